Source: an optimization exercise on an open RTL-to-GDS flow (aim: small area). Production flows keep margins and buffers that such runs may drop.
RTL that was checked went through simulation tests only; none was proved equivalent to the original.
Runs are listed by start time; runs that overlapped did not see each other's results, and the first one shown may already differ from the original design.
Some runs may be left out. An edit can pass the tests and still lose a function that they never use.
No functional check of the RTL was part of runs 1, 2 and 4 to 10.

==> flow/design.v <==
package shmt_pkg;
	localparam int CORDIC_STAGES = 16;
	localparam int ATAN_LEN = 24;
	localparam int CORDIC_N = (CORDIC_STAGES < ATAN_LEN) ? CORDIC_STAGES : ATAN_LEN;
	localparam int XY_W = 36;
	localparam int Z_W = 28;
	localparam int CORDIC_W = 2*XY_W + Z_W + 35;
	localparam logic [ATAN_LEN*Z_W-1:0] ATAN_Q24 = {
		28'd2, 28'd4, 28'd8, 28'd16,
		28'd32, 28'd64, 28'd128, 28'd256,
		28'd512, 28'd1024, 28'd2048, 28'd4096,
		28'd8192, 28'd16384, 28'd32768, 28'd65536,
		28'd131069, 28'd262123, 28'd524117, 28'd1047214,
		28'd2086331, 28'd4110060, 28'd7778716, 28'd13176795
	};
	localparam logic signed [29:0] PI_Q24 = 30'sd52707179;
	localparam logic signed [29:0] TWO_PI_Q24 = 30'sd105414358;
	localparam logic [29:0] INV_GAIN_Q30 = 30'd652032874;
	localparam logic [63:0] NEAR_LIM64 = ((64'd6554 << 30) - 64'd1) / 64'd652032874;
	localparam logic [63:0] RECIP_Q40_64 = ((64'd1 << 40) + 64'd1228) / 64'd1229;
	localparam logic [15:0] BOUND_Q13 = 16'd1229;
	localparam logic [15:0] HALF_PI_Q13 = 16'd12868;
	localparam logic [12:0] ONE_Q12 = 13'd4096;
	localparam logic [16:0] TINY_Q12 = 17'd41;
	localparam logic [30:0] ONE_Q30 = 31'h4000_0000;
	localparam logic [1:0] REG_MAX_LIN = 2'd0;
	localparam logic [1:0] REG_MAX_TURN = 2'd1;
	localparam logic [1:0] REG_MIN_TURN = 2'd2;
	typedef struct packed {
		logic signed [31:0] cur_x;
		logic signed [31:0] cur_y;
		logic signed [15:0] cur_heading;
		logic signed [31:0] target_x;
		logic signed [31:0] target_y;
	} in_word_t;
	typedef struct packed {
		logic [14:0]        linear_cmd;
		logic signed [15:0] angular_cmd;
	} out_word_t;
	typedef struct packed {
		logic signed [15:0] head;
		logic               near;
		logic signed [16:0] w;
		logic               cos_en;
	} side_t;
	typedef struct packed {
		logic signed [XY_W-1:0] x;
		logic signed [XY_W-1:0] y;
		logic signed [Z_W-1:0]  z;
		side_t                  side;
	} cordic_t;
endpackage
import shmt_pkg::*;
module shmt_cell (
	input  logic                  clk,
	input  logic                  arst_n,
	input  logic                  rotate,
	input  logic [4:0]            shamt,
	input  logic signed [shmt_pkg::Z_W-1:0] angle,
	input  logic                  vld_in,
	input  shmt_pkg::cordic_t               d_in,
	output logic                  vld_out,
	output shmt_pkg::cordic_t               d_out
);
	logic signed [XY_W-1:0] xs, ys;
	logic neg;
	shmt_pkg::cordic_t nxt;
	always_comb begin
		xs = d_in.x >>> shamt;
		ys = d_in.y >>> shamt;
		neg = rotate ? (d_in.z >= 0) : (d_in.y < 0);
		nxt = d_in;
		if (neg) begin
			nxt.x = d_in.x - ys;
			nxt.y = d_in.y + xs;
			nxt.z = d_in.z - angle;
		end else begin
			nxt.x = d_in.x + ys;
			nxt.y = d_in.y - xs;
			nxt.z = d_in.z + angle;
		end
	end
	always_ff @(posedge clk or negedge arst_n) begin
		if (!arst_n) begin
			vld_out <= 1'b0;
		end else begin
			vld_out <= vld_in;
		end
	end
	always_ff @(posedge clk) begin
		d_out <= nxt;
	end
endmodule
import shmt_pkg::*;
module sliding_mode_heading_tracker (
	input  logic        clk,
	input  logic        arst_n,
	input  logic        start,
	output logic        busy,
	input  shmt_pkg::in_word_t    pose,
	output logic        result_valid,
	output shmt_pkg::out_word_t   result,
	input  logic        cfg_we,
	input  logic [1:0]  cfg_idx,
	input  logic [14:0] cfg_data
);
	logic [14:0] max_lin_q, max_turn_q, min_turn_q;
	always_ff @(posedge clk or negedge arst_n) begin
		if (!arst_n) begin
			max_lin_q  <= 15'd2048;
			max_turn_q <= 15'd4096;
			min_turn_q <= 15'd410;
		end else if (cfg_we) begin
			case (cfg_idx)
				REG_MAX_LIN:  max_lin_q  <= cfg_data;
				REG_MAX_TURN: max_turn_q <= cfg_data;
				REG_MIN_TURN: min_turn_q <= cfg_data;
				default: ;
			endcase
		end
	end
	assign busy = 1'b0;
	logic accept;
	assign accept = start && !busy;
	logic signed [32:0] dx, dy;
	shmt_pkg::cordic_t vec_init;
	always_comb begin
		dx = 33'(pose.target_x) - 33'(pose.cur_x);
		dy = 33'(pose.target_y) - 33'(pose.cur_y);
		vec_init = '0;
		vec_init.side.head = pose.cur_heading;
		if (dx < 0) begin
			vec_init.x = -(36'(dx));
			vec_init.y = -(36'(dy));
			vec_init.z = (dy >= 0) ? 28'(PI_Q24) : -(28'(PI_Q24));
		end else begin
			vec_init.x = 36'(dx);
			vec_init.y = 36'(dy);
			vec_init.z = '0;
		end
	end
	logic [CORDIC_N:0]              vec_vld;
	logic [CORDIC_N:0][CORDIC_W-1:0] vec_d;
	always_ff @(posedge clk or negedge arst_n) begin
		if (!arst_n) begin
			vec_vld[0] <= 1'b0;
		end else begin
			vec_vld[0] <= accept;
		end
	end
	always_ff @(posedge clk) begin
		vec_d[0] <= vec_init;
	end
	for (genvar g = 0; g < CORDIC_N; g++) begin : g_vec
		shmt_cell u_cell (
			.clk     (clk),
			.arst_n  (arst_n),
			.rotate  (1'b0),
			.shamt   (5'(g)),
			.angle   (ATAN_Q24[g*Z_W +: Z_W]),
			.vld_in  (vec_vld[g]),
			.d_in    (vec_d[g]),
			.vld_out (vec_vld[g+1]),
			.d_out   (vec_d[g+1])
		);
	end
	shmt_pkg::cordic_t vec_o;
	logic signed [29:0] err, err_w;
	logic signed [29:0] e_rnd;
	logic near;
	assign vec_o = vec_d[CORDIC_N];
	always_comb begin
		near = vec_o.x <= $signed({1'b0, NEAR_LIM64[XY_W-2:0]});
		err = 30'(vec_o.z) - (30'(vec_o.side.head) <<< 11);
		if (err > PI_Q24) begin
			err_w = err - TWO_PI_Q24;
		end else if (err < -PI_Q24) begin
			err_w = err + TWO_PI_Q24;
		end else begin
			err_w = err;
		end
		e_rnd = (err_w + 30'sd1024) >>> 11;
	end
	logic               vld_s1;
	logic signed [16:0] e13_s1;
	logic               near_s1;
	always_ff @(posedge clk or negedge arst_n) begin
		if (!arst_n) begin
			vld_s1 <= 1'b0;
		end else begin
			vld_s1 <= vec_vld[CORDIC_N];
		end
	end
	always_ff @(posedge clk) begin
		e13_s1  <= 17'(e_rnd);
		near_s1 <= near;
	end
	logic [15:0] abs_e;
	logic [22:0] numer;
	always_comb begin
		abs_e = (e13_s1 < 0) ? 16'(-e13_s1) : 16'(e13_s1);
		numer = {abs_e[10:0], 12'd0} + 23'd614;
	end
	logic               vld_s2;
	logic signed [16:0] e13_s2;
	logic [15:0]        abs_s2;
	logic               near_s2;
	logic [52:0]        quot_s2;
	always_ff @(posedge clk or negedge arst_n) begin
		if (!arst_n) begin
			vld_s2 <= 1'b0;
		end else begin
			vld_s2 <= vld_s1;
		end
	end
	always_ff @(posedge clk) begin
		e13_s2  <= e13_s1;
		abs_s2  <= abs_e;
		near_s2 <= near_s1;
		quot_s2 <= 53'(numer) * 53'(RECIP_Q40_64[29:0]);
	end
	logic [12:0] sat_mag;
	shmt_pkg::cordic_t rot_init;
	always_comb begin
		sat_mag = (abs_s2 > BOUND_Q13) ? ONE_Q12 : quot_s2[52:40];
		rot_init = '0;
		rot_init.x = 36'(INV_GAIN_Q30);
		rot_init.y = '0;
		rot_init.z = 28'(e13_s2) <<< 11;
		rot_init.side.near = near_s2;
		rot_init.side.cos_en = abs_s2 <= HALF_PI_Q13;
		rot_init.side.w = (e13_s2 < 0) ? (e13_s2 - 17'(sat_mag))
			: (e13_s2 + 17'(sat_mag));
	end
	logic [CORDIC_N:0]              rot_vld;
	logic [CORDIC_N:0][CORDIC_W-1:0] rot_d;
	always_ff @(posedge clk or negedge arst_n) begin
		if (!arst_n) begin
			rot_vld[0] <= 1'b0;
		end else begin
			rot_vld[0] <= vld_s2;
		end
	end
	always_ff @(posedge clk) begin
		rot_d[0] <= rot_init;
	end
	for (genvar g = 0; g < CORDIC_N; g++) begin : g_rot
		shmt_cell u_cell (
			.clk     (clk),
			.arst_n  (arst_n),
			.rotate  (1'b1),
			.shamt   (5'(g)),
			.angle   (ATAN_Q24[g*Z_W +: Z_W]),
			.vld_in  (rot_vld[g]),
			.d_in    (rot_d[g]),
			.vld_out (rot_vld[g+1]),
			.d_out   (rot_d[g+1])
		);
	end
	shmt_pkg::cordic_t rot_o;
	logic [30:0] cos_c;
	assign rot_o = rot_d[CORDIC_N];
	always_comb begin
		if (rot_o.x < 0) begin
			cos_c = '0;
		end else if (rot_o.x > $signed(36'(ONE_Q30))) begin
			cos_c = ONE_Q30;
		end else begin
			cos_c = rot_o.x[30:0];
		end
	end
	logic        vld_s4;
	shmt_pkg::side_t       side_s4;
	logic [45:0] vprod_s4;
	always_ff @(posedge clk or negedge arst_n) begin
		if (!arst_n) begin
			vld_s4 <= 1'b0;
		end else begin
			vld_s4 <= rot_vld[CORDIC_N];
		end
	end
	always_ff @(posedge clk) begin
		side_s4  <= rot_o.side;
		vprod_s4 <= 46'(max_lin_q) * 46'(cos_c);
	end
	logic [14:0]        v_fin;
	logic signed [16:0] w_pre, w_fin;
	logic [16:0]        w_abs;
	always_comb begin
		v_fin = (side_s4.near || !side_s4.cos_en) ? 15'd0 : vprod_s4[44:30];
		w_pre = side_s4.near ? 17'sd0 : side_s4.w;
		w_abs = (w_pre < 0) ? 17'(-w_pre) : 17'(w_pre);
		w_fin = w_pre;
		if (w_abs > 17'(max_turn_q)) begin
			w_fin = (w_pre < 0) ? -$signed(17'(max_turn_q)) : $signed(17'(max_turn_q));
		end else if (w_abs < 17'(min_turn_q) && w_abs >= TINY_Q12) begin
			w_fin = (w_pre < 0) ? -$signed(17'(min_turn_q)) : $signed(17'(min_turn_q));
		end
	end
	always_ff @(posedge clk or negedge arst_n) begin
		if (!arst_n) begin
			result_valid <= 1'b0;
		end else begin
			result_valid <= vld_s4;
		end
	end
	always_ff @(posedge clk) begin
		result.linear_cmd  <= v_fin;
		result.angular_cmd <= w_fin[15:0];
	end
endmodule
==> flow/run.sh <==
#!/bin/bash
# synth_recipe.tcl (not shown) runs the flow's synth.tcl, then flattens the netlist and writes it again
# the make line also repeats each setting of config.mk as NAME=value (left out here)
make -C /OpenROAD-flow-scripts/flow DESIGN_CONFIG=/design/flow/config.mk WORK_HOME=/design/flow/orfs CLKGATE_MAP_FILE= SYNTH_SCRIPT=/design/flow/synth_recipe.tcl finish
==> flow/config.mk <==
export PLATFORM = sky130hd
export DESIGN_NAME = sliding_mode_heading_tracker
export DESIGN_NICKNAME = sliding_mode_heading_tracker
export VERILOG_FILES = /design/flow/design.v
export SDC_FILE = /design/flow/constraint.sdc
export NUM_CORES = 4
export LEC_CHECK = 0
export CAP_MARGIN = 20
export CORE_MARGIN = 2
export CORE_UTILIZATION = 40
export SLEW_MARGIN = 20
==> flow/constraint.sdc <==
create_clock -name core_clock -period 10.0 [get_ports {clk}]
set_input_delay 2.0000 -clock core_clock [delete_from_list [all_inputs] [get_ports {clk}]]
set_output_delay 2.0000 -clock core_clock [all_outputs]
set_load 0.01 [all_outputs]
==> results.py, run 1 <==
metrics = {
    "grt": {
        "grt_max_degree": 63,
        "grtUsageTotal": 0.203,
        "grt_pass1_wl_um": 1070000,
        "antenna_found_initial": 39,
        "grt_remaining_overflow": 0,
        "grt_pass1_vias": 195207,
    },
    "floorplan": {
        "initial_utilization": 0.402,
        "top_level_ports": 198,
        "die_h_um": 802,
        "die_w_um": 802,
        "core_sq_um": 633000,
        "die_area_sq_um": 642000,
        "rows": 292,
    },
    "cts": {
        "root_buffer": "clkbuf_16",
        "hold_buffers": 0,
        "cts_tree": "done",
        "clkSinkCount": 3758,
        "cts_buffers": 425,
        "htree_levels": 5,
        "clock_path_buffers": 4,
        "cts_setup_buffers": 0,
        "ctsResizeCount": 0,
        "clk_pin_slew_ps": 60,
        "clock_latency_ps": 1050,
    },
    "synth": {
        "synth_seq_cells": 3758,
        "synthFlopType": "dfxtp_1",
        "synth_area_sq_um": 254000,
        "synth_top_area_cell": "dfxtp_1",
        "synth_cell_types": 116,
        "ys_warn_count": 2,
        "yosysTopAreaCellShare": 0.289,
        "async_flop_share": 0.0221,
        "syn_inst": 28852,
        "yosysSeqAreaShare": 0.297,
        "synth-edff-count": 0,
        "synth_area_leaders": "dfxtp_1, ha_1, xnor2_1",
        "syn_area_per_cell_sq_um": 8.82,
    },
    "worst_hold_path": {
        "whs_path_depth": 0,
        "min_path_type": "reg2reg",
        "whs_endpoint": "g_rot[11].u_cell.d_out[45]$_DFF_P_",
        "hp-start": "g_rot[10].u_cell.d_out[45]$_DFF_P_",
    },
    "finish": {
        "area_growth_pct": 10.7,
        "layout_common_cells": "dfxtp_1, ha_1, xnor2_1, nor2_1, a21oi_1",
        "layout_commonest_cell": "dfxtp_1",
        "n_fill_cell": 61605,
        "nNetsFinal": 33038,
        "drive_gt1_frac": 0.0439,
    },
    "critical_path": {
        "end_kind": "flip-flop",
        "slowest_stage": "fa_1",
        "crit_type": "reg2reg",
        "cp-startpoint": "g_rot[15].u_cell.d_out[102]$_DFF_P_",
        "timing.rr.end": "vprod_s4[44]$_DFF_P_",
        "path_buf_inv": 8,
        "worstRegToRegCells": 34,
        "cp-start-kind": "flip-flop",
        "crit_family": "adder cells",
        "rrSetupSlack_ps": 1010,
        "cp.required_ps": 10860,
        "critPathMostFrequentCell": "fa_1",
        "r2r_start": "g_rot[15].u_cell.d_out[102]$_DFF_P_",
        "arrival_ps": 9860,
        "crit_fanout": 29,
        "slowest_delay_ps": 530,
    },
    "sta": {
        "grt_setup_unrepaired": "no",
        "hold_viol": 0,
        "fmax_mhz": 111,
        "setup_tns_ps": 0,
        "holdWs_ps": 295,
        "timing_worst_slew_pin_value_ps": 1110,
        "slew_headroom": 0.257,
        "fin_crit_sh": 0.899,
        "finalMaxSlewViolations": 0,
        "setup_violations": 0,
        "post-route-min-period_ps": 8990,
        "fin_skew_ps": 88.4,
    },
    "placed_design": {
        "dpl.hpwl_um": 555000,
        "io_buffers": 196,
        "place_congestion": 0.911,
    },
    "detailed_routing": {
        "routed-via-count": 202136,
        "dr.pass1.iters": 6,
        "wl_per_cell_um": 18.0,
        "post_drt_via_cell_ratio": 5.33,
        "drtIter0Drc": 12404,
        "ant_nets": 0,
        "drc": 0,
        "wl_um": 682000,
    },
    "status": {
        "status": "complete, no violations",
    },
    "job": {
        "maxCapViolations": 0,
    },
}
worst max-delay path by stage:
stage                                       to  slack [ps]  cells after the start
after global placement    vprod_s4[44]$_DFF_P_         870                     32
final                     vprod_s4[44]$_DFF_P_        1010                     34
after global routing      vprod_s4[44]$_DFF_P_         390                     34
after floorplan           vprod_s4[44]$_DFF_P_        1750                     32
after CTS                 vprod_s4[44]$_DFF_P_         880                     33
after detailed placement  vprod_s4[44]$_DFF_P_         940                     33
final cells by class:
class / count / area [sq um] / share of cell area
clock inverters: 243 / 3400 / 0.0121
multi-input cells: 22809 / 170000 / 0.604
clock buffers: 547 / 11800 / 0.0419
inverters: 1854 / 6960 / 0.0247
repair buffers: 353 / 3140 / 0.0111
well taps: 8379 / 10500 / 0.0372
flip-flops and latches: 3758 / 75700 / 0.269
diodes: 8 / 20.0 / 0.0000711
Yosys cell counts, drive strengths merged (161+ instances only):
master  instances
a211oi        169
a21o          891
a21oi        2377
a31oi         259
and2          417
and3          282
clkbuf        370
dfxtp        3675
fa            553
ha           3119
inv          1845
nand2        1601
nand2b        413
nand3         447
nor2         2454
nor2b         348
nor3          693
nor4          250
o21a          418
o21ai        1387
o21bai        419
o31ai         276
o41ai         161
or3           290
xnor2        2638
xor2         1303
through the flow:
step | utilization | area [sq um] | instances | setup WS [ps]
floorplan | - | 254000 | 28858 | 1750
global placement | 0.421 | 266000 | 37153 | 874
detailed placement | 0.421 | 266000 | 37153 | 938
CTS | 0.445 | 282000 | 37943 | 882
global route | 0.445 | 282000 | 37946 | 389
finish | 0.445 | 282000 | 37951 | 1010
kinds of logic (layout without fill, tap and decap cells):
logic type / after synthesis / in the layout / synth area share
and+or+nand+nor: 7789 / 7789 / 0.149
AOI/OAI and AO/OA: 7249 / 7249 / 0.181
xor gates and xnor gates: 3941 / 3941 / 0.136
DFF: 3758 / 3758 / 0.297
adders and majority gates: 3672 / 3672 / 0.197
buffers and inverters: 2291 / 2997 / 0.0340
muxes: 151 / 151 / 0.00633
other: 1 / 15 / 0.0000147
flip-flops by register name, indices dropped and copies added (netlist names), 13 cells and up:
name                  cells
abs_s2                   16
e13_s1                   17
e13_s2                   16
g_rot.u_cell.d_out     1616
g_rot.u_cell.vld_out     16
g_vec.u_cell.d_out     1803
g_vec.u_cell.vld_out     16
max_lin_q                15
max_turn_q               15
min_turn_q               15
quot_s2                  13
result                   31
rot_d                    36
side_s4                  19
vec_d                    91
vprod_s4                 15
layer usage:
layer | up-vias | wire length (um) | GRT usage | part of all wire
met5 | - | 87 | 0 | 0.00013
met4 | 14 | 18400 | 0.0519 | 0.027
met1 | 95397 | 317000 | 0.272 | 0.46
met3 | 874 | 29000 | 0.0232 | 0.043
li1 | 102002 | - | - | -
met2 | 3849 | 317000 | 0.348 | 0.47
Power of run 1 is left out: the tool's default activity adds up to more than one toggle a clock period on the data nets, which glitch-free logic cannot reach.
==> run 2: changes to the inputs <==
==> flow/design.v (replaced) <==
package shmt_pkg;
	localparam int CORDIC_STAGES = 16;
	localparam logic [16*28-1:0] ATAN_Q24 = {
		28'd512, 28'd1024, 28'd2048, 28'd4096,
		28'd8192, 28'd16384, 28'd32768, 28'd65536,
		28'd131069, 28'd262123, 28'd524117, 28'd1047214,
		28'd2086331, 28'd4110060, 28'd7778716, 28'd13176795
	};
	localparam logic signed [28:0] PI_Q24 = 29'sd52707179;
	localparam logic [15:0] NEAR_LIM = 16'd10792;
	localparam logic [15:0] BOUND_Q13 = 16'd1229;
	localparam logic [15:0] HALF_PI_Q13 = 16'd12868;
	localparam logic [16:0] TINY_Q12 = 17'd41;
	localparam logic [30:0] ONE_Q30 = 31'h4000_0000;
	localparam logic [1:0] REG_MAX_LIN = 2'd0;
	localparam logic [1:0] REG_MAX_TURN = 2'd1;
	localparam logic [1:0] REG_MIN_TURN = 2'd2;
	localparam logic [14:0] VEC_REG = 15'b101_0101_0101_0101;
	localparam logic [15:0] ROT_REG = 16'b0001_0010_0100_0000;
	typedef struct packed {
		logic signed [31:0] cur_x;
		logic signed [31:0] cur_y;
		logic signed [15:0] cur_heading;
		logic signed [31:0] target_x;
		logic signed [31:0] target_y;
	} in_word_t;
	typedef struct packed {
		logic [14:0]        linear_cmd;
		logic signed [15:0] angular_cmd;
	} out_word_t;
	localparam int ROT_K = 5;
endpackage
module shmt_padd #(
	parameter int W = 32
) (
	input  logic [W-1:0] a,
	input  logic [W-1:0] b,
	input  logic         ci,
	output logic [W-1:0] s,
	output logic [W-1:0] s1
);
	localparam int L = $clog2(W);
	logic [W-1:0] p, g;
	logic [W-1:0] gg, pp;
	always_comb begin
		p = a ^ b;
		g = a & b;
		gg = g;
		pp = p;
		for (int l = 0; l < L; l++) begin
			for (int j = W - 1; j >= 0; j--) begin
				if (((j + 1) % (2 << l)) == 0) begin
					gg[j] = gg[j] | (pp[j] & gg[j - (1 << l)]);
					pp[j] = pp[j] & pp[j - (1 << l)];
				end
			end
		end
		for (int l = L - 1; l >= 0; l--) begin
			for (int j = W - 1; j >= 0; j--) begin
				if (((j + 1) % (1 << l)) == 0 && ((j + 1) % (2 << l)) != 0 && j >= (2 << l)) begin
					gg[j] = gg[j] | (pp[j] & gg[j - (1 << l)]);
					pp[j] = pp[j] & pp[j - (1 << l)];
				end
			end
		end
	end
	if (W > 1) begin : g_w
		assign s  = p ^ {gg[W-2:0] | (pp[W-2:0] & {(W-1){ci}}), ci};
		assign s1 = p ^ {gg[W-2:0] | pp[W-2:0], 1'b1};
	end else begin : g_1
		assign s  = p ^ ci;
		assign s1 = ~p;
	end
endmodule
module shmt_radd #(
	parameter int W = 32
) (
	input  logic [W-1:0] a,
	input  logic [W-1:0] b,
	input  logic         ci,
	output logic [W-1:0] s
);
	logic [W:0] c;
	assign c[0] = ci;
	for (genvar i = 0; i < W; i++) begin : g_b
		assign s[i] = a[i] ^ b[i] ^ c[i];
		assign c[i+1] = (a[i] & b[i]) | (a[i] & c[i]) | (b[i] & c[i]);
	end
endmodule
module shmt_t1_lut (input logic [5:0] i, output logic [27:0] o);
	always_comb begin
		case (i)
			6'd0: o = 28'h1be4609;
			6'd1: o = 28'h2c2653;
			6'd2: o = 28'hd0e2d1;
			6'd3: o = 28'hf3ec31b;
			6'd4: o = 28'h140d831;
			6'd5: o = 28'hfaeb87b;
			6'd6: o = 28'h5374f9;
			6'd7: o = 28'hec15543;
			6'd8: o = 28'h17e9a93;
			6'd9: o = 28'hfec7add;
			6'd10: o = 28'h91375b;
			6'd11: o = 28'heff17a5;
			6'd12: o = 28'h1012cbb;
			6'd13: o = 28'hf6f0d05;
			6'd14: o = 28'h13c983;
			6'd15: o = 28'he81a9cd;
			6'd16: o = 28'h1be4609;
			6'd17: o = 28'h2c2653;
			6'd18: o = 28'hd0e2d1;
			6'd19: o = 28'hf3ec31b;
			6'd20: o = 28'h140d831;
			6'd21: o = 28'hfaeb87b;
			6'd22: o = 28'h5374f9;
			6'd23: o = 28'hec15543;
			6'd24: o = 28'h17e9a93;
			6'd25: o = 28'hfec7add;
			6'd26: o = 28'h91375b;
			6'd27: o = 28'heff17a5;
			6'd28: o = 28'h1012cbb;
			6'd29: o = 28'hf6f0d05;
			6'd30: o = 28'h13c983;
			6'd31: o = 28'he81a9cd;
			6'd32: o = 28'h4e28574;
			6'd33: o = 28'h35065be;
			6'd34: o = 28'h3f5223c;
			6'd35: o = 28'h2630286;
			6'd36: o = 28'h465179c;
			6'd37: o = 28'h2d2f7e6;
			6'd38: o = 28'h377b464;
			6'd39: o = 28'h1e594ae;
			6'd40: o = 28'h4a2d9fe;
			6'd41: o = 28'h310ba48;
			6'd42: o = 28'h3b576c6;
			6'd43: o = 28'h2235710;
			6'd44: o = 28'h4256c26;
			6'd45: o = 28'h2934c70;
			6'd46: o = 28'h33808ee;
			6'd47: o = 28'h1a5e938;
			6'd48: o = 28'he9a069e;
			6'd49: o = 28'hd07e6e8;
			6'd50: o = 28'hdaca366;
			6'd51: o = 28'hc1a83b0;
			6'd52: o = 28'he1c98c6;
			6'd53: o = 28'hc8a7910;
			6'd54: o = 28'hd2f358e;
			6'd55: o = 28'hb9d15d8;
			6'd56: o = 28'he5a5b28;
			6'd57: o = 28'hcc83b72;
			6'd58: o = 28'hd6cf7f0;
			6'd59: o = 28'hbdad83a;
			6'd60: o = 28'hddced50;
			6'd61: o = 28'hc4acd9a;
			6'd62: o = 28'hcef8a18;
			6'd63: o = 28'hb5d6a62;
			default: o = '0;
		endcase
	end
endmodule
module shmt_t2_lut (input logic [3:0] i, output logic [22:0] o);
	always_comb begin
		case (i)
			4'd0: o = 23'h0;
			4'd1: o = 23'h600aa4;
			4'd2: o = 23'h700156;
			4'd3: o = 23'h500bfa;
			4'd4: o = 23'h78002a;
			4'd5: o = 23'h580ace;
			4'd6: o = 23'h680180;
			4'd7: o = 23'h480c24;
			4'd8: o = 23'h7c0006;
			4'd9: o = 23'h5c0aaa;
			4'd10: o = 23'h6c015c;
			4'd11: o = 23'h4c0c00;
			4'd12: o = 23'h740030;
			4'd13: o = 23'h540ad4;
			4'd14: o = 23'h640186;
			4'd15: o = 23'h440c2a;
			default: o = '0;
		endcase
	end
endmodule
module shmt_rot_lut (input logic [4:0] i, output logic [61:0] o);
	always_comb begin
		case (i)
			5'd0: o = {31'h78fa8803, 31'h406d9f12};
			5'd1: o = {31'h3f9260ee, 31'h78fa8806};
			5'd2: o = {31'h2ea5058d, 31'h543d65db};
			5'd3: o = {31'h2bc29a25, 31'h2ea50590};
			5'd4: o = {31'h17b88782, 31'h449a62f3};
			5'd5: o = {31'h3b659d0d, 31'h17b88783};
			5'd6: o = {31'h3dc00227, 31'h6f56a7c8};
			5'd7: o = {31'h10a95838, 31'h3dc00228};
			5'd8: o = {31'h8d7d6c5, 31'h40a7eaea};
			5'd9: o = {31'h3f581516, 31'h8d7d6c6};
			5'd10: o = {31'h37fb2b54, 31'h61116bf7};
			5'd11: o = {31'h1eee9409, 31'h37fb2b55};
			5'd12: o = {31'h259c9a40, 31'h4c45072a};
			5'd13: o = {31'h33baf8d6, 31'h259c9a3f};
			5'd14: o = {31'h3ff38a05, 31'h7f0d194c};
			5'd15: o = {31'hf2e6b4, 31'h3ff38a04};
			5'd16: o = {31'hf2e6b3, 31'h400c75fc};
			5'd17: o = {31'h3ff38a04, 31'hf2e6b4};
			5'd18: o = {31'h33baf8d5, 31'h5a6365c1};
			5'd19: o = {31'h259c9a3f, 31'h33baf8d6};
			5'd20: o = {31'h1eee940a, 31'h4804d4ab};
			5'd21: o = {31'h37fb2b55, 31'h1eee9409};
			5'd22: o = {31'h3f581517, 31'h7728293a};
			5'd23: o = {31'h8d7d6c6, 31'h3f581516};
			5'd24: o = {31'h10a95839, 31'h423ffdd8};
			5'd25: o = {31'h3dc00228, 31'h10a95838};
			5'd26: o = {31'h3b659d0e, 31'h6847787d};
			5'd27: o = {31'h17b88783, 31'h3b659d0d};
			5'd28: o = {31'h2bc29a28, 31'h515afa70};
			5'd29: o = {31'h2ea50590, 31'h2bc29a25};
			5'd30: o = {31'h3f9260f1, 31'h70577fa};
			5'd31: o = {31'h78fa8806, 31'h3f9260ee};
			default: o = '0;
		endcase
	end
endmodule
module shmt_rdec (input logic [16:0] e, output logic [15:0] s);
	logic [21:0] z4;
	logic [17:0] z8;
	logic [25:0] k4;
	logic [17:0] k8;
	logic [0:0] c0_0;
	logic [1:0] c0_1;
	logic [3:0] c0_2;
	logic [7:0] c0_3;
	logic [0:0] c1_0;
	logic [1:0] c1_1;
	logic [3:0] c1_2;
	logic [7:0] c1_3;
	assign c0_0[0] = $signed(e) >= $signed(17'h0);
	assign c0_1[0] = $signed(e) >= $signed(17'h1e6df);
	assign c0_1[1] = $signed(e) >= $signed(17'h1922);
	assign c0_2[0] = $signed(e) >= $signed(17'h1d808);
	assign c0_2[1] = $signed(e) >= $signed(17'ha4c);
	assign c0_2[2] = $signed(e) >= $signed(17'h1f5b5);
	assign c0_2[3] = $signed(e) >= $signed(17'h27f9);
	assign c0_3[0] = $signed(e) >= $signed(17'h1d031);
	assign c0_3[1] = $signed(e) >= $signed(17'h275);
	assign c0_3[2] = $signed(e) >= $signed(17'h1edde);
	assign c0_3[3] = $signed(e) >= $signed(17'h2022);
	assign c0_3[4] = $signed(e) >= $signed(17'h1dfdf);
	assign c0_3[5] = $signed(e) >= $signed(17'h1223);
	assign c0_3[6] = $signed(e) >= $signed(17'h1fd8c);
	assign c0_3[7] = $signed(e) >= $signed(17'h2fd0);
	assign c1_0[0] = $signed(z4) >= $signed(22'h0);
	assign c1_1[0] = $signed(z4) >= $signed(22'h300552);
	assign c1_1[1] = $signed(z4) >= $signed(22'hffaae);
	assign c1_2[0] = $signed(z4) >= $signed(22'h2805fd);
	assign c1_2[1] = $signed(z4) >= $signed(22'h7fb59);
	assign c1_2[2] = $signed(z4) >= $signed(22'h3804a7);
	assign c1_2[3] = $signed(z4) >= $signed(22'h17fa03);
	assign c1_3[0] = $signed(z4) >= $signed(22'h240612);
	assign c1_3[1] = $signed(z4) >= $signed(22'h3fb6e);
	assign c1_3[2] = $signed(z4) >= $signed(22'h3404bc);
	assign c1_3[3] = $signed(z4) >= $signed(22'h13fa18);
	assign c1_3[4] = $signed(z4) >= $signed(22'h2c05e8);
	assign c1_3[5] = $signed(z4) >= $signed(22'hbfb44);
	assign c1_3[6] = $signed(z4) >= $signed(22'h3c0492);
	assign c1_3[7] = $signed(z4) >= $signed(22'h1bf9ee);
	assign s[0] = c0_0[0];
	assign s[1] = c0_1[s[0]];
	assign s[2] = c0_2[s[1:0]];
	assign s[3] = c0_3[s[2:0]];
	always_comb begin
		case (s[3:0])
			4'd0: k4 = 26'h19e4e1e;
			4'd1: k4 = 26'hc2e68;
			4'd2: k4 = 26'hb0eae6;
			4'd3: k4 = 26'h31ecb30;
			4'd4: k4 = 26'h120e046;
			4'd5: k4 = 26'h38ec090;
			4'd6: k4 = 26'h337d0e;
			4'd7: k4 = 26'h2a15d58;
			4'd8: k4 = 26'h15ea2a8;
			4'd9: k4 = 26'h3cc82f2;
			4'd10: k4 = 26'h713f70;
			4'd11: k4 = 26'h2df1fba;
			4'd12: k4 = 26'he134d0;
			4'd13: k4 = 26'h34f151a;
			4'd14: k4 = 26'h3f3d198;
			4'd15: k4 = 26'h261b1e2;
			default: k4 = '0;
		endcase
	end
	assign z4 = {e[10:0], 11'd0} + k4[21:0];
	assign s[4] = c1_0[0];
	assign s[5] = c1_1[s[4]];
	assign s[6] = c1_2[s[5:4]];
	assign s[7] = c1_3[s[6:4]];
	always_comb begin
		case (s[7:4])
			4'd0: k8 = 18'h1f9eb;
			4'd1: k8 = 18'h2048f;
			4'd2: k8 = 18'h1fb41;
			4'd3: k8 = 18'h205e5;
			4'd4: k8 = 18'h1fa15;
			4'd5: k8 = 18'h204b9;
			4'd6: k8 = 18'h1fb6b;
			4'd7: k8 = 18'h2060f;
			4'd8: k8 = 18'h1f9f1;
			4'd9: k8 = 18'h20495;
			4'd10: k8 = 18'h1fb47;
			4'd11: k8 = 18'h205eb;
			4'd12: k8 = 18'h1fa1b;
			4'd13: k8 = 18'h204bf;
			4'd14: k8 = 18'h1fb71;
			4'd15: k8 = 18'h20615;
			default: k8 = '0;
		endcase
	end
	assign z8 = z4[17:0] + k8;
	assign s[8] = !z8[17];
	assign s[15:9] = {z8[10], z8[11], z8[12], z8[13], z8[14], z8[15], z8[16]};
endmodule
import shmt_pkg::*;
module sliding_mode_heading_tracker (
	input  logic        clk,
	input  logic        arst_n,
	input  logic        start,
	output logic        busy,
	input  shmt_pkg::in_word_t    pose,
	output logic        result_valid,
	output shmt_pkg::out_word_t   result,
	input  logic        cfg_we,
	input  logic [1:0]  cfg_idx,
	input  logic [14:0] cfg_data
);
	logic [14:0] max_lin_q, max_turn_q, min_turn_q;
	always_ff @(posedge clk or negedge arst_n) begin
		if (!arst_n) begin
			max_lin_q  <= 15'd2048;
			max_turn_q <= 15'd4096;
			min_turn_q <= 15'd410;
		end else if (cfg_we) begin
			case (cfg_idx)
				REG_MAX_LIN:  max_lin_q  <= cfg_data;
				REG_MAX_TURN: max_turn_q <= cfg_data;
				REG_MIN_TURN: min_turn_q <= cfg_data;
				default: ;
			endcase
		end
	end
	assign busy = 1'b0;
	logic [32:0] dx, dxm1, dy, dym1;
	logic        sx, sy, dyz, neg0;
	logic [33:0] ax, ay, x1, y1p, y1m1;
	logic signed [33:0] y1;
	shmt_padd #(33) u_dx (
		.a  ({pose.target_x[31], pose.target_x}),
		.b  (~{pose.cur_x[31], pose.cur_x}),
		.ci (1'b0),
		.s  (dxm1),
		.s1 (dx)
	);
	shmt_padd #(33) u_dy (
		.a  ({pose.target_y[31], pose.target_y}),
		.b  (~{pose.cur_y[31], pose.cur_y}),
		.ci (1'b0),
		.s  (dym1),
		.s1 (dy)
	);
	always_comb begin
		sx  = dx[32];
		sy  = dy[32];
		dyz = (dy == '0);
		neg0 = !dyz && (sx != sy);
		ax = {1'b0, sx ? ~dxm1 : dx};
		ay = {1'b0, sy ? ~dym1 : dy};
	end
	shmt_padd #(34) u_x1 (.a(ax), .b(ay), .ci(1'b0), .s(x1), .s1());
	shmt_padd #(34) u_y1 (.a(ay), .b(~ax), .ci(1'b0), .s(y1m1), .s1(y1p));
	assign y1 = neg0 ? $signed(~y1m1) : $signed(y1p);
	logic [15:1][33:0] vx;
	logic [15:1][33:0] vy;
	logic [15:1][15:0] vd;   
	logic [15:1][17:0] vs;   
	logic [15:1]       vv;   
	if (VEC_REG[0]) begin : g_r0
		logic        vq;
		logic [33:0] xq, yq;
		logic        dq;
		logic [17:0] sq;
		always_ff @(posedge clk or negedge arst_n) begin
			if (!arst_n) vq <= 1'b0;
			else         vq <= start;
		end
		always_ff @(posedge clk) begin
			xq <= x1;
			yq <= y1;
			dq <= neg0;
			sq <= {pose.cur_heading, sx, sy};
		end
		assign vv[1] = vq;
		assign vx[1] = xq;
		assign vy[1] = yq;
		assign vd[1] = {15'd0, dq};
		assign vs[1] = sq;
	end else begin : g_c0
		assign vv[1] = start;
		assign vx[1] = x1;
		assign vy[1] = y1;
		assign vd[1] = {15'd0, neg0};
		assign vs[1] = {pose.cur_heading, sx, sy};
	end
	for (genvar g = 1; g <= 14; g++) begin : g_vec
		localparam int WI = (g < 3) ? 34 : 37 - g;
		localparam int WO = (g < 2) ? 34 : 36 - g;
		logic               d;
		logic [WI-1:0]      yi, u;
		logic [WO-1:0]      yo, xsh;
		logic [33:0]        xo, ush;
		logic [15:0]        dn;
		assign yi  = vy[g][WI-1:0];
		assign d   = yi[WI-1];
		assign u   = yi ^ {WI{d}};
		assign xsh = vx[g] >> g;
		assign ush = 34'(u >> g);
		assign dn  = vd[g] | (16'(d) << g);
		shmt_padd #(WO) u_y (.a(yi[WO-1:0]), .b(xsh ^ {WO{!d}}), .ci(!d), .s(yo), .s1());
		if (g < 14) begin : g_x
			shmt_padd #(34) u_x (.a(vx[g]), .b(ush), .ci(d), .s(xo), .s1());
		end else begin : g_xn
			logic [15:0] x15n;
			shmt_padd #(16) u_x (.a(vx[g][15:0]), .b(16'(ush)), .ci(d), .s(x15n), .s1());
			assign xo = {17'd0, |vx[g][33:14], x15n};
		end
		if (VEC_REG[g]) begin : g_r
			logic          vq;
			logic [33:0]   xq;
			logic [WO-1:0] yq;
			logic [g:0]    dq;
			logic [17:0]   sq;
			always_ff @(posedge clk or negedge arst_n) begin
				if (!arst_n) vq <= 1'b0;
				else         vq <= vv[g];
			end
			always_ff @(posedge clk) begin
				xq <= xo;
				yq <= yo;
				dq <= dn[g:0];
				sq <= vs[g];
			end
			assign vv[g+1] = vq;
			assign vx[g+1] = xq;
			assign vy[g+1] = 34'($signed(yq));
			assign vd[g+1] = 16'(dq);
			assign vs[g+1] = sq;
		end else begin : g_c
			assign vv[g+1] = vv[g];
			assign vx[g+1] = xo;
			assign vy[g+1] = 34'($signed(yo));
			assign vd[g+1] = dn;
			assign vs[g+1] = vs[g];
		end
	end
	logic        big, near, d15;
	logic [15:0] x16n;
	logic [15:0] dall;
	logic [6:0]  u15s;
	always_comb begin
		big  = vx[15][16];
		d15  = vy[15][21];
		dall = vd[15] | (16'(d15) << 15);
	end
	assign u15s = 7'((vy[15][21:0] ^ {22{d15}}) >> 15);
	shmt_padd #(16) u_x16 (.a(vx[15][15:0]), .b(16'(u15s)), .ci(d15), .s(x16n), .s1());
	assign near = !big && (x16n <= NEAR_LIM);
	logic [27:0] t1;
	logic [22:0] t2;
	logic [17:0] hb;
	logic [28:0] o1, o2, o3, cs, cc, err;
	logic signed [17:0] dq, m, e13w;
	logic signed [16:0] e13;
	logic [10:0] zl;
	logic        gt, lt;
	shmt_t1_lut u_t1 (.i({vs[15][1:0], dall[3:0]}), .o(t1));
	shmt_t2_lut u_t2 (.i(dall[7:4]), .o(t2));
	assign hb = 18'($signed({vs[15][17:2], 1'b0})) + 18'({dall[8], dall[9], dall[10], dall[11],
		dall[12], dall[13], dall[14], dall[15]});
	assign o1 = 29'($signed(t1));
	assign o2 = 29'($signed(t2));
	assign o3 = ~(29'($signed({hb, 10'd0})));
	always_comb begin
		cs = o1 ^ o2 ^ o3;
		cc = {(o1[27:0] & o2[27:0]) | (o1[27:0] & o3[27:0]) | (o2[27:0] & o3[27:0]), 1'b1};
	end
	shmt_padd #(29) u_err (.a(cs), .b(cc), .ci(1'b0), .s(err), .s1());
	always_comb begin
		gt = $signed(err) > PI_Q24;
		lt = $signed(err) < -PI_Q24;
		dq = 18'($signed(err) >>> 11);
		zl = err[10:0];
		if (gt)      m = -18'sd51471 - 18'(zl < 11'd726);
		else if (lt) m = 18'sd51472 + 18'(zl >= 11'd1322);
		else         m = 18'(zl[10]);
		e13w = dq + m;
		e13 = e13w[16:0];
	end
	logic               e_v;
	logic signed [16:0] e_e13;
	logic               e_near;
	always_ff @(posedge clk or negedge arst_n) begin
		if (!arst_n) e_v <= 1'b0;
		else         e_v <= vv[15];
	end
	always_ff @(posedge clk) begin
		e_e13  <= e13;
		e_near <= near;
	end
	logic [15:0] abs_e, wmag, mag, ang;
	logic [27:0] wprod;
	logic        cos_en, vzero;
	assign wprod = 28'(abs_e[10:0]) * 28'd141977 + 28'd16320;
	always_comb begin
		abs_e = e_e13[16] ? 16'(-e_e13) : 16'(e_e13);
		wmag  = (abs_e > BOUND_Q13) ? abs_e + 16'd4096 : 16'(wprod[27:15]);
		cos_en = abs_e <= HALF_PI_Q13;
		vzero = e_near || !cos_en;
		if (e_near) mag = '0;
		else if (17'(wmag) > 17'(max_turn_q)) mag = 16'(max_turn_q);
		else if (17'(wmag) < 17'(min_turn_q) && 17'(wmag) >= TINY_Q12) mag = 16'(min_turn_q);
		else mag = wmag;
		ang = e_e13[16] ? -mag : mag;
	end
	logic [15:0] rs;
	shmt_rdec u_rdec (.e(e_e13), .s(rs));
	logic        r_v;
	logic [15:0] r_s, r_ang;
	logic        r_vz;
	always_ff @(posedge clk or negedge arst_n) begin
		if (!arst_n) r_v <= 1'b0;
		else         r_v <= e_v;
	end
	always_ff @(posedge clk) begin
		r_s   <= rs;
		r_ang <= ang;
		r_vz  <= vzero;
	end
	logic [16:ROT_K][30:0] qx;
	logic [16:ROT_K][30:0] qy;
	logic [16:ROT_K][15:0] qs;
	logic [16:ROT_K][15:0] qa;
	logic [16:ROT_K]       qz;
	logic [16:ROT_K]       qv;
	logic [61:0] rxy;
	shmt_rot_lut u_rot (.i(r_s[ROT_K-1:0]), .o(rxy));
	assign qx[ROT_K] = rxy[61:31];
	assign qy[ROT_K] = rxy[30:0];
	assign qs[ROT_K] = r_s;
	assign qa[ROT_K] = r_ang;
	assign qz[ROT_K] = r_vz;
	assign qv[ROT_K] = r_v;
	for (genvar g = ROT_K; g < 16; g++) begin : g_rot
		logic s;
		logic [30:0] xo, yo, xsh, ysh;
		assign s = qs[g][g];
		assign xsh = $signed(qx[g]) >>> g;
		assign ysh = $signed(qy[g]) >>> g;
		shmt_padd #(31) u_x (.a(qx[g]), .b(ysh ^ {31{s}}), .ci(s), .s(xo), .s1());
		if (g < 15) begin : g_y
			shmt_padd #(31) u_y (.a(qy[g]), .b(xsh ^ {31{!s}}), .ci(!s), .s(yo), .s1());
		end else begin : g_ny
			assign yo = '0;
		end
		if (ROT_REG[g]) begin : g_r
			logic        vq, zq;
			logic [30:0] xq, yq;
			logic [15:0] sq, aq;
			always_ff @(posedge clk or negedge arst_n) begin
				if (!arst_n) vq <= 1'b0;
				else         vq <= qv[g];
			end
			always_ff @(posedge clk) begin
				xq <= xo;
				yq <= yo;
				sq <= qs[g];
				aq <= qa[g];
				zq <= qz[g];
			end
			assign qv[g+1] = vq;
			assign qx[g+1] = xq;
			assign qy[g+1] = yq;
			assign qs[g+1] = sq;
			assign qa[g+1] = aq;
			assign qz[g+1] = zq;
		end else begin : g_c
			assign qv[g+1] = qv[g];
			assign qx[g+1] = xo;
			assign qy[g+1] = yo;
			assign qs[g+1] = qs[g];
			assign qa[g+1] = qa[g];
			assign qz[g+1] = qz[g];
		end
	end
	logic        c_v;
	logic [30:0] c_x;
	logic [15:0] c_ang;
	logic        c_vz;
	always_ff @(posedge clk or negedge arst_n) begin
		if (!arst_n) c_v <= 1'b0;
		else         c_v <= qv[16];
	end
	always_ff @(posedge clk) begin
		c_x   <= qx[16];
		c_ang <= qa[16];
		c_vz  <= qz[16];
	end
	logic [30:0] cos_c;
	logic [45:0] vprod;
	logic [14:0] v_fin;
	always_comb begin
		if (c_x[30])                     cos_c = '0;
		else if (c_x > ONE_Q30)          cos_c = ONE_Q30;
		else                             cos_c = c_x;
		vprod = 46'(max_lin_q) * 46'(cos_c);
		v_fin = c_vz ? 15'd0 : vprod[44:30];
	end
	always_ff @(posedge clk or negedge arst_n) begin
		if (!arst_n) result_valid <= 1'b0;
		else         result_valid <= c_v;
	end
	always_ff @(posedge clk) begin
		result.linear_cmd  <= v_fin;
		result.angular_cmd <= c_ang;
	end
endmodule
==> run 2 against run 1 <==
Compared with the run above: core utilization rose by 0.57 points; clock-buffer cell count fell by 363; die area fell by 52%; sequential cell count fell by 2579; routed wire length fell by 53%; fmax fell by 7.5%; non-clock buffer count rose by 333; worst setup slack got worse by 730 ps; register-to-register slack got worse by 730 ps; critical path depth rose by 16; final area fell by 52%; critical endpoint is now c_x[30]$_DFF_P_; largest cell class unchanged.
==> results.py, run 2 <==
metrics = {
    "cts": {
        "cts_tree": "done",
        "root_buffer": "clkbuf_16",
        "clk_pin_slew_ps": 60,
        "htree_levels": 4,
        "clkSinkCount": 1179,
        "clock_path_buffers": 4,
        "cts_buffers": 147,
        "clock_latency_ps": 820,
    },
    "critical_path": {
        "end_kind": "flip-flop",
        "path_buf_inv": 1,
        "cp-start-kind": "flip-flop",
        "cp-startpoint": "g_rot[12].g_r.sq[13]$_DFF_P_",
        "crit_fanout": 6,
        "crit_type": "reg2reg",
        "cp.required_ps": 10670,
        "r2r_start": "g_rot[12].g_r.sq[13]$_DFF_P_",
        "arrival_ps": 10390,
        "slowest_delay_ps": 420,
        "crit_family": "compound AO/OA/AOI/OAI gates",
        "critPathMostFrequentCell": "a21o_1",
        "slowest_stage": "a2111o_1",
    },
    "finish": {
        "layout_common_cells": "ha_1, xnor2_1, nor2_1, dfxtp_1, inv_1",
        "reg.largest.list": "g_vec.g_r.xq (221), g_vec.g_r.yq (181), g_vec.g_r.sq (126)",
        "layout_commonest_cell": "ha_1",
        "nNetsFinal": 16962,
        "top_register": "g_vec.g_r.xq",
        "largest_reg_flops": 221,
        "drive_gt1_frac": 0.0720,
        "area_growth_pct": 12.1,
    },
    "placed_design": {
        "place_congestion": 0.946,
        "dpl.hpwl_um": 267000,
        "io_buffers": 196,
    },
    "worst_hold_path": {
        "min_path_type": "reg2reg",
        "hp-start": "g_rot[6].g_r.aq[12]$_DFF_P_",
    },
    "sta": {
        "fin_skew_ps": 59.6,
        "setup_violations": 0,
        "fin_crit_sh": 0.972,
        "holdWs_ps": 316,
        "slew_headroom": 0.307,
        "timing_worst_slew_pin_value_ps": 1030,
        "hold_viol": 0,
        "post-route-min-period_ps": 9720,
        "grt_setup_unrepaired": "yes",
        "finalMaxSlewViolations": 0,
        "fmax_mhz": 103,
    },
    "synth": {
        "synth_area_leaders": "ha_1, dfxtp_1, xnor2_1",
        "ys_warn_count": 19,
        "synth.most_common_cell": "ha_1",
        "synth_area_sq_um": 121000,
        "async_flop_share": 0.0509,
        "synth-edff-count": 0,
        "synth_seq_cells": 1179,
        "syn_inst": 14056,
        "synth_cell_types": 108,
        "ys_top_cells_by_count": "ha_1, xnor2_1, nor2_1, dfxtp_1, inv_1",
        "yosysSeqAreaShare": 0.198,
        "syn_area_per_cell_sq_um": 8.57,
        "synthFlopType": "dfxtp_1",
        "synth_top_area_cell": "ha_1",
        "yosysTopAreaCellShare": 0.186,
    },
    "grt": {
        "antenna_found_initial": 11,
        "grt_remaining_overflow": 0,
        "grt_max_degree": 82,
        "grt_pass1_vias": 93237,
        "grt_pass1_wl_um": 516000,
        "grtUsageTotal": 0.207,
    },
    "detailed_routing": {
        "dr.pass1.iters": 6,
        "drc": 0,
        "routed-via-count": 95816,
        "drtIter0Drc": 5827,
        "wl_per_cell_um": 17.4,
        "post_drt_via_cell_ratio": 5.16,
        "ant_nets": 0,
        "wl_um": 324000,
    },
    "floorplan": {
        "die_h_um": 553,
        "initial_utilization": 0.402,
        "die_w_um": 553,
        "top_level_ports": 198,
        "core_sq_um": 300000,
        "die_area_sq_um": 306000,
        "rows": 201,
    },
    "job": {
        "maxCapViolations": 0,
    },
    "status": {
        "status": "complete, no violations",
    },
}
## run 2: changes by cell type after synthesis, moves of 357 or more
| cell | previous run | this run |
|---|---|---|
| inv_1 | 1843 | 1013 |
| ha_1 | 3119 | 1792 |
| nor2_1 | 2452 | 1252 |
| a21oi_1 | 2375 | 761 |
| o21ai_0 | 1367 | 516 |
| dfxtp_1 | 3675 | 1119 |
| xor2_1 | 1302 | 698 |
| a21o_1 | 891 | 299 |
| xnor2_1 | 2638 | 1770 |
| o21bai_1 | 419 | 62 |
| nand2_1 | 1601 | 931 |
## run 2: layout make-up
| cell class | instances | area, sq um |
|---|---|---|
| clock inverters | 65 | 668 |
| diodes | 8 | 20.0 |
| inverters | 1021 | 3830 |
| flip-flops and latches | 1179 | 23900 |
| repair buffers | 686 | 5660 |
| well taps | 3958 | 4950 |
| fillers | 29643 | 165000 |
| clock buffers | 184 | 4040 |
| multi-input cells | 11462 | 92000 |
## run 2: worst paths after layout
| check | cells after the start | slack, ps | to |
|---|---|---|---|
| min reg2reg | 0 | 320 | g_rot[9].g_r.aq[12]$_DFF_P_ |
| max in group asynchronous | 2 | 8010 | max_lin_q[9]$_DFFE_PN0P_ |
| max reg2reg | 50 | 280 | c_x[30]$_DFF_P_ |
| min in group asynchronous | 1 | 1010 | g_rot[12].g_r.vq$_DFF_PN0_ |
| min | 0 | 320 | g_rot[9].g_r.aq[12]$_DFF_P_ |
| max | 50 | 280 | c_x[30]$_DFF_P_ |
## run 2: worst register-to-register path, delay by kind of cell, from the launching register on
kind	cells	cell delay, ps
flops	1	380
compound gates	28	5750
simple gates	10	1190
buf+inv	1	150
xor+xnor	8	1360
fa+ha+maj	3	790
## run 2: routing by layer
| layer | global-route usage | up-vias | wire length [um] |
|---|---|---|---|
| li1 | - | 48809 | - |
| met1 | 0.286 | 44613 | 155000 |
| met2 | 0.346 | 2021 | 147000 |
| met3 | 0.0213 | 373 | 14200 |
| met4 | 0.0483 | 0 | 7520 |
| met5 | 0 | - | 0 |
## run 2: logic make-up after synthesis
| group | Yosys count | synth area share |
|---|---|---|
| flops | 1179 | 0.198 |
| simple gates | 3896 | 0.152 |
| mux | 111 | 0.00990 |
| compound gates | 2654 | 0.143 |
| buf+inv | 1434 | 0.0450 |
| other cells | 2 | 0.0000623 |
| xor+xnor | 2476 | 0.181 |
| fa+ha+maj | 2304 | 0.271 |
## run 2: repair_timing
| action | 4_1_cts | 5_1_grt |
|---|---|---|
| gates resized for setup | 10 | 123 |
| endpoints found under the setup margin | 6 | 66 |
| hold endpoints to repair | 0 | 0 |
| pin swaps | 1 | 79 |
| setup buffers | 0 | 18 |
| hold buffers | 0 | 0 |
## run 2: per-stage QoR
stage | setup WS, ps | utilization | std cells | area, sq um | TNS [ps]
after global placement | -820 | 0.433 | 18288 | 130000 | -6110
after global routing | -404 | 0.451 | 18558 | 135000 | -895
after detailed placement | -777 | 0.433 | 18288 | 130000 | -6350
after floorplan | -50.7 | - | 14075 | 121000 | -50.7
after CTS | -65.3 | 0.448 | 18537 | 134000 | -65.3
final | 279 | 0.451 | 18563 | 135000 | 0
Power of run 2 is left out for the same reason.
==> run 3: changes to the inputs <==
--- a/flow/design.v
+++ b/flow/design.v
@@ -41,3 +41,3 @@
 );
-	localparam int L = $clog2(W);
+	localparam int L = (W <= 2) ? 1 : (W <= 4) ? 2 : (W <= 8) ? 3 : (W <= 16) ? 4 : (W <= 32) ? 5 : 6;
 	logic [W-1:0] p, g;
==> run 3 against run 2 <==
Compared with the run above: synthesized cell count stayed put; hold slack unchanged; first-iteration DRC count unchanged; routed wire length is the same; worst setup slack unchanged; sequential share of layout area did not move; global-route usage stayed put; clock-buffer cell count stayed put; clock skew unchanged; sequential cell count unchanged; final cell count did not move; register-to-register slack is essentially flat.
==> results.py, run 3 <==
metrics = {
    "status": {
        "status": "complete, no violations",
    },
    "finish": {
        "reg.largest.list": "g_vec.g_r.xq (221), g_vec.g_r.yq (181), g_vec.g_r.sq (126)",
        "n_fill_cell": 29643,
        "largest_reg_flops": 221,
        "layout_common_cells": "ha_1, xnor2_1, nor2_1, dfxtp_1, inv_1",
        "area_growth_pct": 12.1,
        "layout_commonest_cell": "ha_1",
        "nNetsFinal": 16962,
        "top_register": "g_vec.g_r.xq",
        "drive_gt1_frac": 0.0720,
    },
    "synth": {
        "synth_comb_area_leader": "adder cells",
        "ys_warn_count": 19,
        "syn_inst": 14056,
        "synth_area_sq_um": 121000,
        "synth-edff-count": 0,
        "synth_cell_types": 108,
        "muxShareOfSynthArea": 0.00990,
        "yosysTopAreaCellShare": 0.186,
        "synth-simple-area-share": 0.152,
        "synth-compound-area-share": 0.143,
        "yosys.area_share.adder": 0.271,
        "synth.most_common_cell": "ha_1",
        "async_flop_share": 0.0509,
        "ys_top_cells_by_count": "ha_1, xnor2_1, nor2_1, dfxtp_1, inv_1",
        "yosysSeqAreaShare": 0.198,
        "synthFlopType": "dfxtp_1",
        "synthXorXnorAreaFrac": 0.181,
        "synth_area_leaders": "ha_1, dfxtp_1, xnor2_1",
        "synth_top_area_cell": "ha_1",
        "synth_seq_cells": 1179,
        "syn_area_per_cell_sq_um": 8.57,
    },
    "cts": {
        "clock_latency_ps": 820,
        "cts_buffers": 147,
        "root_buffer": "clkbuf_16",
        "htree_levels": 4,
        "clk_pin_slew_ps": 60,
        "hold_buffers": 0,
        "clkSinkCount": 1179,
        "clock_path_buffers": 4,
        "cts_tree": "done",
    },
    "critical_path": {
        "cp-start-kind": "flip-flop",
        "slowest_delay_ps": 420,
        "crit_type": "reg2reg",
        "arrival_ps": 10390,
        "rrSetupSlack_ps": 280,
        "crit_fanout": 6,
        "cp.required_ps": 10670,
        "crit_family": "compound AO/OA/AOI/OAI gates",
        "slowest_stage": "a2111o_1",
        "path_buf_inv": 1,
        "critPathMostFrequentCell": "a21o_1",
        "end_kind": "flip-flop",
    },
    "detailed_routing": {
        "post_drt_via_cell_ratio": 5.16,
        "dr.pass1.iters": 6,
        "wl_per_cell_um": 17.4,
        "wl_um": 324000,
        "routed-via-count": 95816,
        "ant_nets": 0,
        "drc": 0,
        "drtIter0Drc": 5827,
    },
    "sta": {
        "holdWs_ps": 316,
        "timing_worst_slew_pin_value_ps": 1030,
        "fin_skew_ps": 59.6,
        "grt_setup_unrepaired": "yes",
        "finalMaxSlewViolations": 0,
        "hold_viol": 0,
        "fmax_mhz": 103,
        "setup_violations": 0,
        "fin_crit_sh": 0.972,
        "post-route-min-period_ps": 9720,
        "slew_headroom": 0.307,
    },
    "grt": {
        "grt_pass1_wl_um": 516000,
        "grt_remaining_overflow": 0,
        "grt_pass1_vias": 93237,
        "grt_max_degree": 82,
        "antenna_found_initial": 11,
        "grtUsageTotal": 0.207,
    },
    "placed_design": {
        "dpl.hpwl_um": 267000,
        "io_buffers": 196,
        "place_congestion": 0.946,
    },
    "floorplan": {
        "die_area_sq_um": 306000,
        "die_h_um": 553,
        "top_level_ports": 198,
        "initial_utilization": 0.402,
        "rows": 201,
        "die_w_um": 553,
        "core_sq_um": 300000,
    },
    "worst_hold_path": {
        "min_path_type": "reg2reg",
    },
    "job": {
        "maxCapViolations": 0,
    },
}
## run 3: logic make-up (layout without fill, tap and decap cells)
logic type      Yosys count  after routing
simple gates           3896           3896
mux                     111            111
xor+xnor               2476           2476
fa+ha+maj              2304           2304
buf+inv                1434           1956
compound gates         2654           2654
other cells               2             29
flops                  1179           1179
## run 3: final timing paths
path,start,end,cells after the start
min reg2reg,g_rot[6].g_r.aq[12]$_DFF_P_,g_rot[9].g_r.aq[12]$_DFF_P_,0
min in group asynchronous,arst_n,g_rot[12].g_r.vq$_DFF_PN0_,1
max,g_rot[12].g_r.sq[13]$_DFF_P_,c_x[30]$_DFF_P_,50
max reg2reg,g_rot[12].g_r.sq[13]$_DFF_P_,c_x[30]$_DFF_P_,50
min,g_rot[6].g_r.aq[12]$_DFF_P_,g_rot[9].g_r.aq[12]$_DFF_P_,0
max in group asynchronous,arst_n,max_lin_q[9]$_DFFE_PN0P_,2
## run 3: routing by layer
metal	up-vias	GRT usage	wire [um]
met5	-	0	0
met4	0	0.0483	7520
met3	373	0.0213	14200
met2	2021	0.346	147000
met1	44613	0.286	155000
li1	48809	-	-
## run 3: what timing repair did
action / CTS / global route
pin swaps: 1 / 79
resized for setup: 10 / 123
setup buffers: 0 / 18
endpoints found under the setup margin: 6 / 66
## run 3: stage by stage
step	utilization	TNS, ps	cell area (sq um)	cells	setup WS (ps)
2_1_floorplan	-	-50.7	121000	14075	-50.7
3_3_place_gp	0.433	-6110	130000	18288	-820
3_5_place_dp	0.433	-6350	130000	18288	-777
4_1_cts	0.448	-65.3	134000	18537	-65.3
5_1_grt	0.451	-895	135000	18558	-404
6_report	0.451	0	135000	18563	279
## run 3: area by class of cell
cell class	count	area (sq um)	area share
Inverter	1021	3830	0.0284
Tap cell	3958	4950	0.0367
Timing Repair Buffer	686	5660	0.0419
Multi-Input combinational cell	11462	92000	0.681
Sequential cell	1179	23900	0.177
Clock buffer	184	4040	0.0299
Antenna cell	8	20.0	0.000148
Clock inverter	65	668	0.00495
Power of run 3 is left out for the same reason.
==> run 4: changes to the inputs <==
--- a/flow/design.v
+++ b/flow/design.v
@@ -351,4 +351,4 @@
 	logic        sx, sy, dyz, neg0;
-	logic [33:0] ax, ay, x1, y1p, y1m1;
-	logic signed [33:0] y1;
+	logic [33:0] ax, ay, x1, y1p, y1m1, u1;
+	logic        s1;
 	shmt_padd #(33) u_dx (
@@ -377,5 +377,6 @@
 	shmt_padd #(34) u_y1 (.a(ay), .b(~ax), .ci(1'b0), .s(y1m1), .s1(y1p));
-	assign y1 = neg0 ? $signed(~y1m1) : $signed(y1p);
+	assign u1 = neg0 ? ~y1m1 : y1p;
+	assign s1 = u1[33];
 	logic [15:1][33:0] vx;
-	logic [15:1][33:0] vy;
+	logic [15:1][33:0] vy;   
 	logic [15:1][15:0] vd;   
@@ -386,3 +387,3 @@
 		logic [33:0] xq, yq;
-		logic        dq;
+		logic [1:0]  dq;
 		logic [17:0] sq;
@@ -394,4 +395,4 @@
 			xq <= x1;
-			yq <= y1;
-			dq <= neg0;
+			yq <= u1;
+			dq <= {s1, neg0};
 			sq <= {pose.cur_heading, sx, sy};
@@ -401,3 +402,3 @@
 		assign vy[1] = yq;
-		assign vd[1] = {15'd0, dq};
+		assign vd[1] = {14'd0, dq};
 		assign vs[1] = sq;
@@ -406,4 +407,4 @@
 		assign vx[1] = x1;
-		assign vy[1] = y1;
-		assign vd[1] = {15'd0, neg0};
+		assign vy[1] = u1;
+		assign vd[1] = {14'd0, s1, neg0};
 		assign vs[1] = {pose.cur_heading, sx, sy};
@@ -413,14 +414,19 @@
 		localparam int WO = (g < 2) ? 34 : 36 - g;
-		logic               d;
-		logic [WI-1:0]      yi, u;
-		logic [WO-1:0]      yo, xsh;
+		logic               d, rn;
+		logic [WI-1:0]      u;
+		logic [WO-1:0]      r, yo, xsh;
 		logic [33:0]        xo, ush;
 		logic [15:0]        dn;
-		assign yi  = vy[g][WI-1:0];
-		assign d   = yi[WI-1];
-		assign u   = yi ^ {WI{d}};
+		if (g == 1) begin : g_u1
+			assign u = vy[g][WI-1:0] ^ {WI{vd[g][g]}};
+		end else begin : g_un
+			assign u = vy[g][WI-1:0];
+		end
+		assign d   = vd[g][g];
 		assign xsh = vx[g] >> g;
 		assign ush = 34'(u >> g);
-		assign dn  = vd[g] | (16'(d) << g);
-		shmt_padd #(WO) u_y (.a(yi[WO-1:0]), .b(xsh ^ {WO{!d}}), .ci(!d), .s(yo), .s1());
+		shmt_padd #(WO) u_y (.a(u[WO-1:0]), .b(~xsh), .ci(1'b1), .s(r), .s1());
+		assign rn = r[WO-1];
+		assign yo = r ^ {WO{rn}};
+		assign dn = vd[g] | (16'(d ^ rn) << (g + 1));
 		if (g < 14) begin : g_x
@@ -436,3 +442,3 @@
 			logic [WO-1:0] yq;
-			logic [g:0]    dq;
+			logic [g+1:0]  dq;
 			logic [17:0]   sq;
@@ -445,3 +451,3 @@
 				yq <= yo;
-				dq <= dn[g:0];
+				dq <= dn[g+1:0];
 				sq <= vs[g];
@@ -467,6 +473,6 @@
 		big  = vx[15][16];
-		d15  = vy[15][21];
-		dall = vd[15] | (16'(d15) << 15);
+		dall = vd[15];
+		d15  = dall[15];
 	end
-	assign u15s = 7'((vy[15][21:0] ^ {22{d15}}) >> 15);
+	assign u15s = 7'(vy[15][21:0] >> 15);
 	shmt_padd #(16) u_x16 (.a(vx[15][15:0]), .b(16'(u15s)), .ci(d15), .s(x16n), .s1());
@@ -545,3 +551,3 @@
 	logic [16:ROT_K][30:0] qx;
-	logic [16:ROT_K][30:0] qy;
+	logic [16:ROT_K][30:0] qy;   
 	logic [16:ROT_K][15:0] qs;
@@ -553,3 +559,3 @@
 	assign qx[ROT_K] = rxy[61:31];
-	assign qy[ROT_K] = rxy[30:0];
+	assign qy[ROT_K] = rxy[30:0] ^ {31{r_s[ROT_K]}};
 	assign qs[ROT_K] = r_s;
@@ -564,5 +570,7 @@
 		assign ysh = $signed(qy[g]) >>> g;
-		shmt_padd #(31) u_x (.a(qx[g]), .b(ysh ^ {31{s}}), .ci(s), .s(xo), .s1());
+		shmt_padd #(31) u_x (.a(qx[g]), .b(ysh), .ci(s), .s(xo), .s1());
 		if (g < 15) begin : g_y
-			shmt_padd #(31) u_y (.a(qy[g]), .b(xsh ^ {31{!s}}), .ci(!s), .s(yo), .s1());
+			logic [30:0] r;
+			shmt_padd #(31) u_y (.a(qy[g]), .b(~xsh), .ci(1'b1), .s(r), .s1());
+			assign yo = r ^ {31{s ^ qs[g][g+1]}};
 		end else begin : g_ny
==> run 4 against run 3 <==
Compared with the run above: still clean on timing, DRC and antenna; clock skew hardly changed; die area is 0.99% lower; sequential share of layout area is 0.69 points higher; sequential cell count is 34 higher; register-to-register slack improved by 300 ps; critical path depth shrank 13; via count decreased by 2.8%; synthesized area decreased by 1.0%; final area fell by 1.1%; routed wire length shrank 7.4%; first-iteration DRC count shrank 13%; hold slack worse by 26 ps; critical endpoint is now g_r0.yq[32]$_DFF_P_; largest cell class unchanged.
==> results.py, run 4 <==
metrics = {
    "status": {
        "status": "complete, no violations",
    },
    "cts": {
        "cts_buffers": 147,
        "clk_pin_slew_ps": 60,
        "htree_levels": 4,
        "root_buffer": "clkbuf_16",
        "clock_latency_ps": 850,
        "clkSinkCount": 1213,
        "cts_tree": "done",
        "clock_path_buffers": 4,
    },
    "placed_design": {
        "place_congestion": 0.919,
        "dp.cells": 18051,
        "dpl.hpwl_um": 248000,
        "io_buffers": 196,
        "post-place-ws_ps": -610,
    },
    "sta": {
        "fin_crit_sh": 0.945,
        "fin_skew_ps": 59.7,
        "fin_ws_ps": 549,
        "setup_tns_ps": 0,
        "setup_violations": 0,
        "fmax_mhz": 106,
        "grt_setup_unrepaired": "yes",
        "post-route-min-period_ps": 9450,
        "slew_headroom": 0.239,
        "timing_worst_slew_pin_value_ps": 1130,
        "finalMaxSlewViolations": 0,
        "hold_viol": 0,
    },
    "finish": {
        "drive_gt1_frac": 0.0652,
        "n_fill_cell": 29511,
        "layout_commonest_cell": "ha_1",
        "final_core_util": 0.450,
        "finalNonFillerCells": 18311,
        "reg.largest.list": "g_vec.g_r.xq (221), g_vec.g_r.yq (174), g_vec.g_r.sq (124)",
        "nNetsFinal": 16763,
        "layout_common_cells": "ha_1, xnor2_1, inv_1, dfxtp_1, nand2_1",
        "area_growth_pct": 11.9,
        "top_register": "g_vec.g_r.xq",
        "largest_reg_flops": 221,
    },
    "synth": {
        "ys_top_cells_by_count": "ha_1, xnor2_1, inv_1, dfxtp_1, nand2_1",
        "synth_seq_cells": 1213,
        "ys_warn_count": 19,
        "synth_area_leaders": "dfxtp_1, ha_1, xnor2_1",
        "synth_area_sq_um": 119000,
        "syn_area_per_cell_sq_um": 8.61,
        "syn_inst": 13856,
        "synth_top_area_cell": "dfxtp_1",
        "async_flop_share": 0.0495,
        "yosysSeqAreaShare": 0.206,
        "synth-edff-count": 0,
        "yosysTopAreaCellShare": 0.193,
        "synth_cell_types": 120,
        "synth.most_common_cell": "ha_1",
        "synthFlopType": "dfxtp_1",
    },
    "critical_path": {
        "crit_type": "in2reg",
        "cp-start-kind": "primary input",
        "cp.required_ps": 10660,
        "crit_fanout": 19,
        "crit_family": "simple AND/OR/NAND/NOR gates",
        "slowest_delay_ps": 480,
        "path_buf_inv": 5,
        "end_kind": "flip-flop",
        "rrSetupSlack_ps": 580,
        "critPathMostFrequentCell": "or3_1",
        "arrival_ps": 10110,
        "slowest_stage": "clkdlybuf4s50_1",
    },
    "floorplan": {
        "die_w_um": 550,
        "top_level_ports": 198,
        "rows": 200,
        "initial_utilization": 0.402,
        "core_sq_um": 297000,
        "die_area_sq_um": 303000,
        "die_h_um": 550,
    },
    "grt": {
        "grtUsageTotal": 0.195,
        "grt_max_degree": 84,
        "grt_remaining_overflow": 0,
        "antenna_found_initial": 6,
        "grt_pass1_vias": 91189,
        "grt_pass1_wl_um": 481000,
    },
    "detailed_routing": {
        "wl_per_cell_um": 16.4,
        "post_drt_via_cell_ratio": 5.09,
        "routed-via-count": 93176,
        "drc": 0,
        "wl_um": 300000,
        "drtIter0Drc": 5084,
        "ant_nets": 0,
        "dr.pass1.iters": 8,
    },
    "job": {
        "maxCapViolations": 0,
    },
    "worst_hold_path": {
        "min_path_type": "reg2reg",
    },
}
-- run 4: cell count changes after synthesis, moves of 50 or more --
cell      before   now
o21a_1       332   236
xor2_1       698   583
nor2_1      1252   950
nor3_1       415   356
nand2_1      931   991
clkbuf_1     324   241
xnor2_1     1770  1615
nor2b_1      280   230
inv_1       1013  1543
o21ai_0      516   445
-- run 4: metal layers --
metal | share of wire | up-vias | routed length, um | track usage
met4 | 0.025 | 2 | 7390 | 0.0494
met3 | 0.044 | 437 | 13000 | 0.0201
li1 | - | 47717 | - | -
met2 | 0.46 | 1903 | 139000 | 0.333
met1 | 0.47 | 43117 | 141000 | 0.261
met5 | 0.000043 | - | 13 | 0
-- run 4: cell families after synthesis --
logic type      share of synthesized area
simple gates                        0.142
compound gates                      0.141
fa+ha+maj                           0.278
xor+xnor                            0.162
buf+inv                            0.0584
flops                               0.206
mux                                0.0116
other cells                     0.0000629
-- run 4: path summary, 6_finish.rpt --
| path | depth (start not counted) | end | start |
|---|---|---|---|
| max in group asynchronous | 2 | max_lin_q[14]$_DFFE_PN0P_ | arst_n |
| setup / recovery | 37 | g_r0.yq[32]$_DFF_P_ | pose[32] |
| hold reg to reg | 0 | g_vec[14].g_r.sq[15]$_DFF_P_ | g_vec[12].g_r.sq[15]$_DFF_P_ |
| hold / removal | 0 | g_vec[14].g_r.sq[15]$_DFF_P_ | g_vec[12].g_r.sq[15]$_DFF_P_ |
| min in group asynchronous | 2 | min_turn_q[2]$_DFFE_PN0P_ | arst_n |
| setup reg to reg | 40 | r_ang[14]$_DFF_P_ | e_e13[1]$_DFF_P_ |
-- run 4: worst register-to-register path, delay by kind of cell, from the launching register on --
kind / cells / cell delay (ps)
flops: 1 / 320
xor+xnor: 2 / 350
compound gates: 13 / 2460
fa+ha+maj: 8 / 3090
simple gates: 10 / 1780
mux: 2 / 750
buf+inv: 5 / 530
-- run 4: layout make-up --
type | count | area, sq um | area share
Clock inverter | 71 | 951 | 0.00712
Multi-Input combinational cell | 10814 | 88700 | 0.664
Sequential cell | 1213 | 24600 | 0.184
Timing Repair Buffer | 542 | 4580 | 0.0343
Antenna cell | 2 | 5.00 | 0.0000375
Clock buffer | 179 | 3980 | 0.0298
Tap cell | 3939 | 4930 | 0.0369
Inverter | 1551 | 5830 | 0.0436
-- run 4: metrics by stage --
step	instance area, sq um	hold slack [ps]
6_report	134000	290
5_1_grt	134000	308
4_1_cts	133000	298
3_5_place_dp	128000	312
3_3_place_gp	128000	310
2_1_floorplan	119000	310
-- run 4: timing repair --
item / 4_1_cts / 5_1_grt
gates resized for setup: 0 / 83
setup buffers: 0 / 7
hold buffers: 0 / 0
setup endpoints to repair: 0 / 44
Power of run 4 is left out for the same reason.
==> run 5: changes to the inputs <==
--- a/flow/design.v
+++ b/flow/design.v
@@ -89,2 +89,26 @@
 endmodule
+module shmt_sxadd #(
+	parameter int W = 32,
+	parameter int N = 16
+) (
+	input  logic [W-1:0] a,
+	input  logic [N-1:0] b,
+	input  logic         ci,
+	output logic [W-1:0] s
+);
+	logic [N:0]   lo;
+	logic         e, c, ic;
+	logic [W-N-1:0] w, hi, pa;
+	shmt_padd #(N + 1) u_lo (.a({1'b0, a[N-1:0]}), .b({1'b0, b}), .ci(ci), .s(lo), .s1());
+	assign e = b[N-1];
+	assign c = lo[N];
+	assign w = a[W-1:N] ^ {(W-N){e}};
+	assign ic = c ^ e;
+	always_comb begin
+		pa[0] = 1'b1;
+		for (int i = 1; i < W - N; i++) pa[i] = pa[i-1] & w[i-1];
+	end
+	assign hi = w ^ ({(W-N){ic}} & pa) ^ {(W-N){e}};
+	assign s = {hi, lo[N-1:0]};
+endmodule
 module shmt_t1_lut (input logic [5:0] i, output logic [27:0] o);
@@ -570,6 +594,6 @@
 		assign ysh = $signed(qy[g]) >>> g;
-		shmt_padd #(31) u_x (.a(qx[g]), .b(ysh), .ci(s), .s(xo), .s1());
+		shmt_sxadd #(31, 31 - g) u_x (.a(qx[g]), .b(ysh[30-g:0]), .ci(s), .s(xo));
 		if (g < 15) begin : g_y
 			logic [30:0] r;
-			shmt_padd #(31) u_y (.a(qy[g]), .b(~xsh), .ci(1'b1), .s(r), .s1());
+			shmt_sxadd #(31, 31 - g) u_y (.a(qy[g]), .b(~xsh[30-g:0]), .ci(1'b1), .s(r));
 			assign yo = r ^ {31{s ^ qs[g][g+1]}};
==> run 5 against run 4 <==
Compared with the run above: die area down 0.45%; clock-buffer cell count up 11; final area about the same; final cell count up 0.51%; routed wire length up 1.3%; fmax about the same; non-clock buffer count up 58; clock skew up 35 ps.
==> results.py, run 5 <==
metrics = {
    "critical_path": {
        "rrSetupSlack_ps": 550,
        "end_kind": "flip-flop",
        "critPathMostFrequentCell": "buf_4",
        "cp-start-kind": "primary input",
        "cp.required_ps": 10680,
        "slowest_stage": "o41a_1",
        "timing.rr.end": "r_ang[8]$_DFF_P_",
        "crit_type": "in2reg",
        "worstRegToRegCells": 38,
        "arrival_ps": 10140,
        "slowest_delay_ps": 520,
        "r2r_start": "e_e13[1]$_DFF_P_",
        "crit_fanout": 6,
    },
    "detailed_routing": {
        "wl_per_cell_um": 16.5,
        "post_drt_via_cell_ratio": 5.10,
        "wl_um": 304000,
        "ant_nets": 0,
        "dr.pass1.iters": 7,
        "routed-via-count": 93909,
        "drc": 0,
        "drtIter0Drc": 5082,
    },
    "finish": {
        "stdcell_area_sq_um": 134000,
        "nNetsFinal": 16686,
        "drive_gt1_frac": 0.0699,
        "layout_common_cells": "ha_1, xnor2_1, inv_1, dfxtp_1, nand2_1",
        "area_growth_pct": 12.4,
        "top_register": "g_vec.g_r.xq",
        "largest_reg_flops": 221,
        "reg.largest.list": "g_vec.g_r.xq (221), g_vec.g_r.yq (174), g_vec.g_r.sq (124)",
        "multi_input_area_sq_um": 87900,
        "register_area_sq_um": 24600,
        "finalNonFillerCells": 18404,
        "layout_commonest_cell": "ha_1",
        "n_fill_cell": 29367,
    },
    "cts": {
        "cts_tree": "done",
        "clk_pin_slew_ps": 60,
        "clock_latency_ps": 850,
        "root_buffer": "clkbuf_16",
        "hold_buffers": 0,
        "htree_levels": 4,
        "clkSinkCount": 1213,
        "cts_buffers": 153,
        "clock_path_buffers": 4,
    },
    "floorplan": {
        "initial_utilization": 0.401,
        "die_w_um": 549,
        "die_h_um": 549,
        "core_sq_um": 296000,
        "die_area_sq_um": 301000,
        "rows": 200,
        "top_level_ports": 198,
    },
    "sta": {
        "hold_viol": 0,
        "timing_worst_slew_pin_value_ps": 1130,
        "holdWs_ps": 275,
        "fmax_mhz": 106,
        "finalMaxSlewViolations": 0,
        "slew_headroom": 0.243,
        "fin_skew_ps": 95.2,
        "fin_crit_sh": 0.946,
        "post-route-min-period_ps": 9460,
        "setup_violations": 0,
    },
    "placed_design": {
        "place_congestion": 0.943,
        "place_area_sq_um": 128000,
        "io_buffers": 196,
        "dp.cells": 18120,
        "dpl.hpwl_um": 251000,
    },
    "synth": {
        "synth-compound-area-share": 0.139,
        "ys_top_cells_by_count": "xnor2_1, ha_1, inv_1, dfxtp_1, nand2_1",
        "synth-simple-area-share": 0.150,
        "syn_area_per_cell_sq_um": 8.55,
        "synth_cell_types": 116,
        "synth_comb_area_leader": "adder cells",
        "async_flop_share": 0.0495,
        "synthXorXnorAreaFrac": 0.166,
        "synth-edff-count": 0,
        "yosysTopAreaCellShare": 0.194,
        "synth_seq_cells": 1213,
        "synthFlopType": "dfxtp_1",
        "muxShareOfSynthArea": 0.0158,
        "synth_top_area_cell": "dfxtp_1",
        "synth_area_sq_um": 119000,
        "ys_warn_count": 35,
        "yosysSeqAreaShare": 0.207,
        "synth.most_common_cell": "xnor2_1",
        "yosys.area_share.adder": 0.263,
        "syn_inst": 13898,
        "synth_area_leaders": "dfxtp_1, ha_1, xnor2_1",
    },
    "grt": {
        "grt_pass1_wl_um": 488000,
        "top_usage_layer": "met2",
        "grt_remaining_overflow": 0,
        "grtUsageTotal": 0.198,
        "grt.met3_usage": 0.0198,
        "gr-usage-met1": 0.247,
        "antenna_found_initial": 4,
        "grt_max_degree": 76,
        "use_met2": 0.359,
        "grt_pass1_vias": 92386,
    },
    "worst_hold_path": {
        "whs_endpoint": "g_vec[10].g_r.sq[7]$_DFF_P_",
        "hp-start": "g_vec[8].g_r.sq[7]$_DFF_P_",
        "min_path_type": "reg2reg",
        "whs_path_depth": 0,
    },
    "job": {
        "maxCapViolations": 0,
    },
    "status": {
        "status": "complete, no violations",
    },
}
==> run 5: changes by cell type after synthesis, moves of 21 or more <==
cell      delta
a21oi_1     -77
clkbuf_1    +21
ha_1       -158
mux2i_1     +46
nor2b_1     -22
nor3_1      +29
nor4_1      +25
xnor2_1     +29
==> run 5: logic make-up after synthesis <==
group,after synthesis
AND/OR/NAND/NOR,3718
AO/OA/AOI/OAI,2499
XOR/XNOR,2240
adder cells (fa/ha/maj),2173
buffers and inverters,1878
flip-flops,1213
multiplexers,175
other,2
==> run 5: critical path: cells and delay by family <==
kind / cells / cell delay [ps]
buf+inv: 11 / 1920
mux: 2 / 200
xor+xnor: 2 / 390
compound gates: 15 / 2620
fa+ha+maj: 3 / 800
simple gates: 14 / 2160
==> run 5: layout make-up <==
| cell class | instances | share of cell area |
|---|---|---|
| inverters | 1556 | 0.0437 |
| well taps | 3939 | 0.0369 |
| repair buffers | 600 | 0.0378 |
| multi-input cells | 10826 | 0.658 |
| flip-flops and latches | 1213 | 0.184 |
| clock buffers | 190 | 0.0311 |
| diodes | 3 | 0.0000562 |
| clock inverters | 77 | 0.00770 |
==> run 5: how the worst max path moves through the flow <==
| stage | from | end | slack [ps] |
|---|---|---|---|
| after floorplan | pose[80] | g_r0.yq[31]$_DFF_P_ | 10 |
| after global placement | pose[0] | g_r0.xq[32]$_DFF_P_ | -1230 |
| after detailed placement | pose[0] | g_r0.xq[32]$_DFF_P_ | -1240 |
| after CTS | pose[80] | g_r0.yq[31]$_DFF_P_ | 60 |
| after global routing | g_rot[12].g_r.yq[13]$_DFF_P_ | c_x[26]$_DFF_P_ | -40 |
| final | pose[0] | g_r0.yq[30]$_DFF_P_ | 540 |
==> run 5: stage by stage <==
step                setup slack (ps)  setup TNS (ps)   util
finish                           541               0  0.451
global route                   -39.6           -97.4  0.451
detailed placement             -1240          -18880  0.432
CTS                             63.2               0  0.449
global placement               -1230          -19220  0.432
floorplan                       12.6               0      -
==> run 5: metal layers <==
metal,vias to the layer above,wire [um],share of wire
met5,-,0,0
met4,0,8430,0.028
met3,472,11700,0.039
met2,1900,149000,0.49
met1,43622,135000,0.44
li1,47915,-,-
==> run 5: timing repair <==
item | 4_1_cts | 5_1_grt
gates cloned | 0 | 0
endpoints found under the hold margin | 0 | 0
gates resized for setup | 6 | 75
pin swaps | 1 | 26
setup endpoints to repair | 11 | 71
setup buffers | 0 | 14
Power of run 5 is left out for the same reason.
==> run 6: changes to the inputs <==
--- a/flow/config.mk
+++ b/flow/config.mk
@@ -9,3 +9,4 @@
 export CORE_MARGIN = 2
-export CORE_UTILIZATION = 40
+export CORE_UTILIZATION = 60
+export PLACE_DENSITY = 0.75
 export SLEW_MARGIN = 20
==> run 6 against run 5 <==
Compared with the run above: still clean on timing, DRC and antenna; sequential cell count unchanged; sequential share of layout area increased by 0.37 points; fmax decreased by 0.90%; die area decreased by 33%; routed wire length increased by 7.1%; final area decreased by 1.9%; hold slack improved by 35 ps; final cell count decreased by 7.6%; clock-buffer cell count decreased by 23; synthesized cell count unchanged; critical path type is now reg2reg; largest cell class unchanged; highest routed layer is now met5.
==> results.py, run 6 <==
metrics = {
    "synth": {
        "syn_area_per_cell_sq_um": 8.55,
        "async_flop_share": 0.0495,
        "synth_cell_types": 116,
        "syn_inst": 13898,
        "synth_top_area_cell": "dfxtp_1",
        "synth_area_sq_um": 119000,
        "synth-edff-count": 0,
        "synthFlopType": "dfxtp_1",
        "synth_area_leaders": "dfxtp_1, ha_1, xnor2_1",
        "ys_top_cells_by_count": "xnor2_1, ha_1, inv_1, dfxtp_1, nand2_1",
        "yosysSeqAreaShare": 0.207,
        "synth_seq_cells": 1213,
        "yosysTopAreaCellShare": 0.194,
        "synth.most_common_cell": "xnor2_1",
        "ys_warn_count": 35,
    },
    "sta": {
        "fmax_mhz": 105,
        "holdWs_ps": 310,
        "post-route-min-period_ps": 9540,
        "fin_crit_sh": 0.954,
        "setup_violations": 0,
        "setup_tns_ps": 0,
        "hold_viol": 0,
        "fin_skew_ps": 61.9,
        "timing_worst_slew_pin_value_ps": 1180,
        "slew_headroom": 0.200,
        "fin_ws_ps": 456,
        "finalMaxSlewViolations": 0,
    },
    "finish": {
        "largest_reg_flops": 221,
        "area_growth_pct": 10.2,
        "register_area_sq_um": 24600,
        "multi_input_area_sq_um": 88000,
        "n_fill_cell": 16250,
        "finalNonFillerCells": 17012,
        "top_register": "g_vec.g_r.xq",
        "nNetsFinal": 16598,
        "drive_gt1_frac": 0.0646,
        "reg.largest.list": "g_vec.g_r.xq (221), g_vec.g_r.yq (174), g_vec.g_r.sq (124)",
        "layout_common_cells": "ha_1, xnor2_1, inv_1, dfxtp_1, nand2_1",
        "layout_commonest_cell": "ha_1",
    },
    "placed_design": {
        "place_congestion": 0.943,
        "post-place-ws_ps": -671,
        "io_buffers": 196,
        "dp.cells": 16760,
        "dpl.hpwl_um": 267000,
    },
    "critical_path": {
        "rrSetupSlack_ps": 460,
        "critPathMostFrequentCell": "ha_1",
        "cp-start-kind": "flip-flop",
        "r2r_start": "g_rot[9].g_r.xq[10]$_DFF_P_",
        "end_kind": "flip-flop",
        "timing.rr.end": "g_rot[12].g_r.yq[28]$_DFF_P_",
        "cp.required_ps": 10720,
        "worstRegToRegCells": 36,
        "slowest_stage": "or3_4",
        "crit_fanout": 9,
        "slowest_delay_ps": 500,
        "crit_type": "reg2reg",
        "arrival_ps": 10270,
    },
    "detailed_routing": {
        "drc": 0,
        "post_drt_via_cell_ratio": 5.78,
        "drtIter0Drc": 6591,
        "dr.pass1.iters": 6,
        "ant_nets": 0,
        "routed-via-count": 98365,
        "wl_per_cell_um": 19.1,
        "wl_um": 325000,
    },
    "cts": {
        "root_buffer": "clkbuf_16",
        "clkSinkCount": 1213,
        "clk_pin_slew_ps": 70,
        "clock_path_buffers": 3,
        "hold_buffers": 0,
        "clock_latency_ps": 830,
        "cts_buffers": 133,
        "cts_tree": "done",
        "htree_levels": 4,
    },
    "grt": {
        "grt_pass1_wl_um": 522000,
        "grtUsageTotal": 0.317,
        "grt_max_degree": 80,
        "antenna_found_initial": 5,
        "grt_remaining_overflow": 0,
        "grt_pass1_vias": 100614,
    },
    "floorplan": {
        "core_sq_um": 197000,
        "die_w_um": 449,
        "top_level_ports": 198,
        "die_h_um": 449,
        "initial_utilization": 0.603,
        "die_area_sq_um": 202000,
        "rows": 163,
    },
    "job": {
        "maxCapViolations": 0,
    },
    "status": {
        "status": "complete, no violations",
    },
    "worst_hold_path": {
        "hp-start": "r_s[13]$_DFF_P_",
        "whs_path_depth": 0,
        "min_path_type": "reg2reg",
        "whs_endpoint": "g_rot[6].g_r.sq[13]$_DFF_P_",
    },
}
## run 6: kinds of logic after synthesis
family | share of synthesized area
buffers and inverters | 0.0595
xor gates and xnor gates | 0.166
AOI/OAI and AO/OA | 0.139
muxes | 0.0158
and+or+nand+nor | 0.150
adders and majority gates | 0.263
DFF | 0.207
other | 0.0000632
## run 6: worst max path at each step
stage,startpoint,endpoint,slack [ps],depth (start not counted)
after floorplan,pose[80],g_r0.yq[31]$_DFF_P_,10,42
after global placement,pose[80],g_r0.xq[32]$_DFF_P_,-610,43
after detailed placement,pose[80],g_r0.xq[32]$_DFF_P_,-670,43
after CTS,g_rot[9].g_r.xq[10]$_DFF_P_,g_rot[12].g_r.yq[28]$_DFF_P_,10,38
after global routing,g_rot[9].g_r.xq[10]$_DFF_P_,g_rot[12].g_r.yq[28]$_DFF_P_,-30,38
final,g_rot[9].g_r.xq[10]$_DFF_P_,g_rot[12].g_r.yq[28]$_DFF_P_,460,36
## run 6: worst max-delay path: cells and delay by family (launching register included)
kind	cells	cell delay, ps
XOR/XNOR	5	930
adder cells (fa/ha/maj)	4	1190
AO/OA/AOI/OAI	16	4250
multiplexers	1	340
buffers and inverters	3	340
AND/OR/NAND/NOR	7	1980
flip-flops	1	390
## run 6: final cells by class
class                   count  share of cell area
well taps                2640              0.0252
inverters                1556              0.0446
repair buffers            532              0.0343
multi-input cells       10826               0.672
flip-flops and latches   1213               0.188
clock buffers             167              0.0279
clock inverters            75             0.00805
diodes                      3           0.0000573
## run 6: timing repair
action | CTS | global route
setup endpoints to repair | 4 | 73
setup buffers | 1 | 6
gates resized for setup | 1 | 83
pin swaps | 1 | 14
## run 6: metal layers
layer	part of all wire	wire length (um)	GRT usage	up-vias
met4	0.043	14000	0.128	2
met5	0.000040	13	0	-
li1	-	-	-	47692
met3	0.049	16100	0.0378	782
met2	0.50	163000	0.582	2818
met1	0.41	132000	0.372	47071
## run 6: through the flow
step	utilization	cell area (sq um)
2_1_floorplan	-	119000
3_3_place_gp	0.638	126000
3_5_place_dp	0.638	126000
4_1_cts	0.662	130000
5_1_grt	0.665	131000
6_report	0.665	131000
Power of run 6 is left out for the same reason.
==> run 7: changes to the inputs <==
--- a/flow/config.mk
+++ b/flow/config.mk
@@ -9,4 +9,4 @@
 export CORE_MARGIN = 2
-export CORE_UTILIZATION = 60
-export PLACE_DENSITY = 0.75
+export CORE_UTILIZATION = 40
+export CTS_BUF_LIST = sky130_fd_sc_hd__clkbuf_4 sky130_fd_sc_hd__clkbuf_8
 export SLEW_MARGIN = 20
==> run 7 against run 6 <==
Compared with the run above: sequential share of layout area shrank 0.31 points; clock skew grew 45 ps; non-clock buffer count grew 59; critical endpoint is now r_ang[8]$_DFF_P_; sequential cell count is the same; critical path depth grew 2; critical path type unchanged; first-iteration DRC count shrank 21%; final area grew 1.7%; register-to-register slack gained 70 ps; highest routed layer is now met4; core utilization shrank 22 points; worst setup slack gained 67 ps; via count shrank 4.3%; global-route usage shrank 12 points.
==> results.py, run 7 <==
metrics = {
    "status": {
        "status": "complete, no violations",
    },
    "synth": {
        "synth_cell_types": 116,
        "yosysSeqAreaShare": 0.207,
        "syn_inst": 13898,
        "synth_area_sq_um": 119000,
        "synth_area_leaders": "dfxtp_1, ha_1, xnor2_1",
        "async_flop_share": 0.0495,
        "yosysTopAreaCellShare": 0.194,
        "ys_top_cells_by_count": "xnor2_1, ha_1, inv_1, dfxtp_1, nand2_1",
        "synth_seq_cells": 1213,
        "ys_warn_count": 35,
        "syn_area_per_cell_sq_um": 8.55,
        "synthFlopType": "dfxtp_1",
        "synth_top_area_cell": "dfxtp_1",
        "synth-edff-count": 0,
        "synth.most_common_cell": "xnor2_1",
    },
    "grt": {
        "grt_max_degree": 76,
        "grtUsageTotal": 0.198,
        "grt_pass1_wl_um": 488000,
        "grt_remaining_overflow": 0,
        "antenna_found_initial": 5,
        "grt_pass1_vias": 92839,
        "top_usage_layer": "met2",
        "gr-usage-met1": 0.246,
        "grt.met3_usage": 0.0206,
        "use_met2": 0.357,
    },
    "floorplan": {
        "rows": 200,
        "die_area_sq_um": 301000,
        "core_sq_um": 296000,
        "die_w_um": 549,
        "initial_utilization": 0.401,
        "top_level_ports": 198,
        "die_h_um": 549,
    },
    "cts": {
        "clk_pin_slew_ps": 70,
        "htree_levels": 4,
        "clock_latency_ps": 1010,
        "cts_buffers": 217,
        "root_buffer": "clkbuf_8",
        "cts_tree": "done",
        "clock_path_buffers": 4,
        "clkSinkCount": 1213,
    },
    "sta": {
        "fin_skew_ps": 107,
        "slew_headroom": 0.248,
        "finalMaxSlewViolations": 0,
        "grt_setup_unrepaired": "yes",
        "setup_violations": 0,
        "fin_crit_sh": 0.948,
        "timing_worst_slew_pin_value_ps": 1130,
        "hold_viol": 0,
        "setup_tns_ps": 0,
        "post-route-min-period_ps": 9480,
        "fmax_mhz": 106,
    },
    "detailed_routing": {
        "ant_nets": 0,
        "routed-via-count": 94137,
        "dr.pass1.iters": 10,
        "drtIter0Drc": 5175,
        "wl_um": 304000,
        "post_drt_via_cell_ratio": 5.08,
        "wl_per_cell_um": 16.4,
        "drc": 0,
    },
    "finish": {
        "top_register": "g_vec.g_r.xq",
        "largest_reg_flops": 221,
        "reg.largest.list": "g_vec.g_r.xq (221), g_vec.g_r.yq (174), g_vec.g_r.sq (124)",
        "multi_input_area_sq_um": 87900,
        "register_area_sq_um": 24600,
        "drive_gt1_frac": 0.0773,
        "finalNonFillerCells": 18516,
        "nNetsFinal": 16741,
        "layout_common_cells": "ha_1, xnor2_1, inv_1, dfxtp_1, nand2_1",
        "layout_commonest_cell": "ha_1",
        "area_growth_pct": 12.1,
        "n_fill_cell": 29489,
        "stdcell_area_sq_um": 133000,
    },
    "critical_path": {
        "r2r_start": "e_e13[1]$_DFF_P_",
        "crit_family": "adder cells",
        "slowest_delay_ps": 530,
        "end_kind": "flip-flop",
        "path_buf_inv": 6,
        "crit_fanout": 8,
        "critPathMostFrequentCell": "ha_1",
        "crit_type": "reg2reg",
        "slowest_stage": "fa_1",
        "rrSetupSlack_ps": 520,
        "arrival_ps": 10340,
        "timing.rr.end": "r_ang[8]$_DFF_P_",
        "cp-start-kind": "flip-flop",
        "worstRegToRegCells": 38,
        "cp.required_ps": 10860,
    },
    "placed_design": {
        "place_area_sq_um": 128000,
        "io_buffers": 196,
        "dpl.hpwl_um": 251000,
        "dp.cells": 18120,
        "place_congestion": 0.943,
    },
    "worst_hold_path": {
        "min_path_type": "reg2reg",
        "whs_path_depth": 0,
        "whs_endpoint": "g_vec[14].g_r.dq[12]$_DFF_P_",
        "hp-start": "g_vec[12].g_r.dq[12]$_DFF_P_",
    },
    "job": {
        "maxCapViolations": 0,
    },
}
run 7: timing repair:
action	in CTS	in global routing
pin swaps	0	5
resized for setup	3	55
setup buffers	0	5
hold buffers	0	0
endpoints found under the setup margin	7	69
run 7: metal layers:
layer / routed length, um / part of all wire
met3: 11600 / 0.038
met1: 135000 / 0.44
met2: 148000 / 0.49
met5: 0 / 0
met4: 9330 / 0.031
run 7: area by class of cell:
type                    count  area share
repair buffers            591      0.0374
clock inverters            76     0.00710
flip-flops and latches   1213       0.185
clock buffers             310      0.0299
multi-input cells       10826       0.660
diodes                      5   0.0000940
inverters                1556      0.0439
well taps                3939      0.0370
run 7: worst max path at each step:
stage,from,endpoint,slack [ps],cells past startpoint
6_report,e_e13[1]$_DFF_P_,r_ang[8]$_DFF_P_,520,38
5_1_grt,g_rot[9].g_r.xq[10]$_DFF_P_,g_rot[12].g_r.yq[28]$_DFF_P_,-60,38
4_1_cts,pose[80],g_r0.yq[31]$_DFF_P_,40,45
3_5_place_dp,pose[0],g_r0.xq[32]$_DFF_P_,-1240,44
3_3_place_gp,pose[0],g_r0.xq[32]$_DFF_P_,-1230,44
2_1_floorplan,pose[80],g_r0.yq[31]$_DFF_P_,10,42
run 7: kinds of logic (layout without fill, tap and decap cells):
| logic type | after synthesis | count (layout) | share of synthesized area |
|---|---|---|---|
| mux | 175 | 175 | 0.0158 |
| other cells | 2 | 26 | 0.0000632 |
| fa+ha+maj | 2173 | 2173 | 0.263 |
| simple gates | 3718 | 3718 | 0.150 |
| buf+inv | 1878 | 2533 | 0.0595 |
| xor+xnor | 2240 | 2240 | 0.166 |
| compound gates | 2499 | 2499 | 0.139 |
| flops | 1213 | 1213 | 0.207 |
run 7: stage by stage:
| step | utilization | worst slack [ps] | hold WS [ps] |
|---|---|---|---|
| after floorplan | - | 12.6 | 310 |
| after detailed placement | 0.432 | -1240 | 312 |
| after global placement | 0.432 | -1230 | 310 |
| after CTS | 0.448 | 40.6 | 224 |
| after global routing | 0.449 | -56.4 | 228 |
| final | 0.449 | 522 | 232 |
Power of run 7 is left out for the same reason.
==> run 8: changes to the inputs <==
--- a/flow/config.mk
+++ b/flow/config.mk
@@ -10,3 +10,3 @@
 export CORE_UTILIZATION = 40
-export CTS_BUF_LIST = sky130_fd_sc_hd__clkbuf_4 sky130_fd_sc_hd__clkbuf_8
+export GPL_TIMING_DRIVEN = 0
 export SLEW_MARGIN = 20
==> run 8 against run 7 <==
Compared with the run above: final cell count shrank 0.72%; synthesized area unchanged; clock-buffer cell count is 121 lower; core utilization about the same; critical path type unchanged; critical endpoint is now r_s[8]$_DFF_P_.
==> results.py, run 8 <==
metrics = {
    "critical_path": {
        "path_buf_inv": 4,
        "crit_cells": 38,
        "rrSetupSlack_ps": 330,
        "crit_family": "compound AO/OA/AOI/OAI gates",
        "crit_type": "reg2reg",
        "cp.required_ps": 10700,
        "timing.rr.end": "r_s[8]$_DFF_P_",
        "crit_fanout": 9,
        "cp-start-kind": "flip-flop",
        "slowest_stage": "or4_4",
        "arrival_ps": 10370,
        "r2r_start": "e_e13[15]$_DFF_P_",
        "slowest_delay_ps": 600,
        "worstSetupEndpoint": "r_s[8]$_DFF_P_",
        "worstRegToRegCells": 38,
        "cp-startpoint": "e_e13[15]$_DFF_P_",
        "end_kind": "flip-flop",
    },
    "finish": {
        "drive_gt1_frac": 0.0596,
        "final_core_util": 0.449,
        "n_fill_cell": 29392,
        "layout_common_cells": "ha_1, xnor2_1, inv_1, dfxtp_1, nand2_1",
        "nNetsFinal": 16666,
        "stdcell_area_sq_um": 133000,
        "reg.largest.list": "g_vec.g_r.xq (221), g_vec.g_r.yq (174), g_vec.g_r.sq (124)",
        "area_growth_pct": 12.0,
        "register_area_sq_um": 24600,
        "largest_reg_flops": 221,
        "multi_input_area_sq_um": 88700,
        "layout_commonest_cell": "ha_1",
        "top_register": "g_vec.g_r.xq",
    },
    "synth": {
        "syn_inst": 13898,
        "synth_area_sq_um": 119000,
        "synth_cell_types": 116,
        "ys_top_cells_by_count": "xnor2_1, ha_1, inv_1, dfxtp_1, nand2_1",
        "synth.most_common_cell": "xnor2_1",
        "ys_warn_count": 35,
        "async_flop_share": 0.0495,
        "synth-edff-count": 0,
        "syn_area_per_cell_sq_um": 8.55,
        "yosysSeqAreaShare": 0.207,
        "synthFlopType": "dfxtp_1",
        "synth_area_leaders": "dfxtp_1, ha_1, xnor2_1",
        "yosysTopAreaCellShare": 0.194,
        "synth_seq_cells": 1213,
        "synth_top_area_cell": "dfxtp_1",
    },
    "detailed_routing": {
        "drc": 0,
        "dr.pass1.iters": 8,
        "drtIter0Drc": 5350,
        "post_drt_via_cell_ratio": 5.16,
        "wl_um": 326000,
        "routed-via-count": 94918,
        "wl_per_cell_um": 17.7,
        "ant_nets": 0,
    },
    "cts": {
        "clkSinkCount": 1213,
        "cts_tree": "done",
        "clock_latency_ps": 850,
        "clk_pin_slew_ps": 70,
        "cts_buffers": 141,
        "htree_levels": 4,
        "root_buffer": "clkbuf_16",
        "hold_buffers": 0,
        "clock_path_buffers": 4,
    },
    "placed_design": {
        "dpl.hpwl_um": 270000,
        "place_congestion": 0.947,
        "post-place-ws_ps": -4020,
        "io_buffers": 196,
        "place_area_sq_um": 126000,
    },
    "grt": {
        "grt_pass1_vias": 92677,
        "grt_remaining_overflow": 0,
        "grt_pass1_wl_um": 511000,
        "grtUsageTotal": 0.212,
        "antenna_found_initial": 7,
        "grt_max_degree": 38,
    },
    "sta": {
        "finalMaxSlewViolations": 0,
        "fin_crit_sh": 0.967,
        "grt_setup_unrepaired": "yes",
        "fin_skew_ps": 77.5,
        "fmax_mhz": 103,
        "timing_worst_slew_pin_value_ps": 1220,
        "slew_headroom": 0.186,
        "post-route-min-period_ps": 9670,
        "setup_violations": 0,
        "fin_ws_ps": 330,
        "hold_viol": 0,
    },
    "floorplan": {
        "die_area_sq_um": 301000,
        "die_w_um": 549,
        "initial_utilization": 0.401,
        "rows": 200,
        "core_sq_um": 296000,
        "die_h_um": 549,
        "top_level_ports": 198,
    },
    "worst_hold_path": {
        "min_path_type": "reg2reg",
    },
    "job": {
        "maxCapViolations": 0,
    },
    "status": {
        "status": "complete, no violations",
    },
}
[run 8: worst min path at each step]
stage / startpoint / end / slack [ps] / depth (start not counted)
global placement: g_vec[4].g_r.dq[2]$_DFF_P_ / g_vec[6].g_r.dq[2]$_DFF_P_ / 310 / 0
floorplan: g_rot[12].g_r.aq[0]$_DFF_P_ / c_ang[0]$_DFF_P_ / 310 / 0
global route: g_vec[10].g_r.dq[0]$_DFF_P_ / g_vec[12].g_r.dq[0]$_DFF_P_ / 310 / 0
finish: g_vec[10].g_r.dq[0]$_DFF_P_ / g_vec[12].g_r.dq[0]$_DFF_P_ / 310 / 0
detailed placement: g_rot[12].g_r.aq[8]$_DFF_P_ / c_ang[8]$_DFF_P_ / 310 / 0
CTS: g_vec[10].g_r.dq[0]$_DFF_P_ / g_vec[12].g_r.dq[0]$_DFF_P_ / 310 / 0
[run 8: kinds of logic (layout without fill, tap and decap cells)]
kind of cell,count (synthesis),after routing,synth area share
buffers and inverters,1878,2402,0.0595
AOI/OAI and AO/OA,2499,2499,0.139
other,2,23,0.0000632
muxes,175,175,0.0158
DFF,1213,1213,0.207
adders and majority gates,2173,2173,0.263
xor gates and xnor gates,2240,2240,0.166
and+or+nand+nor,3718,3718,0.150
[run 8: routing by layer]
| layer | part of all wire | wire, um | global-route usage |
|---|---|---|---|
| met2 | 0.48 | 156000 | 0.374 |
| met3 | 0.045 | 14800 | 0.0239 |
| met4 | 0.035 | 11300 | 0.0675 |
| met5 | 0.00010 | 34 | 0 |
| met1 | 0.44 | 144000 | 0.267 |
[run 8: layout make-up]
type | instances | share of cell area
inverters | 1556 | 0.0440
flip-flops and latches | 1213 | 0.185
multi-input cells | 10826 | 0.667
diodes | 2 | 0.0000376
clock buffers | 189 | 0.0303
clock inverters | 65 | 0.00644
repair buffers | 276 | 0.0195
well taps | 3939 | 0.0371
plain buffers | 316 | 0.0108
[run 8: per-stage QoR]
step,TNS (ps),std cells,hold slack [ps]
detailed placement,-314010,18054,312
finish,0,18382,307
floorplan,0,13917,310
CTS,0,18339,306
global route,-199,18382,313
global placement,-344200,18052,310
[run 8: repair_timing]
item | 4_1_cts | 5_1_grt
pin swaps | 24 | 68
setup buffers | 36 | 42
endpoints found under the setup margin | 229 | 223
gates resized for setup | 196 | 247
Power of run 8 is left out for the same reason.
==> run 9: changes to the inputs <==
--- a/flow/design.v
+++ b/flow/design.v
@@ -436,4 +436,4 @@
 	for (genvar g = 1; g <= 14; g++) begin : g_vec
-		localparam int WI = (g < 3) ? 34 : 37 - g;
-		localparam int WO = (g < 2) ? 34 : 36 - g;
+		localparam int WI = (g < 2) ? 34 : 36 - g;
+		localparam int WO = (g < 1) ? 34 : 35 - g;
 		logic               d, rn;
@@ -500,3 +500,3 @@
 	end
-	assign u15s = 7'(vy[15][21:0] >> 15);
+	assign u15s = 7'(vy[15][20:0] >> 15);
 	shmt_padd #(16) u_x16 (.a(vx[15][15:0]), .b(16'(u15s)), .ci(d15), .s(x16n), .s1());
@@ -558,3 +558,3 @@
 		else mag = wmag;
-		ang = e_e13[16] ? -mag : mag;
+		ang = {e_e13[16], mag[14:0]};
 	end
@@ -655,10 +655,5 @@
 	end
-	always_ff @(posedge clk or negedge arst_n) begin
-		if (!arst_n) result_valid <= 1'b0;
-		else         result_valid <= c_v;
-	end
-	always_ff @(posedge clk) begin
-		result.linear_cmd  <= v_fin;
-		result.angular_cmd <= c_ang;
-	end
+	assign result_valid       = c_v;
+	assign result.linear_cmd  = v_fin;
+	assign result.angular_cmd = c_ang[15] ? -{1'b0, c_ang[14:0]} : {1'b0, c_ang[14:0]};
 endmodule
--- a/flow/config.mk
+++ b/flow/config.mk
@@ -9,4 +9,6 @@
 export CORE_MARGIN = 2
-export CORE_UTILIZATION = 40
+export CORE_UTILIZATION = 60
+export CTS_BUF_LIST = sky130_fd_sc_hd__clkbuf_4 sky130_fd_sc_hd__clkbuf_8
 export GPL_TIMING_DRIVEN = 0
+export PLACE_DENSITY = 0.75
 export SLEW_MARGIN = 20
==> run 9 against run 8 <==
Compared with the run above: critical path depth is 6 lower; the layout now fails its checks (negative setup slack); largest cell class unchanged; highest routed layer unchanged; first-iteration DRC count increased by 18%; routed wire length up 4.4%; critical endpoint is now result[30]; synthesized area is 1.8% lower.
==> results.py, run 9 <==
metrics = {
    "status": {
        "status": "finished with violations",
        "violations": "negative setup slack",
    },
    "worst_hold_path": {
        "whs_endpoint": "g_vec[14].g_r.dq[10]$_DFF_P_",
        "hp-start": "g_vec[12].g_r.dq[10]$_DFF_P_",
        "min_path_type": "reg2reg",
        "whs_path_depth": 0,
    },
    "synth": {
        "synth.most_common_cell": "xnor2_1",
        "yosysTopAreaCellShare": 0.191,
        "synth-edff-count": 0,
        "synth_area_sq_um": 117000,
        "ys_warn_count": 35,
        "yosysSeqAreaShare": 0.204,
        "syn_inst": 13616,
        "async_flop_share": 0.0503,
        "synth_cell_types": 113,
        "synth_area_leaders": "dfxtp_1, ha_1, xnor2_1",
        "synth_seq_cells": 1174,
        "syn_area_per_cell_sq_um": 8.57,
        "synth_top_area_cell": "dfxtp_1",
        "ys_top_cells_by_count": "xnor2_1, ha_1, inv_1, dfxtp_1, nor2_1",
        "synthFlopType": "dfxtp_1",
    },
    "detailed_routing": {
        "met3_length_um": 18700,
        "routedLengthMet1_um": 138000,
        "wl_met2_um": 164000,
        "dr.max_layer_used": "met5",
        "drtIter0Drc": 6306,
        "ant_nets": 0,
        "wl_um": 340000,
        "drc": 0,
        "routed-via-count": 97786,
        "wl_per_cell_um": 20.2,
        "post_drt_via_cell_ratio": 5.81,
        "dr.pass1.iters": 7,
    },
    "placed_design": {
        "post-place-ws_ps": -2840,
        "place_congestion": 0.972,
        "dpl.hpwl_um": 281000,
        "io_buffers": 196,
    },
    "sta": {
        "holdWs_ps": 288,
        "hold_viol": 0,
        "timing_worst_slew_pin_value_ps": 1200,
        "slew_headroom": 0.200,
        "fin_skew_ps": 65.0,
        "post-route-min-period_ps": 10940,
        "setup_violations": 12,
        "fin_ws_ps": -944,
        "fmax_mhz": 91.4,
        "finalMaxSlewViolations": 0,
        "grt_setup_unrepaired": "yes",
        "fin_crit_sh": 1.09,
        "setup_tns_ps": -6010,
    },
    "grt": {
        "antenna_found_initial": 16,
        "grt_pass1_vias": 99856,
        "grt_pass1_wl_um": 533000,
        "grtUsageTotal": 0.338,
        "grt_max_degree": 60,
        "grt_remaining_overflow": 0,
    },
    "cts": {
        "cts_buffers": 193,
        "clock_latency_ps": 960,
        "clock_path_buffers": 3,
        "clkSinkCount": 1174,
        "cts_tree": "done",
        "htree_levels": 4,
        "clk_pin_slew_ps": 60,
        "hold_buffers": 0,
        "root_buffer": "clkbuf_8",
    },
    "critical_path": {
        "cp-start-kind": "flip-flop",
        "timing.rr.end": "r_s[8]$_DFF_P_",
        "crit_type": "reg2out",
        "arrival_ps": 8940,
        "cp.required_ps": 8000,
        "critPathMostFrequentCell": "fa_1",
        "r2r_start": "e_e13[13]$_DFF_P_",
        "end_kind": "output port",
        "rrSetupSlack_ps": 440,
        "worstRegToRegCells": 40,
        "slowest_delay_ps": 620,
        "slowest_stage": "fa_1",
        "crit_fanout": 6,
    },
    "finish": {
        "n_fill_cell": 15824,
        "layout_commonest_cell": "xnor2_1",
        "layout_common_cells": "xnor2_1, ha_1, inv_1, dfxtp_1, nor2_1",
        "largest_reg_flops": 221,
        "top_register": "g_vec.g_r.xq",
        "reg.largest.list": "g_vec.g_r.xq (221), g_vec.g_r.yq (167), g_vec.g_r.sq (124)",
        "final_core_util": 0.671,
        "area_growth_pct": 10.9,
        "drive_gt1_frac": 0.0762,
        "nNetsFinal": 16460,
    },
    "floorplan": {
        "die_area_sq_um": 198000,
        "die_h_um": 445,
        "top_level_ports": 198,
        "die_w_um": 445,
        "initial_utilization": 0.605,
        "core_sq_um": 193000,
        "rows": 161,
    },
    "job": {
        "maxCapViolations": 0,
    },
}
-- run 9: cell count changes in the layout (fill, tap and decap cells not counted), moves of 31 or more --
cell / delta
clkbuf_8: +223
clkbuf_16: -145
inv_1: -104
nand2_1: -66
clkbuf_1: -63
clkbuf_4: +56
clkbuf_2: +44
dfxtp_1: -41
xor2_1: -36
nor2_1: +35
a21oi_1: +31
-- run 9: cell families (layout without fill, tap and decap cells) --
group	Yosys count	count (layout)	synth area share
flip-flops	1174	1174	0.204
AND/OR/NAND/NOR	3627	3627	0.149
adder cells (fa/ha/maj)	2163	2163	0.266
XOR/XNOR	2226	2226	0.168
AO/OA/AOI/OAI	2469	2469	0.138
buffers and inverters	1774	2438	0.0573
multiplexers	181	181	0.0167
other	2	31	0.0000644
-- run 9: metal layers --
metal | vias to the layer above | global-route usage
met5 | - | 0
met4 | 10 | 0.178
met3 | 861 | 0.0453
met2 | 3061 | 0.592
met1 | 46752 | 0.401
li1 | 47102 | -
-- run 9: through the flow --
| step | area (sq um) | std cells |
|---|---|---|
| after floorplan | 117000 | 13635 |
| after global placement | 122000 | 16357 |
| after detailed placement | 122000 | 16359 |
| after CTS | 128000 | 16791 |
| after global routing | 129000 | 16832 |
| final | 129000 | 16835 |
-- run 9: worst max path at each step --
stage	end	from	slack, ps
floorplan	g_r0.xq[31]$_DFF_P_	pose[0]	5
global placement	r_s[8]$_DFF_P_	e_e13[1]$_DFF_P_	-2900
detailed placement	g_r0.yq[33]$_DFF_P_	pose[0]	-2840
CTS	result[30]	c_x[30]$_DFF_P_	-850
global route	result[30]	c_x[30]$_DFF_P_	-1110
finish	result[30]	c_x[30]$_DFF_P_	-940
-- run 9: final cells by class --
cell class | count | area, sq um | area share
repair buffers | 320 | 2940 | 0.0227
well taps | 2526 | 3160 | 0.0244
diodes | 10 | 25.0 | 0.000193
clock buffers | 283 | 3580 | 0.0276
plain buffers | 314 | 1640 | 0.0127
flip-flops and latches | 1174 | 23800 | 0.184
clock inverters | 74 | 1020 | 0.00790
multi-input cells | 10687 | 87800 | 0.678
inverters | 1447 | 5440 | 0.0421
-- run 9: worst max-delay path, delay by kind of cell, from the launching register on --
kind,cells,cell delay (ps)
xor+xnor,1,80
simple gates,7,1070
buf+inv,7,1060
flops,1,360
compound gates,10,2020
fa+ha+maj,7,3420
-- run 9: timing repair --
action | 4_1_cts | 5_1_grt
resized for setup | 379 | 283
endpoints found under the setup margin | 194 | 237
setup buffers | 85 | 47
gates cloned | 2 | 0
pin swaps | 79 | 68
Power of run 9 is left out for the same reason.
==> run 10: changes to the inputs <==
--- a/flow/config.mk
+++ b/flow/config.mk
@@ -11,3 +11,2 @@
 export CTS_BUF_LIST = sky130_fd_sc_hd__clkbuf_4 sky130_fd_sc_hd__clkbuf_8
-export GPL_TIMING_DRIVEN = 0
 export PLACE_DENSITY = 0.75
==> run 10 against run 9 <==
Compared with the run above: still fails the layout checks on negative setup slack; sequential cell count stayed put; synthesized cell count stayed put; worst setup slack better by 670 ps; global-route usage is 2.1 points lower; critical path type unchanged.
==> results.py, run 10 <==
metrics = {
    "critical_path": {
        "crit_type": "reg2out",
        "slowest_stage": "fa_1",
        "cp-startpoint": "c_x[30]$_DFF_P_",
        "cp.required_ps": 8000,
        "critPathMostFrequentCell": "fa_1",
        "rrSetupSlack_ps": 490,
        "cp-start-kind": "flip-flop",
        "crit_fanout": 9,
        "worstSetupEndpoint": "result[30]",
        "end_kind": "output port",
        "slowest_delay_ps": 560,
        "r2r_start": "g_rot[9].g_r.xq[10]$_DFF_P_",
        "timing.rr.end": "g_rot[12].g_r.yq[29]$_DFF_P_",
        "arrival_ps": 8280,
        "worstRegToRegCells": 39,
    },
    "synth": {
        "synth_seq_cells": 1174,
        "async_flop_share": 0.0503,
        "ys_warn_count": 35,
        "synth_area_sq_um": 117000,
        "yosysTopAreaCellShare": 0.191,
        "ys_top_cells_by_count": "xnor2_1, ha_1, inv_1, dfxtp_1, nor2_1",
        "synth_top_area_cell": "dfxtp_1",
        "yosysSeqAreaShare": 0.204,
        "synth.most_common_cell": "xnor2_1",
        "syn_inst": 13616,
        "synth_area_leaders": "dfxtp_1, ha_1, xnor2_1",
        "synth_cell_types": 113,
        "synthFlopType": "dfxtp_1",
        "syn_area_per_cell_sq_um": 8.57,
        "synth-edff-count": 0,
    },
    "detailed_routing": {
        "dr.pass1.iters": 7,
        "routed-via-count": 97097,
        "ant_nets": 0,
        "drtIter0Drc": 5993,
        "wl_per_cell_um": 18.9,
        "post_drt_via_cell_ratio": 5.75,
        "drc": 0,
        "wl_um": 320000,
    },
    "status": {
        "status": "finished with violations",
        "violations": "negative setup slack",
    },
    "floorplan": {
        "core_sq_um": 193000,
        "top_level_ports": 198,
        "die_area_sq_um": 198000,
        "die_h_um": 445,
        "initial_utilization": 0.605,
        "die_w_um": 445,
        "rows": 161,
    },
    "grt": {
        "antenna_found_initial": 15,
        "grt_max_degree": 78,
        "grt_pass1_wl_um": 509000,
        "grtUsageTotal": 0.317,
        "gr-usage-met1": 0.373,
        "grt.met3_usage": 0.0362,
        "top_usage_layer": "met2",
        "use_met2": 0.574,
        "grt_pass1_vias": 98839,
        "grt_remaining_overflow": 0,
    },
    "finish": {
        "final_core_util": 0.673,
        "layout_commonest_cell": "xnor2_1",
        "n_fill_cell": 15737,
        "reg.largest.list": "g_vec.g_r.xq (221), g_vec.g_r.yq (167), g_vec.g_r.sq (124)",
        "area_growth_pct": 11.2,
        "nNetsFinal": 16509,
        "finalNonFillerCells": 16874,
        "top_register": "g_vec.g_r.xq",
        "largest_reg_flops": 221,
        "layout_common_cells": "xnor2_1, ha_1, inv_1, dfxtp_1, nor2_1",
        "drive_gt1_frac": 0.0852,
    },
    "sta": {
        "grt_setup_unrepaired": "yes",
        "fin_ws_ps": -278,
        "timing_worst_slew_pin_value_ps": 1090,
        "fmax_mhz": 97.3,
        "post-route-min-period_ps": 10280,
        "slew_headroom": 0.270,
        "hold_viol": 0,
        "fin_crit_sh": 1.03,
        "finalMaxSlewViolations": 0,
        "setup_violations": 5,
        "fin_skew_ps": 66.3,
    },
    "worst_hold_path": {
        "min_path_type": "reg2reg",
    },
    "cts": {
        "clkSinkCount": 1174,
        "hold_buffers": 0,
        "clock_path_buffers": 3,
        "clock_latency_ps": 980,
        "htree_levels": 4,
        "cts_tree": "done",
        "root_buffer": "clkbuf_8",
        "clk_pin_slew_ps": 60,
        "cts_buffers": 194,
    },
    "placed_design": {
        "dp.cells": 16496,
        "place_congestion": 0.967,
        "post-place-ws_ps": -1010,
        "io_buffers": 196,
        "dpl.hpwl_um": 265000,
    },
    "job": {
        "maxCapViolations": 0,
    },
}
run 10: cell type report:
type / instances / area, sq um / area share
timing repair buffer: 682 / 5710 / 0.0440
antenna: 6 / 15.0 / 0.000116
inverter: 1447 / 5430 / 0.0419
clock buffer: 282 / 3550 / 0.0274
tap: 2526 / 3160 / 0.0244
sequential: 1174 / 23800 / 0.184
multi-input combinational: 10687 / 87100 / 0.671
clock inverter: 70 / 961 / 0.00741
run 10: worst max-delay path, delay by kind of cell (launching register included):
kind | cells | cell delay, ps
fa+ha+maj | 7 | 3430
buf+inv | 5 | 640
simple gates | 7 | 960
xor+xnor | 1 | 140
compound gates | 10 | 1770
flops | 1 | 390
run 10: repair_timing:
action	in CTS	in global routing
pin swaps	27	80
gates resized for setup	86	119
endpoints found under the setup margin	16	64
setup buffers	4	14
cloned	0	3
run 10: worst min path at each step:
| stage | startpoint | end | cells past startpoint |
|---|---|---|---|
| 6_report | g_vec[10].g_r.sq[6]$_DFF_P_ | g_vec[12].g_r.sq[6]$_DFF_P_ | 0 |
| 5_1_grt | g_vec[10].g_r.sq[6]$_DFF_P_ | g_vec[12].g_r.sq[6]$_DFF_P_ | 0 |
| 4_1_cts | g_vec[10].g_r.sq[6]$_DFF_P_ | g_vec[12].g_r.sq[6]$_DFF_P_ | 0 |
| 3_5_place_dp | g_rot[12].g_r.aq[0]$_DFF_P_ | c_ang[0]$_DFF_P_ | 0 |
| 3_3_place_gp | g_vec[4].g_r.sq[3]$_DFF_P_ | g_vec[6].g_r.sq[3]$_DFF_P_ | 0 |
| 2_1_floorplan | g_rot[12].g_r.aq[0]$_DFF_P_ | c_ang[0]$_DFF_P_ | 0 |
run 10: through the flow:
step	instance area [sq um]	TNS [ps]	hold slack [ps]
global route	130000	-3200	307
finish	130000	-766	283
detailed placement	124000	-9620	312
floorplan	117000	0	310
global placement	124000	-7180	310
CTS	129000	-1260	283
run 10: logic make-up (layout without fill, tap and decap cells):
group	count (synthesis)	in the layout	share of synthesized area
adder cells (fa/ha/maj)	2163	2163	0.266
XOR/XNOR	2226	2226	0.168
buffers and inverters	1774	2481	0.0573
other	2	27	0.0000644
multiplexers	181	181	0.0167
AO/OA/AOI/OAI	2469	2469	0.138
flip-flops	1174	1174	0.204
AND/OR/NAND/NOR	3627	3627	0.149
run 10: routing by layer:
metal	vias to the layer above	share of wire
met5	-	0.00015
met4	6	0.048
met3	825	0.051
met2	2727	0.50
met1	46309	0.40
li1	47230	-
Power of run 10 is left out for the same reason.
==> run 11: changes to the inputs <==
--- a/flow/design.v
+++ b/flow/design.v
@@ -74,17 +74,2 @@
 endmodule
-module shmt_radd #(
-	parameter int W = 32
-) (
-	input  logic [W-1:0] a,
-	input  logic [W-1:0] b,
-	input  logic         ci,
-	output logic [W-1:0] s
-);
-	logic [W:0] c;
-	assign c[0] = ci;
-	for (genvar i = 0; i < W; i++) begin : g_b
-		assign s[i] = a[i] ^ b[i] ^ c[i];
-		assign c[i+1] = (a[i] & b[i]) | (a[i] & c[i]) | (b[i] & c[i]);
-	end
-endmodule
 module shmt_sxadd #(
@@ -655,5 +640,10 @@
 	end
-	assign result_valid       = c_v;
-	assign result.linear_cmd  = v_fin;
-	assign result.angular_cmd = c_ang[15] ? -{1'b0, c_ang[14:0]} : {1'b0, c_ang[14:0]};
+	always_ff @(posedge clk or negedge arst_n) begin
+		if (!arst_n) result_valid <= 1'b0;
+		else         result_valid <= c_v;
+	end
+	always_ff @(posedge clk) begin
+		result.linear_cmd  <= v_fin;
+		result.angular_cmd <= c_ang[15] ? -{1'b0, c_ang[14:0]} : {1'b0, c_ang[14:0]};
+	end
 endmodule
--- a/flow/config.mk
+++ b/flow/config.mk
@@ -11,2 +11,3 @@
 export CTS_BUF_LIST = sky130_fd_sc_hd__clkbuf_4 sky130_fd_sc_hd__clkbuf_8
+export GPL_TIMING_DRIVEN = 0
 export PLACE_DENSITY = 0.75
==> run 11 against run 10 <==
Compared with the run above: routed wire length up 9.9%; non-clock buffer count down 116; hold slack worse by 39 ps; now clean on timing, DRC and antenna; synthesized cell count up 1.1%; largest cell class unchanged.
==> results.py, run 11 <==
metrics = {
    "critical_path": {
        "timing.rr.end": "r_ang[0]$_SDFF_PP0_",
        "cp-start-kind": "primary input",
        "arrival_ps": 10630,
        "crit_fanout": 10,
        "slowest_delay_ps": 470,
        "slowest_stage": "clkdlybuf4s50_1",
        "r2r_start": "e_e13[16]$_DFF_P_",
        "cp-startpoint": "pose[112]",
        "crit_type": "in2reg",
        "rrSetupSlack_ps": 310,
        "end_kind": "flip-flop",
        "worstRegToRegCells": 39,
        "critPathMostFrequentCell": "o21ai_1",
        "crit_family": "compound AO/OA/AOI/OAI gates",
        "worstSetupEndpoint": "g_r0.xq[32]$_DFF_P_",
        "crit_cells": 43,
        "path_buf_inv": 7,
        "cp.required_ps": 10920,
    },
    "status": {
        "status": "complete, no violations",
    },
    "finish": {
        "layout_commonest_cell": "xnor2_1",
        "finalNonFillerCells": 17027,
        "reg.largest.list": "g_vec.g_r.xq (221), g_vec.g_r.yq (167), g_vec.g_r.sq (124)",
        "top_register": "g_vec.g_r.xq",
        "drive_gt1_frac": 0.0640,
        "nNetsFinal": 16551,
        "layout_common_cells": "xnor2_1, ha_1, inv_1, dfxtp_1, nand2_1",
        "largest_reg_flops": 221,
        "area_growth_pct": 10.3,
    },
    "cts": {
        "clk_pin_slew_ps": 70,
        "hold_buffers": 0,
        "clock_path_buffers": 3,
        "cts_buffers": 200,
        "cts_tree": "done",
        "root_buffer": "clkbuf_8",
        "clock_latency_ps": 1060,
        "clkSinkCount": 1206,
        "htree_levels": 4,
    },
    "sta": {
        "post-route-min-period_ps": 9700,
        "timing_worst_slew_pin_value_ps": 1270,
        "holdWs_ps": 244,
        "fmax_mhz": 103,
        "fin_crit_sh": 0.970,
        "fin_skew_ps": 92.2,
        "hold_viol": 0,
        "slew_headroom": 0.131,
        "finalMaxSlewViolations": 0,
        "setup_tns_ps": 0,
        "setup_violations": 0,
    },
    "placed_design": {
        "dp.cells": 16611,
        "io_buffers": 196,
        "dpl.hpwl_um": 288000,
        "place_congestion": 0.991,
    },
    "synth": {
        "yosysTopAreaCellShare": 0.195,
        "ys_top_cells_by_count": "xnor2_1, ha_1, inv_1, dfxtp_1, nand2_1",
        "synthFlopType": "dfxtp_1",
        "yosysSeqAreaShare": 0.208,
        "synth_area_sq_um": 117000,
        "syn_inst": 13768,
        "synth_seq_cells": 1206,
        "synth.most_common_cell": "xnor2_1",
        "synth_top_area_cell": "dfxtp_1",
        "synth_area_leaders": "dfxtp_1, ha_1, xnor2_1",
        "ys_warn_count": 35,
        "async_flop_share": 0.0498,
        "syn_area_per_cell_sq_um": 8.53,
        "synth-edff-count": 0,
        "synth_cell_types": 107,
    },
    "detailed_routing": {
        "post_drt_via_cell_ratio": 5.84,
        "wl_um": 351000,
        "wl_met2_um": 160000,
        "drc": 0,
        "ant_nets": 0,
        "routedLengthMet1_um": 154000,
        "drtIter0Drc": 7363,
        "met3_length_um": 24000,
        "dr.pass1.iters": 6,
        "wl_per_cell_um": 20.6,
        "dr.max_layer_used": "met5",
        "routed-via-count": 99507,
    },
    "floorplan": {
        "die_w_um": 446,
        "top_level_ports": 198,
        "rows": 162,
        "core_sq_um": 195000,
        "die_h_um": 446,
        "initial_utilization": 0.603,
        "die_area_sq_um": 199000,
    },
    "grt": {
        "grt_max_degree": 60,
        "antenna_found_initial": 13,
        "grtUsageTotal": 0.345,
        "grt_remaining_overflow": 0,
        "grt_pass1_wl_um": 546000,
        "grt_pass1_vias": 99543,
    },
    "worst_hold_path": {
        "min_path_type": "reg2reg",
        "whs_path_depth": 0,
    },
    "job": {
        "maxCapViolations": 0,
    },
}
[run 11: area by class of cell]
type                            count  area [sq um]
Clock inverter                     95          1360
Inverter                         1532          5760
Antenna cell                        4          10.0
Tap cell                         2624          3280
Sequential cell                  1206         24500
Buffer                            314          1400
Fill cell                       16248         65200
Clock buffer                      278          3610
Timing Repair Buffer              252          2410
Multi-Input combinational cell  10722         87300
[run 11: cells by family after synthesis]
logic type,count (synthesis),synth area share
xor gates and xnor gates,2216,0.166
muxes,174,0.0158
and+or+nand+nor,3614,0.145
other,2,0.0000639
buffers and inverters,1859,0.0596
AOI/OAI and AO/OA,2534,0.140
DFF,1206,0.208
adders and majority gates,2163,0.264
[run 11: repair_timing]
action | CTS | global route
hold endpoints to repair | 0 | 0
endpoints found under the setup margin | 230 | 256
resized for setup | 150 | 228
pin swaps | 13 | 43
setup buffers | 16 | 36
[run 11: how the worst min path moves through the flow]
stage / start / to / slack (ps)
floorplan: g_rot[12].g_r.aq[0]$_DFF_P_ / c_ang[0]$_DFF_P_ / 310
global placement: g_vec[2].g_r.sq[7]$_DFF_P_ / g_vec[4].g_r.sq[7]$_DFF_P_ / 310
detailed placement: g_rot[6].g_r.sq[12]$_DFF_P_ / g_rot[9].g_r.sq[12]$_DFF_P_ / 310
CTS: g_vec[10].g_r.dq[3]$_DFF_P_ / g_vec[12].g_r.dq[3]$_DFF_P_ / 240
global route: g_vec[10].g_r.dq[3]$_DFF_P_ / g_vec[12].g_r.dq[3]$_DFF_P_ / 270
finish: g_vec[10].g_r.dq[3]$_DFF_P_ / g_vec[12].g_r.dq[3]$_DFF_P_ / 240
[run 11: metal layers]
layer,track usage,vias to the layer above
met1,0.458,47822
met2,0.570,3540
met3,0.0503,736
met5,0,-
li1,-,47399
met4,0.122,10
[run 11: stage by stage]
step                      utilization  setup slack (ps)  area (sq um)
after global routing            0.665              -173        130000
after detailed placement        0.631             -3670        123000
after global placement          0.630             -3470        123000
after CTS                       0.660              7.24        129000
final                           0.665               296        130000
after floorplan                     -             -56.3        118000
Power of run 11 is left out for the same reason.
==> run 12: changes to the inputs <==
--- a/flow/config.mk
+++ b/flow/config.mk
@@ -11,3 +11,2 @@
 export CTS_BUF_LIST = sky130_fd_sc_hd__clkbuf_4 sky130_fd_sc_hd__clkbuf_8
-export GPL_TIMING_DRIVEN = 0
 export PLACE_DENSITY = 0.75
==> run 12 against run 11 <==
Compared with the run above: clock-buffer cell count grew 5; sequential share of layout area shrank 0.051 points; largest cell class unchanged; hold slack gained 69 ps; global-route usage shrank 1.5 points.
==> results.py, run 12 <==
metrics = {
    "status": {
        "status": "complete, no violations",
    },
    "finish": {
        "layout_commonest_cell": "xnor2_1",
        "stdcell_area_sq_um": 130000,
        "drive_gt1_frac": 0.0730,
        "area_growth_pct": 10.6,
        "layout_common_cells": "xnor2_1, ha_1, inv_1, dfxtp_1, nand2_1",
        "top_register": "g_vec.g_r.xq",
        "largest_reg_flops": 221,
        "nNetsFinal": 16528,
        "reg.largest.list": "g_vec.g_r.xq (221), g_vec.g_r.yq (167), g_vec.g_r.sq (124)",
    },
    "synth": {
        "yosysTopAreaCellShare": 0.195,
        "synthFlopType": "dfxtp_1",
        "synth_seq_cells": 1206,
        "synth_area_leaders": "dfxtp_1, ha_1, xnor2_1",
        "yosysSeqAreaShare": 0.208,
        "ys_warn_count": 35,
        "synth_area_sq_um": 117000,
        "syn_area_per_cell_sq_um": 8.53,
        "synth-edff-count": 0,
        "async_flop_share": 0.0498,
        "syn_inst": 13768,
        "ys_top_cells_by_count": "xnor2_1, ha_1, inv_1, dfxtp_1, nand2_1",
        "synth_cell_types": 107,
        "synth_top_area_cell": "dfxtp_1",
        "synth.most_common_cell": "xnor2_1",
    },
    "cts": {
        "clock_latency_ps": 1010,
        "clock_path_buffers": 3,
        "cts_tree": "done",
        "cts_buffers": 201,
        "clkSinkCount": 1206,
        "root_buffer": "clkbuf_8",
        "htree_levels": 4,
        "hold_buffers": 0,
        "clk_pin_slew_ps": 70,
    },
    "placed_design": {
        "io_buffers": 196,
        "place_area_sq_um": 124000,
        "post-place-ws_ps": -846,
        "place_congestion": 0.979,
        "dpl.hpwl_um": 272000,
    },
    "critical_path": {
        "cp.required_ps": 10890,
        "end_kind": "flip-flop",
        "arrival_ps": 10460,
        "crit_type": "reg2reg",
        "cp-start-kind": "flip-flop",
        "critPathMostFrequentCell": "o21a_1",
        "slowest_delay_ps": 560,
        "crit_fanout": 8,
        "slowest_stage": "or4b_4",
    },
    "grt": {
        "grt_remaining_overflow": 0,
        "grt_pass1_wl_um": 528000,
        "grt_pass1_vias": 99567,
        "grt_max_degree": 65,
        "grtUsageTotal": 0.330,
        "antenna_found_initial": 16,
    },
    "detailed_routing": {
        "wl_per_cell_um": 19.5,
        "ant_nets": 0,
        "routed-via-count": 98580,
        "wl_um": 332000,
        "post_drt_via_cell_ratio": 5.80,
        "drc": 0,
        "dr.pass1.iters": 6,
        "drtIter0Drc": 7440,
    },
    "floorplan": {
        "die_area_sq_um": 199000,
        "die_w_um": 446,
        "core_sq_um": 195000,
        "top_level_ports": 198,
        "rows": 162,
        "die_h_um": 446,
        "initial_utilization": 0.603,
    },
    "sta": {
        "slew_headroom": 0.233,
        "finalMaxSlewViolations": 0,
        "setup_violations": 0,
        "post-route-min-period_ps": 9570,
        "setup_tns_ps": 0,
        "fmax_mhz": 104,
        "grt_setup_unrepaired": "yes",
        "fin_skew_ps": 81.2,
        "fin_ws_ps": 426,
        "holdWs_ps": 313,
        "timing_worst_slew_pin_value_ps": 1140,
        "hold_viol": 0,
        "fin_crit_sh": 0.957,
    },
    "worst_hold_path": {
        "min_path_type": "reg2reg",
    },
    "job": {
        "maxCapViolations": 0,
    },
}
[run 12: timing repair]
item,in CTS,in global routing
setup buffers,0,10
pin swaps,0,10
cloned,0,0
endpoints found under the setup margin,4,128
gates resized for setup,1,74
[run 12: logic make-up (layout without fill, tap and decap cells)]
family          count (synthesis)  in the layout  synth area share
mux                           174            174            0.0158
simple gates                 3614           3614             0.145
fa+ha+maj                    2163           2163             0.264
flops                        1206           1206             0.208
xor+xnor                     2216           2216             0.166
buf+inv                      1859           2450            0.0596
other cells                     2             25         0.0000639
compound gates               2534           2534             0.140
[run 12: worst paths after layout]
path / start / cells after the start / end / slack [ps]
worst min register to register: g_vec[8].g_r.dq[4]$_DFF_P_ / 0 / g_vec[10].g_r.dq[4]$_DFF_P_ / 310
max in group asynchronous: arst_n / 2 / max_lin_q[1]$_DFFE_PN0P_ / 8290
worst max-delay path: g_rot[12].g_r.yq[23]$_DFF_P_ / 40 / c_x[22]$_DFF_P_ / 430
worst max register to register: g_rot[12].g_r.yq[23]$_DFF_P_ / 40 / c_x[22]$_DFF_P_ / 430
worst min-delay path: g_vec[8].g_r.dq[4]$_DFF_P_ / 0 / g_vec[10].g_r.dq[4]$_DFF_P_ / 310
min in group asynchronous: arst_n / 2 / min_turn_q[5]$_DFFE_PN0P_ / 1140
[run 12: worst max-delay path, delay by kind of cell, from the launching register on]
kind,cells,cell delay (ps)
mux,2,590
compound gates,21,4290
buf+inv,2,390
flops,1,420
fa+ha+maj,4,1290
simple gates,7,1930
xor+xnor,4,550
[run 12: per-stage QoR]
| step | utilization | instances |
|---|---|---|
| 2_1_floorplan | - | 13787 |
| 3_3_place_gp | 0.639 | 16614 |
| 3_5_place_dp | 0.639 | 16616 |
| 4_1_cts | 0.664 | 16992 |
| 5_1_grt | 0.667 | 17005 |
| 6_report | 0.667 | 17006 |
[run 12: metal layers]
layer	routed length, um	up-vias	GRT usage	share of wire
li1	-	47372	-	-
met1	143000	47240	0.429	0.43
met2	153000	3272	0.550	0.46
met3	23600	686	0.0557	0.071
met4	12000	10	0.119	0.036
met5	60	-	0	0.00018
[run 12: final cells by class]
cell class,count,area (sq um)
well taps,2624,3280
fillers,16153,64900
flip-flops and latches,1206,24500
clock inverters,93,1360
diodes,4,10.0
repair buffers,542,4630
inverters,1532,5750
multi-input cells,10722,86800
clock buffers,283,3610
Power of run 12 is left out for the same reason.
==> run 13: changes to the inputs <==
--- a/flow/design.v
+++ b/flow/design.v
@@ -33,3 +33,4 @@
 module shmt_padd #(
-	parameter int W = 32
+	parameter int W = 32,
+	parameter bit FAST = 1'b0
 ) (
@@ -51,3 +52,11 @@
 			for (int j = W - 1; j >= 0; j--) begin
-				if (((j + 1) % (2 << l)) == 0) begin
+				if (FAST && ((j >> l) & 1) == 1) begin
+					gg[j] = gg[j] | (pp[j] & gg[((j >> l) << l) - 1]);
+					pp[j] = pp[j] & pp[((j >> l) << l) - 1];
+				end
+			end
+		end
+		for (int l = 0; l < L; l++) begin
+			for (int j = W - 1; j >= 0; j--) begin
+				if (!FAST && ((j + 1) % (2 << l)) == 0) begin
 					gg[j] = gg[j] | (pp[j] & gg[j - (1 << l)]);
@@ -59,3 +68,3 @@
 			for (int j = W - 1; j >= 0; j--) begin
-				if (((j + 1) % (1 << l)) == 0 && ((j + 1) % (2 << l)) != 0 && j >= (2 << l)) begin
+				if (!FAST && ((j + 1) % (1 << l)) == 0 && ((j + 1) % (2 << l)) != 0 && j >= (2 << l)) begin
 					gg[j] = gg[j] | (pp[j] & gg[j - (1 << l)]);
@@ -98,2 +107,728 @@
 endmodule
+module shmt_mul (input logic [14:0] m, input logic [16:0] m3, input logic [30:0] c, output logic [14:0] v);
+	logic [14:0] o1, o2, o3;
+	logic [45:0] ra, rb, sum;
+	logic pp0_0, pp0_1, pp0_2, pp0_3, pp0_4, pp0_5, pp0_6, pp0_7, pp0_8, pp0_9, pp0_10, pp0_11, pp0_12, pp0_13, pp0_14, pp0_15;
+	logic pp0_16, pp1_0, pp1_1, pp1_2, pp1_3, pp1_4, pp1_5, pp1_6, pp1_7, pp1_8, pp1_9, pp1_10, pp1_11, pp1_12, pp1_13, pp1_14;
+	logic pp1_15, pp1_16, pp2_0, pp2_1, pp2_2, pp2_3, pp2_4, pp2_5, pp2_6, pp2_7, pp2_8, pp2_9, pp2_10, pp2_11, pp2_12, pp2_13;
+	logic pp2_14, pp2_15, pp2_16, pp3_0, pp3_1, pp3_2, pp3_3, pp3_4, pp3_5, pp3_6, pp3_7, pp3_8, pp3_9, pp3_10, pp3_11, pp3_12;
+	logic pp3_13, pp3_14, pp3_15, pp3_16, pp4_0, pp4_1, pp4_2, pp4_3, pp4_4, pp4_5, pp4_6, pp4_7, pp4_8, pp4_9, pp4_10, pp4_11;
+	logic pp4_12, pp4_13, pp4_14, pp4_15, pp4_16, pp5_0, pp5_1, pp5_2, pp5_3, pp5_4, pp5_5, pp5_6, pp5_7, pp5_8, pp5_9, pp5_10;
+	logic pp5_11, pp5_12, pp5_13, pp5_14, pp5_15, pp5_16, pp6_0, pp6_1, pp6_2, pp6_3, pp6_4, pp6_5, pp6_6, pp6_7, pp6_8, pp6_9;
+	logic pp6_10, pp6_11, pp6_12, pp6_13, pp6_14, pp6_15, pp6_16, pp7_0, pp7_1, pp7_2, pp7_3, pp7_4, pp7_5, pp7_6, pp7_7, pp7_8;
+	logic pp7_9, pp7_10, pp7_11, pp7_12, pp7_13, pp7_14, pp7_15, pp7_16, pp8_0, pp8_1, pp8_2, pp8_3, pp8_4, pp8_5, pp8_6, pp8_7;
+	logic pp8_8, pp8_9, pp8_10, pp8_11, pp8_12, pp8_13, pp8_14, pp8_15, pp8_16, pp9_0, pp9_1, pp9_2, pp9_3, pp9_4, pp9_5, pp9_6;
+	logic pp9_7, pp9_8, pp9_9, pp9_10, pp9_11, pp9_12, pp9_13, pp9_14, pp9_15, pp9_16, pp10_0, pp10_1, pp10_2, pp10_3, pp10_4, pp10_5;
+	logic pp10_6, pp10_7, pp10_8, pp10_9, pp10_10, pp10_11, pp10_12, pp10_13, pp10_14, pp10_15, pp10_16, pp11_0, pp11_1, pp11_2, pp11_3, pp11_4;
+	logic pp11_5, pp11_6, pp11_7, pp11_8, pp11_9, pp11_10, pp11_11, pp11_12, pp11_13, pp11_14, pp11_15, pp11_16, pp12_0, pp12_1, pp12_2, pp12_3;
+	logic pp12_4, pp12_5, pp12_6, pp12_7, pp12_8, pp12_9, pp12_10, pp12_11, pp12_12, pp12_13, pp12_14, pp12_15, pp12_16, pp13_0, pp13_1, pp13_2;
+	logic pp13_3, pp13_4, pp13_5, pp13_6, pp13_7, pp13_8, pp13_9, pp13_10, pp13_11, pp13_12, pp13_13, pp13_14, pp13_15, pp13_16, pp14_0, pp14_1;
+	logic pp14_2, pp14_3, pp14_4, pp14_5, pp14_6, pp14_7, pp14_8, pp14_9, pp14_10, pp14_11, pp14_12, pp14_13, pp14_14, pp14_15, pp14_16, s1;
+	logic k2, s3, k4, s5, k6, s7, k8, s9, k10, s11, k12, s13, k14, s15, k16, s17;
+	logic k18, s19, k20, s21, k22, s23, k24, s25, k26, s27, k28, s29, k30, s31, k32, s33;
+	logic k34, s35, k36, s37, k38, s39, k40, s41, k42, s43, k44, s45, k46, s47, k48, s49;
+	logic k50, s51, k52, s53, k54, s55, k56, s57, k58, s59, k60, s61, k62, s63, k64, s65;
+	logic k66, s67, k68, s69, k70, s71, k72, s73, k74, s75, k76, s77, k78, s79, k80, s81;
+	logic k82, s83, k84, s85, k86, s87, k88, s89, k90, s91, k92, s93, k94, s95, k96, s97;
+	logic k98, s99, k100, s101, k102, s103, k104, s105, k106, s107, k108, s109, k110, s111, k112, s113;
+	logic k114, s115, k116, s117, k118, s119, k120, s121, k122, s123, k124, s125, k126, s127, k128, s129;
+	logic k130, s131, k132, s133, k134, s135, k136, s137, k138, s139, k140, s141, k142, s143, k144, s145;
+	logic k146, s147, k148, s149, k150, s151, k152, s153, k154, s155, k156, s157, k158, s159, k160, s161;
+	logic k162, s163, k164, s165, k166, s167, k168, s169, k170, s171, k172, s173, k174, s175, k176, s177;
+	logic k178, s179, k180, s181, k182, s183, k184, s185, k186, s187, k188, s189, k190, s191, k192, s193;
+	logic k194, s195, k196, s197, k198, s199, k200, s201, k202, s203, k204, s205, k206, s207, k208, s209;
+	logic k210, s211, k212, s213, k214, s215, k216, s217, k218, s219, k220, s221, k222, s223, k224, s225;
+	logic k226, s227, k228, s229, k230, s231, k232, s233, k234, s235, k236, s237, k238, s239, k240, s241;
+	logic k242, s243, k244, s245, k246, s247, k248, s249, k250, s251, k252, s253, k254, s255, k256, s257;
+	logic k258, s259, k260, s261, k262, s263, k264, s265, k266, s267, k268, s269, k270, s271, k272, s273;
+	logic k274, s275, k276, s277, k278, s279, k280, s281, k282, s283, k284, s285, k286, s287, k288, s289;
+	logic k290, s291, k292, s293, k294, s295, k296, s297, k298, s299, k300, s301, k302, s303, k304, s305;
+	logic k306, s307, k308, s309, k310, s311, k312, s313, k314, s315, k316, s317, k318, s319, k320, s321;
+	logic k322, s323, k324, s325, k326, s327, k328, s329, k330, s331, k332, s333, k334, s335, k336, s337;
+	logic k338, s339, k340, s341, k342, s343, k344, s345, k346, s347, k348, s349, k350, s351, k352, s353;
+	logic k354, s355, k356, s357, k358, s359, k360, s361, k362, s363, k364, s365, k366, s367, k368, s369;
+	logic k370, s371, k372, s373, k374, s375, k376, s377, k378;
+	assign o1[0] = c[0] & !c[1];
+	assign o2[0] = !c[0] & c[1];
+	assign o3[0] = c[0] & c[1];
+	assign pp0_0 = (o1[0] & m[0]) | (o3[0] & m3[0]);
+	assign pp0_1 = (o1[0] & m[1]) | (o2[0] & m[0]) | (o3[0] & m3[1]);
+	assign pp0_2 = (o1[0] & m[2]) | (o2[0] & m[1]) | (o3[0] & m3[2]);
+	assign pp0_3 = (o1[0] & m[3]) | (o2[0] & m[2]) | (o3[0] & m3[3]);
+	assign pp0_4 = (o1[0] & m[4]) | (o2[0] & m[3]) | (o3[0] & m3[4]);
+	assign pp0_5 = (o1[0] & m[5]) | (o2[0] & m[4]) | (o3[0] & m3[5]);
+	assign pp0_6 = (o1[0] & m[6]) | (o2[0] & m[5]) | (o3[0] & m3[6]);
+	assign pp0_7 = (o1[0] & m[7]) | (o2[0] & m[6]) | (o3[0] & m3[7]);
+	assign pp0_8 = (o1[0] & m[8]) | (o2[0] & m[7]) | (o3[0] & m3[8]);
+	assign pp0_9 = (o1[0] & m[9]) | (o2[0] & m[8]) | (o3[0] & m3[9]);
+	assign pp0_10 = (o1[0] & m[10]) | (o2[0] & m[9]) | (o3[0] & m3[10]);
+	assign pp0_11 = (o1[0] & m[11]) | (o2[0] & m[10]) | (o3[0] & m3[11]);
+	assign pp0_12 = (o1[0] & m[12]) | (o2[0] & m[11]) | (o3[0] & m3[12]);
+	assign pp0_13 = (o1[0] & m[13]) | (o2[0] & m[12]) | (o3[0] & m3[13]);
+	assign pp0_14 = (o1[0] & m[14]) | (o2[0] & m[13]) | (o3[0] & m3[14]);
+	assign pp0_15 = (o2[0] & m[14]) | (o3[0] & m3[15]);
+	assign pp0_16 = (o3[0] & m3[16]);
+	assign o1[1] = c[2] & !c[3];
+	assign o2[1] = !c[2] & c[3];
+	assign o3[1] = c[2] & c[3];
+	assign pp1_0 = (o1[1] & m[0]) | (o3[1] & m3[0]);
+	assign pp1_1 = (o1[1] & m[1]) | (o2[1] & m[0]) | (o3[1] & m3[1]);
+	assign pp1_2 = (o1[1] & m[2]) | (o2[1] & m[1]) | (o3[1] & m3[2]);
+	assign pp1_3 = (o1[1] & m[3]) | (o2[1] & m[2]) | (o3[1] & m3[3]);
+	assign pp1_4 = (o1[1] & m[4]) | (o2[1] & m[3]) | (o3[1] & m3[4]);
+	assign pp1_5 = (o1[1] & m[5]) | (o2[1] & m[4]) | (o3[1] & m3[5]);
+	assign pp1_6 = (o1[1] & m[6]) | (o2[1] & m[5]) | (o3[1] & m3[6]);
+	assign pp1_7 = (o1[1] & m[7]) | (o2[1] & m[6]) | (o3[1] & m3[7]);
+	assign pp1_8 = (o1[1] & m[8]) | (o2[1] & m[7]) | (o3[1] & m3[8]);
+	assign pp1_9 = (o1[1] & m[9]) | (o2[1] & m[8]) | (o3[1] & m3[9]);
+	assign pp1_10 = (o1[1] & m[10]) | (o2[1] & m[9]) | (o3[1] & m3[10]);
+	assign pp1_11 = (o1[1] & m[11]) | (o2[1] & m[10]) | (o3[1] & m3[11]);
+	assign pp1_12 = (o1[1] & m[12]) | (o2[1] & m[11]) | (o3[1] & m3[12]);
+	assign pp1_13 = (o1[1] & m[13]) | (o2[1] & m[12]) | (o3[1] & m3[13]);
+	assign pp1_14 = (o1[1] & m[14]) | (o2[1] & m[13]) | (o3[1] & m3[14]);
+	assign pp1_15 = (o2[1] & m[14]) | (o3[1] & m3[15]);
+	assign pp1_16 = (o3[1] & m3[16]);
+	assign o1[2] = c[4] & !c[5];
+	assign o2[2] = !c[4] & c[5];
+	assign o3[2] = c[4] & c[5];
+	assign pp2_0 = (o1[2] & m[0]) | (o3[2] & m3[0]);
+	assign pp2_1 = (o1[2] & m[1]) | (o2[2] & m[0]) | (o3[2] & m3[1]);
+	assign pp2_2 = (o1[2] & m[2]) | (o2[2] & m[1]) | (o3[2] & m3[2]);
+	assign pp2_3 = (o1[2] & m[3]) | (o2[2] & m[2]) | (o3[2] & m3[3]);
+	assign pp2_4 = (o1[2] & m[4]) | (o2[2] & m[3]) | (o3[2] & m3[4]);
+	assign pp2_5 = (o1[2] & m[5]) | (o2[2] & m[4]) | (o3[2] & m3[5]);
+	assign pp2_6 = (o1[2] & m[6]) | (o2[2] & m[5]) | (o3[2] & m3[6]);
+	assign pp2_7 = (o1[2] & m[7]) | (o2[2] & m[6]) | (o3[2] & m3[7]);
+	assign pp2_8 = (o1[2] & m[8]) | (o2[2] & m[7]) | (o3[2] & m3[8]);
+	assign pp2_9 = (o1[2] & m[9]) | (o2[2] & m[8]) | (o3[2] & m3[9]);
+	assign pp2_10 = (o1[2] & m[10]) | (o2[2] & m[9]) | (o3[2] & m3[10]);
+	assign pp2_11 = (o1[2] & m[11]) | (o2[2] & m[10]) | (o3[2] & m3[11]);
+	assign pp2_12 = (o1[2] & m[12]) | (o2[2] & m[11]) | (o3[2] & m3[12]);
+	assign pp2_13 = (o1[2] & m[13]) | (o2[2] & m[12]) | (o3[2] & m3[13]);
+	assign pp2_14 = (o1[2] & m[14]) | (o2[2] & m[13]) | (o3[2] & m3[14]);
+	assign pp2_15 = (o2[2] & m[14]) | (o3[2] & m3[15]);
+	assign pp2_16 = (o3[2] & m3[16]);
+	assign o1[3] = c[6] & !c[7];
+	assign o2[3] = !c[6] & c[7];
+	assign o3[3] = c[6] & c[7];
+	assign pp3_0 = (o1[3] & m[0]) | (o3[3] & m3[0]);
+	assign pp3_1 = (o1[3] & m[1]) | (o2[3] & m[0]) | (o3[3] & m3[1]);
+	assign pp3_2 = (o1[3] & m[2]) | (o2[3] & m[1]) | (o3[3] & m3[2]);
+	assign pp3_3 = (o1[3] & m[3]) | (o2[3] & m[2]) | (o3[3] & m3[3]);
+	assign pp3_4 = (o1[3] & m[4]) | (o2[3] & m[3]) | (o3[3] & m3[4]);
+	assign pp3_5 = (o1[3] & m[5]) | (o2[3] & m[4]) | (o3[3] & m3[5]);
+	assign pp3_6 = (o1[3] & m[6]) | (o2[3] & m[5]) | (o3[3] & m3[6]);
+	assign pp3_7 = (o1[3] & m[7]) | (o2[3] & m[6]) | (o3[3] & m3[7]);
+	assign pp3_8 = (o1[3] & m[8]) | (o2[3] & m[7]) | (o3[3] & m3[8]);
+	assign pp3_9 = (o1[3] & m[9]) | (o2[3] & m[8]) | (o3[3] & m3[9]);
+	assign pp3_10 = (o1[3] & m[10]) | (o2[3] & m[9]) | (o3[3] & m3[10]);
+	assign pp3_11 = (o1[3] & m[11]) | (o2[3] & m[10]) | (o3[3] & m3[11]);
+	assign pp3_12 = (o1[3] & m[12]) | (o2[3] & m[11]) | (o3[3] & m3[12]);
+	assign pp3_13 = (o1[3] & m[13]) | (o2[3] & m[12]) | (o3[3] & m3[13]);
+	assign pp3_14 = (o1[3] & m[14]) | (o2[3] & m[13]) | (o3[3] & m3[14]);
+	assign pp3_15 = (o2[3] & m[14]) | (o3[3] & m3[15]);
+	assign pp3_16 = (o3[3] & m3[16]);
+	assign o1[4] = c[8] & !c[9];
+	assign o2[4] = !c[8] & c[9];
+	assign o3[4] = c[8] & c[9];
+	assign pp4_0 = (o1[4] & m[0]) | (o3[4] & m3[0]);
+	assign pp4_1 = (o1[4] & m[1]) | (o2[4] & m[0]) | (o3[4] & m3[1]);
+	assign pp4_2 = (o1[4] & m[2]) | (o2[4] & m[1]) | (o3[4] & m3[2]);
+	assign pp4_3 = (o1[4] & m[3]) | (o2[4] & m[2]) | (o3[4] & m3[3]);
+	assign pp4_4 = (o1[4] & m[4]) | (o2[4] & m[3]) | (o3[4] & m3[4]);
+	assign pp4_5 = (o1[4] & m[5]) | (o2[4] & m[4]) | (o3[4] & m3[5]);
+	assign pp4_6 = (o1[4] & m[6]) | (o2[4] & m[5]) | (o3[4] & m3[6]);
+	assign pp4_7 = (o1[4] & m[7]) | (o2[4] & m[6]) | (o3[4] & m3[7]);
+	assign pp4_8 = (o1[4] & m[8]) | (o2[4] & m[7]) | (o3[4] & m3[8]);
+	assign pp4_9 = (o1[4] & m[9]) | (o2[4] & m[8]) | (o3[4] & m3[9]);
+	assign pp4_10 = (o1[4] & m[10]) | (o2[4] & m[9]) | (o3[4] & m3[10]);
+	assign pp4_11 = (o1[4] & m[11]) | (o2[4] & m[10]) | (o3[4] & m3[11]);
+	assign pp4_12 = (o1[4] & m[12]) | (o2[4] & m[11]) | (o3[4] & m3[12]);
+	assign pp4_13 = (o1[4] & m[13]) | (o2[4] & m[12]) | (o3[4] & m3[13]);
+	assign pp4_14 = (o1[4] & m[14]) | (o2[4] & m[13]) | (o3[4] & m3[14]);
+	assign pp4_15 = (o2[4] & m[14]) | (o3[4] & m3[15]);
+	assign pp4_16 = (o3[4] & m3[16]);
+	assign o1[5] = c[10] & !c[11];
+	assign o2[5] = !c[10] & c[11];
+	assign o3[5] = c[10] & c[11];
+	assign pp5_0 = (o1[5] & m[0]) | (o3[5] & m3[0]);
+	assign pp5_1 = (o1[5] & m[1]) | (o2[5] & m[0]) | (o3[5] & m3[1]);
+	assign pp5_2 = (o1[5] & m[2]) | (o2[5] & m[1]) | (o3[5] & m3[2]);
+	assign pp5_3 = (o1[5] & m[3]) | (o2[5] & m[2]) | (o3[5] & m3[3]);
+	assign pp5_4 = (o1[5] & m[4]) | (o2[5] & m[3]) | (o3[5] & m3[4]);
+	assign pp5_5 = (o1[5] & m[5]) | (o2[5] & m[4]) | (o3[5] & m3[5]);
+	assign pp5_6 = (o1[5] & m[6]) | (o2[5] & m[5]) | (o3[5] & m3[6]);
+	assign pp5_7 = (o1[5] & m[7]) | (o2[5] & m[6]) | (o3[5] & m3[7]);
+	assign pp5_8 = (o1[5] & m[8]) | (o2[5] & m[7]) | (o3[5] & m3[8]);
+	assign pp5_9 = (o1[5] & m[9]) | (o2[5] & m[8]) | (o3[5] & m3[9]);
+	assign pp5_10 = (o1[5] & m[10]) | (o2[5] & m[9]) | (o3[5] & m3[10]);
+	assign pp5_11 = (o1[5] & m[11]) | (o2[5] & m[10]) | (o3[5] & m3[11]);
+	assign pp5_12 = (o1[5] & m[12]) | (o2[5] & m[11]) | (o3[5] & m3[12]);
+	assign pp5_13 = (o1[5] & m[13]) | (o2[5] & m[12]) | (o3[5] & m3[13]);
+	assign pp5_14 = (o1[5] & m[14]) | (o2[5] & m[13]) | (o3[5] & m3[14]);
+	assign pp5_15 = (o2[5] & m[14]) | (o3[5] & m3[15]);
+	assign pp5_16 = (o3[5] & m3[16]);
+	assign o1[6] = c[12] & !c[13];
+	assign o2[6] = !c[12] & c[13];
+	assign o3[6] = c[12] & c[13];
+	assign pp6_0 = (o1[6] & m[0]) | (o3[6] & m3[0]);
+	assign pp6_1 = (o1[6] & m[1]) | (o2[6] & m[0]) | (o3[6] & m3[1]);
+	assign pp6_2 = (o1[6] & m[2]) | (o2[6] & m[1]) | (o3[6] & m3[2]);
+	assign pp6_3 = (o1[6] & m[3]) | (o2[6] & m[2]) | (o3[6] & m3[3]);
+	assign pp6_4 = (o1[6] & m[4]) | (o2[6] & m[3]) | (o3[6] & m3[4]);
+	assign pp6_5 = (o1[6] & m[5]) | (o2[6] & m[4]) | (o3[6] & m3[5]);
+	assign pp6_6 = (o1[6] & m[6]) | (o2[6] & m[5]) | (o3[6] & m3[6]);
+	assign pp6_7 = (o1[6] & m[7]) | (o2[6] & m[6]) | (o3[6] & m3[7]);
+	assign pp6_8 = (o1[6] & m[8]) | (o2[6] & m[7]) | (o3[6] & m3[8]);
+	assign pp6_9 = (o1[6] & m[9]) | (o2[6] & m[8]) | (o3[6] & m3[9]);
+	assign pp6_10 = (o1[6] & m[10]) | (o2[6] & m[9]) | (o3[6] & m3[10]);
+	assign pp6_11 = (o1[6] & m[11]) | (o2[6] & m[10]) | (o3[6] & m3[11]);
+	assign pp6_12 = (o1[6] & m[12]) | (o2[6] & m[11]) | (o3[6] & m3[12]);
+	assign pp6_13 = (o1[6] & m[13]) | (o2[6] & m[12]) | (o3[6] & m3[13]);
+	assign pp6_14 = (o1[6] & m[14]) | (o2[6] & m[13]) | (o3[6] & m3[14]);
+	assign pp6_15 = (o2[6] & m[14]) | (o3[6] & m3[15]);
+	assign pp6_16 = (o3[6] & m3[16]);
+	assign o1[7] = c[14] & !c[15];
+	assign o2[7] = !c[14] & c[15];
+	assign o3[7] = c[14] & c[15];
+	assign pp7_0 = (o1[7] & m[0]) | (o3[7] & m3[0]);
+	assign pp7_1 = (o1[7] & m[1]) | (o2[7] & m[0]) | (o3[7] & m3[1]);
+	assign pp7_2 = (o1[7] & m[2]) | (o2[7] & m[1]) | (o3[7] & m3[2]);
+	assign pp7_3 = (o1[7] & m[3]) | (o2[7] & m[2]) | (o3[7] & m3[3]);
+	assign pp7_4 = (o1[7] & m[4]) | (o2[7] & m[3]) | (o3[7] & m3[4]);
+	assign pp7_5 = (o1[7] & m[5]) | (o2[7] & m[4]) | (o3[7] & m3[5]);
+	assign pp7_6 = (o1[7] & m[6]) | (o2[7] & m[5]) | (o3[7] & m3[6]);
+	assign pp7_7 = (o1[7] & m[7]) | (o2[7] & m[6]) | (o3[7] & m3[7]);
+	assign pp7_8 = (o1[7] & m[8]) | (o2[7] & m[7]) | (o3[7] & m3[8]);
+	assign pp7_9 = (o1[7] & m[9]) | (o2[7] & m[8]) | (o3[7] & m3[9]);
+	assign pp7_10 = (o1[7] & m[10]) | (o2[7] & m[9]) | (o3[7] & m3[10]);
+	assign pp7_11 = (o1[7] & m[11]) | (o2[7] & m[10]) | (o3[7] & m3[11]);
+	assign pp7_12 = (o1[7] & m[12]) | (o2[7] & m[11]) | (o3[7] & m3[12]);
+	assign pp7_13 = (o1[7] & m[13]) | (o2[7] & m[12]) | (o3[7] & m3[13]);
+	assign pp7_14 = (o1[7] & m[14]) | (o2[7] & m[13]) | (o3[7] & m3[14]);
+	assign pp7_15 = (o2[7] & m[14]) | (o3[7] & m3[15]);
+	assign pp7_16 = (o3[7] & m3[16]);
+	assign o1[8] = c[16] & !c[17];
+	assign o2[8] = !c[16] & c[17];
+	assign o3[8] = c[16] & c[17];
+	assign pp8_0 = (o1[8] & m[0]) | (o3[8] & m3[0]);
+	assign pp8_1 = (o1[8] & m[1]) | (o2[8] & m[0]) | (o3[8] & m3[1]);
+	assign pp8_2 = (o1[8] & m[2]) | (o2[8] & m[1]) | (o3[8] & m3[2]);
+	assign pp8_3 = (o1[8] & m[3]) | (o2[8] & m[2]) | (o3[8] & m3[3]);
+	assign pp8_4 = (o1[8] & m[4]) | (o2[8] & m[3]) | (o3[8] & m3[4]);
+	assign pp8_5 = (o1[8] & m[5]) | (o2[8] & m[4]) | (o3[8] & m3[5]);
+	assign pp8_6 = (o1[8] & m[6]) | (o2[8] & m[5]) | (o3[8] & m3[6]);
+	assign pp8_7 = (o1[8] & m[7]) | (o2[8] & m[6]) | (o3[8] & m3[7]);
+	assign pp8_8 = (o1[8] & m[8]) | (o2[8] & m[7]) | (o3[8] & m3[8]);
+	assign pp8_9 = (o1[8] & m[9]) | (o2[8] & m[8]) | (o3[8] & m3[9]);
+	assign pp8_10 = (o1[8] & m[10]) | (o2[8] & m[9]) | (o3[8] & m3[10]);
+	assign pp8_11 = (o1[8] & m[11]) | (o2[8] & m[10]) | (o3[8] & m3[11]);
+	assign pp8_12 = (o1[8] & m[12]) | (o2[8] & m[11]) | (o3[8] & m3[12]);
+	assign pp8_13 = (o1[8] & m[13]) | (o2[8] & m[12]) | (o3[8] & m3[13]);
+	assign pp8_14 = (o1[8] & m[14]) | (o2[8] & m[13]) | (o3[8] & m3[14]);
+	assign pp8_15 = (o2[8] & m[14]) | (o3[8] & m3[15]);
+	assign pp8_16 = (o3[8] & m3[16]);
+	assign o1[9] = c[18] & !c[19];
+	assign o2[9] = !c[18] & c[19];
+	assign o3[9] = c[18] & c[19];
+	assign pp9_0 = (o1[9] & m[0]) | (o3[9] & m3[0]);
+	assign pp9_1 = (o1[9] & m[1]) | (o2[9] & m[0]) | (o3[9] & m3[1]);
+	assign pp9_2 = (o1[9] & m[2]) | (o2[9] & m[1]) | (o3[9] & m3[2]);
+	assign pp9_3 = (o1[9] & m[3]) | (o2[9] & m[2]) | (o3[9] & m3[3]);
+	assign pp9_4 = (o1[9] & m[4]) | (o2[9] & m[3]) | (o3[9] & m3[4]);
+	assign pp9_5 = (o1[9] & m[5]) | (o2[9] & m[4]) | (o3[9] & m3[5]);
+	assign pp9_6 = (o1[9] & m[6]) | (o2[9] & m[5]) | (o3[9] & m3[6]);
+	assign pp9_7 = (o1[9] & m[7]) | (o2[9] & m[6]) | (o3[9] & m3[7]);
+	assign pp9_8 = (o1[9] & m[8]) | (o2[9] & m[7]) | (o3[9] & m3[8]);
+	assign pp9_9 = (o1[9] & m[9]) | (o2[9] & m[8]) | (o3[9] & m3[9]);
+	assign pp9_10 = (o1[9] & m[10]) | (o2[9] & m[9]) | (o3[9] & m3[10]);
+	assign pp9_11 = (o1[9] & m[11]) | (o2[9] & m[10]) | (o3[9] & m3[11]);
+	assign pp9_12 = (o1[9] & m[12]) | (o2[9] & m[11]) | (o3[9] & m3[12]);
+	assign pp9_13 = (o1[9] & m[13]) | (o2[9] & m[12]) | (o3[9] & m3[13]);
+	assign pp9_14 = (o1[9] & m[14]) | (o2[9] & m[13]) | (o3[9] & m3[14]);
+	assign pp9_15 = (o2[9] & m[14]) | (o3[9] & m3[15]);
+	assign pp9_16 = (o3[9] & m3[16]);
+	assign o1[10] = c[20] & !c[21];
+	assign o2[10] = !c[20] & c[21];
+	assign o3[10] = c[20] & c[21];
+	assign pp10_0 = (o1[10] & m[0]) | (o3[10] & m3[0]);
+	assign pp10_1 = (o1[10] & m[1]) | (o2[10] & m[0]) | (o3[10] & m3[1]);
+	assign pp10_2 = (o1[10] & m[2]) | (o2[10] & m[1]) | (o3[10] & m3[2]);
+	assign pp10_3 = (o1[10] & m[3]) | (o2[10] & m[2]) | (o3[10] & m3[3]);
+	assign pp10_4 = (o1[10] & m[4]) | (o2[10] & m[3]) | (o3[10] & m3[4]);
+	assign pp10_5 = (o1[10] & m[5]) | (o2[10] & m[4]) | (o3[10] & m3[5]);
+	assign pp10_6 = (o1[10] & m[6]) | (o2[10] & m[5]) | (o3[10] & m3[6]);
+	assign pp10_7 = (o1[10] & m[7]) | (o2[10] & m[6]) | (o3[10] & m3[7]);
+	assign pp10_8 = (o1[10] & m[8]) | (o2[10] & m[7]) | (o3[10] & m3[8]);
+	assign pp10_9 = (o1[10] & m[9]) | (o2[10] & m[8]) | (o3[10] & m3[9]);
+	assign pp10_10 = (o1[10] & m[10]) | (o2[10] & m[9]) | (o3[10] & m3[10]);
+	assign pp10_11 = (o1[10] & m[11]) | (o2[10] & m[10]) | (o3[10] & m3[11]);
+	assign pp10_12 = (o1[10] & m[12]) | (o2[10] & m[11]) | (o3[10] & m3[12]);
+	assign pp10_13 = (o1[10] & m[13]) | (o2[10] & m[12]) | (o3[10] & m3[13]);
+	assign pp10_14 = (o1[10] & m[14]) | (o2[10] & m[13]) | (o3[10] & m3[14]);
+	assign pp10_15 = (o2[10] & m[14]) | (o3[10] & m3[15]);
+	assign pp10_16 = (o3[10] & m3[16]);
+	assign o1[11] = c[22] & !c[23];
+	assign o2[11] = !c[22] & c[23];
+	assign o3[11] = c[22] & c[23];
+	assign pp11_0 = (o1[11] & m[0]) | (o3[11] & m3[0]);
+	assign pp11_1 = (o1[11] & m[1]) | (o2[11] & m[0]) | (o3[11] & m3[1]);
+	assign pp11_2 = (o1[11] & m[2]) | (o2[11] & m[1]) | (o3[11] & m3[2]);
+	assign pp11_3 = (o1[11] & m[3]) | (o2[11] & m[2]) | (o3[11] & m3[3]);
+	assign pp11_4 = (o1[11] & m[4]) | (o2[11] & m[3]) | (o3[11] & m3[4]);
+	assign pp11_5 = (o1[11] & m[5]) | (o2[11] & m[4]) | (o3[11] & m3[5]);
+	assign pp11_6 = (o1[11] & m[6]) | (o2[11] & m[5]) | (o3[11] & m3[6]);
+	assign pp11_7 = (o1[11] & m[7]) | (o2[11] & m[6]) | (o3[11] & m3[7]);
+	assign pp11_8 = (o1[11] & m[8]) | (o2[11] & m[7]) | (o3[11] & m3[8]);
+	assign pp11_9 = (o1[11] & m[9]) | (o2[11] & m[8]) | (o3[11] & m3[9]);
+	assign pp11_10 = (o1[11] & m[10]) | (o2[11] & m[9]) | (o3[11] & m3[10]);
+	assign pp11_11 = (o1[11] & m[11]) | (o2[11] & m[10]) | (o3[11] & m3[11]);
+	assign pp11_12 = (o1[11] & m[12]) | (o2[11] & m[11]) | (o3[11] & m3[12]);
+	assign pp11_13 = (o1[11] & m[13]) | (o2[11] & m[12]) | (o3[11] & m3[13]);
+	assign pp11_14 = (o1[11] & m[14]) | (o2[11] & m[13]) | (o3[11] & m3[14]);
+	assign pp11_15 = (o2[11] & m[14]) | (o3[11] & m3[15]);
+	assign pp11_16 = (o3[11] & m3[16]);
+	assign o1[12] = c[24] & !c[25];
+	assign o2[12] = !c[24] & c[25];
+	assign o3[12] = c[24] & c[25];
+	assign pp12_0 = (o1[12] & m[0]) | (o3[12] & m3[0]);
+	assign pp12_1 = (o1[12] & m[1]) | (o2[12] & m[0]) | (o3[12] & m3[1]);
+	assign pp12_2 = (o1[12] & m[2]) | (o2[12] & m[1]) | (o3[12] & m3[2]);
+	assign pp12_3 = (o1[12] & m[3]) | (o2[12] & m[2]) | (o3[12] & m3[3]);
+	assign pp12_4 = (o1[12] & m[4]) | (o2[12] & m[3]) | (o3[12] & m3[4]);
+	assign pp12_5 = (o1[12] & m[5]) | (o2[12] & m[4]) | (o3[12] & m3[5]);
+	assign pp12_6 = (o1[12] & m[6]) | (o2[12] & m[5]) | (o3[12] & m3[6]);
+	assign pp12_7 = (o1[12] & m[7]) | (o2[12] & m[6]) | (o3[12] & m3[7]);
+	assign pp12_8 = (o1[12] & m[8]) | (o2[12] & m[7]) | (o3[12] & m3[8]);
+	assign pp12_9 = (o1[12] & m[9]) | (o2[12] & m[8]) | (o3[12] & m3[9]);
+	assign pp12_10 = (o1[12] & m[10]) | (o2[12] & m[9]) | (o3[12] & m3[10]);
+	assign pp12_11 = (o1[12] & m[11]) | (o2[12] & m[10]) | (o3[12] & m3[11]);
+	assign pp12_12 = (o1[12] & m[12]) | (o2[12] & m[11]) | (o3[12] & m3[12]);
+	assign pp12_13 = (o1[12] & m[13]) | (o2[12] & m[12]) | (o3[12] & m3[13]);
+	assign pp12_14 = (o1[12] & m[14]) | (o2[12] & m[13]) | (o3[12] & m3[14]);
+	assign pp12_15 = (o2[12] & m[14]) | (o3[12] & m3[15]);
+	assign pp12_16 = (o3[12] & m3[16]);
+	assign o1[13] = c[26] & !c[27];
+	assign o2[13] = !c[26] & c[27];
+	assign o3[13] = c[26] & c[27];
+	assign pp13_0 = (o1[13] & m[0]) | (o3[13] & m3[0]);
+	assign pp13_1 = (o1[13] & m[1]) | (o2[13] & m[0]) | (o3[13] & m3[1]);
+	assign pp13_2 = (o1[13] & m[2]) | (o2[13] & m[1]) | (o3[13] & m3[2]);
+	assign pp13_3 = (o1[13] & m[3]) | (o2[13] & m[2]) | (o3[13] & m3[3]);
+	assign pp13_4 = (o1[13] & m[4]) | (o2[13] & m[3]) | (o3[13] & m3[4]);
+	assign pp13_5 = (o1[13] & m[5]) | (o2[13] & m[4]) | (o3[13] & m3[5]);
+	assign pp13_6 = (o1[13] & m[6]) | (o2[13] & m[5]) | (o3[13] & m3[6]);
+	assign pp13_7 = (o1[13] & m[7]) | (o2[13] & m[6]) | (o3[13] & m3[7]);
+	assign pp13_8 = (o1[13] & m[8]) | (o2[13] & m[7]) | (o3[13] & m3[8]);
+	assign pp13_9 = (o1[13] & m[9]) | (o2[13] & m[8]) | (o3[13] & m3[9]);
+	assign pp13_10 = (o1[13] & m[10]) | (o2[13] & m[9]) | (o3[13] & m3[10]);
+	assign pp13_11 = (o1[13] & m[11]) | (o2[13] & m[10]) | (o3[13] & m3[11]);
+	assign pp13_12 = (o1[13] & m[12]) | (o2[13] & m[11]) | (o3[13] & m3[12]);
+	assign pp13_13 = (o1[13] & m[13]) | (o2[13] & m[12]) | (o3[13] & m3[13]);
+	assign pp13_14 = (o1[13] & m[14]) | (o2[13] & m[13]) | (o3[13] & m3[14]);
+	assign pp13_15 = (o2[13] & m[14]) | (o3[13] & m3[15]);
+	assign pp13_16 = (o3[13] & m3[16]);
+	assign o1[14] = c[28] & !c[29];
+	assign o2[14] = !c[28] & c[29];
+	assign o3[14] = c[28] & c[29];
+	assign pp14_0 = (o1[14] & m[0]) | (o3[14] & m3[0]);
+	assign pp14_1 = (o1[14] & m[1]) | (o2[14] & m[0]) | (o3[14] & m3[1]);
+	assign pp14_2 = (o1[14] & m[2]) | (o2[14] & m[1]) | (o3[14] & m3[2]);
+	assign pp14_3 = (o1[14] & m[3]) | (o2[14] & m[2]) | (o3[14] & m3[3]);
+	assign pp14_4 = (o1[14] & m[4]) | (o2[14] & m[3]) | (o3[14] & m3[4]);
+	assign pp14_5 = (o1[14] & m[5]) | (o2[14] & m[4]) | (o3[14] & m3[5]);
+	assign pp14_6 = (o1[14] & m[6]) | (o2[14] & m[5]) | (o3[14] & m3[6]);
+	assign pp14_7 = (o1[14] & m[7]) | (o2[14] & m[6]) | (o3[14] & m3[7]);
+	assign pp14_8 = (o1[14] & m[8]) | (o2[14] & m[7]) | (o3[14] & m3[8]);
+	assign pp14_9 = (o1[14] & m[9]) | (o2[14] & m[8]) | (o3[14] & m3[9]);
+	assign pp14_10 = (o1[14] & m[10]) | (o2[14] & m[9]) | (o3[14] & m3[10]);
+	assign pp14_11 = (o1[14] & m[11]) | (o2[14] & m[10]) | (o3[14] & m3[11]);
+	assign pp14_12 = (o1[14] & m[12]) | (o2[14] & m[11]) | (o3[14] & m3[12]);
+	assign pp14_13 = (o1[14] & m[13]) | (o2[14] & m[12]) | (o3[14] & m3[13]);
+	assign pp14_14 = (o1[14] & m[14]) | (o2[14] & m[13]) | (o3[14] & m3[14]);
+	assign pp14_15 = (o2[14] & m[14]) | (o3[14] & m3[15]);
+	assign pp14_16 = (o3[14] & m3[16]);
+	assign s1 = pp0_12 ^ pp1_10;
+	assign k2 = pp0_12 & pp1_10;
+	assign s3 = pp0_13 ^ pp1_11 ^ pp2_9;
+	assign k4 = (pp0_13 & pp1_11) | (pp0_13 & pp2_9) | (pp1_11 & pp2_9);
+	assign s5 = pp0_14 ^ pp1_12 ^ pp2_10;
+	assign k6 = (pp0_14 & pp1_12) | (pp0_14 & pp2_10) | (pp1_12 & pp2_10);
+	assign s7 = pp3_8 ^ pp4_6;
+	assign k8 = pp3_8 & pp4_6;
+	assign s9 = pp0_15 ^ pp1_13 ^ pp2_11;
+	assign k10 = (pp0_15 & pp1_13) | (pp0_15 & pp2_11) | (pp1_13 & pp2_11);
+	assign s11 = pp3_9 ^ pp4_7 ^ pp5_5;
+	assign k12 = (pp3_9 & pp4_7) | (pp3_9 & pp5_5) | (pp4_7 & pp5_5);
+	assign s13 = pp0_16 ^ pp1_14 ^ pp2_12;
+	assign k14 = (pp0_16 & pp1_14) | (pp0_16 & pp2_12) | (pp1_14 & pp2_12);
+	assign s15 = pp3_10 ^ pp4_8 ^ pp5_6;
+	assign k16 = (pp3_10 & pp4_8) | (pp3_10 & pp5_6) | (pp4_8 & pp5_6);
+	assign s17 = pp6_4 ^ pp7_2;
+	assign k18 = pp6_4 & pp7_2;
+	assign s19 = pp1_15 ^ pp2_13 ^ pp3_11;
+	assign k20 = (pp1_15 & pp2_13) | (pp1_15 & pp3_11) | (pp2_13 & pp3_11);
+	assign s21 = pp4_9 ^ pp5_7 ^ pp6_5;
+	assign k22 = (pp4_9 & pp5_7) | (pp4_9 & pp6_5) | (pp5_7 & pp6_5);
+	assign s23 = pp7_3 ^ pp8_1;
+	assign k24 = pp7_3 & pp8_1;
+	assign s25 = pp1_16 ^ pp2_14 ^ pp3_12;
+	assign k26 = (pp1_16 & pp2_14) | (pp1_16 & pp3_12) | (pp2_14 & pp3_12);
+	assign s27 = pp4_10 ^ pp5_8 ^ pp6_6;
+	assign k28 = (pp4_10 & pp5_8) | (pp4_10 & pp6_6) | (pp5_8 & pp6_6);
+	assign s29 = pp7_4 ^ pp8_2 ^ pp9_0;
+	assign k30 = (pp7_4 & pp8_2) | (pp7_4 & pp9_0) | (pp8_2 & pp9_0);
+	assign s31 = pp2_15 ^ pp3_13 ^ pp4_11;
+	assign k32 = (pp2_15 & pp3_13) | (pp2_15 & pp4_11) | (pp3_13 & pp4_11);
+	assign s33 = pp5_9 ^ pp6_7 ^ pp7_5;
+	assign k34 = (pp5_9 & pp6_7) | (pp5_9 & pp7_5) | (pp6_7 & pp7_5);
+	assign s35 = pp8_3 ^ pp9_1;
+	assign k36 = pp8_3 & pp9_1;
+	assign s37 = pp2_16 ^ pp3_14 ^ pp4_12;
+	assign k38 = (pp2_16 & pp3_14) | (pp2_16 & pp4_12) | (pp3_14 & pp4_12);
+	assign s39 = pp5_10 ^ pp6_8 ^ pp7_6;
+	assign k40 = (pp5_10 & pp6_8) | (pp5_10 & pp7_6) | (pp6_8 & pp7_6);
+	assign s41 = pp8_4 ^ pp9_2 ^ pp10_0;
+	assign k42 = (pp8_4 & pp9_2) | (pp8_4 & pp10_0) | (pp9_2 & pp10_0);
+	assign s43 = pp3_15 ^ pp4_13 ^ pp5_11;
+	assign k44 = (pp3_15 & pp4_13) | (pp3_15 & pp5_11) | (pp4_13 & pp5_11);
+	assign s45 = pp6_9 ^ pp7_7 ^ pp8_5;
+	assign k46 = (pp6_9 & pp7_7) | (pp6_9 & pp8_5) | (pp7_7 & pp8_5);
+	assign s47 = pp9_3 ^ pp10_1;
+	assign k48 = pp9_3 & pp10_1;
+	assign s49 = pp3_16 ^ pp4_14 ^ pp5_12;
+	assign k50 = (pp3_16 & pp4_14) | (pp3_16 & pp5_12) | (pp4_14 & pp5_12);
+	assign s51 = pp6_10 ^ pp7_8 ^ pp8_6;
+	assign k52 = (pp6_10 & pp7_8) | (pp6_10 & pp8_6) | (pp7_8 & pp8_6);
+	assign s53 = pp9_4 ^ pp10_2 ^ pp11_0;
+	assign k54 = (pp9_4 & pp10_2) | (pp9_4 & pp11_0) | (pp10_2 & pp11_0);
+	assign s55 = pp4_15 ^ pp5_13 ^ pp6_11;
+	assign k56 = (pp4_15 & pp5_13) | (pp4_15 & pp6_11) | (pp5_13 & pp6_11);
+	assign s57 = pp7_9 ^ pp8_7 ^ pp9_5;
+	assign k58 = (pp7_9 & pp8_7) | (pp7_9 & pp9_5) | (pp8_7 & pp9_5);
+	assign s59 = pp10_3 ^ pp11_1;
+	assign k60 = pp10_3 & pp11_1;
+	assign s61 = pp4_16 ^ pp5_14 ^ pp6_12;
+	assign k62 = (pp4_16 & pp5_14) | (pp4_16 & pp6_12) | (pp5_14 & pp6_12);
+	assign s63 = pp7_10 ^ pp8_8 ^ pp9_6;
+	assign k64 = (pp7_10 & pp8_8) | (pp7_10 & pp9_6) | (pp8_8 & pp9_6);
+	assign s65 = pp10_4 ^ pp11_2 ^ pp12_0;
+	assign k66 = (pp10_4 & pp11_2) | (pp10_4 & pp12_0) | (pp11_2 & pp12_0);
+	assign s67 = pp5_15 ^ pp6_13 ^ pp7_11;
+	assign k68 = (pp5_15 & pp6_13) | (pp5_15 & pp7_11) | (pp6_13 & pp7_11);
+	assign s69 = pp8_9 ^ pp9_7 ^ pp10_5;
+	assign k70 = (pp8_9 & pp9_7) | (pp8_9 & pp10_5) | (pp9_7 & pp10_5);
+	assign s71 = pp11_3 ^ pp12_1;
+	assign k72 = pp11_3 & pp12_1;
+	assign s73 = pp5_16 ^ pp6_14 ^ pp7_12;
+	assign k74 = (pp5_16 & pp6_14) | (pp5_16 & pp7_12) | (pp6_14 & pp7_12);
+	assign s75 = pp8_10 ^ pp9_8 ^ pp10_6;
+	assign k76 = (pp8_10 & pp9_8) | (pp8_10 & pp10_6) | (pp9_8 & pp10_6);
+	assign s77 = pp11_4 ^ pp12_2 ^ pp13_0;
+	assign k78 = (pp11_4 & pp12_2) | (pp11_4 & pp13_0) | (pp12_2 & pp13_0);
+	assign s79 = pp6_15 ^ pp7_13 ^ pp8_11;
+	assign k80 = (pp6_15 & pp7_13) | (pp6_15 & pp8_11) | (pp7_13 & pp8_11);
+	assign s81 = pp9_9 ^ pp10_7 ^ pp11_5;
+	assign k82 = (pp9_9 & pp10_7) | (pp9_9 & pp11_5) | (pp10_7 & pp11_5);
+	assign s83 = pp12_3 ^ pp13_1;
+	assign k84 = pp12_3 & pp13_1;
+	assign s85 = pp6_16 ^ pp7_14 ^ pp8_12;
+	assign k86 = (pp6_16 & pp7_14) | (pp6_16 & pp8_12) | (pp7_14 & pp8_12);
+	assign s87 = pp9_10 ^ pp10_8 ^ pp11_6;
+	assign k88 = (pp9_10 & pp10_8) | (pp9_10 & pp11_6) | (pp10_8 & pp11_6);
+	assign s89 = pp12_4 ^ pp13_2 ^ pp14_0;
+	assign k90 = (pp12_4 & pp13_2) | (pp12_4 & pp14_0) | (pp13_2 & pp14_0);
+	assign s91 = pp7_15 ^ pp8_13 ^ pp9_11;
+	assign k92 = (pp7_15 & pp8_13) | (pp7_15 & pp9_11) | (pp8_13 & pp9_11);
+	assign s93 = pp10_9 ^ pp11_7 ^ pp12_5;
+	assign k94 = (pp10_9 & pp11_7) | (pp10_9 & pp12_5) | (pp11_7 & pp12_5);
+	assign s95 = pp13_3 ^ pp14_1;
+	assign k96 = pp13_3 & pp14_1;
+	assign s97 = pp7_16 ^ pp8_14 ^ pp9_12;
+	assign k98 = (pp7_16 & pp8_14) | (pp7_16 & pp9_12) | (pp8_14 & pp9_12);
+	assign s99 = pp10_10 ^ pp11_8 ^ pp12_6;
+	assign k100 = (pp10_10 & pp11_8) | (pp10_10 & pp12_6) | (pp11_8 & pp12_6);
+	assign s101 = pp13_4 ^ pp14_2;
+	assign k102 = pp13_4 & pp14_2;
+	assign s103 = pp8_15 ^ pp9_13 ^ pp10_11;
+	assign k104 = (pp8_15 & pp9_13) | (pp8_15 & pp10_11) | (pp9_13 & pp10_11);
+	assign s105 = pp11_9 ^ pp12_7 ^ pp13_5;
+	assign k106 = (pp11_9 & pp12_7) | (pp11_9 & pp13_5) | (pp12_7 & pp13_5);
+	assign s107 = pp8_16 ^ pp9_14 ^ pp10_12;
+	assign k108 = (pp8_16 & pp9_14) | (pp8_16 & pp10_12) | (pp9_14 & pp10_12);
+	assign s109 = pp11_10 ^ pp12_8;
+	assign k110 = pp11_10 & pp12_8;
+	assign s111 = pp9_15 ^ pp10_13 ^ pp11_11;
+	assign k112 = (pp9_15 & pp10_13) | (pp9_15 & pp11_11) | (pp10_13 & pp11_11);
+	assign s113 = pp9_16 ^ pp10_14;
+	assign k114 = pp9_16 & pp10_14;
+	assign s115 = pp0_8 ^ pp1_6;
+	assign k116 = pp0_8 & pp1_6;
+	assign s117 = pp0_9 ^ pp1_7 ^ pp2_5;
+	assign k118 = (pp0_9 & pp1_7) | (pp0_9 & pp2_5) | (pp1_7 & pp2_5);
+	assign s119 = pp0_10 ^ pp1_8 ^ pp2_6;
+	assign k120 = (pp0_10 & pp1_8) | (pp0_10 & pp2_6) | (pp1_8 & pp2_6);
+	assign s121 = pp3_4 ^ pp4_2;
+	assign k122 = pp3_4 & pp4_2;
+	assign s123 = pp0_11 ^ pp1_9 ^ pp2_7;
+	assign k124 = (pp0_11 & pp1_9) | (pp0_11 & pp2_7) | (pp1_9 & pp2_7);
+	assign s125 = pp3_5 ^ pp4_3 ^ pp5_1;
+	assign k126 = (pp3_5 & pp4_3) | (pp3_5 & pp5_1) | (pp4_3 & pp5_1);
+	assign s127 = s1 ^ pp2_8 ^ pp3_6;
+	assign k128 = (s1 & pp2_8) | (s1 & pp3_6) | (pp2_8 & pp3_6);
+	assign s129 = pp4_4 ^ pp5_2 ^ pp6_0;
+	assign k130 = (pp4_4 & pp5_2) | (pp4_4 & pp6_0) | (pp5_2 & pp6_0);
+	assign s131 = k2 ^ s3 ^ pp3_7;
+	assign k132 = (k2 & s3) | (k2 & pp3_7) | (s3 & pp3_7);
+	assign s133 = pp4_5 ^ pp5_3 ^ pp6_1;
+	assign k134 = (pp4_5 & pp5_3) | (pp4_5 & pp6_1) | (pp5_3 & pp6_1);
+	assign s135 = k4 ^ s5 ^ s7;
+	assign k136 = (k4 & s5) | (k4 & s7) | (s5 & s7);
+	assign s137 = pp5_4 ^ pp6_2 ^ pp7_0;
+	assign k138 = (pp5_4 & pp6_2) | (pp5_4 & pp7_0) | (pp6_2 & pp7_0);
+	assign s139 = k6 ^ k8 ^ s9;
+	assign k140 = (k6 & k8) | (k6 & s9) | (k8 & s9);
+	assign s141 = s11 ^ pp6_3 ^ pp7_1;
+	assign k142 = (s11 & pp6_3) | (s11 & pp7_1) | (pp6_3 & pp7_1);
+	assign s143 = k10 ^ k12 ^ s13;
+	assign k144 = (k10 & k12) | (k10 & s13) | (k12 & s13);
+	assign s145 = s15 ^ s17 ^ pp8_0;
+	assign k146 = (s15 & s17) | (s15 & pp8_0) | (s17 & pp8_0);
+	assign s147 = k14 ^ k16 ^ k18;
+	assign k148 = (k14 & k16) | (k14 & k18) | (k16 & k18);
+	assign s149 = s19 ^ s21 ^ s23;
+	assign k150 = (s19 & s21) | (s19 & s23) | (s21 & s23);
+	assign s151 = k20 ^ k22 ^ k24;
+	assign k152 = (k20 & k22) | (k20 & k24) | (k22 & k24);
+	assign s153 = s25 ^ s27 ^ s29;
+	assign k154 = (s25 & s27) | (s25 & s29) | (s27 & s29);
+	assign s155 = k26 ^ k28 ^ k30;
+	assign k156 = (k26 & k28) | (k26 & k30) | (k28 & k30);
+	assign s157 = s31 ^ s33 ^ s35;
+	assign k158 = (s31 & s33) | (s31 & s35) | (s33 & s35);
+	assign s159 = k32 ^ k34 ^ k36;
+	assign k160 = (k32 & k34) | (k32 & k36) | (k34 & k36);
+	assign s161 = s37 ^ s39 ^ s41;
+	assign k162 = (s37 & s39) | (s37 & s41) | (s39 & s41);
+	assign s163 = k38 ^ k40 ^ k42;
+	assign k164 = (k38 & k40) | (k38 & k42) | (k40 & k42);
+	assign s165 = s43 ^ s45 ^ s47;
+	assign k166 = (s43 & s45) | (s43 & s47) | (s45 & s47);
+	assign s167 = k44 ^ k46 ^ k48;
+	assign k168 = (k44 & k46) | (k44 & k48) | (k46 & k48);
+	assign s169 = s49 ^ s51 ^ s53;
+	assign k170 = (s49 & s51) | (s49 & s53) | (s51 & s53);
+	assign s171 = k50 ^ k52 ^ k54;
+	assign k172 = (k50 & k52) | (k50 & k54) | (k52 & k54);
+	assign s173 = s55 ^ s57 ^ s59;
+	assign k174 = (s55 & s57) | (s55 & s59) | (s57 & s59);
+	assign s175 = k56 ^ k58 ^ k60;
+	assign k176 = (k56 & k58) | (k56 & k60) | (k58 & k60);
+	assign s177 = s61 ^ s63 ^ s65;
+	assign k178 = (s61 & s63) | (s61 & s65) | (s63 & s65);
+	assign s179 = k62 ^ k64 ^ k66;
+	assign k180 = (k62 & k64) | (k62 & k66) | (k64 & k66);
+	assign s181 = s67 ^ s69 ^ s71;
+	assign k182 = (s67 & s69) | (s67 & s71) | (s69 & s71);
+	assign s183 = k68 ^ k70 ^ k72;
+	assign k184 = (k68 & k70) | (k68 & k72) | (k70 & k72);
+	assign s185 = s73 ^ s75 ^ s77;
+	assign k186 = (s73 & s75) | (s73 & s77) | (s75 & s77);
+	assign s187 = k74 ^ k76 ^ k78;
+	assign k188 = (k74 & k76) | (k74 & k78) | (k76 & k78);
+	assign s189 = s79 ^ s81 ^ s83;
+	assign k190 = (s79 & s81) | (s79 & s83) | (s81 & s83);
+	assign s191 = k80 ^ k82 ^ k84;
+	assign k192 = (k80 & k82) | (k80 & k84) | (k82 & k84);
+	assign s193 = s85 ^ s87 ^ s89;
+	assign k194 = (s85 & s87) | (s85 & s89) | (s87 & s89);
+	assign s195 = k86 ^ k88 ^ k90;
+	assign k196 = (k86 & k88) | (k86 & k90) | (k88 & k90);
+	assign s197 = s91 ^ s93 ^ s95;
+	assign k198 = (s91 & s93) | (s91 & s95) | (s93 & s95);
+	assign s199 = k92 ^ k94 ^ k96;
+	assign k200 = (k92 & k94) | (k92 & k96) | (k94 & k96);
+	assign s201 = s97 ^ s99 ^ s101;
+	assign k202 = (s97 & s99) | (s97 & s101) | (s99 & s101);
+	assign s203 = k98 ^ k100 ^ k102;
+	assign k204 = (k98 & k100) | (k98 & k102) | (k100 & k102);
+	assign s205 = s103 ^ s105 ^ pp14_3;
+	assign k206 = (s103 & s105) | (s103 & pp14_3) | (s105 & pp14_3);
+	assign s207 = k104 ^ k106 ^ s107;
+	assign k208 = (k104 & k106) | (k104 & s107) | (k106 & s107);
+	assign s209 = s109 ^ pp13_6 ^ pp14_4;
+	assign k210 = (s109 & pp13_6) | (s109 & pp14_4) | (pp13_6 & pp14_4);
+	assign s211 = k108 ^ k110 ^ s111;
+	assign k212 = (k108 & k110) | (k108 & s111) | (k110 & s111);
+	assign s213 = pp12_9 ^ pp13_7 ^ pp14_5;
+	assign k214 = (pp12_9 & pp13_7) | (pp12_9 & pp14_5) | (pp13_7 & pp14_5);
+	assign s215 = k112 ^ s113 ^ pp11_12;
+	assign k216 = (k112 & s113) | (k112 & pp11_12) | (s113 & pp11_12);
+	assign s217 = pp12_10 ^ pp13_8 ^ pp14_6;
+	assign k218 = (pp12_10 & pp13_8) | (pp12_10 & pp14_6) | (pp13_8 & pp14_6);
+	assign s219 = k114 ^ pp10_15 ^ pp11_13;
+	assign k220 = (k114 & pp10_15) | (k114 & pp11_13) | (pp10_15 & pp11_13);
+	assign s221 = pp12_11 ^ pp13_9 ^ pp14_7;
+	assign k222 = (pp12_11 & pp13_9) | (pp12_11 & pp14_7) | (pp13_9 & pp14_7);
+	assign s223 = pp10_16 ^ pp11_14 ^ pp12_12;
+	assign k224 = (pp10_16 & pp11_14) | (pp10_16 & pp12_12) | (pp11_14 & pp12_12);
+	assign s225 = pp13_10 ^ pp14_8;
+	assign k226 = pp13_10 & pp14_8;
+	assign s227 = pp11_15 ^ pp12_13 ^ pp13_11;
+	assign k228 = (pp11_15 & pp12_13) | (pp11_15 & pp13_11) | (pp12_13 & pp13_11);
+	assign s229 = pp11_16 ^ pp12_14;
+	assign k230 = pp11_16 & pp12_14;
+	assign s231 = pp0_6 ^ pp1_4;
+	assign k232 = pp0_6 & pp1_4;
+	assign s233 = pp0_7 ^ pp1_5 ^ pp2_3;
+	assign k234 = (pp0_7 & pp1_5) | (pp0_7 & pp2_3) | (pp1_5 & pp2_3);
+	assign s235 = s115 ^ pp2_4 ^ pp3_2;
+	assign k236 = (s115 & pp2_4) | (s115 & pp3_2) | (pp2_4 & pp3_2);
+	assign s237 = k116 ^ s117 ^ pp3_3;
+	assign k238 = (k116 & s117) | (k116 & pp3_3) | (s117 & pp3_3);
+	assign s239 = k118 ^ s119 ^ s121;
+	assign k240 = (k118 & s119) | (k118 & s121) | (s119 & s121);
+	assign s241 = k120 ^ k122 ^ s123;
+	assign k242 = (k120 & k122) | (k120 & s123) | (k122 & s123);
+	assign s243 = k124 ^ k126 ^ s127;
+	assign k244 = (k124 & k126) | (k124 & s127) | (k126 & s127);
+	assign s245 = k128 ^ k130 ^ s131;
+	assign k246 = (k128 & k130) | (k128 & s131) | (k130 & s131);
+	assign s247 = k132 ^ k134 ^ s135;
+	assign k248 = (k132 & k134) | (k132 & s135) | (k134 & s135);
+	assign s249 = k136 ^ k138 ^ s139;
+	assign k250 = (k136 & k138) | (k136 & s139) | (k138 & s139);
+	assign s251 = k140 ^ k142 ^ s143;
+	assign k252 = (k140 & k142) | (k140 & s143) | (k142 & s143);
+	assign s253 = k144 ^ k146 ^ s147;
+	assign k254 = (k144 & k146) | (k144 & s147) | (k146 & s147);
+	assign s255 = k148 ^ k150 ^ s151;
+	assign k256 = (k148 & k150) | (k148 & s151) | (k150 & s151);
+	assign s257 = k152 ^ k154 ^ s155;
+	assign k258 = (k152 & k154) | (k152 & s155) | (k154 & s155);
+	assign s259 = k156 ^ k158 ^ s159;
+	assign k260 = (k156 & k158) | (k156 & s159) | (k158 & s159);
+	assign s261 = k160 ^ k162 ^ s163;
+	assign k262 = (k160 & k162) | (k160 & s163) | (k162 & s163);
+	assign s263 = k164 ^ k166 ^ s167;
+	assign k264 = (k164 & k166) | (k164 & s167) | (k166 & s167);
+	assign s265 = k168 ^ k170 ^ s171;
+	assign k266 = (k168 & k170) | (k168 & s171) | (k170 & s171);
+	assign s267 = k172 ^ k174 ^ s175;
+	assign k268 = (k172 & k174) | (k172 & s175) | (k174 & s175);
+	assign s269 = k176 ^ k178 ^ s179;
+	assign k270 = (k176 & k178) | (k176 & s179) | (k178 & s179);
+	assign s271 = k180 ^ k182 ^ s183;
+	assign k272 = (k180 & k182) | (k180 & s183) | (k182 & s183);
+	assign s273 = k184 ^ k186 ^ s187;
+	assign k274 = (k184 & k186) | (k184 & s187) | (k186 & s187);
+	assign s275 = k188 ^ k190 ^ s191;
+	assign k276 = (k188 & k190) | (k188 & s191) | (k190 & s191);
+	assign s277 = k192 ^ k194 ^ s195;
+	assign k278 = (k192 & k194) | (k192 & s195) | (k194 & s195);
+	assign s279 = k196 ^ k198 ^ s199;
+	assign k280 = (k196 & k198) | (k196 & s199) | (k198 & s199);
+	assign s281 = k200 ^ k202 ^ s203;
+	assign k282 = (k200 & k202) | (k200 & s203) | (k202 & s203);
+	assign s283 = k204 ^ k206 ^ s207;
+	assign k284 = (k204 & k206) | (k204 & s207) | (k206 & s207);
+	assign s285 = k208 ^ k210 ^ s211;
+	assign k286 = (k208 & k210) | (k208 & s211) | (k210 & s211);
+	assign s287 = k212 ^ k214 ^ s215;
+	assign k288 = (k212 & k214) | (k212 & s215) | (k214 & s215);
+	assign s289 = k216 ^ k218 ^ s219;
+	assign k290 = (k216 & k218) | (k216 & s219) | (k218 & s219);
+	assign s291 = k220 ^ k222 ^ s223;
+	assign k292 = (k220 & k222) | (k220 & s223) | (k222 & s223);
+	assign s293 = k224 ^ k226 ^ s227;
+	assign k294 = (k224 & k226) | (k224 & s227) | (k226 & s227);
+	assign s295 = k228 ^ s229 ^ pp13_12;
+	assign k296 = (k228 & s229) | (k228 & pp13_12) | (s229 & pp13_12);
+	assign s297 = k230 ^ pp12_15 ^ pp13_13;
+	assign k298 = (k230 & pp12_15) | (k230 & pp13_13) | (pp12_15 & pp13_13);
+	assign s299 = pp12_16 ^ pp13_14;
+	assign k300 = pp12_16 & pp13_14;
+	assign s301 = pp0_4 ^ pp1_2;
+	assign k302 = pp0_4 & pp1_2;
+	assign s303 = pp0_5 ^ pp1_3 ^ pp2_1;
+	assign k304 = (pp0_5 & pp1_3) | (pp0_5 & pp2_1) | (pp1_3 & pp2_1);
+	assign s305 = s231 ^ pp2_2 ^ pp3_0;
+	assign k306 = (s231 & pp2_2) | (s231 & pp3_0) | (pp2_2 & pp3_0);
+	assign s307 = k232 ^ s233 ^ pp3_1;
+	assign k308 = (k232 & s233) | (k232 & pp3_1) | (s233 & pp3_1);
+	assign s309 = k234 ^ s235 ^ pp4_0;
+	assign k310 = (k234 & s235) | (k234 & pp4_0) | (s235 & pp4_0);
+	assign s311 = k236 ^ s237 ^ pp4_1;
+	assign k312 = (k236 & s237) | (k236 & pp4_1) | (s237 & pp4_1);
+	assign s313 = k238 ^ s239 ^ pp5_0;
+	assign k314 = (k238 & s239) | (k238 & pp5_0) | (s239 & pp5_0);
+	assign s315 = k240 ^ s241 ^ s125;
+	assign k316 = (k240 & s241) | (k240 & s125) | (s241 & s125);
+	assign s317 = k242 ^ s243 ^ s129;
+	assign k318 = (k242 & s243) | (k242 & s129) | (s243 & s129);
+	assign s319 = k244 ^ s245 ^ s133;
+	assign k320 = (k244 & s245) | (k244 & s133) | (s245 & s133);
+	assign s321 = k246 ^ s247 ^ s137;
+	assign k322 = (k246 & s247) | (k246 & s137) | (s247 & s137);
+	assign s323 = k248 ^ s249 ^ s141;
+	assign k324 = (k248 & s249) | (k248 & s141) | (s249 & s141);
+	assign s325 = k250 ^ s251 ^ s145;
+	assign k326 = (k250 & s251) | (k250 & s145) | (s251 & s145);
+	assign s327 = k252 ^ s253 ^ s149;
+	assign k328 = (k252 & s253) | (k252 & s149) | (s253 & s149);
+	assign s329 = k254 ^ s255 ^ s153;
+	assign k330 = (k254 & s255) | (k254 & s153) | (s255 & s153);
+	assign s331 = k256 ^ s257 ^ s157;
+	assign k332 = (k256 & s257) | (k256 & s157) | (s257 & s157);
+	assign s333 = k258 ^ s259 ^ s161;
+	assign k334 = (k258 & s259) | (k258 & s161) | (s259 & s161);
+	assign s335 = k260 ^ s261 ^ s165;
+	assign k336 = (k260 & s261) | (k260 & s165) | (s261 & s165);
+	assign s337 = k262 ^ s263 ^ s169;
+	assign k338 = (k262 & s263) | (k262 & s169) | (s263 & s169);
+	assign s339 = k264 ^ s265 ^ s173;
+	assign k340 = (k264 & s265) | (k264 & s173) | (s265 & s173);
+	assign s341 = k266 ^ s267 ^ s177;
+	assign k342 = (k266 & s267) | (k266 & s177) | (s267 & s177);
+	assign s343 = k268 ^ s269 ^ s181;
+	assign k344 = (k268 & s269) | (k268 & s181) | (s269 & s181);
+	assign s345 = k270 ^ s271 ^ s185;
+	assign k346 = (k270 & s271) | (k270 & s185) | (s271 & s185);
+	assign s347 = k272 ^ s273 ^ s189;
+	assign k348 = (k272 & s273) | (k272 & s189) | (s273 & s189);
+	assign s349 = k274 ^ s275 ^ s193;
+	assign k350 = (k274 & s275) | (k274 & s193) | (s275 & s193);
+	assign s351 = k276 ^ s277 ^ s197;
+	assign k352 = (k276 & s277) | (k276 & s197) | (s277 & s197);
+	assign s353 = k278 ^ s279 ^ s201;
+	assign k354 = (k278 & s279) | (k278 & s201) | (s279 & s201);
+	assign s355 = k280 ^ s281 ^ s205;
+	assign k356 = (k280 & s281) | (k280 & s205) | (s281 & s205);
+	assign s357 = k282 ^ s283 ^ s209;
+	assign k358 = (k282 & s283) | (k282 & s209) | (s283 & s209);
+	assign s359 = k284 ^ s285 ^ s213;
+	assign k360 = (k284 & s285) | (k284 & s213) | (s285 & s213);
+	assign s361 = k286 ^ s287 ^ s217;
+	assign k362 = (k286 & s287) | (k286 & s217) | (s287 & s217);
+	assign s363 = k288 ^ s289 ^ s221;
+	assign k364 = (k288 & s289) | (k288 & s221) | (s289 & s221);
+	assign s365 = k290 ^ s291 ^ s225;
+	assign k366 = (k290 & s291) | (k290 & s225) | (s291 & s225);
+	assign s367 = k292 ^ s293 ^ pp14_9;
+	assign k368 = (k292 & s293) | (k292 & pp14_9) | (s293 & pp14_9);
+	assign s369 = k294 ^ s295 ^ pp14_10;
+	assign k370 = (k294 & s295) | (k294 & pp14_10) | (s295 & pp14_10);
+	assign s371 = k296 ^ s297 ^ pp14_11;
+	assign k372 = (k296 & s297) | (k296 & pp14_11) | (s297 & pp14_11);
+	assign s373 = k298 ^ s299 ^ pp14_12;
+	assign k374 = (k298 & s299) | (k298 & pp14_12) | (s299 & pp14_12);
+	assign s375 = k300 ^ pp13_15 ^ pp14_13;
+	assign k376 = (k300 & pp13_15) | (k300 & pp14_13) | (pp13_15 & pp14_13);
+	assign s377 = pp13_16 ^ pp14_14;
+	assign k378 = pp13_16 & pp14_14;
+	assign ra = {1'b0, pp14_16, k378, k376, k374, k372, k370, k368, k366, k364, k362, k360, k358, k356, k354, k352, k350, k348, k346, k344, k342, k340, k338, k336, k334, k332, k330, k328, k326, k324, k322, k320, k318, k316, k314, k312, k310, k308, k306, k304, k302, s301, pp0_3, pp0_2, pp0_1, pp0_0};
+	assign rb = {1'b0, 1'b0, pp14_15, s377, s375, s373, s371, s369, s367, s365, s363, s361, s359, s357, s355, s353, s351, s349, s347, s345, s343, s341, s339, s337, s335, s333, s331, s329, s327, s325, s323, s321, s319, s317, s315, s313, s311, s309, s307, s305, s303, pp2_0, pp1_1, pp1_0, 1'b0, 1'b0};
+	shmt_padd #(46) u_add (.a(ra), .b(rb), .ci(1'b0), .s(sum), .s1());
+	assign v = c[30] ? m : sum[44:30];
+endmodule
 module shmt_t1_lut (input logic [5:0] i, output logic [27:0] o);
@@ -343,2 +1078,3 @@
 	logic [14:0] max_lin_q, max_turn_q, min_turn_q;
+	logic [16:0] max_lin3_q;   
 	always_ff @(posedge clk or negedge arst_n) begin
@@ -346,2 +1082,3 @@
 			max_lin_q  <= 15'd2048;
+			max_lin3_q <= 17'd6144;
 			max_turn_q <= 15'd4096;
@@ -350,3 +1087,6 @@
 			case (cfg_idx)
-				REG_MAX_LIN:  max_lin_q  <= cfg_data;
+				REG_MAX_LIN: begin
+					max_lin_q  <= cfg_data;
+					max_lin3_q <= {2'b0, cfg_data} + {1'b0, cfg_data, 1'b0};
+				end
 				REG_MAX_TURN: max_turn_q <= cfg_data;
@@ -362,3 +1102,3 @@
 	logic        s1;
-	shmt_padd #(33) u_dx (
+	shmt_padd #(33, 1'b1) u_dx (
 		.a  ({pose.target_x[31], pose.target_x}),
@@ -369,3 +1109,3 @@
 	);
-	shmt_padd #(33) u_dy (
+	shmt_padd #(33, 1'b1) u_dy (
 		.a  ({pose.target_y[31], pose.target_y}),
@@ -384,4 +1124,4 @@
 	end
-	shmt_padd #(34) u_x1 (.a(ax), .b(ay), .ci(1'b0), .s(x1), .s1());
-	shmt_padd #(34) u_y1 (.a(ay), .b(~ax), .ci(1'b0), .s(y1m1), .s1(y1p));
+	shmt_padd #(34, 1'b1) u_x1 (.a(ax), .b(ay), .ci(1'b0), .s(x1), .s1());
+	shmt_padd #(34, 1'b1) u_y1 (.a(ay), .b(~ax), .ci(1'b0), .s(y1m1), .s1(y1p));
 	assign u1 = neg0 ? ~y1m1 : y1p;
@@ -631,4 +1371,5 @@
 	logic [30:0] cos_c;
-	logic [45:0] vprod;
+	logic [14:0] vprod;
 	logic [14:0] v_fin;
+	shmt_mul u_mul (.m(max_lin_q), .m3(max_lin3_q), .c(cos_c), .v(vprod));
 	always_comb begin
@@ -637,4 +1378,3 @@
 		else                             cos_c = c_x;
-		vprod = 46'(max_lin_q) * 46'(cos_c);
-		v_fin = c_vz ? 15'd0 : vprod[44:30];
+		v_fin = c_vz ? 15'd0 : vprod;
 	end
==> run 13 against run 12 <==
Compared with the run above: sequential share of layout area rose by 0.55 points; synthesized area fell by 0.63%; die area fell by 0.62%; still clean on timing, DRC and antenna; critical path depth fell by 7; worst setup slack improved by 120 ps; global-route usage fell by 1.4 points; sequential cell count rose by 16; clock skew fell by 12 ps; largest cell class unchanged; routed wire length fell by 3.6%; register-to-register slack improved by 120 ps; via count fell by 0.76%; critical endpoint is now r_s[11]$_DFF_P_; final cell count fell by 2.4%.
==> results.py, run 13 <==
metrics = {
    "sta": {
        "setup_violations": 0,
        "hold_viol": 0,
        "slew_headroom": 0.251,
        "post-route-min-period_ps": 9460,
        "finalMaxSlewViolations": 0,
        "fin_skew_ps": 68.9,
        "grt_setup_unrepaired": "no",
        "fin_crit_sh": 0.946,
        "fmax_mhz": 106,
        "timing_worst_slew_pin_value_ps": 1110,
    },
    "cts": {
        "hold_buffers": 0,
        "cts_tree": "done",
        "clk_pin_slew_ps": 70,
        "cts_buffers": 203,
        "clock_latency_ps": 1000,
        "root_buffer": "clkbuf_8",
        "clock_path_buffers": 3,
        "clkSinkCount": 1222,
        "htree_levels": 4,
    },
    "critical_path": {
        "slowest_delay_ps": 1010,
        "path_buf_inv": 1,
        "critPathMostFrequentCell": "nand2_1",
        "slowest_stage": "o311ai_0",
        "cp-start-kind": "flip-flop",
        "crit_type": "reg2reg",
        "arrival_ps": 10280,
        "cp.required_ps": 10820,
        "end_kind": "flip-flop",
        "crit_fanout": 14,
        "crit_family": "compound AO/OA/AOI/OAI gates",
    },
    "grt": {
        "grtUsageTotal": 0.316,
        "grt_max_degree": 128,
        "grt_pass1_wl_um": 513000,
        "antenna_found_initial": 8,
        "grt_remaining_overflow": 0,
        "grt_pass1_vias": 98572,
    },
    "floorplan": {
        "rows": 161,
        "top_level_ports": 198,
        "die_w_um": 445,
        "initial_utilization": 0.605,
        "die_area_sq_um": 198000,
        "core_sq_um": 193000,
        "die_h_um": 445,
    },
    "synth": {
        "async_flop_share": 0.0622,
        "synth_cell_types": 132,
        "syn_inst": 13601,
        "synth_top_area_cell": "dfxtp_1",
        "synth-edff-count": 0,
        "ys_warn_count": 38,
        "yosysTopAreaCellShare": 0.197,
        "synthFlopType": "dfxtp_1",
        "synth.most_common_cell": "xnor2_1",
        "synth_area_sq_um": 117000,
        "ys_top_cells_by_count": "xnor2_1, ha_1, inv_1, dfxtp_1, nor2_1",
        "synth_area_leaders": "dfxtp_1, ha_1, xnor2_1",
        "yosysSeqAreaShare": 0.213,
        "syn_area_per_cell_sq_um": 8.58,
        "synth_seq_cells": 1222,
    },
    "detailed_routing": {
        "post_drt_via_cell_ratio": 5.90,
        "drtIter0Drc": 7069,
        "wl_um": 320000,
        "drc": 0,
        "wl_per_cell_um": 19.3,
        "routed-via-count": 97834,
        "ant_nets": 0,
        "dr.pass1.iters": 7,
    },
    "finish": {
        "layout_commonest_cell": "xnor2_1",
        "nNetsFinal": 15936,
        "area_growth_pct": 9.91,
        "top_register": "g_vec.g_r.xq",
        "reg.largest.list": "g_vec.g_r.xq (221), g_vec.g_r.yq (167), g_vec.g_r.sq (124)",
        "drive_gt1_frac": 0.0877,
        "largest_reg_flops": 221,
        "final_core_util": 0.665,
        "layout_common_cells": "xnor2_1, ha_1, inv_1, dfxtp_1, nor2_1",
    },
    "placed_design": {
        "dpl.hpwl_um": 258000,
        "io_buffers": 196,
        "place_congestion": 0.946,
    },
    "worst_hold_path": {
        "min_path_type": "reg2reg",
    },
    "status": {
        "status": "complete, no violations",
    },
    "job": {
        "maxCapViolations": 0,
    },
}
-- run 13: cell count changes after synthesis, moves of 36 or more --
| cell | delta |
|---|---|
| nand2_1 | -432 |
| inv_1 | -307 |
| fa_1 | -241 |
| a22oi_1 | +211 |
| mux2_2 | +191 |
| nor2_1 | +90 |
| clkbuf_1 | +58 |
| and2_1 | -44 |
| a21o_1 | +39 |
| or2_2 | +38 |
| xor2_1 | +36 |
-- run 13: stage by stage --
step	worst slack (ps)	cells	setup TNS, ps	area, sq um	hold slack [ps]
floorplan	108	13606	0	117000	310
global placement	-284	16197	-1440	123000	310
detailed placement	-435	16197	-2930	123000	312
CTS	133	16581	0	128000	308
global route	13.6	16589	0	128000	322
finish	543	16590	0	128000	304
-- run 13: worst reg2reg max path: cells and delay by family (launching register included) --
| family | cells | cell delay (ps) |
|---|---|---|
| simple gates | 13 | 2970 |
| flops | 1 | 720 |
| compound gates | 15 | 4240 |
| mux | 1 | 330 |
| fa+ha+maj | 3 | 990 |
| buf+inv | 1 | 70 |
-- run 13: what timing repair did --
action,in CTS,in global routing
setup endpoints to repair,0,61
setup buffers,0,2
gates resized for setup,0,29
-- run 13: metal layers --
| metal | GRT usage | wire length [um] | up-vias |
|---|---|---|---|
| met1 | 0.410 | 141000 | 46167 |
| met2 | 0.533 | 148000 | 3278 |
| met3 | 0.0413 | 19200 | 717 |
| li1 | - | - | 47672 |
| met5 | 0 | 0 | - |
| met4 | 0.121 | 12500 | 0 |
-- run 13: logic make-up after synthesis --
kind of cell,after synthesis,synth area share
AND/OR/NAND/NOR,3334,0.139
AO/OA/AOI/OAI,2850,0.164
XOR/XNOR,2250,0.170
adder cells (fa/ha/maj),1896,0.222
buffers and inverters,1643,0.0534
flip-flops,1222,0.213
multiplexers,404,0.0384
other,2,0.0000643
-- run 13: layout make-up --
| cell class | instances | area (sq um) |
|---|---|---|
| clock inverter | 97 | 1570 |
| clock buffer | 287 | 3720 |
| fill | 15819 | 64700 |
| multi-input combinational | 10741 | 86100 |
| sequential | 1222 | 24900 |
| timing repair buffer | 486 | 4230 |
| inverter | 1226 | 4600 |
| antenna | 5 | 12.5 |
| tap | 2526 | 3160 |
-- run 13: final timing paths --
path	start	endpoint	slack, ps	cells past startpoint
max	e_e13[4]$_DFF_P_	r_s[11]$_DFF_P_	540	33
min	g_vec[12].g_r.dq[10]$_DFF_P_	g_vec[14].g_r.dq[10]$_DFF_P_	300	0
max reg2reg	e_e13[4]$_DFF_P_	r_s[11]$_DFF_P_	540	33
min reg2reg	g_vec[12].g_r.dq[10]$_DFF_P_	g_vec[14].g_r.dq[10]$_DFF_P_	300	0
max in group asynchronous	arst_n	min_turn_q[10]$_DFFE_PN0P_	8160	1
min in group asynchronous	arst_n	max_lin_q[12]$_DFFE_PN0P_	1170	1
Power of run 13 is left out for the same reason.
==> run 14: changes to the inputs <==
--- a/flow/config.mk
+++ b/flow/config.mk
@@ -11,2 +11,3 @@
 export CTS_BUF_LIST = sky130_fd_sc_hd__clkbuf_4 sky130_fd_sc_hd__clkbuf_8
+export GPL_TIMING_DRIVEN = 0
 export PLACE_DENSITY = 0.75
==> run 14 against run 13 <==
Compared with the run above: final area shrank 0.52%; register-to-register slack got worse by 400 ps; critical path depth shrank 5; non-clock buffer count grew 156; global-route usage grew 4.0 points; sequential cell count unchanged; final cell count grew 0.84%; synthesized cell count unchanged; synthesized area did not move; clock skew rose by 3.4 ps; clock-buffer cell count shrank 7; fmax down 4.0%; critical endpoint is now result[29]$_SDFF_PP0_.
==> results.py, run 14 <==
metrics = {
    "synth": {
        "synth_top_area_cell": "dfxtp_1",
        "synth-edff-count": 0,
        "yosysSeqAreaShare": 0.213,
        "syn_area_per_cell_sq_um": 8.58,
        "synth_area_leaders": "dfxtp_1, ha_1, xnor2_1",
        "async_flop_share": 0.0622,
        "syn_inst": 13601,
        "synth.most_common_cell": "xnor2_1",
        "synthFlopType": "dfxtp_1",
        "yosysTopAreaCellShare": 0.197,
        "ys_top_cells_by_count": "xnor2_1, ha_1, inv_1, dfxtp_1, nor2_1",
        "synth_cell_types": 132,
        "synth_seq_cells": 1222,
        "synth_area_sq_um": 117000,
        "ys_warn_count": 38,
    },
    "detailed_routing": {
        "wl_per_cell_um": 21.7,
        "drc": 0,
        "post_drt_via_cell_ratio": 6.05,
        "ant_nets": 0,
        "dr.pass1.iters": 9,
        "wl_um": 362000,
        "routed-via-count": 101210,
        "drtIter0Drc": 7639,
    },
    "critical_path": {
        "r2r_start": "c_x[21]$_DFF_P_",
        "crit_type": "reg2reg",
        "end_kind": "flip-flop",
        "critPathMostFrequentCell": "fa_1",
        "timing.rr.end": "result[29]$_SDFF_PP0_",
        "slowest_stage": "a2111oi_1",
        "crit_fanout": 10,
        "worstRegToRegCells": 28,
        "cp-start-kind": "flip-flop",
        "slowest_delay_ps": 1070,
        "rrSetupSlack_ps": 140,
        "arrival_ps": 10700,
        "cp.required_ps": 10840,
    },
    "cts": {
        "root_buffer": "clkbuf_8",
        "clock_path_buffers": 3,
        "clock_latency_ps": 1010,
        "cts_buffers": 197,
        "cts_tree": "done",
        "clkSinkCount": 1222,
        "clk_pin_slew_ps": 70,
        "htree_levels": 4,
    },
    "finish": {
        "final_core_util": 0.661,
        "top_register": "g_vec.g_r.xq",
        "layout_commonest_cell": "xnor2_1",
        "stdcell_area_sq_um": 128000,
        "register_area_sq_um": 24900,
        "nNetsFinal": 16086,
        "reg.largest.list": "g_vec.g_r.xq (221), g_vec.g_r.yq (167), g_vec.g_r.sq (124)",
        "layout_common_cells": "xnor2_1, ha_1, inv_1, dfxtp_1, nor2_1",
        "drive_gt1_frac": 0.0770,
        "largest_reg_flops": 221,
        "area_growth_pct": 9.34,
        "n_fill_cell": 15992,
        "multi_input_area_sq_um": 86500,
        "finalNonFillerCells": 16730,
    },
    "worst_hold_path": {
        "whs_path_depth": 0,
        "hp-start": "g_rot[9].g_r.aq[2]$_DFF_P_",
        "min_path_type": "reg2reg",
        "whs_endpoint": "g_rot[12].g_r.aq[2]$_DFF_P_",
    },
    "sta": {
        "post-route-min-period_ps": 9860,
        "grt_setup_unrepaired": "yes",
        "fmax_mhz": 101,
        "holdWs_ps": 293,
        "fin_skew_ps": 72.3,
        "setup_violations": 0,
        "finalMaxSlewViolations": 0,
        "fin_crit_sh": 0.986,
        "hold_viol": 0,
        "slew_headroom": 0.167,
        "timing_worst_slew_pin_value_ps": 1250,
    },
    "job": {
        "maxCapViolations": 0,
    },
    "grt": {
        "grt_max_degree": 61,
        "grtUsageTotal": 0.355,
        "grt_remaining_overflow": 0,
        "grt_pass1_vias": 101039,
        "antenna_found_initial": 22,
        "grt_pass1_wl_um": 560000,
    },
    "floorplan": {
        "die_h_um": 445,
        "core_sq_um": 193000,
        "die_area_sq_um": 198000,
        "die_w_um": 445,
        "rows": 161,
        "initial_utilization": 0.605,
        "top_level_ports": 198,
    },
    "placed_design": {
        "place_congestion": 0.991,
        "dpl.hpwl_um": 291000,
        "io_buffers": 196,
        "place_area_sq_um": 122000,
        "dp.cells": 16330,
    },
    "status": {
        "status": "complete, no violations",
    },
}
run 14: cell counts after synthesis:
Identical to the previous run, type by type.
run 14: worst max path at each step:
stage,to,startpoint,cells after the start
floorplan,g_r0.yq[32]$_DFF_P_,pose[97],39
global placement,g_r0.yq[32]$_DFF_P_,pose[112],40
detailed placement,g_r0.yq[32]$_DFF_P_,pose[112],40
CTS,g_r0.yq[32]$_DFF_P_,pose[97],42
global route,r_s[11]$_DFF_P_,e_e13[7]$_DFF_P_,38
finish,result[29]$_SDFF_PP0_,c_x[21]$_DFF_P_,28
run 14: final cells by class:
class	count	area share
plain buffers	407	0.0132
diodes	14	0.000275
repair buffers	235	0.0178
well taps	2526	0.0248
multi-input cells	10741	0.678
inverters	1226	0.0362
flip-flops and latches	1222	0.195
clock inverters	79	0.00699
clock buffers	280	0.0279
run 14: through the flow:
stage	setup WS (ps)	setup TNS, ps
final	144	0
after global routing	-107	-346
after CTS	5.24	0
after detailed placement	-3010	-146150
after global placement	-2730	-115170
after floorplan	108	0
run 14: cells by family after synthesis:
logic type	Yosys count	share of synthesized area
flops	1222	0.213
buf+inv	1643	0.0534
xor+xnor	2250	0.170
simple gates	3334	0.139
compound gates	2850	0.164
other cells	2	0.0000643
fa+ha+maj	1896	0.222
mux	404	0.0384
run 14: worst max-delay path, delay by kind of cell, from the launching register on:
kind,cells,cell delay (ps)
compound gates,11,3860
xor+xnor,1,260
fa+ha+maj,6,2340
buf+inv,4,1410
flops,1,410
simple gates,6,1410
run 14: routing by layer:
layer / global-route usage / up-vias / part of all wire
li1: - / 48009 / -
met1: 0.456 / 48080 / 0.43
met2: 0.585 / 4020 / 0.45
met3: 0.0530 / 1093 / 0.070
met4: 0.170 / 8 / 0.053
met5: 0 / - / 0.00015
run 14: what timing repair did:
action | CTS | global route
setup endpoints to repair | 133 | 183
gates resized for setup | 89 | 154
setup buffers | 8 | 29
hold endpoints to repair | 0 | 0
hold buffers | 0 | 0
pin swaps | 3 | 15
Power of run 14 is left out for the same reason.
==> run 15: changes to the inputs <==
--- a/flow/config.mk
+++ b/flow/config.mk
@@ -7,3 +7,3 @@
 export LEC_CHECK = 0
-export CAP_MARGIN = 20
+export CAP_MARGIN = 10
 export CORE_MARGIN = 2
@@ -13,2 +13,2 @@
 export PLACE_DENSITY = 0.75
-export SLEW_MARGIN = 20
+export SLEW_MARGIN = 10
==> run 15 against run 14 <==
Compared with the run above: largest cell class unchanged; synthesized area is the same; clock skew down 9.9 ps; critical path depth is 1 lower; via count fell by 0.42%; sequential share of layout area about the same; final cell count is essentially flat; sequential cell count did not move; core utilization about the same; worst setup slack better by 100 ps; hold slack worse by 16 ps; synthesized cell count unchanged.
==> results.py, run 15 <==
metrics = {
    "detailed_routing": {
        "drtIter0Drc": 7716,
        "wl_per_cell_um": 21.6,
        "ant_nets": 0,
        "wl_um": 361000,
        "post_drt_via_cell_ratio": 6.02,
        "routed-via-count": 100786,
        "dr.pass1.iters": 9,
        "drc": 0,
    },
    "grt": {
        "grtUsageTotal": 0.355,
        "grt_max_degree": 62,
        "grt_pass1_vias": 101008,
        "grt_pass1_wl_um": 559000,
        "grt_remaining_overflow": 0,
        "antenna_found_initial": 20,
    },
    "worst_hold_path": {
        "min_path_type": "reg2reg",
    },
    "cts": {
        "clock_latency_ps": 980,
        "cts_tree": "done",
        "cts_buffers": 200,
        "clk_pin_slew_ps": 60,
        "clkSinkCount": 1222,
        "hold_buffers": 0,
        "root_buffer": "clkbuf_8",
        "clock_path_buffers": 3,
        "htree_levels": 4,
    },
    "floorplan": {
        "core_sq_um": 193000,
        "die_h_um": 445,
        "top_level_ports": 198,
        "die_area_sq_um": 198000,
        "rows": 161,
        "initial_utilization": 0.605,
        "die_w_um": 445,
    },
    "synth": {
        "async_flop_share": 0.0622,
        "synth_cell_types": 132,
        "synth-edff-count": 0,
        "ys_warn_count": 38,
        "syn_inst": 13601,
        "syn_area_per_cell_sq_um": 8.58,
        "synth_top_area_cell": "dfxtp_1",
        "yosysTopAreaCellShare": 0.197,
        "synthFlopType": "dfxtp_1",
        "synth.most_common_cell": "xnor2_1",
        "yosysSeqAreaShare": 0.213,
        "synth_area_sq_um": 117000,
        "synth_area_leaders": "dfxtp_1, ha_1, xnor2_1",
        "ys_top_cells_by_count": "xnor2_1, ha_1, inv_1, dfxtp_1, nor2_1",
        "synth_seq_cells": 1222,
    },
    "placed_design": {
        "place_congestion": 0.991,
        "dpl.hpwl_um": 291000,
        "place_area_sq_um": 122000,
        "io_buffers": 196,
    },
    "critical_path": {
        "end_kind": "flip-flop",
        "crit_fanout": 11,
        "crit_type": "reg2reg",
        "cp.required_ps": 10840,
        "cp-start-kind": "flip-flop",
        "arrival_ps": 10590,
    },
    "finish": {
        "layout_common_cells": "xnor2_1, ha_1, inv_1, dfxtp_1, nor2_1",
        "reg.largest.list": "g_vec.g_r.xq (221), g_vec.g_r.yq (167), g_vec.g_r.sq (124)",
        "stdcell_area_sq_um": 128000,
        "nNetsFinal": 16086,
        "top_register": "g_vec.g_r.xq",
        "largest_reg_flops": 221,
        "layout_commonest_cell": "xnor2_1",
        "drive_gt1_frac": 0.0772,
        "final_core_util": 0.661,
        "area_growth_pct": 9.37,
    },
    "sta": {
        "setup_violations": 0,
        "post-route-min-period_ps": 9750,
        "timing_worst_slew_pin_value_ps": 1300,
        "fin_crit_sh": 0.975,
        "slew_headroom": 0.136,
        "finalMaxSlewViolations": 0,
        "fin_skew_ps": 62.5,
        "grt_setup_unrepaired": "yes",
        "hold_viol": 0,
        "fmax_mhz": 103,
    },
    "job": {
        "maxCapViolations": 0,
    },
    "status": {
        "status": "complete, no violations",
    },
}
run 15: cells by family (layout without fill, tap and decap cells):
kind of cell    after synthesis  after routing  share of synthesized area
other cells                   2             23                  0.0000643
flops                      1222           1222                      0.213
simple gates               3334           3334                      0.139
mux                         404            404                     0.0384
buf+inv                    1643           2232                     0.0534
compound gates             2850           2850                      0.164
fa+ha+maj                  1896           1896                      0.222
xor+xnor                   2250           2250                      0.170
run 15: path summary, 6_finish.rpt:
kind | slack [ps] | depth (start not counted) | endpoint | from
max in group asynchronous | 8450 | 2 | max_turn_q[12]$_DFFE_PN1P_ | arst_n
worst max register to register | 250 | 27 | result[29]$_SDFF_PP0_ | max_lin_q[7]$_DFFE_PN0P_
min in group asynchronous | 910 | 1 | g_r0.vq$_DFF_PN0_ | arst_n
worst min register to register | 280 | 0 | g_rot[9].g_r.sq[12]$_DFF_P_ | g_rot[6].g_r.sq[12]$_DFF_P_
worst min-delay path | 280 | 0 | g_rot[9].g_r.sq[12]$_DFF_P_ | g_rot[6].g_r.sq[12]$_DFF_P_
worst max-delay path | 250 | 27 | result[29]$_SDFF_PP0_ | max_lin_q[7]$_DFFE_PN0P_
run 15: metrics by stage:
stage	setup WS [ps]	hold WS (ps)	cells	setup TNS, ps
after detailed placement	-2980	312	16329	-144550
final	246	277	16737	0
after global placement	-2730	310	16328	-115170
after global routing	-93.1	281	16731	-209
after floorplan	108	310	13606	0
after CTS	-31.4	265	16701	-31.4
run 15: worst max-delay path: stages, from the launching register on:
cell	delay [ps]
dfrtp_1	380
clkbuf_1	860
clkbuf_1	1030
a22oi_1	230
nor2_1	230
fa_1	480
fa_1	400
inv_1	80
fa_1	410
inv_1	90
fa_1	420
ha_1	300
a21o_1	190
a21o_1	170
a2111oi_1	1040
nand2_1	140
o21ai_0	340
nor3_1	130
nor2_1	120
o21ai_1	290
a211oi_1	520
o31ai_1	220
o41a_1	410
a21o_1	200
a21o_1	180
fa_1	370
xnor2_1	260
nor2_1	80
run 15: repair_timing:
item | CTS | global route
resized for setup | 91 | 155
endpoints found under the hold margin | 0 | 0
pin swaps | 3 | 17
setup endpoints to repair | 134 | 187
setup buffers | 9 | 25
run 15: layout make-up:
type / instances / area (sq um)
antenna: 16 / 40.0
buffer: 408 / 1690
clock buffer: 285 / 3650
clock inverter: 82 / 936
fill: 16009 / 65300
inverter: 1226 / 4610
multi-input combinational: 10741 / 86400
sequential: 1222 / 24900
tap: 2526 / 3160
timing repair buffer: 231 / 2240
run 15: routing by layer:
| metal | up-vias | part of all wire | global-route usage |
|---|---|---|---|
| met5 | - | 0.00019 | 0 |
| met4 | 10 | 0.054 | 0.178 |
| met3 | 1019 | 0.066 | 0.0511 |
| met2 | 3852 | 0.45 | 0.582 |
| met1 | 47878 | 0.43 | 0.455 |
| li1 | 48027 | - | - |
Power of run 15 is left out for the same reason.
==> run 16: changes to the inputs <==
--- a/flow/design.v
+++ b/flow/design.v
@@ -966,7 +966,5 @@
 endmodule
-module shmt_rdec (input logic [16:0] e, output logic [15:0] s);
+module shmt_rdec (input logic [16:0] e, output logic [7:0] s, output logic [17:0] z4o);
 	logic [21:0] z4;
-	logic [17:0] z8;
 	logic [25:0] k4;
-	logic [17:0] k8;
 	logic [0:0] c0_0;
@@ -1039,4 +1037,9 @@
 	assign s[7] = c1_3[s[6:4]];
+	assign z4o = z4[17:0];
+endmodule
+module shmt_rdec8 (input logic [3:0] s47, input logic [17:0] z4, output logic [15:8] s);
+	logic [17:0] z8;
+	logic [17:0] k8;
 	always_comb begin
-		case (s[7:4])
+		case (s47)
 			4'd0: k8 = 18'h1f9eb;
@@ -1285,6 +1288,9 @@
 	end
-	logic [15:0] rs;
-	shmt_rdec u_rdec (.e(e_e13), .s(rs));
+	logic [7:0]  rs;
+	logic [17:0] rz4;
+	shmt_rdec u_rdec (.e(e_e13), .s(rs), .z4o(rz4));
 	logic        r_v;
-	logic [15:0] r_s, r_ang;
+	logic [7:0]  r_s;
+	logic [17:0] r_z4;
+	logic [15:0] r_ang;
 	logic        r_vz;
@@ -1296,2 +1302,3 @@
 		r_s   <= rs;
+		r_z4  <= rz4;
 		r_ang <= ang;
@@ -1309,3 +1316,5 @@
 	assign qy[ROT_K] = rxy[30:0] ^ {31{r_s[ROT_K]}};
-	assign qs[ROT_K] = r_s;
+	logic [15:8] rs_hi;
+	shmt_rdec8 u_rdec8 (.s47(r_s[7:4]), .z4(r_z4), .s(rs_hi));
+	assign qs[ROT_K] = {rs_hi, r_s};
 	assign qa[ROT_K] = r_ang;
--- a/flow/config.mk
+++ b/flow/config.mk
@@ -7,8 +7,9 @@
 export LEC_CHECK = 0
-export CAP_MARGIN = 10
+export CAP_MARGIN = 20
 export CORE_MARGIN = 2
 export CORE_UTILIZATION = 60
-export CTS_BUF_LIST = sky130_fd_sc_hd__clkbuf_4 sky130_fd_sc_hd__clkbuf_8
-export GPL_TIMING_DRIVEN = 0
+export CTS_BUF_LIST = sky130_fd_sc_hd__clkbuf_8 sky130_fd_sc_hd__clkbuf_16
+export CTS_CLUSTER_DIAMETER = 80
+export CTS_CLUSTER_SIZE = 30
 export PLACE_DENSITY = 0.75
-export SLEW_MARGIN = 10
+export SLEW_MARGIN = 20
==> run 16 against run 15 <==
Compared with the run above: still clean on timing, DRC and antenna; largest cell class unchanged; final cell count shrank 1.0%; clock skew shrank 9.5 ps; synthesized area shrank 0.35%; critical path type is now in2reg; sequential cell count grew 19; non-clock buffer count shrank 26.
==> results.py, run 16 <==
metrics = {
    "placed_design": {
        "place_congestion": 0.983,
        "post-place-ws_ps": -1300,
        "io_buffers": 196,
        "dpl.hpwl_um": 281000,
    },
    "cts": {
        "cts_buffers": 91,
        "clkSinkCount": 1241,
        "clock_path_buffers": 3,
        "cts_tree": "done",
        "clock_latency_ps": 810,
        "clk_pin_slew_ps": 100,
        "hold_buffers": 0,
        "htree_levels": 3,
        "root_buffer": "clkbuf_16",
    },
    "synth": {
        "synth_area_sq_um": 116000,
        "async_flop_share": 0.0612,
        "ys_warn_count": 39,
        "synth_cell_types": 103,
        "ys_top_cells_by_count": "xnor2_1, ha_1, inv_1, nor2_1, dfxtp_1",
        "syn_inst": 13649,
        "synth.most_common_cell": "xnor2_1",
        "syn_area_per_cell_sq_um": 8.52,
        "synth-edff-count": 0,
        "synthFlopType": "dfxtp_1",
        "yosysSeqAreaShare": 0.217,
        "synth_area_leaders": "dfxtp_1, ha_1, xnor2_1",
        "yosysTopAreaCellShare": 0.201,
        "synth_seq_cells": 1241,
        "synth_top_area_cell": "dfxtp_1",
    },
    "critical_path": {
        "worstRegToRegCells": 39,
        "timing.rr.end": "g_rot[12].g_r.xq[27]$_DFF_P_",
        "arrival_ps": 10420,
        "crit_fanout": 4,
        "slowest_delay_ps": 520,
        "crit_type": "in2reg",
        "cp-start-kind": "primary input",
        "r2r_start": "g_rot[9].g_r.yq[10]$_DFF_P_",
        "path_buf_inv": 4,
        "rrSetupSlack_ps": 420,
        "slowest_stage": "o41a_4",
        "cp.required_ps": 10710,
        "crit_family": "compound AO/OA/AOI/OAI gates",
        "end_kind": "flip-flop",
    },
    "finish": {
        "largest_reg_flops": 221,
        "layout_common_cells": "xnor2_1, ha_1, inv_1, nor2_1, dfxtp_1",
        "drive_gt1_frac": 0.0831,
        "final_core_util": 0.662,
        "layout_commonest_cell": "xnor2_1",
        "multi_input_area_sq_um": 85500,
        "register_area_sq_um": 25200,
        "top_register": "g_vec.g_r.xq",
        "n_fill_cell": 16041,
        "reg.largest.list": "g_vec.g_r.xq (221), g_vec.g_r.yq (167), g_vec.g_r.sq (124)",
        "area_growth_pct": 9.62,
        "nNetsFinal": 15990,
    },
    "detailed_routing": {
        "drc": 0,
        "routed-via-count": 98699,
        "ant_nets": 0,
        "post_drt_via_cell_ratio": 5.96,
        "wl_per_cell_um": 20.7,
        "drtIter0Drc": 7269,
        "wl_um": 343000,
        "dr.pass1.iters": 9,
    },
    "sta": {
        "holdWs_ps": 307,
        "post-route-min-period_ps": 9710,
        "fin_skew_ps": 53.0,
        "slew_headroom": 0.223,
        "fin_ws_ps": 286,
        "timing_worst_slew_pin_value_ps": 1160,
        "hold_viol": 0,
        "setup_violations": 0,
        "fin_crit_sh": 0.971,
        "fmax_mhz": 103,
        "finalMaxSlewViolations": 0,
    },
    "worst_hold_path": {
        "whs_endpoint": "g_vec[12].g_r.sq[15]$_DFF_P_",
        "whs_path_depth": 0,
        "min_path_type": "reg2reg",
        "hp-start": "g_vec[10].g_r.sq[15]$_DFF_P_",
    },
    "floorplan": {
        "die_w_um": 444,
        "initial_utilization": 0.604,
        "rows": 161,
        "top_level_ports": 198,
        "core_sq_um": 193000,
        "die_h_um": 444,
        "die_area_sq_um": 197000,
    },
    "status": {
        "status": "complete, no violations",
    },
    "grt": {
        "grt_max_degree": 88,
        "antenna_found_initial": 38,
        "grt_remaining_overflow": 0,
        "grt_pass1_wl_um": 535000,
        "grtUsageTotal": 0.338,
        "grt_pass1_vias": 97777,
    },
    "job": {
        "maxCapViolations": 0,
    },
}
==> run 16: changes by cell type after synthesis, moves of 28 or more <==
cell	change
nor2_1	+101
nor3_1	+31
xnor2_1	-31
nor4_1	+30
or3_1	-30
mux2i_1	-28
o21a_1	+28
==> run 16: per-stage QoR <==
stage                     setup TNS [ps]  cells  cell area, sq um
after floorplan                        0  13654            116000
after global placement             -7180  16356            123000
after detailed placement           -8230  16356            123000
after CTS                              0  16525            127000
after global routing                -437  16551            127000
final                                  0  16568            127000
==> run 16: area by class of cell <==
class | count | share of cell area
Clock buffer | 93 | 0.0181
Clock inverter | 76 | 0.0113
Sequential cell | 1241 | 0.198
Timing Repair Buffer | 613 | 0.0404
Tap cell | 2526 | 0.0248
Inverter | 1239 | 0.0365
Multi-Input combinational cell | 10748 | 0.670
Antenna cell | 32 | 0.000628
==> run 16: kinds of logic (layout without fill, tap and decap cells) <==
group / Yosys count / count (layout) / synth area share
muxes: 372 / 372 / 0.0352
and+or+nand+nor: 3488 / 3488 / 0.145
buffers and inverters: 1665 / 2021 / 0.0540
DFF: 1241 / 1241 / 0.217
AOI/OAI and AO/OA: 2771 / 2771 / 0.158
other: 2 / 39 / 0.0000646
adders and majority gates: 1895 / 1895 / 0.223
xor gates and xnor gates: 2215 / 2215 / 0.167
==> run 16: per-layer routing <==
metal / vias up / GRT usage / share of wire
met2: 3450 / 0.568 / 0.46
li1: 47622 / - / -
met1: 46766 / 0.418 / 0.41
met3: 839 / 0.0629 / 0.073
met5: - / 0 / 0.00044
met4: 22 / 0.159 / 0.050
==> run 16: repair_timing <==
item                       4_1_cts  5_1_grt
hold endpoints to repair         0        0
setup buffers                    0       11
setup endpoints to repair        4       86
gates resized for setup          5       55
pin swaps                        0       23
gates cloned                     0        0
==> run 16: worst max path at each step <==
stage / from / to / depth (start not counted)
3_3_place_gp: pose[112] / g_r0.yq[32]$_DFF_P_ / 38
5_1_grt: pose[112] / g_r0.yq[30]$_DFF_P_ / 41
2_1_floorplan: pose[80] / g_r0.yq[32]$_DFF_P_ / 41
4_1_cts: pose[112] / g_r0.yq[32]$_DFF_P_ / 38
6_report: pose[112] / g_r0.yq[32]$_DFF_P_ / 38
3_5_place_dp: pose[112] / g_r0.yq[32]$_DFF_P_ / 38
Power of run 16 is left out for the same reason.
==> run 17: changes to the inputs <==
--- a/flow/design.v
+++ b/flow/design.v
@@ -966,5 +966,7 @@
 endmodule
-module shmt_rdec (input logic [16:0] e, output logic [7:0] s, output logic [17:0] z4o);
+module shmt_rdec (input logic [16:0] e, output logic [15:0] s);
 	logic [21:0] z4;
+	logic [17:0] z8;
 	logic [25:0] k4;
+	logic [17:0] k8;
 	logic [0:0] c0_0;
@@ -1037,9 +1039,4 @@
 	assign s[7] = c1_3[s[6:4]];
-	assign z4o = z4[17:0];
-endmodule
-module shmt_rdec8 (input logic [3:0] s47, input logic [17:0] z4, output logic [15:8] s);
-	logic [17:0] z8;
-	logic [17:0] k8;
 	always_comb begin
-		case (s47)
+		case (s[7:4])
 			4'd0: k8 = 18'h1f9eb;
@@ -1288,9 +1285,6 @@
 	end
-	logic [7:0]  rs;
-	logic [17:0] rz4;
-	shmt_rdec u_rdec (.e(e_e13), .s(rs), .z4o(rz4));
+	logic [15:0] rs;
+	shmt_rdec u_rdec (.e(e_e13), .s(rs));
 	logic        r_v;
-	logic [7:0]  r_s;
-	logic [17:0] r_z4;
-	logic [15:0] r_ang;
+	logic [15:0] r_s, r_ang;
 	logic        r_vz;
@@ -1302,3 +1296,2 @@
 		r_s   <= rs;
-		r_z4  <= rz4;
 		r_ang <= ang;
@@ -1316,5 +1309,3 @@
 	assign qy[ROT_K] = rxy[30:0] ^ {31{r_s[ROT_K]}};
-	logic [15:8] rs_hi;
-	shmt_rdec8 u_rdec8 (.s47(r_s[7:4]), .z4(r_z4), .s(rs_hi));
-	assign qs[ROT_K] = {rs_hi, r_s};
+	assign qs[ROT_K] = r_s;
 	assign qa[ROT_K] = r_ang;
==> run 17 against run 16 <==
Compared with the run above: first-iteration DRC count decreased by 0.18%; critical path type is now reg2reg; clock-buffer cell count is 14 lower; register-to-register slack gained 70 ps; die area rose by 0.34%; sequential share of layout area down 0.066 points; global-route usage is 2.6 points lower; critical path depth stayed put; routed wire length shrank 7.6%; critical endpoint is now g_rot[12].g_r.yq[27]$_DFF_P_.
==> results.py, run 17 <==
metrics = {
    "critical_path": {
        "worstRegToRegCells": 38,
        "slowest_stage": "or4b_1",
        "arrival_ps": 10180,
        "crit_fanout": 6,
        "end_kind": "flip-flop",
        "crit_type": "reg2reg",
        "timing.rr.end": "g_rot[12].g_r.yq[27]$_DFF_P_",
        "slowest_delay_ps": 510,
        "cp.required_ps": 10670,
        "critPathMostFrequentCell": "ha_1",
        "rrSetupSlack_ps": 490,
        "r2r_start": "g_rot[9].g_r.xq[10]$_DFF_P_",
        "cp-start-kind": "flip-flop",
    },
    "grt": {
        "grt_pass1_vias": 97131,
        "grt_max_degree": 128,
        "grt_remaining_overflow": 0,
        "grtUsageTotal": 0.313,
        "grt_pass1_wl_um": 508000,
        "antenna_found_initial": 10,
    },
    "finish": {
        "drive_gt1_frac": 0.0716,
        "largest_reg_flops": 221,
        "layout_commonest_cell": "xnor2_1",
        "multi_input_area_sq_um": 86100,
        "area_growth_pct": 7.96,
        "layout_common_cells": "xnor2_1, ha_1, inv_1, dfxtp_1, nor2_1",
        "finalNonFillerCells": 16350,
        "nNetsFinal": 15812,
        "reg.largest.list": "g_vec.g_r.xq (221), g_vec.g_r.yq (167), g_vec.g_r.sq (124)",
        "final_core_util": 0.653,
        "register_area_sq_um": 24900,
        "n_fill_cell": 16089,
        "top_register": "g_vec.g_r.xq",
    },
    "synth": {
        "synth-edff-count": 0,
        "synth_cell_types": 132,
        "synth_seq_cells": 1222,
        "synth_area_sq_um": 117000,
        "yosysTopAreaCellShare": 0.197,
        "synth.most_common_cell": "xnor2_1",
        "ys_warn_count": 38,
        "syn_inst": 13601,
        "synthFlopType": "dfxtp_1",
        "async_flop_share": 0.0622,
        "synth_area_leaders": "dfxtp_1, ha_1, xnor2_1",
        "yosysSeqAreaShare": 0.213,
        "syn_area_per_cell_sq_um": 8.58,
        "ys_top_cells_by_count": "xnor2_1, ha_1, inv_1, dfxtp_1, nor2_1",
        "synth_top_area_cell": "dfxtp_1",
    },
    "sta": {
        "hold_viol": 0,
        "finalMaxSlewViolations": 0,
        "post-route-min-period_ps": 9510,
        "setup_violations": 0,
        "timing_worst_slew_pin_value_ps": 1080,
        "slew_headroom": 0.277,
        "fmax_mhz": 105,
        "fin_skew_ps": 69.1,
        "fin_ws_ps": 486,
        "setup_tns_ps": 0,
        "fin_crit_sh": 0.951,
    },
    "detailed_routing": {
        "drtIter0Drc": 7256,
        "ant_nets": 0,
        "wl_per_cell_um": 19.4,
        "post_drt_via_cell_ratio": 5.92,
        "drc": 0,
        "dr.pass1.iters": 8,
        "routed-via-count": 96862,
        "wl_um": 317000,
    },
    "placed_design": {
        "dp.cells": 16197,
        "io_buffers": 196,
        "place_congestion": 0.946,
        "post-place-ws_ps": -435,
        "dpl.hpwl_um": 258000,
    },
    "worst_hold_path": {
        "whs_path_depth": 0,
        "hp-start": "r_ang[15]$_DFF_P_",
        "whs_endpoint": "g_rot[6].g_r.aq[15]$_DFF_P_",
        "min_path_type": "reg2reg",
    },
    "cts": {
        "cts_tree": "done",
        "cts_buffers": 78,
        "clk_pin_slew_ps": 100,
        "root_buffer": "clkbuf_16",
        "hold_buffers": 0,
        "htree_levels": 3,
        "clock_path_buffers": 3,
        "clock_latency_ps": 780,
        "clkSinkCount": 1222,
    },
    "job": {
        "maxCapViolations": 0,
    },
    "floorplan": {
        "initial_utilization": 0.605,
        "die_area_sq_um": 198000,
        "core_sq_um": 193000,
        "die_w_um": 445,
        "top_level_ports": 198,
        "rows": 161,
        "die_h_um": 445,
    },
    "status": {
        "status": "complete, no violations",
    },
}
-- run 17: changes by cell type after synthesis, moves of 14 or more --
cell	delta
clkbuf_1	-21
dfxtp_1	-19
inv_1	-18
mux2i_1	+28
nand2b_1	+18
nand3_1	-26
nor2_1	-101
nor3_1	-31
nor4_1	-30
o21a_1	-28
o21ai_1	+19
or2_2	-14
or3_1	+30
xnor2_1	+31
-- run 17: cells by family after synthesis --
group                    synth area share
buffers and inverters              0.0534
AO/OA/AOI/OAI                       0.164
multiplexers                       0.0384
adder cells (fa/ha/maj)             0.222
AND/OR/NAND/NOR                     0.139
XOR/XNOR                            0.170
flip-flops                          0.213
other                           0.0000643
-- run 17: layout make-up --
cell class	instances	share of cell area
clock buffer	79	0.0156
inverter	1226	0.0365
antenna	6	0.000119
timing repair buffer	487	0.0336
multi-input combinational	10741	0.684
sequential	1222	0.197
clock inverter	63	0.00813
tap	2526	0.0251
-- run 17: what timing repair did --
| action | CTS | global route |
|---|---|---|
| endpoints found under the hold margin | 0 | 0 |
| resized for setup | 0 | 33 |
| setup endpoints to repair | 0 | 63 |
| setup buffers | 0 | 3 |
-- run 17: per-stage QoR --
stage	cell area [sq um]	hold WS, ps
2_1_floorplan	117000	310
3_3_place_gp	123000	310
3_5_place_dp	123000	312
4_1_cts	126000	305
5_1_grt	126000	301
6_report	126000	300
-- run 17: worst max path at each step --
stage | slack, ps | from | endpoint | depth (start not counted)
6_report | 490 | g_rot[9].g_r.xq[10]$_DFF_P_ | g_rot[12].g_r.yq[27]$_DFF_P_ | 38
5_1_grt | -30 | g_rot[9].g_r.xq[10]$_DFF_P_ | g_rot[12].g_r.yq[27]$_DFF_P_ | 38
4_1_cts | 230 | g_rot[9].g_r.xq[0]$_DFF_P_ | g_rot[12].g_r.xq[22]$_DFF_P_ | 36
3_5_place_dp | -440 | pose[80] | g_r0.xq[31]$_DFF_P_ | 39
3_3_place_gp | -280 | pose[80] | g_r0.yq[32]$_DFF_P_ | 40
2_1_floorplan | 110 | pose[97] | g_r0.yq[32]$_DFF_P_ | 39
-- run 17: critical path, delay by kind of cell, from the launching register on --
kind,cells,cell delay (ps)
DFF,1,470
adders and majority gates,4,1230
AOI/OAI and AO/OA,16,4150
xor gates and xnor gates,4,720
buffers and inverters,2,260
and+or+nand+nor,12,2580
-- run 17: metal layers --
metal | vias up | global-route usage | routed length, um
li1 | 47327 | - | -
met5 | - | 0 | 12
met1 | 45817 | 0.411 | 140000
met2 | 3054 | 0.530 | 146000
met4 | 2 | 0.112 | 12000
met3 | 662 | 0.0341 | 18000
Power of run 17 is left out for the same reason.

[what the ideal ports hide]
In the flow no input, the clock included, has a driving cell. The finished layouts below were timed again as built, in two steps. Step 1 (the two cells are an assumption about what drives the block):
set clk [get_ports {clk}]
set_driving_cell -lib_cell sky130_fd_sc_hd__clkbuf_16 $clk
set_driving_cell -lib_cell sky130_fd_sc_hd__buf_2 [delete_from_list [all_inputs] $clk]
Step 2 also shifts input and output timing later by t, the mid clock arrival at the registers, as if the neighbouring blocks saw the same clock. Three values: ideal, step 1, step 2; two values: the first two.
| run | shift t [ns] | slack for setup (ns) | pins driven straight from the clock port |
|---|---|---|---|
| run 1 | 1.137 | 1.008 / 1.008 / 1.008 | 1 |
| run 2 | 0.903 | 0.279 / 0.279 / -0.370 | 1 |
| run 3 | 0.903 | 0.279 / 0.279 / -0.370 | 1 |
| run 4 | 0.914 | 0.549 / 0.583 / -0.288 | 1 |
| run 5 | 0.904 | 0.541 / 0.546 / -0.292 | 1 |
| run 6 | 0.887 | 0.456 / 0.456 / -0.232 | 1 |
| run 7 | 1.063 | 0.522 / 0.522 / -0.311 | 1 |
| run 8 | 0.928 | 0.330 / 0.330 / -0.428 | 1 |
| run 9 | 1.020 | -0.944 / -1.030 / -0.761 | 1 |
| run 10 | 1.031 | -0.278 / -0.365 / -0.524 | 1 |
| run 11 | 1.091 | 0.296 / 0.309 / -0.751 | 1 |
| run 12 | 1.060 | 0.426 / 0.426 / -0.529 | 1 |
| run 13 | 1.052 | 0.543 / 0.543 / -0.444 | 1 |
| run 14 | 1.070 | 0.144 / 0.144 / -0.633 | 1 |
| run 15 | 1.057 | 0.246 / 0.246 / -0.687 | 1 |
| run 16 | 0.872 | 0.286 / 0.357 / -0.515 | 1 |
| run 17 | 0.839 | 0.486 / 0.486 / -0.256 | 1 |
Met with ideal ports but missed after step 2: setup timing in 14 of these runs. For run 11, which loses most, drivers alone change the setup slack by +0.013 ns; drivers and shift together by -1.047 ns.
